What follows belongs to an exercise in optimizing a design on an open flow for small area; a production flow would make more cautious choices.
The RTL was checked by simulation tests, not by an equivalence proof against the original design.
Runs are listed by start time; runs that overlapped did not see each other's results, and the first one shown may already differ from the original design.
The series may have gaps, and a smaller design here may also do less where the tests do not look.
No activity file was given, so power comes from the tool's default toggle rates.

<file path="run.sh">
#!/bin/bash
# synth_recipe.tcl (not shown) runs the flow's synth.tcl, then flattens the netlist and writes it again
# the make line also repeats each setting of config.mk as NAME=value (left out here)
make -C /OpenROAD-flow-scripts/flow DESIGN_CONFIG=/design/flow/config.mk WORK_HOME=/design/flow/orfs CLKGATE_MAP_FILE= SYNTH_SCRIPT=/design/flow/synth_recipe.tcl finish
</file>
<file path="config.mk">
export PLATFORM = sky130hd
export DESIGN_NAME = issue_stage
export DESIGN_NICKNAME = issue_stage
export VERILOG_FILES = /design/flow/design.v
export SDC_FILE = /design/flow/constraint.sdc
export NUM_CORES = 4
export LEC_CHECK = 0
export CAP_MARGIN = 20
export CORE_MARGIN = 2
export CORE_UTILIZATION = 40
export SLEW_MARGIN = 20
</file>
<file path="constraint.sdc">
create_clock -name core_clock -period 5.0 [get_ports {clk}]
set_input_delay 1.0000 -clock core_clock [delete_from_list [all_inputs] [get_ports {clk}]]
set_output_delay 1.0000 -clock core_clock [all_outputs]
set_load 0.01 [all_outputs]
</file>
<file path="design.v">
package issue_pkg;
  typedef logic [32-1:0]             word_t;
  typedef logic [$clog2(32)-1:0] reg_addr_t;
  typedef logic [4-1:0]        rob_tag_t;
  typedef logic [1:0]                   fu_sel_t;
  typedef logic [2:0]                   op_sel_t;
  typedef logic [3:0]                   alu_op_t;
  localparam fu_sel_t FU_NONE   = 2'd0;
  localparam fu_sel_t FU_ALU    = 2'd1;
  localparam fu_sel_t FU_LDST   = 2'd2;
  localparam fu_sel_t FU_BRANCH = 2'd3;
  localparam op_sel_t OP_LUI    = 3'd0;  
  localparam op_sel_t OP_AUIPC  = 3'd1;
  localparam op_sel_t OP_IMM    = 3'd0;  
  localparam op_sel_t OP_R      = 3'd1;
  localparam op_sel_t OP_LOAD   = 3'd0;  
  localparam op_sel_t OP_STORE  = 3'd1;
  localparam op_sel_t OP_JAL    = 3'd0;  
  localparam op_sel_t OP_JALR   = 3'd1;
  localparam op_sel_t OP_BRANCH = 3'd2;
  typedef struct packed {
    logic      en;
    fu_sel_t   fu_sel;
    op_sel_t   op_sel;
    alu_op_t   alu_op;
    reg_addr_t rd;
    reg_addr_t rs1;
    reg_addr_t rs2;
    word_t     imm;
    word_t     pc;
  } decode_t;
  typedef struct packed {
    word_t    value;
    logic     rdy;
    rob_tag_t q;  
  } operand_t;
  typedef struct packed {
    logic     valid;
    rob_tag_t tag;
    word_t    value;
  } cdb_t;
  typedef struct packed {
    logic      en;
    reg_addr_t rd;
    rob_tag_t  tag;
    word_t     value;
  } commit_t;
  typedef struct packed {
    logic  valid;
    word_t value;
  } rob_read_t;
  typedef struct packed {
    logic      en;
    reg_addr_t dest;
    logic      valid;  
    word_t     value;
    rob_tag_t  tag;
  } rob_alloc_t;
  typedef struct packed {
    logic     alu_en;
    logic     ldst_en;
    logic     br_en;
    logic     br_comp;
    alu_op_t  alu_op;
    operand_t op1;
    operand_t op2;
    word_t    offset;
    word_t    pc;
    rob_tag_t tag;
  } dispatch_t;
  typedef struct packed {
    logic      en;
    reg_addr_t rd;
    logic      valid;
    word_t     value;
  } last_issue_t;
endpackage
`timescale 1ns/10ps
module reg_file
(
  input  logic      clk,
  input  logic      rst,
  input  issue_pkg::commit_t   commit_i,
  input  issue_pkg::reg_addr_t rs1_i,
  input  issue_pkg::reg_addr_t rs2_i,
  output issue_pkg::word_t     rs1_value_o,
  output issue_pkg::word_t     rs2_value_o
);
  issue_pkg::word_t regs [32];
  always_ff @(posedge clk)
  begin
    if (!rst)
      for (int i = 0; i < 32; i++)
        regs[i] <= '0;
    else if (commit_i.en && commit_i.rd != '0)  
      regs[commit_i.rd] <= commit_i.value;
  end
  assign rs1_value_o = regs[rs1_i];
  assign rs2_value_o = regs[rs2_i];
endmodule
`timescale 1ns/10ps
module prod_table
(
  input  logic      clk,
  input  logic      rst,
  input  logic      rename_en_i,
  input  issue_pkg::reg_addr_t rename_rd_i,
  input  issue_pkg::rob_tag_t  rename_tag_i,
  input  issue_pkg::commit_t   commit_i,
  input  issue_pkg::reg_addr_t rs1_i,
  input  issue_pkg::reg_addr_t rs2_i,
  output logic      rs1_busy_o,
  output issue_pkg::rob_tag_t  rs1_tag_o,
  output logic      rs2_busy_o,
  output issue_pkg::rob_tag_t  rs2_tag_o
);
  logic [32-1:0] busy;
  issue_pkg::rob_tag_t             tags [32];
  always_ff @(posedge clk)
  begin
    if (!rst)
    begin
      busy <= '0;
      for (int i = 0; i < 32; i++)
        tags[i] <= '0;
    end
    else
    begin
      if (commit_i.en && tags[commit_i.rd] == commit_i.tag)
        busy[commit_i.rd] <= 1'b0;
      if (rename_en_i)
      begin
        busy[rename_rd_i] <= 1'b1;
        tags[rename_rd_i] <= rename_tag_i;
      end
    end
  end
  assign rs1_busy_o = busy[rs1_i];
  assign rs1_tag_o  = tags[rs1_i];
  assign rs2_busy_o = busy[rs2_i];
  assign rs2_tag_o  = tags[rs2_i];
endmodule
`timescale 1ns/10ps
module operand_snoop
(
  input  logic        need_i,
  input  issue_pkg::reg_addr_t   rs_i,
  input  logic        busy_i,
  input  issue_pkg::rob_tag_t    prod_tag_i,
  input  issue_pkg::word_t       reg_value_i,
  input  issue_pkg::rob_read_t   rob_i,
  input  issue_pkg::cdb_t        cdb_i,
  input  issue_pkg::last_issue_t last_issue_i,
  input  issue_pkg::rob_tag_t    last_tag_i,
  output issue_pkg::operand_t    operand_o
);
  always_comb
  begin
    operand_o       = '0;  
    operand_o.rdy   = 1'b1;
    if (need_i && rs_i != '0)
    begin
      if (last_issue_i.en && last_issue_i.rd == rs_i)
      begin
        if (last_issue_i.valid)
          operand_o.value = last_issue_i.value;
        else
        begin
          operand_o.rdy = 1'b0;
          operand_o.q   = last_tag_i;
        end
      end
      else if (!busy_i)
        operand_o.value = reg_value_i;
      else if (rob_i.valid)
        operand_o.value = rob_i.value;
      else if (cdb_i.valid && cdb_i.tag == prod_tag_i)
        operand_o.value = cdb_i.value;  
      else
      begin
        operand_o.rdy = 1'b0;
        operand_o.q   = prod_tag_i;
      end
    end
  end
endmodule
`timescale 1ns/10ps
module issue_ctrl
(
  input  logic        clk,
  input  logic        rst,
  input  logic        stall_i,
  input  issue_pkg::decode_t     decode_i,
  input  issue_pkg::rob_tag_t    rob_tag_i,
  input  issue_pkg::operand_t    op1_i,
  input  issue_pkg::operand_t    op2_i,
  output issue_pkg::dispatch_t   dispatch_o,
  output issue_pkg::rob_alloc_t  rob_alloc_o,
  output logic        rename_en_o,
  output issue_pkg::reg_addr_t   rename_rd_o,
  output issue_pkg::rob_tag_t    rename_tag_o,
  output issue_pkg::last_issue_t last_issue_o,
  output logic        need_rs1_o,
  output logic        need_rs2_o
);
  logic        fire;
  logic        alu_sel;
  logic        ldst_sel;
  logic        br_sel;
  logic        br_comp;
  logic        alloc;
  logic        alloc_ok;
  logic        use_pc1;
  logic        use_imm2;
  logic        res_valid;
  issue_pkg::word_t       res_value;
  issue_pkg::word_t       offset;
  issue_pkg::word_t       pc_four;
  issue_pkg::word_t       pc_imm;
  issue_pkg::rob_tag_t    next_tag;
  issue_pkg::dispatch_t   dispatch_nxt;
  issue_pkg::rob_alloc_t  alloc_nxt;
  issue_pkg::last_issue_t last_nxt;
  assign pc_four  = decode_i.pc + 32'd4;
  assign pc_imm   = decode_i.pc + decode_i.imm;
  assign next_tag = rob_tag_i + {{(4-1){1'b0}}, rob_alloc_o.en};
  always_comb
  begin
    alu_sel    = 1'b0;
    ldst_sel   = 1'b0;
    br_sel     = 1'b0;
    br_comp    = 1'b0;
    alloc      = 1'b0;
    use_pc1    = 1'b0;
    use_imm2   = 1'b0;
    res_valid  = 1'b0;
    res_value  = '0;
    offset     = '0;
    need_rs1_o = 1'b0;
    need_rs2_o = 1'b0;
    case (decode_i.fu_sel)
      issue_pkg::FU_NONE:
      begin
        alloc     = 1'b1;  
        res_valid = 1'b1;
        case (decode_i.op_sel)
          issue_pkg::OP_LUI:   res_value = decode_i.imm;
          issue_pkg::OP_AUIPC: res_value = pc_imm;
          default:  alloc = 1'b0;
        endcase
      end
      issue_pkg::FU_ALU:
      begin
        alu_sel    = 1'b1;
        alloc      = 1'b1;
        need_rs1_o = 1'b1;
        case (decode_i.op_sel)
          issue_pkg::OP_IMM:  use_imm2 = 1'b1;
          issue_pkg::OP_R:    need_rs2_o = 1'b1;
          default: alu_sel = 1'b0;
        endcase
      end
      issue_pkg::FU_LDST:
      begin
        ldst_sel   = 1'b1;
        need_rs1_o = 1'b1;
        offset     = decode_i.imm;
        case (decode_i.op_sel)
          issue_pkg::OP_LOAD:
          begin
            alloc    = 1'b1;
            use_imm2 = 1'b1;
          end
          issue_pkg::OP_STORE: need_rs2_o = 1'b1;  
          default:  ldst_sel = 1'b0;
        endcase
      end
      default:
      begin
        br_sel = 1'b1;
        case (decode_i.op_sel)
          issue_pkg::OP_JAL:
          begin
            alloc     = 1'b1;
            res_valid = 1'b1;
            res_value = pc_four;
            use_pc1   = 1'b1;
            use_imm2  = 1'b1;
          end
          issue_pkg::OP_JALR:
          begin
            alloc      = 1'b1;
            res_valid  = 1'b1;
            res_value  = pc_four;
            need_rs1_o = 1'b1;
            use_imm2   = 1'b1;
          end
          issue_pkg::OP_BRANCH:
          begin
            br_comp    = 1'b1;
            offset     = decode_i.imm;
            need_rs1_o = 1'b1;
            need_rs2_o = 1'b1;
          end
          default: br_sel = 1'b0;
        endcase
      end
    endcase
  end
  assign fire     = decode_i.en && !stall_i;
  assign alloc_ok = fire && alloc && (decode_i.rd != '0);
  assign rename_en_o  = alloc_ok;
  assign rename_rd_o  = decode_i.rd;
  assign rename_tag_o = next_tag;
  always_comb
  begin
    dispatch_nxt.alu_en  = fire && alu_sel;
    dispatch_nxt.ldst_en = fire && ldst_sel;
    dispatch_nxt.br_en   = fire && br_sel;
    dispatch_nxt.br_comp = br_comp;
    dispatch_nxt.alu_op  = decode_i.alu_op;
    dispatch_nxt.op1     = use_pc1 ? {decode_i.pc, 1'b1, {4{1'b0}}} : op1_i;
    dispatch_nxt.op2     = use_imm2 ? {decode_i.imm, 1'b1, {4{1'b0}}} : op2_i;
    dispatch_nxt.offset  = offset;
    dispatch_nxt.pc      = decode_i.pc;
    dispatch_nxt.tag     = next_tag;
    alloc_nxt = {alloc_ok, decode_i.rd, res_valid, res_value, next_tag};
    last_nxt  = {alloc_ok, decode_i.rd, res_valid, res_value};
  end
  always_ff @(posedge clk)
  begin
    dispatch_o   <= dispatch_nxt;
    rob_alloc_o  <= alloc_nxt;
    last_issue_o <= last_nxt;
    if (!rst)
    begin
      dispatch_o.alu_en  <= 1'b0;
      dispatch_o.ldst_en <= 1'b0;
      dispatch_o.br_en   <= 1'b0;
      rob_alloc_o.en     <= 1'b0;
      last_issue_o.en    <= 1'b0;
    end
  end
endmodule
`timescale 1ns/10ps
module issue_top
(
  input  logic       clk,
  input  logic       rst,
  input  issue_pkg::decode_t    decode_i,
  input  logic       stall_i,
  input  issue_pkg::rob_tag_t   rob_tag_i,
  input  issue_pkg::rob_read_t  rob_rs1_i,
  input  issue_pkg::rob_read_t  rob_rs2_i,
  input  issue_pkg::cdb_t       cdb_i,
  input  issue_pkg::commit_t    commit_i,
  output issue_pkg::dispatch_t  dispatch_o,
  output issue_pkg::rob_alloc_t rob_alloc_o,
  output issue_pkg::rob_tag_t   rob_rs1_tag_o,
  output issue_pkg::rob_tag_t   rob_rs2_tag_o
);
  issue_pkg::operand_t    op1;
  issue_pkg::operand_t    op2;
  logic        rename_en;
  issue_pkg::reg_addr_t   rename_rd;
  issue_pkg::rob_tag_t    rename_tag;
  issue_pkg::last_issue_t last_issue;
  logic        need_rs1;
  logic        need_rs2;
  logic        rs1_busy;
  logic        rs2_busy;
  issue_pkg::word_t       rs1_value;
  issue_pkg::word_t       rs2_value;
  issue_ctrl i_issue_ctrl (
    .clk          (clk),
    .rst          (rst),
    .stall_i      (stall_i),
    .decode_i     (decode_i),
    .rob_tag_i    (rob_tag_i),
    .op1_i        (op1),
    .op2_i        (op2),
    .dispatch_o   (dispatch_o),
    .rob_alloc_o  (rob_alloc_o),
    .rename_en_o  (rename_en),
    .rename_rd_o  (rename_rd),
    .rename_tag_o (rename_tag),
    .last_issue_o (last_issue),
    .need_rs1_o   (need_rs1),
    .need_rs2_o   (need_rs2)
  );
  operand_snoop i_snoop_rs1 (
    .need_i       (need_rs1),
    .rs_i         (decode_i.rs1),
    .busy_i       (rs1_busy),
    .prod_tag_i   (rob_rs1_tag_o),
    .reg_value_i  (rs1_value),
    .rob_i        (rob_rs1_i),
    .cdb_i        (cdb_i),
    .last_issue_i (last_issue),
    .last_tag_i   (rob_alloc_o.tag),
    .operand_o    (op1)
  );
  operand_snoop i_snoop_rs2 (
    .need_i       (need_rs2),
    .rs_i         (decode_i.rs2),
    .busy_i       (rs2_busy),
    .prod_tag_i   (rob_rs2_tag_o),
    .reg_value_i  (rs2_value),
    .rob_i        (rob_rs2_i),
    .cdb_i        (cdb_i),
    .last_issue_i (last_issue),
    .last_tag_i   (rob_alloc_o.tag),
    .operand_o    (op2)
  );
  prod_table i_prod_table (
    .clk          (clk),
    .rst          (rst),
    .rename_en_i  (rename_en),
    .rename_rd_i  (rename_rd),
    .rename_tag_i (rename_tag),
    .commit_i     (commit_i),
    .rs1_i        (decode_i.rs1),
    .rs2_i        (decode_i.rs2),
    .rs1_busy_o   (rs1_busy),
    .rs1_tag_o    (rob_rs1_tag_o),
    .rs2_busy_o   (rs2_busy),
    .rs2_tag_o    (rob_rs2_tag_o)
  );
  reg_file i_reg_file (
    .clk         (clk),
    .rst         (rst),
    .commit_i    (commit_i),
    .rs1_i       (decode_i.rs1),
    .rs2_i       (decode_i.rs2),
    .rs1_value_o (rs1_value),
    .rs2_value_o (rs2_value)
  );
endmodule
`timescale 1ns/10ps
module issue_stage
(
  input  logic                  clk,
  input  logic                  rst,              
  input  logic                  stall_i,
  input  logic                  decode_en_i,
  input  logic [1:0]            decode_fu_sel_i,
  input  logic [2:0]            decode_op_sel_i,
  input  logic [3:0]            decode_alu_op_i,
  input  logic [4:0]            decode_rd_i,
  input  logic [4:0]            decode_rs1_i,
  input  logic [4:0]            decode_rs2_i,
  input  logic [31:0]           decode_imm_i,
  input  logic [31:0]           decode_pc_i,
  input  logic [4-1:0] rob_tag_i,
  input  logic                  rob_rs1_valid_i,
  input  logic [31:0]           rob_rs1_value_i,
  input  logic                  rob_rs2_valid_i,
  input  logic [31:0]           rob_rs2_value_i,
  input  logic                  cdb_valid_i,
  input  logic [4-1:0] cdb_tag_i,
  input  logic [31:0]           cdb_value_i,
  input  logic                  commit_en_i,
  input  logic [4:0]            commit_rd_i,
  input  logic [4-1:0] commit_tag_i,
  input  logic [31:0]           commit_value_i,
  output logic                  disp_alu_en_o,
  output logic                  disp_ldst_en_o,
  output logic                  disp_br_en_o,
  output logic                  disp_br_comp_o,
  output logic [3:0]            disp_alu_op_o,
  output logic [31:0]           disp_op1_value_o,
  output logic                  disp_op1_rdy_o,
  output logic [4-1:0] disp_op1_q_o,
  output logic [31:0]           disp_op2_value_o,
  output logic                  disp_op2_rdy_o,
  output logic [4-1:0] disp_op2_q_o,
  output logic [31:0]           disp_offset_o,
  output logic [31:0]           disp_pc_o,
  output logic [4-1:0] disp_tag_o,
  output logic                  alloc_en_o,
  output logic [4:0]            alloc_dest_o,
  output logic                  alloc_valid_o,
  output logic [31:0]           alloc_value_o,
  output logic [4-1:0] alloc_tag_o,
  output logic [4-1:0] rob_rs1_tag_o,
  output logic [4-1:0] rob_rs2_tag_o
);
  issue_pkg::decode_t    decode;
  issue_pkg::rob_read_t  rob_rs1;
  issue_pkg::rob_read_t  rob_rs2;
  issue_pkg::cdb_t       cdb;
  issue_pkg::commit_t    commit;
  issue_pkg::dispatch_t  dispatch;
  issue_pkg::rob_alloc_t rob_alloc;
  assign decode  = {decode_en_i, decode_fu_sel_i, decode_op_sel_i, decode_alu_op_i,
                    decode_rd_i, decode_rs1_i, decode_rs2_i, decode_imm_i, decode_pc_i};
  assign rob_rs1 = {rob_rs1_valid_i, rob_rs1_value_i};
  assign rob_rs2 = {rob_rs2_valid_i, rob_rs2_value_i};
  assign cdb     = {cdb_valid_i, cdb_tag_i, cdb_value_i};
  assign commit  = {commit_en_i, commit_rd_i, commit_tag_i, commit_value_i};
  issue_top i_issue_top (
    .clk           (clk),
    .rst           (rst),
    .decode_i      (decode),
    .stall_i       (stall_i),
    .rob_tag_i     (rob_tag_i),
    .rob_rs1_i     (rob_rs1),
    .rob_rs2_i     (rob_rs2),
    .cdb_i         (cdb),
    .commit_i      (commit),
    .dispatch_o    (dispatch),
    .rob_alloc_o   (rob_alloc),
    .rob_rs1_tag_o (rob_rs1_tag_o),
    .rob_rs2_tag_o (rob_rs2_tag_o)
  );
  assign {disp_alu_en_o, disp_ldst_en_o, disp_br_en_o, disp_br_comp_o, disp_alu_op_o,
          disp_op1_value_o, disp_op1_rdy_o, disp_op1_q_o,
          disp_op2_value_o, disp_op2_rdy_o, disp_op2_q_o,
          disp_offset_o, disp_pc_o, disp_tag_o} = dispatch;
  assign {alloc_en_o, alloc_dest_o, alloc_valid_o, alloc_value_o, alloc_tag_o} = rob_alloc;
endmodule
</file>
==> results.cfg, run 1 <==
[synthesis]
ys_warn_count = 4
async_flop_share_pct = 0
syn_avg_cell_area_um2 = 13.4
post-synth-top-count-cell = edfxtp_1
synth_top_area_cell = edfxtp_1
yosysUniqueCellTypes = 87
yosysSeqAreaShare_pct = 52.2
synth.ff_latch_count = 1373
yosys-top-cells-area = edfxtp_1, mux4_2, and2_1, dfxtp_1, mux2i_1
synth_nets = 5890
synth_common_cells = edfxtp_1, and2_1, mux4_2
netlist_area_um2 = 74800
synth_top_cell_area_share_pct = 46.3
synthCells = 5598
synth-main-ff-cell = edfxtp_1
synth_edf_count = 1152

[clock_tree]
clockRootBuffer = clkbuf_16
clock_sinks = 1373
hold_buffers = 0
cts_buffers = 158
cts_htree_levels = 4
insertion_delay_ns = 0.83
tritoncts = built
clkTransAtPathRegs_ns = 0.05
cts_setup_buffers = 0
clk_path_buf_depth = 3
cts_resized = 0

[grt]
grt_max_degree = 77
grt_overflow = 0
grt_pass1_wl_mm = 409
grt_pass1_vias = 53400
antenna_found_initial = 34
met1_usage_pct = 38.3
met2_usage_pct = 49.0
busiest_layer = met2
use_met3_pct = 7.13
track_usage_pct = 30.2

[worst_setup_path]
end_kind = output pin
startpoint_type = input pin
cp_max_fo = 51
critPathArrivalTime_ns = 3.45
cp_data_required_time_ns = 4.00
timing_worst_setup_path_type = input pin to output pin

[placed_design]
postPlaceCellArea_um2 = 83500
port_buffers = 441
dpl.hpwl_mm = 192
gp_congestion = 1.00

[die]
fp.coreArea_um2 = 186000
die_area_um2 = 190000
die_h_um = 436
start_util_pct = 40.3
num_rows = 158
die-width_um = 436
io_pins = 442

[power_and_ir_drop]
p_sw_mw = 7.69
internal_power_mw = 21.3
p_clk_share_pct = 39.6
powerDensity_nw_per_um2 = 327
combPwrFrac_pct = 14.4
p_sw_share_pct = 26.6
p_leak_nw = 30.7
peakVddDrop_uv = 410
seqPwrFrac_pct = 46.0

[sta]
setup_viol_count_final = 0
slew_headroom_pct = 23.1
max_clock_freq_mhz = 225
min_period_ns = 4.45
rsz0062_at_grt = no
tightest_slew_ns = 1.14
drv_slew = 0
fin_crit_sh_pct = 88.9
fin_worst_skew_ns = 0.0354
hold_viol_final = 0

[finish]
final_util_pct = 47.6
syn2layout_area_growth_pct = 18.3
drive_above_1_share_pct = 20.7
finalNetCount = 6219
final_cell_area_um2 = 88400

[detailed_routing]
ant_nets = 0
route.detailed.drc = 0
avgViaCountPerCell = 6.29
first_iter_violations = 7302
wirelength_mm = 291
wire_per_inst_um = 34.1
dr_total_vias = 53800
drt-pass1-iter-count = 6

[min_path]
min_path_type = flip-flop to flip-flop

[flow_run]
maxCapViolCount = 0

[outcome]
status = finished clean
-- metrics by stage --
stage | instances | worst slack, ns | setup TNS, ns | power [mW] | hold slack (ns)
global route | 8545 | 0.445 | 0 | 29.7 | 0.528
CTS | 8532 | 0.540 | 0 | 29.0 | 0.496
detailed placement | 8247 | 0.292 | 0 | 17.6 | 0.488
global placement | 8247 | 0.339 | 0 | 17.6 | 0.475
floorplan | 5598 | -0.215 | -211.23 | 15.7 | 0.459
finish | 8549 | 0.555 | 0 | 28.9 | 0.500
-- final timing paths --
kind | from | to | slack, ns | cells after the start
min | i_issue_top.i_prod_table.busy[9] | i_issue_top.i_prod_table.busy[9] | 0.50 | 2
max reg2reg | i_issue_top.i_prod_table.tags[24][1] | i_issue_top.i_issue_ctrl.dispatch_o[86] | 1.64 | 10
max | decode_rs1_i[0] | rob_rs1_tag_o[1] | 0.55 | 6
min reg2reg | i_issue_top.i_prod_table.busy[9] | i_issue_top.i_prod_table.busy[9] | 0.50 | 2
-- layout make-up --
type / count / area [µm²]
antenna: 17 / 42.5
clock buffer: 211 / 4340
clock inverter: 74 / 676
fill: 16100 / 97200
inverter: 33 / 126
multi-input combinational: 3644 / 33800
sequential: 1373 / 39000
tap: 2480 / 3100
timing repair buffer: 717 / 7360
-- power groups by stage --
stage,Clock (mW),Sequential [mW],Combinational (mW)
after global placement,0,13.5,4.10
after detailed placement,0,13.5,4.11
after CTS,11.6,13.3,4.12
after floorplan,0,13.5,2.23
after global routing,12.0,13.4,4.33
final,11.5,13.3,4.18
-- layer usage --
| layer | part of all wire, % | wire [µm] | vias to the layer above |
|---|---|---|---|
| li1 | - | - | 22100 |
| met1 | 37 | 109000 | 27600 |
| met2 | 48 | 139000 | 3337 |
| met3 | 10 | 29800 | 724 |
| met4 | 4.9 | 14200 | 26 |
| met5 | 0.056 | 162 | - |
-- state kept, by name (all words and copies together), names as in the netlist --
signal	flops
i_issue_top.i_issue_ctrl.last_issue_o	38
i_issue_top.i_prod_table.busy	32
i_issue_top.i_issue_ctrl.dispatch_o	146
i_issue_top.i_reg_file.regs	1024
i_issue_top.i_issue_ctrl.rob_alloc_o	5
i_issue_top.i_prod_table.tags	128
-- worst max-delay path, cell delays in order --
cell,delay [ns]
buf_8,0.43
mux4_1,0.65
mux4_2,0.53
mux2i_4,0.18
inv_1,0.13
clkdlybuf4s50_1,0.50
-- cells in the final DEF (no fill, tap or decap), drive strengths merged, types with 12 or more instances in the layout --
master / n
mux2: 19
dfxtp: 221
mux2i: 265
a21oi: 131
and3: 13
xnor2: 35
clkinv: 59
clkbuf: 211
nor3: 24
xor2: 37
nand4: 26
nor2: 239
buf: 310
o21ai: 228
nor2b: 54
and2: 1035
nand2: 287
mux4: 580
a211oi: 17
clkdlybuf4s50: 407
a32o: 21
o2111ai: 16
a221oi: 56
ha: 50
o211ai: 68
nor3b: 14
nand3: 98
a311oi: 12
a32oi: 62
o22ai: 15
a21o: 23
edfxtp: 1152
a31oi: 42
inv: 34
diode: 17
a22oi: 75
-- cells by family (layout without fill, tap and decap cells) --
logic type,Yosys count,in the layout,synth area share [%]
mux,864,864,21.4
flops,1373,1373,52.2
compound gates,817,817,7.40
simple gates,1840,1840,13.7
other cells,0,17,0
xor+xnor,72,72,0.853
buf+inv,581,1035,3.61
fa+ha+maj,51,51,0.863
==> run 2, diff against run 1 <==
==> design.v (replaced) <==
`timescale 1ns/10ps
module issue_stage
(
  input  logic        clk,
  input  logic        rst,              
  input  logic        stall_i,
  input  logic        decode_en_i,
  input  logic [1:0]  decode_fu_sel_i,
  input  logic [2:0]  decode_op_sel_i,
  input  logic [3:0]  decode_alu_op_i,
  input  logic [4:0]  decode_rd_i,
  input  logic [4:0]  decode_rs1_i,
  input  logic [4:0]  decode_rs2_i,
  input  logic [31:0] decode_imm_i,
  input  logic [31:0] decode_pc_i,
  input  logic [3:0]  rob_tag_i,
  input  logic        rob_rs1_valid_i,
  input  logic [31:0] rob_rs1_value_i,
  input  logic        rob_rs2_valid_i,
  input  logic [31:0] rob_rs2_value_i,
  input  logic        cdb_valid_i,
  input  logic [3:0]  cdb_tag_i,
  input  logic [31:0] cdb_value_i,
  input  logic        commit_en_i,
  input  logic [4:0]  commit_rd_i,
  input  logic [3:0]  commit_tag_i,
  input  logic [31:0] commit_value_i,
  output logic        disp_alu_en_o,
  output logic        disp_ldst_en_o,
  output logic        disp_br_en_o,
  output logic        disp_br_comp_o,
  output logic [3:0]  disp_alu_op_o,
  output logic [31:0] disp_op1_value_o,
  output logic        disp_op1_rdy_o,
  output logic [3:0]  disp_op1_q_o,
  output logic [31:0] disp_op2_value_o,
  output logic        disp_op2_rdy_o,
  output logic [3:0]  disp_op2_q_o,
  output logic [31:0] disp_offset_o,
  output logic [31:0] disp_pc_o,
  output logic [3:0]  disp_tag_o,
  output logic        alloc_en_o,
  output logic [4:0]  alloc_dest_o,
  output logic        alloc_valid_o,
  output logic [31:0] alloc_value_o,
  output logic [3:0]  alloc_tag_o,
  output logic [3:0]  rob_rs1_tag_o,
  output logic [3:0]  rob_rs2_tag_o
);
  logic [31:0] rf   [1:31];  
  logic [3:0]  tags [1:31];
  logic [31:1] busy;
  logic [31:1] dec1, dec2, decc, decr;
  always_comb
    for (int i = 1; i < 32; i++)
    begin
      dec1[i] = (decode_rs1_i == 5'(i));
      dec2[i] = (decode_rs2_i == 5'(i));
      decc[i] = (commit_rd_i  == 5'(i));
      decr[i] = (decode_rd_i  == 5'(i));
    end
  logic [31:0] rf1, rf2;
  logic [3:0]  tag1, tag2, tagc;
  logic        busy1, busy2;
  logic [30:0] busy_col;
  for (genvar i = 1; i < 32; i++)
    assign busy_col[i-1] = busy[i];
  onehot_rd u_busy1 (.s(dec1), .d(busy_col), .y(busy1));
  onehot_rd u_busy2 (.s(dec2), .d(busy_col), .y(busy2));
  for (genvar b = 0; b < 4; b++)
  begin : g_tag_rd
    logic [30:0] col;
    for (genvar i = 1; i < 32; i++)
      assign col[i-1] = tags[i][b];
    onehot_rd u_rd1 (.s(dec1), .d(col), .y(tag1[b]));
    onehot_rd u_rd2 (.s(dec2), .d(col), .y(tag2[b]));
    onehot_rd u_rdc (.s(decc), .d(col), .y(tagc[b]));
  end
  for (genvar b = 0; b < 32; b++)
  begin : g_rf_rd
    logic [30:0] col;
    for (genvar i = 1; i < 32; i++)
      assign col[i-1] = rf[i][b];
    onehot_rd u_rd1 (.s(dec1), .d(col), .y(rf1[b]));
    onehot_rd u_rd2 (.s(dec2), .d(col), .y(rf2[b]));
  end
  assign rob_rs1_tag_o = tag1;
  assign rob_rs2_tag_o = tag2;
  logic fire, is_alu, is_ldst, is_br, use_rs2, use_pc1, alloc, alloc_ok, off_en;
  logic [3:0] next_tag;
  assign fire     = decode_en_i && !stall_i;
  assign is_alu   = decode_fu_sel_i == 2'd1;
  assign is_ldst  = decode_fu_sel_i == 2'd2;
  assign is_br    = decode_fu_sel_i == 2'd3;
  assign use_rs2  = ((is_alu || is_ldst) && decode_op_sel_i[0]) || (is_br && decode_op_sel_i[1]);
  assign use_pc1  = is_br && !decode_op_sel_i[0] && !decode_op_sel_i[1];
  assign alloc    = !(is_ldst && decode_op_sel_i[0]) && !(is_br && decode_op_sel_i[1]);
  assign alloc_ok = fire && alloc && (decode_rd_i != 5'd0);
  assign off_en   = is_ldst || (is_br && decode_op_sel_i[1]);
  assign next_tag = rob_tag_i + {3'd0, alloc_en_o};
  logic        lui_r;
  logic [31:0] alloc_value;
  assign alloc_value   = ({32{!lui_r}} & disp_pc_o) + (disp_br_en_o ? 32'd4 : disp_op2_value_o);
  assign alloc_value_o = alloc_value;
  assign alloc_valid_o = !(disp_alu_en_o || disp_ldst_en_o);
  assign alloc_tag_o   = disp_tag_o;
  logic        byp1, byp2, cdb1, cdb2, rdy1, rdy2;
  logic [31:0] val1, val2;
  assign byp1 = alloc_en_o && (alloc_dest_o == decode_rs1_i);
  assign byp2 = alloc_en_o && (alloc_dest_o == decode_rs2_i);
  assign cdb1 = cdb_valid_i && (cdb_tag_i == tag1);
  assign cdb2 = cdb_valid_i && (cdb_tag_i == tag2);
  always_comb
  begin
    if (byp1)                 val1 = alloc_value;
    else if (!busy1)          val1 = rf1;
    else if (rob_rs1_valid_i) val1 = rob_rs1_value_i;
    else                      val1 = cdb_value_i;
    if (byp2)                 val2 = alloc_value;
    else if (!busy2)          val2 = rf2;
    else if (rob_rs2_valid_i) val2 = rob_rs2_value_i;
    else                      val2 = cdb_value_i;
  end
  assign rdy1 = byp1 ? alloc_valid_o : (!busy1 || rob_rs1_valid_i || cdb1);
  assign rdy2 = byp2 ? alloc_valid_o : (!busy2 || rob_rs2_valid_i || cdb2);
  always_ff @(posedge clk)
  begin
    if (!rst)
    begin
      disp_alu_en_o  <= 1'b0;
      disp_ldst_en_o <= 1'b0;
      disp_br_en_o   <= 1'b0;
      alloc_en_o     <= 1'b0;
    end
    else
    begin
      disp_alu_en_o  <= fire && is_alu;
      disp_ldst_en_o <= fire && is_ldst;
      disp_br_en_o   <= fire && is_br;
      alloc_en_o     <= alloc_ok;
    end
  end
  always_ff @(posedge clk)
  begin
    disp_br_comp_o   <= decode_op_sel_i[1];
    disp_alu_op_o    <= decode_alu_op_i;
    disp_op1_value_o <= use_pc1 ? decode_pc_i : val1;
    disp_op1_rdy_o   <= use_pc1 || rdy1;
    disp_op1_q_o     <= byp1 ? disp_tag_o : tag1;
    disp_op2_value_o <= use_rs2 ? val2 : decode_imm_i;
    disp_op2_rdy_o   <= !use_rs2 || rdy2;
    disp_op2_q_o     <= byp2 ? disp_tag_o : tag2;
    disp_offset_o    <= {32{off_en}} & decode_imm_i;
    disp_pc_o        <= decode_pc_i;
    disp_tag_o       <= next_tag;
    alloc_dest_o     <= decode_rd_i;
    lui_r            <= decode_fu_sel_i == 2'd0 && !decode_op_sel_i[0];
  end
  logic [31:0] rf_d;
  logic [3:0]  tag_d;
  assign rf_d  = {32{rst}} & commit_value_i;
  assign tag_d = {4{rst}}  & next_tag;
  for (genvar i = 1; i < 32; i++)
  begin : g_reg
    logic we, ren, clr;
    assign we  = commit_en_i && decc[i];
    assign ren = alloc_ok && decr[i];
    assign clr = we && (tagc == commit_tag_i);
    always_ff @(posedge clk)
      if (we || !rst)
        rf[i] <= rf_d;
    always_ff @(posedge clk)
      if (ren || !rst)
        tags[i] <= tag_d;
    always_ff @(posedge clk)
      if (!rst)
        busy[i] <= 1'b0;
      else if (ren || clr)
        busy[i] <= ren;
  end
endmodule
module onehot_rd
(
  input  logic [30:0] s,
  input  logic [30:0] d,
  output logic        y
);
  logic [10:0] t;
  logic [2:0]  u;
  for (genvar k = 0; k < 10; k++)
  begin : g_aoi
    aoi222 i_aoi (.a1(s[3*k]), .a2(d[3*k]), .b1(s[3*k+1]), .b2(d[3*k+1]),
                  .c1(s[3*k+2]), .c2(d[3*k+2]), .y(t[k]));
  end
  assign t[10] = ~(s[30] & d[30]);
  nand4x i_n0 (.a(t[0]), .b(t[1]), .c(t[2]),  .d(t[3]), .y(u[0]));
  nand4x i_n1 (.a(t[4]), .b(t[5]), .c(t[6]),  .d(t[7]), .y(u[1]));
  nand4x i_n2 (.a(t[8]), .b(t[9]), .c(t[10]), .d(1'b1), .y(u[2]));
  assign y = |u;
endmodule
module aoi222
(
  input  logic a1, a2, b1, b2, c1, c2,
  output logic y
);
  assign y = ~((a1 & a2) | (b1 & b2) | (c1 & c2));
endmodule
module nand4x
(
  input  logic a, b, c, d,
  output logic y
);
  assign y = ~(a & b & c & d);
endmodule
--- a/config.mk
+++ b/config.mk
@@ -9,3 +9,4 @@
 export CORE_MARGIN = 2
 export CORE_UTILIZATION = 40
 export SLEW_MARGIN = 20
+export SYNTH_HIERARCHICAL = 1
==> run 2 against run 1 <==
Now fails the layout checks on negative setup slack. Core utilization is 3.3 points higher. Global-route usage is 1.0 points higher. Critical path depth is 10 higher. Maximum frequency is 11% lower. Clock skew is 0.013 ns higher. Largest cell class unchanged.
==> results.cfg, run 2 <==
[sta]
setup_viol_count_final = 1
slew_headroom_pct = 22.7
timing.final.ws_setup_ns = -0.00497
drv_slew = 0
tightest_slew_ns = 1.16
fin_crit_sh_pct = 100
fin_worst_skew_ns = 0.0480
rsz0062_at_grt = yes
holdWs_ns = 0.479
setup-tns-final_ns = -0.00497
hold_viol_final = 0
min_period_ns = 5.00
max_clock_freq_mhz = 200

[clock_tree]
clockRootBuffer = clkbuf_16
clk_path_buf_depth = 3
cts_htree_levels = 4
clkTransAtPathRegs_ns = 0.06
cts_buffers = 139
clock_sinks = 1304
hold_buffers = 0
tritoncts = built
insertion_delay_ns = 0.79

[grt]
grt_pass1_wl_mm = 314
track_usage_pct = 31.2
grt_pass1_vias = 42700
grt_max_degree = 59
antenna_found_initial = 20
grt_overflow = 0

[finish]
final_common_cell = edfxtp_1
largest_reg_flops = 992
drive_above_1_share_pct = 15.2
syn2layout_area_growth_pct = 26.8
max_flop_register = rf
finalNetCount = 4883
final_util_pct = 50.9
largestRegisters = rf: 992 flops, tags: 124 flops
final_cell_area_um2 = 69800
layoutNonFillerInstCount = 6513
most-common-layout-cells = edfxtp_1, a222oi_1, clkdlybuf4s50_1, buf_4, nand4_1

[worst_setup_path]
cp_data_required_time_ns = 4.00
critPathArrivalTime_ns = 4.00
crit_path_top_delay_cell = fa_2
cp_cell_sequence = nor2b_4 > ha_4 > inv_1 > fa_2 > nor2b_4 > o21ai_2 > nand2b_4 > a31oi_4 > o21ai_4 > a31oi_4 > o31ai_4 > mux2_4 > a2111oi_4 > buf_4 > inv_1 > dlygate4sd2_1
cp_max_fo = 2
cp_top_family = compound AO/OA/AOI/OAI gates
startpoint_type = flip-flop
max_stage_delay_ns = 0.39
cp_num_buf_inv = 4
reg2reg_from = disp_br_en_o
crit_path_start = disp_op2_value_o[0]
timing_worst_setup_path_type = flip-flop to output pin
end_kind = output pin

[placed_design]
port_buffers = 440
gp_congestion = 0.984
postPlaceCellArea_um2 = 64700
dpl.hpwl_mm = 154
dp_cells = 6233
pre_cts_ws_ns = 0.0107

[synthesis]
syn_avg_cell_area_um2 = 14.4
yosys-top-cells-area = edfxtp_1, a222oi_1, dfxtp_1, nand4_1, nand2_1
synth_nets = 4091
netlist_area_um2 = 55100
synth.ff_latch_count = 1304
synth-main-ff-cell = edfxtp_1
synthCells = 3812
synth_top_area_cell = edfxtp_1
synth_edf_count = 1116
yosysUniqueCellTypes = 63
post-synth-top-count-cell = edfxtp_1
async_flop_share_pct = 0
yosysSeqAreaShare_pct = 67.7
synth_top_cell_area_share_pct = 60.9
ys_warn_count = 9
synth_common_cells = edfxtp_1, a222oi_1, nand4_1

[power_and_ir_drop]
peakVddDrop_uv = 365
powerDensity_nw_per_um2 = 388
p_leak_nw = 23.7
power_mw = 27.1

[detailed_routing]
wire_per_inst_um = 35.0
ant_nets = 0
drt-pass1-iter-count = 13
dr_total_vias = 44400
first_iter_violations = 9367
avgViaCountPerCell = 6.82
route.detailed.drc = 0
wirelength_mm = 228

[die]
die_area_um2 = 141000
die_h_um = 375
fp.coreArea_um2 = 137000
num_rows = 136
io_pins = 442
start_util_pct = 40.2
die-width_um = 375

[flow_run]
maxCapViolCount = 0

[outcome]
status = finished with violations
check.faults = negative setup slack

[min_path]
min_path_type = flip-flop to flip-flop
hp-start = disp_tag_o[2]
## run 2: cell types whose count changed in the layout (fill, tap and decap cells not counted), sizes merged, moves of 78 or more
cell    before  now
a222oi       1  780
and2      1035   55
conb         0   78
mux2i      265   70
mux4       580    0
nand3       98   19
nand4       26  238
or3          7   87
## run 2: worst register-to-register path, cell delays in order, from the launching register on
cell and delay [ns]:
dfxtp_2 0.37, buf_8 0.15, buf_12 0.16, nor2b_1 0.07, ha_1 0.33, a21o_1 0.23
a21oi_2 0.16, o21bai_1 0.10, a21oi_2 0.13, o21ai_2 0.08, a31oi_4 0.23, o31ai_4 0.12
buf_6 0.15, buf_4 0.13, o41ai_4 0.38, buf_4 0.20, mux2i_1 0.07, a211o_1 0.27
## run 2: layout make-up
type,count,area [µm²]
antenna,8,20.0
clock buffer,191,3820
clock inverter,57,664
inverter,25,93.8
sequential,1304,37300
timing repair buffer,755,7200
multi-input combinational,2379,18500
fill,11600,67200
tap,1794,2240
## run 2: where the power goes
part | internal, mW | total, mW | switching, mW
Clock | 5.78 | 10.2 | 4.44
Sequential | 12.8 | 13.3 | 0.464
Combinational | 1.40 | 3.62 | 2.22
Total | 20.0 | 27.1 | 7.12
## run 2: worst paths after layout
path / slack (ns) / endpoint / cells past startpoint
setup / recovery: -0.005 / alloc_value_o[24] / 16
setup reg to reg: 1.55 / disp_op1_value_o[28] / 17
hold reg to reg: 0.48 / disp_op2_q_o[2] / 2
hold / removal: 0.48 / disp_op2_q_o[2] / 2
## run 2: timing repair
item                       CTS  global route
setup endpoints to repair   22            19
resized for setup           67            44
setup buffers               16             9
pin swaps                   16            23
## run 2: per-module statistics from Yosys, one instance, submodules excluded
module / copies in the design / cells / flops+latches
aoi222: 780 / 1 / 0
nand4x: 234 / 1 / 0
issue_stage: 1 / 2564 / 1304
onehot_rd: 78 / 3 / 0
## run 2: routing by layer
layer / global-route usage [%] / share of wire, %
met1: 39.8 / 36
met2: 48.9 / 45
met3: 10.4 / 14
met4: 12.7 / 4.3
met5: 0 / 0.011
## run 2: logic make-up (layout without fill, tap and decap cells)
family,Yosys count,in the layout,share of synthesized area (%)
fa+ha+maj,38,38,0.877
compound gates,1164,1164,18.6
simple gates,972,972,9.22
mux,76,76,1.40
buf+inv,129,1028,0.907
other cells,78,86,0.532
xor+xnor,51,51,0.811
flops,1304,1304,67.7
==> run 3, diff against run 2 <==
--- a/design.v
+++ b/design.v
@@ -96,11 +96,12 @@
   assign use_pc1  = is_br && !decode_op_sel_i[0] && !decode_op_sel_i[1];
   assign alloc    = !(is_ldst && decode_op_sel_i[0]) && !(is_br && decode_op_sel_i[1]);
   assign alloc_ok = fire && alloc && (decode_rd_i != 5'd0);
-  assign off_en   = is_ldst || (is_br && decode_op_sel_i[1]);
+  assign off_en   = !decode_fu_sel_i[0] || decode_op_sel_i[1];  
   assign next_tag = rob_tag_i + {3'd0, alloc_en_o};
   logic        lui_r;
   logic [31:0] alloc_value;
-  assign alloc_value   = ({32{!lui_r}} & disp_pc_o) + (disp_br_en_o ? 32'd4 : disp_op2_value_o);
+  assign alloc_value   = ({32{!lui_r}} & disp_pc_o)
+                       + (disp_offset_o | {29'd0, disp_br_en_o, 2'd0});
   assign alloc_value_o = alloc_value;
   assign alloc_valid_o = !(disp_alu_en_o || disp_ldst_en_o);
   assign alloc_tag_o   = disp_tag_o;
@@ -195,7 +196,7 @@
   assign t[10] = ~(s[30] & d[30]);
   nand4x i_n0 (.a(t[0]), .b(t[1]), .c(t[2]),  .d(t[3]), .y(u[0]));
   nand4x i_n1 (.a(t[4]), .b(t[5]), .c(t[6]),  .d(t[7]), .y(u[1]));
-  nand4x i_n2 (.a(t[8]), .b(t[9]), .c(t[10]), .d(1'b1), .y(u[2]));
+  nand3x i_n2 (.a(t[8]), .b(t[9]), .c(t[10]), .y(u[2]));
   assign y = |u;
 endmodule
 module aoi222
@@ -212,3 +213,10 @@
 );
   assign y = ~(a & b & c & d);
 endmodule
+module nand3x
+(
+  input  logic a, b, c,
+  output logic y
+);
+  assign y = ~(a & b & c);
+endmodule
--- a/config.mk
+++ b/config.mk
@@ -8,5 +8,6 @@
 export CAP_MARGIN = 20
 export CORE_MARGIN = 2
 export CORE_UTILIZATION = 40
+export SETUP_SLACK_MARGIN = 0.15
 export SLEW_MARGIN = 20
 export SYNTH_HIERARCHICAL = 1
==> run 3 against run 2 <==
Now clean on timing, DRC and antenna. Register-to-register slack better by 0.10 ns. Clock power up 4%. Largest power group unchanged. Highest routed layer unchanged. Critical path type unchanged. First-iteration DRC count down 0.99%. Global-route usage up 0.60 points.
==> results.cfg, run 3 <==
[synthesis]
post-synth-top-count-cell = edfxtp_1
syn_avg_cell_area_um2 = 14.7
synth-main-ff-cell = edfxtp_1
yosys-top-cells-area = edfxtp_1, a222oi_1, dfxtp_1, nand4_1, nand2_1
yosysUniqueCellTypes = 61
async_flop_share_pct = 0
synth_top_cell_area_share_pct = 61.5
netlist_area_um2 = 54500
synth_edf_count = 1116
synth.ff_latch_count = 1304
synth_nets = 3997
synth_common_cells = edfxtp_1, a222oi_1, nand2_1
ys_warn_count = 9
synthCells = 3718
yosysSeqAreaShare_pct = 68.4
synth_top_area_cell = edfxtp_1

[die]
die_h_um = 373
start_util_pct = 40.3
die_area_um2 = 139000
die-width_um = 373
io_pins = 442
fp.coreArea_um2 = 135000
num_rows = 135

[sta]
tightest_slew_ns = 1.20
slew_headroom_pct = 19.7
drv_slew = 0
max_clock_freq_mhz = 204
rsz0062_at_grt = yes
hold_viol_final = 0
min_period_ns = 4.89
setup-tns-final_ns = 0
fin_worst_skew_ns = 0.0289
setup_viol_count_final = 0
fin_crit_sh_pct = 97.8

[worst_setup_path]
cp_top_family = compound AO/OA/AOI/OAI gates
cp_data_required_time_ns = 4.00
crit_path_top_delay_cell = clkdlybuf4s50_1
cp_cell_sequence = buf_4 > nor2b_1 > ha_1 > a21oi_1 > o21bai_1 > a21oi_1 > inv_1 > a31oi_2 > o31ai_4 > mux2i_1 > or2_2 > clkdlybuf4s50_1
end_kind = output pin
cp_max_fo = 13
critPathArrivalTime_ns = 3.89
crit_top_cell = a21oi_1
startpoint_type = flip-flop
timing_worst_setup_path_type = flip-flop to output pin
max_stage_delay_ns = 0.48
cp_num_buf_inv = 3

[detailed_routing]
wire_per_inst_um = 35.8
ant_nets = 0
route.detailed.drc = 0
drt-pass1-iter-count = 12
dr_total_vias = 44500
wirelength_mm = 230
first_iter_violations = 9274
avgViaCountPerCell = 6.95

[clock_tree]
tritoncts = built
insertion_delay_ns = 0.79
clk_path_buf_depth = 3
cts_htree_levels = 4
clock_sinks = 1304
clockRootBuffer = clkbuf_16
clkTransAtPathRegs_ns = 0.06
cts_buffers = 141

[finish]
final_cell_area_um2 = 69400
max_flop_register = rf
finalNetCount = 4780
drive_above_1_share_pct = 15.1
largest_reg_flops = 992
final_common_cell = edfxtp_1
syn2layout_area_growth_pct = 27.4
largestRegisters = rf: 992 flops, tags: 124 flops
most-common-layout-cells = edfxtp_1, a222oi_1, clkdlybuf4s50_1, buf_4, nand2_1
final_util_pct = 51.3

[grt]
grt_pass1_wl_mm = 317
use_met3_pct = 7.76
track_usage_pct = 31.8
antenna_found_initial = 20
grt_pass1_vias = 42700
met1_usage_pct = 40.2
busiest_layer = met2
met2_usage_pct = 50.6
grt_overflow = 0
grt_max_degree = 69

[placed_design]
port_buffers = 440
postPlaceCellArea_um2 = 64200
gp_congestion = 0.984
dpl.hpwl_mm = 153

[outcome]
status = finished clean

[min_path]
min_path_type = flip-flop to flip-flop

[power_and_ir_drop]
powerDensity_nw_per_um2 = 394
internal_power_mw = 20.3
seqPwrFrac_pct = 48.7
combPwrFrac_pct = 12.6
p_leak_nw = 23.9
p_clk_share_pct = 38.7
p_sw_mw = 7.03
p_sw_share_pct = 25.7
peakVddDrop_uv = 378

[flow_run]
maxCapViolCount = 0
[run 3: changes by cell type after synthesis, sizes merged, moves of 9 or more]
cell / change
a211oi: +14
and2: +31
conb: -78
inv: -12
nand2: +17
nand3: +80
nand4: -76
nor2b: -61
nor3: +10
o21ai: +9
[run 3: repair_timing]
action / CTS / global route
gates cloned: 0 / 0
resized for setup: 50 / 30
setup endpoints to repair: 26 / 21
hold buffers: 0 / 0
setup buffers: 12 / 15
pin swaps: 14 / 25
[run 3: path summary, 6_finish.rpt]
check / startpoint / to / slack (ns) / cells after the start
max reg2reg: tags[1][3] / busy[11] / 1.65 / 11
max: lui_r / alloc_value_o[29] / 0.11 / 12
min reg2reg: disp_tag_o[2] / disp_op2_q_o[2] / 0.48 / 2
min: disp_tag_o[2] / disp_op2_q_o[2] / 0.48 / 2
[run 3: kinds of logic (layout without fill, tap and decap cells)]
logic type	Yosys count	count (layout)	share of synthesized area [%]
AOI/OAI and AO/OA	1165	1165	18.6
xor gates and xnor gates	49	49	0.788
adders and majority gates	38	38	0.886
buffers and inverters	118	1010	0.850
DFF	1304	1304	68.4
muxes	76	76	1.41
other	0	12	0
and+or+nand+nor	968	968	9.01
[run 3: modules after synthesis (local to each module, per instance)]
module	cells	flip-flops and latches
nand3x	1	0
issue_stage	2548	1304
onehot_rd	2	0
nand4x	1	0
aoi222	1	0
[run 3: stage by stage]
step	setup slack [ns]	total power, mW	hold WS (ns)	instances
4_1_cts	0.0583	27.3	0.481	6373
3_3_place_gp	0.0755	16.7	0.465	6108
6_report	0.108	27.3	0.483	6403
2_1_floorplan	0.281	14.8	0.469	3718
3_5_place_dp	0.0529	16.8	0.472	6109
5_1_grt	0.0156	28.0	0.489	6397
[run 3: routing by layer]
| layer | vias up | share of wire, % |
|---|---|---|
| met3 | 619 | 13 |
| met4 | 10 | 5.4 |
| met1 | 22100 | 36 |
| met5 | - | 0.029 |
| li1 | 18300 | - |
| met2 | 3523 | 46 |
[run 3: power by group through the flow]
stage / Combinational, mW / Sequential [mW] / Clock, mW
after CTS: 3.31 / 13.3 / 10.7
after global routing: 3.54 / 13.4 / 11.1
final: 3.43 / 13.3 / 10.6
after floorplan: 1.29 / 13.5 / 0
after detailed placement: 3.26 / 13.5 / 0
after global placement: 3.24 / 13.5 / 0
[run 3: tightest hold or removal path, cell delays in order (launching register included)]
cell	delay, ns
dfxtp_1	0.34
nand2_1	0.06
nand2_1	0.04
[run 3: final cells by class]
class,instances,area (µm²)
Clock buffer,172,3780
Multi-Input combinational cell,2296,17900
Antenna cell,12,30.0
Fill cell,11400,65900
Clock inverter,80,876
Tap cell,1781,2230
Timing Repair Buffer,745,7210
Sequential cell,1304,37300
Inverter,13,48.8
==> run 4, diff against run 3 <==
==> flow/run.sh (new file) <==
#!/bin/bash
# The standard layout, with two changes:
# - the port buffers are buf_1 cells instead of the buffer_ports default
# - clock tree synthesis adds no dummy loads and builds from clkbuf_4/clkbuf_8
set -euo pipefail
cd "$(dirname "${BASH_SOURCE[0]}")/.."
bash standard.sh \
  BUFFER_PORTS_ARGS="-buffer_cell sky130_fd_sc_hd__buf_1" \
  CTS_ARGS="-sink_clustering_enable -repair_clock_nets -dont_use_dummy_load -buf_list {sky130_fd_sc_hd__clkbuf_4 sky130_fd_sc_hd__clkbuf_8}" \
  finish > flow_make.log 2>&1
==> standard.sh (new file) <==
#!/bin/bash
# synth_recipe.tcl (not shown) runs the flow's synth.tcl, then flattens the netlist and writes it again
# the make line also repeats each setting of config.mk as NAME=value (left out here)
make -C /OpenROAD-flow-scripts/flow DESIGN_CONFIG=/design/flow/config.mk WORK_HOME=/design/flow/orfs CLKGATE_MAP_FILE= SYNTH_SCRIPT=/design/flow/synth_recipe.tcl "${@:-finish}"
--- a/config.mk
+++ b/config.mk
@@ -7,7 +7,7 @@
 export LEC_CHECK = 0
 export CAP_MARGIN = 20
 export CORE_MARGIN = 2
-export CORE_UTILIZATION = 40
+export CORE_UTILIZATION = 50
 export SETUP_SLACK_MARGIN = 0.15
 export SLEW_MARGIN = 20
 export SYNTH_HIERARCHICAL = 1
removed: run.sh
==> run 4 against run 3 <==
Still clean on timing, DRC and antenna. First-iteration DRC count up 6.6%. Power down 13%. Clock skew up 0.044 ns. Critical path depth down 4. Core utilization up 7.4 points. Via count down 0.30%.
==> results.cfg, run 4 <==
[finish]
final_common_cell = edfxtp_1
drive_above_1_share_pct = 14.1
finalNetCount = 4778
syn2layout_area_growth_pct = 16.8
largest_reg_flops = 992
final_util_pct = 58.7
most-common-layout-cells = edfxtp_1, a222oi_1, buf_1, nand2_1, buf_4
largestRegisters = rf: 992 flops, tags: 124 flops
multi_input_area_um2 = 18000
max_flop_register = rf
n_fill_cell = 8678
regArea_um2 = 37300

[synthesis]
synth.ff_latch_count = 1304
syn_avg_cell_area_um2 = 14.7
async_flop_share_pct = 0
synth_common_cells = edfxtp_1, a222oi_1, nand2_1
ys_warn_count = 9
synth_nets = 3997
post-synth-top-count-cell = edfxtp_1
synth_top_area_cell = edfxtp_1
synthCells = 3718
yosys-top-cells-area = edfxtp_1, a222oi_1, dfxtp_1, nand4_1, nand2_1
yosysUniqueCellTypes = 61
netlist_area_um2 = 54500
synth-main-ff-cell = edfxtp_1
synth_top_cell_area_share_pct = 61.5
yosysSeqAreaShare_pct = 68.4
synth_edf_count = 1116

[clock_tree]
cts_htree_levels = 4
cts_buffers = 211
clock_sinks = 1304
clk_path_buf_depth = 3
tritoncts = built
insertion_delay_ns = 0.90
clockRootBuffer = clkbuf_8
clkTransAtPathRegs_ns = 0.05

[detailed_routing]
first_iter_violations = 9886
wirelength_mm = 226
drt-pass1-iter-count = 15
wire_per_inst_um = 38.2
ant_nets = 0
avgViaCountPerCell = 7.49
route.detailed.drc = 0
dr_total_vias = 44400

[power_and_ir_drop]
power_mw = 23.8
p_leak_nw = 21.4
peakVddDrop_uv = 241
powerDensity_nw_per_um2 = 373

[grt]
grt_pass1_wl_mm = 308
antenna_found_initial = 29
track_usage_pct = 39.3
grt_pass1_vias = 41600
grt_max_degree = 66
grt_overflow = 0

[worst_setup_path]
cp_data_required_time_ns = 4.00
end_kind = output pin
cp_max_fo = 10
startpoint_type = input pin
timing_worst_setup_path_type = input pin to output pin
reg2reg_slack_ns = 1.36
critPathArrivalTime_ns = 3.75

[die]
fp.coreArea_um2 = 108000
num_rows = 121
io_pins = 442
die_area_um2 = 112000
start_util_pct = 50.3
die-width_um = 334
die_h_um = 334

[sta]
min_period_ns = 4.75
fin_worst_skew_ns = 0.0724
rsz0062_at_grt = yes
drv_slew = 0
setup_viol_count_final = 0
tightest_slew_ns = 0.981
hold_viol_final = 0
fin_crit_sh_pct = 94.9
setup-tns-final_ns = 0
slew_headroom_pct = 34.6
max_clock_freq_mhz = 211

[placed_design]
gp_congestion = 1.01
dpl.hpwl_mm = 149
port_buffers = 440

[min_path]
min_path_type = input pin to flip-flop

[flow_run]
maxCapViolCount = 0

[outcome]
status = finished clean
run 4: changes by cell type in the layout (fill, tap and decap cells not counted), sizes merged:
cell / before / now
dlymetal6s2s: 6 / 0
inv: 23 / 13
clkinv: 52 / 0
buf: 311 / 668
clkdlybuf4s50: 414 / 0
bufinv: 14 / 0
clkbuf: 172 / 216
diode: 12 / 10
dlygate4sd2: 14 / 0
clkinvlp: 4 / 0
run 4: layout make-up:
cell class              count  share of cell area (%)
repair buffers            673                    5.72
diodes                     10                  0.0393
flip-flops and latches   1304                    58.6
well taps                1414                    2.78
clock buffers             211                    4.56
inverters                  13                  0.0767
multi-input cells        2296                    28.2
run 4: where the power goes:
group          switching (mW)  internal (mW)  total, mW
clock                    3.80           3.68       7.48
combinational            2.10          0.868       2.97
sequential              0.469           12.8       13.3
run 4: metal layers:
layer	wire length (µm)	track usage [%]	up-vias
met5	57	0	-
met4	11500	18.9	8
met3	36800	15.2	594
met2	96500	57.2	3805
met1	81600	51.6	21800
li1	-	-	18100
run 4: through the flow:
step	instance area, µm²	instances	setup slack, ns	hold WS (ns)
final	63600	5921	0.254	0.214
after global routing	63600	5915	0.145	0.199
after CTS	63400	5901	0.158	0.162
after detailed placement	60300	5686	-0.0156	0.487
after global placement	60300	5685	-0.0528	0.483
after floorplan	54600	3718	0.281	0.469
run 4: final timing paths:
check / startpoint / endpoint / cells after the start
setup reg to reg: lui_r / disp_op1_value_o[28] / 14
setup / recovery: decode_rs2_i[1] / rob_rs2_tag_o[2] / 8
hold reg to reg: busy[26] / busy[26] / 2
hold / removal: decode_alu_op_i[3] / disp_alu_op_o[3] / 1
run 4: worst max-delay path, cell delays in order:
cell	delay [ns]
buf_1	0.61
nand2b_1	0.20
buf_4	0.24
nor3_4	0.10
a222oi_1	0.59
nand4_1	0.26
or3_1	0.54
buf_1	0.19
run 4: kinds of logic after synthesis:
kind of cell / after synthesis / synth area share (%)
muxes: 76 / 1.41
AOI/OAI and AO/OA: 1165 / 18.6
adders and majority gates: 38 / 0.886
and+or+nand+nor: 968 / 9.01
DFF: 1304 / 68.4
xor gates and xnor gates: 49 / 0.788
buffers and inverters: 118 / 0.850
run 4: per-module statistics from Yosys, one instance, submodules excluded:
| module | cells | copies in the design | flip-flops and latches | cell area [µm²] |
|---|---|---|---|---|
| issue_stage | 2548 | 1 | 1304 | 44500 |
| nand4x | 1 | 156 | 0 | 6.26 |
| aoi222 | 1 | 780 | 0 | 10.0 |
| nand3x | 1 | 78 | 0 | 5.00 |
| onehot_rd | 2 | 78 | 0 | 10.0 |
run 4: timing repair:
item                                    in CTS  in global routing
resized for setup                           29                 27
setup buffers                                4                 10
pin swaps                                    7                 10
hold buffers                                 0                  0
endpoints found under the setup margin      19                  8
==> run 5, diff against run 4 <==
--- a/design.v
+++ b/design.v
@@ -51,14 +51,11 @@
   logic [3:0]  tags [1:31];
   logic [31:1] busy;
   logic [31:1] dec1, dec2, decc, decr;
-  always_comb
-    for (int i = 1; i < 32; i++)
-    begin
-      dec1[i] = (decode_rs1_i == 5'(i));
-      dec2[i] = (decode_rs2_i == 5'(i));
-      decc[i] = (commit_rd_i  == 5'(i));
-      decr[i] = (decode_rd_i  == 5'(i));
-    end
+  logic        alloc_ok;
+  dec5   u_dec1 (.a(decode_rs1_i), .y(dec1));
+  dec5   u_dec2 (.a(decode_rs2_i), .y(dec2));
+  dec5en u_decc (.en(commit_en_i), .a(commit_rd_i), .y(decc));
+  dec5en u_decr (.en(alloc_ok),    .a(decode_rd_i), .y(decr));
   logic [31:0] rf1, rf2;
   logic [3:0]  tag1, tag2, tagc;
   logic        busy1, busy2;
@@ -86,7 +83,7 @@
   end
   assign rob_rs1_tag_o = tag1;
   assign rob_rs2_tag_o = tag2;
-  logic fire, is_alu, is_ldst, is_br, use_rs2, use_pc1, alloc, alloc_ok, off_en;
+  logic fire, is_alu, is_ldst, is_br, use_rs2, use_pc1, alloc, off_en;
   logic [3:0] next_tag;
   assign fire     = decode_en_i && !stall_i;
   assign is_alu   = decode_fu_sel_i == 2'd1;
@@ -111,16 +108,21 @@
   assign byp2 = alloc_en_o && (alloc_dest_o == decode_rs2_i);
   assign cdb1 = cdb_valid_i && (cdb_tag_i == tag1);
   assign cdb2 = cdb_valid_i && (cdb_tag_i == tag2);
-  always_comb
-  begin
-    if (byp1)                 val1 = alloc_value;
-    else if (!busy1)          val1 = rf1;
-    else if (rob_rs1_valid_i) val1 = rob_rs1_value_i;
-    else                      val1 = cdb_value_i;
-    if (byp2)                 val2 = alloc_value;
-    else if (!busy2)          val2 = rf2;
-    else if (rob_rs2_valid_i) val2 = rob_rs2_value_i;
-    else                      val2 = cdb_value_i;
+  logic [4:0] s1, s2;
+  assign s1[0] = use_pc1;
+  assign s1[1] = !use_pc1 && byp1;
+  assign s1[2] = !use_pc1 && !byp1 && !busy1;
+  assign s1[3] = !use_pc1 && !byp1 && busy1 && rob_rs1_valid_i;
+  assign s1[4] = !use_pc1 && !byp1 && busy1 && !rob_rs1_valid_i;
+  assign s2[0] = !use_rs2;
+  assign s2[1] = use_rs2 && byp2;
+  assign s2[2] = use_rs2 && !byp2 && !busy2;
+  assign s2[3] = use_rs2 && !byp2 && busy2 && rob_rs2_valid_i;
+  assign s2[4] = use_rs2 && !byp2 && busy2 && !rob_rs2_valid_i;
+  for (genvar b = 0; b < 32; b++)
+  begin : g_opsel
+    opsel u_op1 (.s(s1), .d({cdb_value_i[b], rob_rs1_value_i[b], rf1[b], alloc_value[b], decode_pc_i[b]}),  .y(val1[b]));
+    opsel u_op2 (.s(s2), .d({cdb_value_i[b], rob_rs2_value_i[b], rf2[b], alloc_value[b], decode_imm_i[b]}), .y(val2[b]));
   end
   assign rdy1 = byp1 ? alloc_valid_o : (!busy1 || rob_rs1_valid_i || cdb1);
   assign rdy2 = byp2 ? alloc_valid_o : (!busy2 || rob_rs2_valid_i || cdb2);
@@ -145,10 +147,10 @@
   begin
     disp_br_comp_o   <= decode_op_sel_i[1];
     disp_alu_op_o    <= decode_alu_op_i;
-    disp_op1_value_o <= use_pc1 ? decode_pc_i : val1;
+    disp_op1_value_o <= val1;
     disp_op1_rdy_o   <= use_pc1 || rdy1;
     disp_op1_q_o     <= byp1 ? disp_tag_o : tag1;
-    disp_op2_value_o <= use_rs2 ? val2 : decode_imm_i;
+    disp_op2_value_o <= val2;
     disp_op2_rdy_o   <= !use_rs2 || rdy2;
     disp_op2_q_o     <= byp2 ? disp_tag_o : tag2;
     disp_offset_o    <= {32{off_en}} & decode_imm_i;
@@ -164,8 +166,8 @@
   for (genvar i = 1; i < 32; i++)
   begin : g_reg
     logic we, ren, clr;
-    assign we  = commit_en_i && decc[i];
-    assign ren = alloc_ok && decr[i];
+    assign we  = decc[i];
+    assign ren = decr[i];
     assign clr = we && (tagc == commit_tag_i);
     always_ff @(posedge clk)
       if (we || !rst)
@@ -220,3 +222,28 @@
 );
   assign y = ~(a & b & c);
 endmodule
+module dec5
+(
+  input  logic [4:0]  a,
+  output logic [31:1] y
+);
+  for (genvar i = 1; i < 32; i++)
+    assign y[i] = (a == 5'(i));
+endmodule
+module dec5en
+(
+  input  logic        en,
+  input  logic [4:0]  a,
+  output logic [31:1] y
+);
+  for (genvar i = 1; i < 32; i++)
+    assign y[i] = en && (a == 5'(i));
+endmodule
+module opsel
+(
+  input  logic [4:0] s,
+  input  logic [4:0] d,
+  output logic       y
+);
+  assign y = |(s & d);
+endmodule
==> run 5 against run 4 <==
Still clean on timing, DRC and antenna. Setup slack worse by 0.19 ns. Via count is 2.0% higher. Sequential power about the same. Critical endpoint is now rob_rs1_tag_o[2].
==> results.cfg, run 5 <==
[outcome]
status = finished clean

[clock_tree]
clkTransAtPathRegs_ns = 0.05
cts_htree_levels = 4
clk_path_buf_depth = 3
cts_buffers = 206
clock_sinks = 1304
tritoncts = built
hold_buffers = 0
insertion_delay_ns = 0.92
clockRootBuffer = clkbuf_8

[synthesis]
synth_top_cell_area_share_pct = 62.5
post-synth-top-count-cell = edfxtp_1
yosysSeqAreaShare_pct = 69.5
synth_top_area_cell = edfxtp_1
synth_common_cells = edfxtp_1, a222oi_1, nand2_1
netlist_area_um2 = 53600
yosysUniqueCellTypes = 67
syn_avg_cell_area_um2 = 15.4
synth.ff_latch_count = 1304
async_flop_share_pct = 0
ys_warn_count = 9
synth_nets = 3772
yosys-top-cells-area = edfxtp_1, a222oi_1, dfxtp_1, nand4_1, nand2_1
synthCells = 3493
synth-main-ff-cell = edfxtp_1
synth_edf_count = 1116

[finish]
max_flop_register = rf
final_common_cell = edfxtp_1
finalNetCount = 4589
most-common-layout-cells = edfxtp_1, a222oi_1, buf_1, nand2_1, clkbuf_8
drive_above_1_share_pct = 15.7
largestRegisters = rf: 992 flops, tags: 124 flops
largest_reg_flops = 992
layoutNonFillerInstCount = 5725
syn2layout_area_growth_pct = 17.3

[worst_setup_path]
r2r_cells = 16
crit_path_start = decode_rs1_i[1]
timing_worst_setup_path_type = input pin to output pin
cp_max_fo = 20
crit_top_cell = buf_1
cp_cell_sequence = buf_1 > or3b_4 > nor2_4 > a222oi_1 > nand4_1 > or3_1 > buf_1
crit_end = rob_rs1_tag_o[2]
max_stage_delay_ns = 0.80
startpoint_type = input pin
reg2reg_slack_ns = 1.48
critPathArrivalTime_ns = 3.94
crit_path_top_delay_cell = nor2_4
end_kind = output pin
cp_data_required_time_ns = 4.00
reg2reg_from = lui_r
r2r_end = disp_op1_value_o[10]

[power_and_ir_drop]
powerDensity_nw_per_um2 = 377
peakVddDrop_uv = 223
p_sw_mw = 6.37
p_leak_nw = 20.9
internal_power_mw = 17.3
seqPwrFrac_pct = 56.3
p_clk_share_pct = 31.2
p_sw_share_pct = 26.9
combPwrFrac_pct = 12.4

[min_path]
min_path_type = input pin to flip-flop

[grt]
grt_pass1_wl_mm = 327
grt_pass1_vias = 43700
track_usage_pct = 42.6
grt_max_degree = 57
grt_overflow = 0
antenna_found_initial = 24

[sta]
setup_viol_count_final = 0
hold_viol_final = 0
slew_headroom_pct = 21.3
min_period_ns = 4.94
rsz0062_at_grt = yes
max_clock_freq_mhz = 203
fin_crit_sh_pct = 98.7
tightest_slew_ns = 1.18
setup-tns-final_ns = 0
fin_worst_skew_ns = 0.101
drv_slew = 0

[detailed_routing]
drt-pass1-iter-count = 14
avgViaCountPerCell = 7.90
wire_per_inst_um = 42.6
route.detailed.drc = 0
first_iter_violations = 11200
dr_total_vias = 45200
wirelength_mm = 244
ant_nets = 0

[die]
num_rows = 120
fp.coreArea_um2 = 107000
io_pins = 442
die_h_um = 332
start_util_pct = 50.2
die_area_um2 = 110000
die-width_um = 332

[placed_design]
gp_congestion = 0.988
port_buffers = 440
dpl.hpwl_mm = 156
dp_cells = 5462

[flow_run]
maxCapViolCount = 0
==> run 5: cell count changes after synthesis, sizes merged, moves of 15 or more <==
cell / before / now
nor2b: 44 / 67
a21boi: 21 / 3
nor2: 162 / 145
and2: 86 / 71
o21ai: 168 / 15
mux2i: 68 / 0
a22oi: 1 / 66
nand2b: 17 / 75
a222oi: 780 / 844
clkbuf: 90 / 45
nor3: 28 / 10
a211oi: 58 / 7
nand2: 248 / 209
a21oi: 79 / 64
==> run 5: area by class of cell <==
class | instances | area (µm²)
clock buffer | 206 | 2840
timing repair buffer | 663 | 3690
tap | 1403 | 1760
multi-input combinational | 2128 | 17300
sequential | 1304 | 37300
inverter | 7 | 26.3
fill | 8534 | 43800
antenna | 14 | 35.0
==> run 5: worst max-delay path, delay by kind of cell <==
| family | cells | cell delay, ns |
|---|---|---|
| AND/OR/NAND/NOR | 4 | 1.95 |
| AO/OA/AOI/OAI | 1 | 0.25 |
| buffers and inverters | 2 | 0.71 |
==> run 5: per-module statistics from Yosys, one instance, submodules excluded <==
module | flip-flops and latches | cells inside | area [µm²] | copies in the design
onehot_rd | 0 | 2 | 10.0 | 78
nand3x | 0 | 1 | 5.00 | 78
dec5 | 0 | 46 | 218 | 2
aoi222 | 0 | 1 | 10.0 | 780
issue_stage | 1304 | 1947 | 41400 | 1
nand4x | 0 | 1 | 6.26 | 156
opsel | 0 | 3 | 21.3 | 64
dec5en | 0 | 46 | 230 | 2
==> run 5: kinds of logic (layout without fill, tap and decap cells) <==
| group | after synthesis | after routing | synth area share (%) |
|---|---|---|---|
| DFF | 1304 | 1304 | 69.5 |
| AOI/OAI and AO/OA | 1049 | 1049 | 18.3 |
| and+or+nand+nor | 979 | 983 | 9.77 |
| buffers and inverters | 65 | 876 | 0.534 |
| xor gates and xnor gates | 50 | 50 | 0.816 |
| adders and majority gates | 38 | 38 | 0.900 |
| muxes | 8 | 8 | 0.168 |
| other | 0 | 14 | 0 |
==> run 5: timing repair <==
item	4_1_cts	5_1_grt
gates resized for setup	87	49
setup buffers	16	17
gates cloned	2	4
endpoints found under the setup margin	23	24
pin swaps	14	25
==> run 5: metrics by stage <==
step / area (µm²) / hold WS, ns / utilization [%] / power [mW] / worst slack, ns
after floorplan: 53600 / 0.498 / - / 14.6 / 0.291
after global placement: 59100 / 0.518 / 55.3 / 16.1 / 0.292
after detailed placement: 59100 / 0.523 / 55.3 / 16.2 / 0.260
after CTS: 62500 / 0.140 / 58.5 / 23.5 / 0.133
after global routing: 62900 / 0.189 / 58.9 / 24.2 / 0.0488
final: 62900 / 0.208 / 58.9 / 23.7 / 0.0643
==> run 5: power by group through the flow <==
stage               logic (mW)  registers, mW  clock network (mW)
CTS                       2.75           13.3                7.41
floorplan                 1.18           13.4                   0
detailed placement        2.63           13.5                   0
global route              3.00           13.4                7.81
global placement          2.62           13.5                   0
finish                    2.95           13.3                7.40
==> run 5: layer usage <==
layer	up-vias	global-route usage, %	wire [µm]
met3	891	16.2	40000
met1	22100	52.2	80600
met5	-	0	63
met2	4589	63.0	105000
li1	17600	-	-
met4	12	28.2	18500
==> run 5: worst min path at each step <==
stage,start,endpoint,slack [ns],cells after the start
floorplan,busy[1],busy[1],0.50,2
global placement,busy[17],busy[17],0.52,2
detailed placement,busy[17],busy[17],0.52,2
CTS,decode_alu_op_i[0],disp_alu_op_o[0],0.14,1
global route,decode_alu_op_i[3],disp_alu_op_o[3],0.19,1
finish,decode_alu_op_i[0],disp_alu_op_o[0],0.21,1
==> run 6, diff against run 5 <==
--- a/design.v
+++ b/design.v
@@ -95,9 +95,8 @@
   assign alloc_ok = fire && alloc && (decode_rd_i != 5'd0);
   assign off_en   = !decode_fu_sel_i[0] || decode_op_sel_i[1];  
   assign next_tag = rob_tag_i + {3'd0, alloc_en_o};
-  logic        lui_r;
   logic [31:0] alloc_value;
-  assign alloc_value   = ({32{!lui_r}} & disp_pc_o)
+  assign alloc_value   = ({32{!disp_br_comp_o}} & disp_pc_o)
                        + (disp_offset_o | {29'd0, disp_br_en_o, 2'd0});
   assign alloc_value_o = alloc_value;
   assign alloc_valid_o = !(disp_alu_en_o || disp_ldst_en_o);
@@ -145,7 +144,7 @@
   end
   always_ff @(posedge clk)
   begin
-    disp_br_comp_o   <= decode_op_sel_i[1];
+    disp_br_comp_o   <= decode_op_sel_i[1] || (decode_fu_sel_i == 2'd0 && !decode_op_sel_i[0]);
     disp_alu_op_o    <= decode_alu_op_i;
     disp_op1_value_o <= val1;
     disp_op1_rdy_o   <= use_pc1 || rdy1;
@@ -157,7 +156,6 @@
     disp_pc_o        <= decode_pc_i;
     disp_tag_o       <= next_tag;
     alloc_dest_o     <= decode_rd_i;
-    lui_r            <= decode_fu_sel_i == 2'd0 && !decode_op_sel_i[0];
   end
   logic [31:0] rf_d;
   logic [3:0]  tag_d;
==> flow/run.sh (replaced) <==
#!/bin/bash
# The standard layout, with two changes:
# - the port buffers are buf_1 cells instead of the buffer_ports default
# - clock tree synthesis adds no dummy loads and clusters up to 25 sinks within 70 um and builds from clkbuf_16
set -euo pipefail
cd "$(dirname "${BASH_SOURCE[0]}")/.."
bash standard.sh \
  BUFFER_PORTS_ARGS="-buffer_cell sky130_fd_sc_hd__buf_1" \
  CTS_ARGS="-sink_clustering_enable -repair_clock_nets -dont_use_dummy_load -sink_clustering_size 25 -sink_clustering_max_diameter 70 -buf_list {sky130_fd_sc_hd__clkbuf_16}" \
  finish > flow_make.log 2>&1
==> run 6 against run 5 <==
Sequential share of layout area rose by 0.83 points. Sequential power barely moved. Clock skew fell by 0.025 ns. Setup slack improved by 0.010 ns. Largest cell class unchanged. Via count fell by 1.8%.
==> results.cfg, run 6 <==
[placed_design]
port_buffers = 440
dpl.hpwl_mm = 155
gp_congestion = 1.03
postPlaceCellArea_um2 = 59300

[grt]
grt_pass1_vias = 42100
grt_overflow = 0
grt_pass1_wl_mm = 322
track_usage_pct = 42.1
antenna_found_initial = 16
grt_max_degree = 61

[synthesis]
syn_avg_cell_area_um2 = 15.4
yosys.area_share.simple_pct = 9.76
synth_compound_area_share_pct = 18.3
synth_top_area_cell = edfxtp_1
synth_nets = 3772
synth_common_cells = edfxtp_1, a222oi_1, nand2_1
synth-xor-area-share_pct = 0.817
yosysUniqueCellTypes = 67
synthMuxAreaShare_pct = 0.168
netlist_area_um2 = 53600
synth_fa_ha_area_share_pct = 0.901
ys_warn_count = 9
synth_top_cell_area_share_pct = 62.5
async_flop_share_pct = 0
synthCells = 3493
yosysSeqAreaShare_pct = 69.5
synth_comb_area_leader = compound AO/OA/AOI/OAI gates
synth.ff_latch_count = 1303
yosys-top-cells-area = edfxtp_1, a222oi_1, dfxtp_1, nand4_1, nand2_1
post-synth-top-count-cell = edfxtp_1
synth_edf_count = 1116
synth-main-ff-cell = edfxtp_1

[power_and_ir_drop]
peakVddDrop_uv = 248
powerDensity_nw_per_um2 = 361
p_clk_share_pct = 28.2
p_leak_nw = 20.4
combPwrFrac_pct = 12.3
power_mw = 22.4
p_sw_share_pct = 26.3
p_sw_mw = 5.89
internal_power_mw = 16.5
seqPwrFrac_pct = 59.5

[sta]
fin_worst_skew_ns = 0.0760
hold_viol_final = 0
setup_viol_count_final = 0
setup-tns-final_ns = 0
rsz0062_at_grt = yes
tightest_slew_ns = 1.18
slew_headroom_pct = 20.9
holdWs_ns = 0.416
fin_crit_sh_pct = 98.5
drv_slew = 0
max_clock_freq_mhz = 203
min_period_ns = 4.93

[clock_tree]
clockRootBuffer = clkbuf_16
clk_path_buf_depth = 3
tritoncts = built
cts_buffers = 80
clkTransAtPathRegs_ns = 0.08
insertion_delay_ns = 0.71
cts_htree_levels = 3
clock_sinks = 1303

[detailed_routing]
wirelength_mm = 241
avgViaCountPerCell = 7.91
wire_per_inst_um = 42.9
dr_total_vias = 44400
drt-pass1-iter-count = 14
ant_nets = 0
route.detailed.drc = 0
first_iter_violations = 10900

[min_path]
min_path_cells = 1
hp-start = decode_alu_op_i[0]
min_path_type = input pin to flip-flop
min_to = disp_alu_op_o[0]

[worst_setup_path]
end_kind = output pin
timing_worst_setup_path_type = input pin to output pin
r2r_cells = 14
startpoint_type = input pin
cp_max_fo = 21
cp_data_required_time_ns = 4.00
reg2reg_from = disp_br_comp_o
critPathArrivalTime_ns = 3.93
reg2reg_slack_ns = 1.35
r2r_end = disp_op1_value_o[8]
crit_path_start = decode_rs2_i[1]

[die]
die-width_um = 332
fp.coreArea_um2 = 107000
start_util_pct = 50.2
io_pins = 442
num_rows = 120
die_h_um = 332
die_area_um2 = 110000

[flow_run]
maxCapViolCount = 0

[finish]
finalNetCount = 4474
most-common-layout-cells = edfxtp_1, a222oi_1, buf_1, nand2_1, buf_4
final_cell_area_um2 = 62000
largestRegisters = rf: 992 flops, tags: 124 flops
syn2layout_area_growth_pct = 15.6
drive_above_1_share_pct = 12.4
n_fill_cell = 8582
final_common_cell = edfxtp_1
max_flop_register = rf
largest_reg_flops = 992

[outcome]
status = finished clean
run 6: cell count changes after synthesis:
cell and change:
nor2b_1 -1, inv_1 +1, a21o_1 +1, dfxtp_1 -1
run 6: kinds of logic (layout without fill, tap and decap cells):
group                    Yosys count  count (layout)
other                              0              24
multiplexers                       8               8
buffers and inverters             66             763
AO/OA/AOI/OAI                   1050            1050
XOR/XNOR                          50              50
AND/OR/NAND/NOR                  978             981
flip-flops                      1303            1303
adder cells (fa/ha/maj)           38              38
run 6: final cells by class:
type	instances	area, µm²	area share (%)
sequential	1303	37300	60.1
multi-input combinational	2127	17100	27.5
timing repair buffer	675	3830	6.18
clock buffer	80	2000	3.23
tap	1403	1760	2.83
antenna	24	60.1	0.0969
inverter	8	30.0	0.0484
run 6: worst max-delay path by stage:
stage                                 to  cells past startpoint
floorplan            disp_op1_value_o[0]                      9
global placement        rob_rs2_tag_o[0]                      7
detailed placement  disp_op1_value_o[11]                     10
CTS                    alloc_value_o[19]                     11
global route           alloc_value_o[19]                     12
finish                  rob_rs2_tag_o[0]                      7
run 6: metrics by stage:
stage | setup WS, ns | instances | util, %
2_1_floorplan | 0.291 | 3493 | -
3_3_place_gp | 0.344 | 5490 | 55.6
3_5_place_dp | 0.311 | 5490 | 55.6
4_1_cts | 0.144 | 5580 | 57.7
5_1_grt | 0.107 | 5601 | 58.0
6_report | 0.0747 | 5620 | 58.1
run 6: critical path, cell delays in order:
cell and delay [ns]:
buf_1 0.36, or3b_4 0.51, nor2_4 0.92, a222oi_1 0.22
nand4_1 0.42, or3_1 0.30, buf_1 0.18
run 6: layer usage:
layer	share of wire (%)	wire, µm	track usage (%)
met1	33	80500	52.6
met2	42	101000	60.3
met3	18	42200	18.1
met4	7.4	17700	26.1
met5	0.024	58	0
run 6: power by group through the flow:
stage	clock (mW)	sequential (mW)	combinational (mW)
2_1_floorplan	0	13.4	1.11
3_3_place_gp	0	13.5	2.52
3_5_place_dp	0	13.5	2.53
4_1_cts	6.33	13.3	2.58
5_1_grt	6.66	13.4	2.81
6_report	6.32	13.3	2.75
run 6: Yosys stat by module (local to each module, per instance):
| module | flops+latches | times used | cells |
|---|---|---|---|
| issue_stage | 1303 | 1 | 1947 |
| dec5en | 0 | 2 | 46 |
| dec5 | 0 | 2 | 46 |
| opsel | 0 | 64 | 3 |
| aoi222 | 0 | 780 | 1 |
| onehot_rd | 0 | 78 | 2 |
| nand4x | 0 | 156 | 1 |
| nand3x | 0 | 78 | 1 |
run 6: timing repair:
item,in CTS,in global routing
hold buffers,0,0
endpoints found under the hold margin,0,0
setup buffers,8,12
pin swaps,6,16
gates cloned,2,3
setup endpoints to repair,19,22
gates resized for setup,48,38
==> run 7, diff against run 6 <==
--- a/design.v
+++ b/design.v
@@ -54,6 +54,9 @@
   logic        alloc_ok;
   dec5   u_dec1 (.a(decode_rs1_i), .y(dec1));
   dec5   u_dec2 (.a(decode_rs2_i), .y(dec2));
+  logic [31:1] dec1t, dec2t;
+  dec5   u_dec1t (.a(decode_rs1_i), .y(dec1t));
+  dec5   u_dec2t (.a(decode_rs2_i), .y(dec2t));
   dec5en u_decc (.en(commit_en_i), .a(commit_rd_i), .y(decc));
   dec5en u_decr (.en(alloc_ok),    .a(decode_rd_i), .y(decr));
   logic [31:0] rf1, rf2;
@@ -62,15 +65,15 @@
   logic [30:0] busy_col;
   for (genvar i = 1; i < 32; i++)
     assign busy_col[i-1] = busy[i];
-  onehot_rd u_busy1 (.s(dec1), .d(busy_col), .y(busy1));
-  onehot_rd u_busy2 (.s(dec2), .d(busy_col), .y(busy2));
+  onehot_rd u_busy1 (.s(dec1t), .d(busy_col), .y(busy1));
+  onehot_rd u_busy2 (.s(dec2t), .d(busy_col), .y(busy2));
   for (genvar b = 0; b < 4; b++)
   begin : g_tag_rd
     logic [30:0] col;
     for (genvar i = 1; i < 32; i++)
       assign col[i-1] = tags[i][b];
-    onehot_rd u_rd1 (.s(dec1), .d(col), .y(tag1[b]));
-    onehot_rd u_rd2 (.s(dec2), .d(col), .y(tag2[b]));
+    onehot_rd u_rd1 (.s(dec1t), .d(col), .y(tag1[b]));
+    onehot_rd u_rd2 (.s(dec2t), .d(col), .y(tag2[b]));
     onehot_rd u_rdc (.s(decc), .d(col), .y(tagc[b]));
   end
   for (genvar b = 0; b < 32; b++)
==> run 7 against run 6 <==
Still clean on timing, DRC and antenna. Combinational power is 4% lower. Largest cell class unchanged. Power decreased by 0.98%. Final cell count is 1.4% higher. Critical path type is now flip-flop to output pin. Sequential power barely moved. Hold slack worse by 0.013 ns.
==> results.cfg, run 7 <==
[grt]
grt_max_degree = 43
antenna_found_initial = 10
grt_pass1_wl_mm = 315
grt_pass1_vias = 42400
grt_overflow = 0
track_usage_pct = 40.3

[flow_run]
maxCapViolCount = 0

[finish]
largest_reg_flops = 992
max_flop_register = rf
syn2layout_area_growth_pct = 15.2
final_common_cell = edfxtp_1
final_util_pct = 58.1
drive_above_1_share_pct = 12.1
largestRegisters = rf: 992 flops, tags: 124 flops
n_fill_cell = 8479
regArea_um2 = 37300
finalNetCount = 4566
multi_input_area_um2 = 17300
layoutNonFillerInstCount = 5698
most-common-layout-cells = edfxtp_1, a222oi_1, buf_1, nand2_1, buf_4

[worst_setup_path]
crit_path_top_delay_cell = xnor2_1
timing_worst_setup_path_type = flip-flop to output pin
cp_cell_sequence = buf_12 > nor2b_1 > ha_2 > and4_4 > nand3_4 > a211o_1 > o211a_2 > o21ba_2 > xnor2_1 > buf_1
cp_num_buf_inv = 2
startpoint_type = flip-flop
cp_data_required_time_ns = 4.00
reg2reg_from = disp_br_comp_o
cp_top_family = compound AO/OA/AOI/OAI gates
end_kind = output pin
r2r_end = disp_op2_value_o[10]
r2r_cells = 14
cp_num_cells = 10
critPathArrivalTime_ns = 3.80
reg2reg_slack_ns = 1.57
max_stage_delay_ns = 0.46
cp_max_fo = 22

[sta]
tightest_slew_ns = 1.21
setup-tns-final_ns = 0
max_clock_freq_mhz = 208
min_period_ns = 4.80
hold_viol_final = 0
fin_crit_sh_pct = 96.0
slew_headroom_pct = 19.0
timing.final.ws_setup_ns = 0.198
setup_viol_count_final = 0
fin_worst_skew_ns = 0.0789
drv_slew = 0
rsz0062_at_grt = no

[power_and_ir_drop]
p_leak_nw = 20.6
peakVddDrop_uv = 333
powerDensity_nw_per_um2 = 356

[die]
die_h_um = 333
start_util_pct = 50.4
num_rows = 120
die-width_um = 333
io_pins = 442
die_area_um2 = 111000
fp.coreArea_um2 = 107000

[clock_tree]
cts_buffers = 78
cts_htree_levels = 3
clk_path_buf_depth = 3
tritoncts = built
insertion_delay_ns = 0.70
clkTransAtPathRegs_ns = 0.10
clock_sinks = 1303
clockRootBuffer = clkbuf_16

[detailed_routing]
wirelength_mm = 231
dr_total_vias = 44800
ant_nets = 0
avgViaCountPerCell = 7.86
drt-pass1-iter-count = 14
route.detailed.drc = 0
wire_per_inst_um = 40.6
first_iter_violations = 11800

[placed_design]
dpl.hpwl_mm = 156
dp_cells = 5599
gp_congestion = 0.962
port_buffers = 440
pre_cts_ws_ns = 0.441

[synthesis]
synth_common_cells = edfxtp_1, a222oi_1, nand2_1
synth.ff_latch_count = 1303
syn_avg_cell_area_um2 = 15.1
yosys-top-cells-area = edfxtp_1, a222oi_1, dfxtp_1, nand4_1, nand2_1
yosysUniqueCellTypes = 67
yosysSeqAreaShare_pct = 68.9
async_flop_share_pct = 0
synth_top_cell_area_share_pct = 62.0
synthCells = 3585
synth_top_area_cell = edfxtp_1
post-synth-top-count-cell = edfxtp_1
synth_nets = 3864
netlist_area_um2 = 54100
ys_warn_count = 9
synth_edf_count = 1116
synth-main-ff-cell = edfxtp_1

[outcome]
status = finished clean

[min_path]
min_to = disp_alu_op_o[3]
min_path_type = input pin to flip-flop
min_path_cells = 1
hp-start = decode_alu_op_i[3]
## run 7: cell types whose count changed after synthesis
cell	change
or3_1	+2
nor2_1	+62
nand3_1	+2
clkbuf_1	+6
nand2_1	+2
or2_2	+2
nand3b_1	+6
or3b_4	+6
nand2b_1	+4
## run 7: layout make-up
type | instances | area share (%)
Multi-Input combinational cell | 2210 | 27.8
Sequential cell | 1303 | 59.8
Clock buffer | 78 | 3.13
Inverter | 8 | 0.0482
Antenna cell | 10 | 0.0402
Tap cell | 1403 | 2.82
Timing Repair Buffer | 686 | 6.36
## run 7: Yosys stat by module (local to each module, per instance), excerpt
module | flip-flops and latches | cells | times used
aoi222 | 0 | 1 | 780
dec5 | 0 | 46 | 4
dec5en | 0 | 46 | 2
issue_stage | 1303 | 1947 | 1
nand3x | 0 | 1 | 78
onehot_rd | 0 | 2 | 78
opsel | 0 | 3 | 64
## run 7: what timing repair did
action	4_1_cts	5_1_grt
gates resized for setup	30	18
hold buffers	0	0
setup buffers	4	1
pin swaps	2	1
endpoints found under the setup margin	16	17
## run 7: power by group
group	internal [mW]	switching [mW]	total, mW
sequential	12.8	0.500	13.3
clock	2.77	3.43	6.20
combinational	0.782	1.86	2.65
total	16.4	5.79	22.2
## run 7: how the worst max path moves through the flow
| stage | slack (ns) | end | from |
|---|---|---|---|
| 3_5_place_dp | 0.44 | alloc_value_o[10] | disp_br_comp_o |
| 2_1_floorplan | 0.39 | disp_op1_value_o[0] | decode_fu_sel_i[0] |
| 3_3_place_gp | 0.42 | rob_rs1_tag_o[1] | decode_rs1_i[3] |
| 5_1_grt | 0.12 | alloc_value_o[31] | disp_br_comp_o |
| 4_1_cts | 0.15 | alloc_value_o[17] | disp_br_comp_o |
| 6_report | 0.20 | alloc_value_o[27] | disp_br_comp_o |
## run 7: stage by stage
stage               power, mW  hold WS (ns)  cell area (µm²)
floorplan                14.6         0.498            54100
global placement         16.0         0.518            59900
detailed placement       16.0         0.520            59900
CTS                      22.0         0.377            62100
global route             22.7         0.393            62300
finish                   22.2         0.402            62300
## run 7: layer usage
metal / part of all wire, % / up-vias / wire length [µm] / track usage (%)
met5: 0.11 / - / 258 / 0
met3: 16 / 810 / 37200 / 12.8
met1: 34 / 21900 / 79300 / 52.6
met4: 6.4 / 6 / 14900 / 21.6
li1: - / 17700 / - / -
met2: 43 / 4355 / 99500 / 60.3
## run 7: cells by family (layout without fill, tap and decap cells)
| logic type | Yosys count | after routing | share of synthesized area, % |
|---|---|---|---|
| AO/OA/AOI/OAI | 1050 | 1050 | 18.2 |
| XOR/XNOR | 50 | 50 | 0.810 |
| adder cells (fa/ha/maj) | 38 | 38 | 0.893 |
| buffers and inverters | 72 | 772 | 0.579 |
| flip-flops | 1303 | 1303 | 68.9 |
| multiplexers | 8 | 8 | 0.167 |
| other | 0 | 10 | 0 |
| AND/OR/NAND/NOR | 1064 | 1064 | 10.4 |
==> run 8, diff against run 7 <==
--- a/design.v
+++ b/design.v
@@ -54,9 +54,6 @@
   logic        alloc_ok;
   dec5   u_dec1 (.a(decode_rs1_i), .y(dec1));
   dec5   u_dec2 (.a(decode_rs2_i), .y(dec2));
-  logic [31:1] dec1t, dec2t;
-  dec5   u_dec1t (.a(decode_rs1_i), .y(dec1t));
-  dec5   u_dec2t (.a(decode_rs2_i), .y(dec2t));
   dec5en u_decc (.en(commit_en_i), .a(commit_rd_i), .y(decc));
   dec5en u_decr (.en(alloc_ok),    .a(decode_rd_i), .y(decr));
   logic [31:0] rf1, rf2;
@@ -65,15 +62,15 @@
   logic [30:0] busy_col;
   for (genvar i = 1; i < 32; i++)
     assign busy_col[i-1] = busy[i];
-  onehot_rd u_busy1 (.s(dec1t), .d(busy_col), .y(busy1));
-  onehot_rd u_busy2 (.s(dec2t), .d(busy_col), .y(busy2));
+  onehot_rd u_busy1 (.s(dec1), .d(busy_col), .y(busy1));
+  onehot_rd u_busy2 (.s(dec2), .d(busy_col), .y(busy2));
   for (genvar b = 0; b < 4; b++)
   begin : g_tag_rd
     logic [30:0] col;
     for (genvar i = 1; i < 32; i++)
       assign col[i-1] = tags[i][b];
-    onehot_rd u_rd1 (.s(dec1t), .d(col), .y(tag1[b]));
-    onehot_rd u_rd2 (.s(dec2t), .d(col), .y(tag2[b]));
+    onehot_rd u_rd1 (.s(dec1), .d(col), .y(tag1[b]));
+    onehot_rd u_rd2 (.s(dec2), .d(col), .y(tag2[b]));
     onehot_rd u_rdc (.s(decc), .d(col), .y(tagc[b]));
   end
   for (genvar b = 0; b < 32; b++)
==> flow/run.sh (replaced) <==
#!/bin/bash
# The standard layout, with three changes:
# - the port buffers are buf_1 cells instead of the buffer_ports default
# - clock tree synthesis adds no dummy loads, clusters up to 28 sinks within
#   80 um and builds from clkbuf_16
# - after global routing, gates on paths with positive slack are downsized
#   (ORFS RECOVER_POWER)
set -euo pipefail
cd "$(dirname "${BASH_SOURCE[0]}")/.."
bash standard.sh \
  BUFFER_PORTS_ARGS="-buffer_cell sky130_fd_sc_hd__buf_1" \
  CTS_ARGS="-sink_clustering_enable -repair_clock_nets -dont_use_dummy_load -sink_clustering_size 28 -sink_clustering_max_diameter 80 -buf_list {sky130_fd_sc_hd__clkbuf_16}" \
  RECOVER_POWER=100 \
  finish > flow_make.log 2>&1
--- a/config.mk
+++ b/config.mk
@@ -7,7 +7,8 @@
 export LEC_CHECK = 0
 export CAP_MARGIN = 20
 export CORE_MARGIN = 2
-export CORE_UTILIZATION = 50
+export CORE_UTILIZATION = 55
+export PLACE_DENSITY = 0.65
 export SETUP_SLACK_MARGIN = 0.15
 export SLEW_MARGIN = 20
 export SYNTH_HIERARCHICAL = 1
==> run 8 against run 7 <==
The layout now fails its checks (max-capacitance violations, max-slew violations, negative setup slack). Maximum frequency down 4.2%. First-iteration DRC count up 7.2%. Clock power down 13%. Global-route usage up 6.6 points. Non-clock buffer count down 54. Critical path depth down 8. Setup slack worse by 0.21 ns. Final cell count down 4.8%. Core utilization up 4.2 points. Cell area down 3.3%. Via count up 0.48%. Critical endpoint is now rf[12][17].
==> results.cfg, run 8 <==
[outcome]
status = finished with violations
check.faults = max-capacitance violations, max-slew violations, negative setup slack

[grt]
met1_usage_pct = 58.0
grt_max_degree = 48
grt_overflow = 0
busiest_layer = met2
antenna_found_initial = 28
use_met3_pct = 22.2
met2_usage_pct = 66.7
track_usage_pct = 46.9
grt_pass1_wl_mm = 321
grt_pass1_vias = 42200

[power_and_ir_drop]
p_sw_mw = 5.75
internal_power_mw = 15.6
p_clk_share_pct = 25.3
combPwrFrac_pct = 12.2
powerDensity_nw_per_um2 = 354
p_sw_share_pct = 26.9
p_leak_nw = 19.7
seqPwrFrac_pct = 62.5
peakVddDrop_uv = 338

[die]
die-width_um = 316
num_rows = 114
fp.coreArea_um2 = 96700
start_util_pct = 55.5
die_area_um2 = 100000
die_h_um = 316
io_pins = 442

[placed_design]
gp_congestion = 0.980
port_buffers = 440
dpl.hpwl_mm = 153
postPlaceCellArea_um2 = 58800

[synthesis]
syn_avg_cell_area_um2 = 15.4
synth_common_cells = edfxtp_1, a222oi_1, nand2_1
synth.ff_latch_count = 1303
synth_top_area_cell = edfxtp_1
ys_warn_count = 9
synth_edf_count = 1116
synth_top_cell_area_share_pct = 62.5
synth_nets = 3772
async_flop_share_pct = 0
yosys-top-cells-area = edfxtp_1, a222oi_1, dfxtp_1, nand4_1, nand2_1
synth-main-ff-cell = edfxtp_1
synthCells = 3493
yosysUniqueCellTypes = 67
post-synth-top-count-cell = edfxtp_1
yosysSeqAreaShare_pct = 69.5
netlist_area_um2 = 53600

[worst_setup_path]
crit_path_start = rst
crit_path_top_delay_cell = clkbuf_1
critPathArrivalTime_ns = 5.02
startpoint_type = input pin
r2r_end = busy[21]
cp_data_required_time_ns = 5.01
timing_worst_setup_path_type = input pin to flip-flop
cp_max_fo = 45
reg2reg_from = tags[13][2]
cp_num_buf_inv = 1
max_stage_delay_ns = 2.13
end_kind = flip-flop
cp_cell_sequence = clkbuf_1 > nand2b_2
r2r_cells = 9
cp_top_family = buffers and inverters
reg2reg_slack_ns = 0.86

[min_path]
min_path_type = input pin to flip-flop
min_to = disp_pc_o[5]
hp-start = decode_pc_i[5]
min_path_cells = 1

[finish]
regArea_um2 = 37300
final_cell_area_um2 = 60300
final_common_cell = edfxtp_1
largestRegisters = rf: 992 flops, tags: 124 flops
final_util_pct = 62.3
max_flop_register = rf
finalNetCount = 4406
largest_reg_flops = 992
drive_above_1_share_pct = 9.21
syn2layout_area_growth_pct = 12.4
n_fill_cell = 7380
most-common-layout-cells = edfxtp_1, a222oi_1, buf_1, nand2_1, dfxtp_1
multi_input_area_um2 = 16800

[sta]
fin_worst_skew_ns = 0.0602
drv_slew = 1234
hold_viol_final = 0
min_period_ns = 5.01
max_clock_freq_mhz = 200
tightest_slew_ns = 3.08
timing.final.ws_setup_ns = -0.0112
setup_viol_count_final = 7
slew_headroom_pct = -106
fin_crit_sh_pct = 100
rsz0062_at_grt = yes

[detailed_routing]
drt-pass1-iter-count = 13
wire_per_inst_um = 44.7
first_iter_violations = 12600
route.detailed.drc = 0
wirelength_mm = 242
ant_nets = 0
avgViaCountPerCell = 8.30
dr_total_vias = 45000

[clock_tree]
clock_sinks = 1303
cts_buffers = 58
clk_path_buf_depth = 3
insertion_delay_ns = 0.74
tritoncts = built
clockRootBuffer = clkbuf_16
hold_buffers = 0
cts_htree_levels = 2
clkTransAtPathRegs_ns = 0.11

[flow_run]
maxCapViolCount = 42
## run 8: area by class of cell
class | instances | share of cell area (%)
sequential | 1303 | 61.8
timing repair buffer | 632 | 5.07
antenna | 22 | 0.0913
clock buffer | 58 | 2.41
tap | 1276 | 2.65
inverter | 8 | 0.0519
multi-input combinational | 2124 | 27.9
## run 8: power by group through the flow
stage / registers [mW] / logic (mW) / clock network, mW
global route: 13.4 / 2.65 / 5.66
CTS: 13.3 / 2.48 / 5.34
detailed placement: 13.5 / 2.45 / 0
global placement: 13.5 / 2.43 / 0
floorplan: 13.4 / 1.11 / 0
finish: 13.3 / 2.61 / 5.40
## run 8: repair_timing
| item | 4_1_cts | 5_1_grt |
|---|---|---|
| setup buffers | 2 | 2 |
| endpoints found under the setup margin | 19 | 17 |
| pin swaps | 2 | 4 |
| resized for setup | 22 | 26 |
## run 8: routing by layer
metal  wire [µm]  part of all wire [%]
met5         322                  0.13
met2      100000                    41
met1       78300                    32
met3       45700                    19
met4       17700                   7.3
## run 8: per-module statistics from Yosys (local to each module, per instance)
module,cell area (µm²),flip-flops and latches
aoi222,10.0,0
dec5,218,0
dec5en,230,0
issue_stage,41400,1303
nand3x,5.00,0
nand4x,6.26,0
onehot_rd,10.0,0
opsel,21.3,0
## run 8: how the worst max path moves through the flow
stage	to	depth (start not counted)	slack, ns
2_1_floorplan	disp_op1_value_o[0]	9	0.29
3_3_place_gp	alloc_value_o[26]	12	-0.004
3_5_place_dp	alloc_value_o[26]	12	-0.05
4_1_cts	alloc_value_o[25]	10	0.11
5_1_grt	alloc_value_o[25]	9	0.02
6_report	rf[12][17]	2	-0.01
## run 8: kinds of logic after synthesis
kind of cell             synth area share [%]
flip-flops                               69.5
buffers and inverters                   0.541
multiplexers                            0.168
AO/OA/AOI/OAI                            18.3
AND/OR/NAND/NOR                          9.76
adder cells (fa/ha/maj)                 0.901
XOR/XNOR                                0.817
## run 8: stage by stage
| step | TNS [ns] | instances | worst slack (ns) | hold WS, ns | power, mW |
|---|---|---|---|---|---|
| 2_1_floorplan | 0 | 3493 | 0.291 | 0.498 | 14.5 |
| 3_3_place_gp | -0.00364 | 5337 | -0.00364 | 0.521 | 15.9 |
| 3_5_place_dp | -0.0520 | 5338 | -0.0520 | 0.519 | 16.0 |
| 4_1_cts | 0 | 5398 | 0.106 | 0.361 | 21.1 |
| 5_1_grt | 0 | 5410 | 0.0227 | 0.366 | 21.7 |
| 6_report | -0.0374 | 5423 | -0.0112 | 0.378 | 21.4 |
==> run 9, diff against run 8 <==
--- a/design.v
+++ b/design.v
@@ -225,8 +225,32 @@
   input  logic [4:0]  a,
   output logic [31:1] y
 );
+  logic [4:0] an;
+  logic [7:0] lo_n;
+  logic [3:0] hi_n;
+  for (genvar k = 0; k < 5; k++)
+  begin : g_inv
+    invx i_inv (.a(a[k]), .y(an[k]));
+  end
+  for (genvar k = 0; k < 8; k++)
+  begin : g_lo
+    nand3x i_lo (.a(k[0] ? a[0] : an[0]), .b(k[1] ? a[1] : an[1]), .c(k[2] ? a[2] : an[2]), .y(lo_n[k]));
+  end
+  for (genvar k = 0; k < 4; k++)
+  begin : g_hi
+    nand2x i_hi (.a(k[0] ? a[3] : an[3]), .b(k[1] ? a[4] : an[4]), .y(hi_n[k]));
+  end
   for (genvar i = 1; i < 32; i++)
-    assign y[i] = (a == 5'(i));
+  begin : g_y
+    nor2x i_y (.a(lo_n[i % 8]), .b(hi_n[i / 8]), .y(y[i]));
+  end
+endmodule
+module nand2x
+(
+  input  logic a, b,
+  output logic y
+);
+  assign y = ~(a & b);
 endmodule
 module dec5en
 (
@@ -234,8 +258,39 @@
   input  logic [4:0]  a,
   output logic [31:1] y
 );
+  logic [4:0] an;
+  logic [7:0] lo_n;
+  logic [3:0] hi_n;
+  for (genvar k = 0; k < 5; k++)
+  begin : g_inv
+    invx i_inv (.a(a[k]), .y(an[k]));
+  end
+  for (genvar k = 0; k < 8; k++)
+  begin : g_lo
+    nand3x i_lo (.a(k[0] ? a[0] : an[0]), .b(k[1] ? a[1] : an[1]), .c(k[2] ? a[2] : an[2]), .y(lo_n[k]));
+  end
+  for (genvar k = 0; k < 4; k++)
+  begin : g_hi
+    nand3x i_hi (.a(en), .b(k[0] ? a[3] : an[3]), .c(k[1] ? a[4] : an[4]), .y(hi_n[k]));
+  end
   for (genvar i = 1; i < 32; i++)
-    assign y[i] = en && (a == 5'(i));
+  begin : g_y
+    nor2x i_y (.a(lo_n[i % 8]), .b(hi_n[i / 8]), .y(y[i]));
+  end
+endmodule
+module invx
+(
+  input  logic a,
+  output logic y
+);
+  assign y = ~a;
+endmodule
+module nor2x
+(
+  input  logic a, b,
+  output logic y
+);
+  assign y = ~(a | b);
 endmodule
 module opsel
 (
==> flow/run.sh (replaced) <==
#!/bin/bash
# The standard layout, with two changes:
# - the port buffers are buf_1 cells instead of the buffer_ports default
# - clock tree synthesis adds no dummy loads and clusters up to 25 sinks within 70 um and builds from clkbuf_16
set -euo pipefail
cd "$(dirname "${BASH_SOURCE[0]}")/.."
bash standard.sh \
  BUFFER_PORTS_ARGS="-buffer_cell sky130_fd_sc_hd__buf_1" \
  CTS_ARGS="-sink_clustering_enable -repair_clock_nets -dont_use_dummy_load -sink_clustering_size 25 -sink_clustering_max_diameter 70 -buf_list {sky130_fd_sc_hd__clkbuf_16}" \
  finish > flow_make.log 2>&1
--- a/config.mk
+++ b/config.mk
@@ -7,8 +7,7 @@
 export LEC_CHECK = 0
 export CAP_MARGIN = 20
 export CORE_MARGIN = 2
-export CORE_UTILIZATION = 55
-export PLACE_DENSITY = 0.65
+export CORE_UTILIZATION = 50
 export SETUP_SLACK_MARGIN = 0.15
 export SLEW_MARGIN = 20
 export SYNTH_HIERARCHICAL = 1
==> run 9 against run 8 <==
Now clean on timing, DRC and antenna. First-iteration DRC count down 9.1%. Setup slack improved by 0.18 ns. Power up 4.3%. Register-to-register slack better by 0.51 ns. Hold slack gained 0.050 ns. Critical path type is now flip-flop to output pin.
==> results.cfg, run 9 <==
[outcome]
status = finished clean

[power_and_ir_drop]
peakVddDrop_uv = 249
powerDensity_nw_per_um2 = 363
p_leak_nw = 20.3

[clock_tree]
clockRootBuffer = clkbuf_16
clock_sinks = 1303
hold_buffers = 0
cts_htree_levels = 3
insertion_delay_ns = 0.70
clk_path_buf_depth = 3
clkTransAtPathRegs_ns = 0.09
tritoncts = built
cts_buffers = 80

[sta]
timing.final.ws_setup_ns = 0.165
fin_crit_sh_pct = 96.7
slew_headroom_pct = 17.1
drv_slew = 0
setup-tns-final_ns = 0
hold_viol_final = 0
min_period_ns = 4.84
rsz0062_at_grt = yes
holdWs_ns = 0.428
fin_worst_skew_ns = 0.0653
setup_viol_count_final = 0
tightest_slew_ns = 1.24
max_clock_freq_mhz = 207

[synthesis]
netlist_area_um2 = 53500
synth_common_cells = edfxtp_1, a222oi_1, nand2_1
ys_warn_count = 9
synth_top_cell_area_share_pct = 62.7
synth_top_area_cell = edfxtp_1
syn_avg_cell_area_um2 = 15.3
synthCells = 3500
yosys-top-cells-area = edfxtp_1, a222oi_1, dfxtp_1, nand4_1, nand2_1
synth_edf_count = 1116
yosysSeqAreaShare_pct = 69.7
synth.ff_latch_count = 1303
synth-main-ff-cell = edfxtp_1
yosysUniqueCellTypes = 63
post-synth-top-count-cell = edfxtp_1
async_flop_share_pct = 0
synth_nets = 3779

[die]
die-width_um = 331
num_rows = 119
start_util_pct = 50.6
io_pins = 442
die_area_um2 = 110000
fp.coreArea_um2 = 106000
die_h_um = 331

[detailed_routing]
route.detailed.drc = 0
avgViaCountPerCell = 7.96
wire_per_inst_um = 43.0
dr_total_vias = 44600
drt-pass1-iter-count = 14
first_iter_violations = 11500
ant_nets = 0
wirelength_mm = 241

[finish]
final_common_cell = edfxtp_1
largestRegisters = rf: 992 flops, tags: 124 flops
most-common-layout-cells = edfxtp_1, a222oi_1, buf_1, nand2_1, buf_4
syn2layout_area_growth_pct = 14.7
final_util_pct = 58.0
max_flop_register = rf
finalNetCount = 4479
largest_reg_flops = 992
drive_above_1_share_pct = 11.1

[worst_setup_path]
r2r_end = disp_op1_value_o[13]
cp_max_fo = 16
startpoint_type = flip-flop
cp_cell_sequence = buf_12 > nor2b_1 > ha_2 > nand2_1 > a21oi_1 > buf_4 > a21boi_1 > or4_1 > nand3b_1 > xor2_2 > buf_2
timing_worst_setup_path_type = flip-flop to output pin
cp_data_required_time_ns = 4.00
max_stage_delay_ns = 0.63
critPathArrivalTime_ns = 3.84
crit_end = alloc_value_o[25]
crit_path_start = disp_br_comp_o
r2r_cells = 14
reg2reg_from = disp_br_comp_o
reg2reg_slack_ns = 1.37
end_kind = output pin
crit_path_top_delay_cell = or4_1

[grt]
grt_pass1_vias = 42100
grt_overflow = 0
antenna_found_initial = 21
grt_pass1_wl_mm = 322
track_usage_pct = 42.9
grt_max_degree = 49

[min_path]
min_path_type = input pin to flip-flop

[placed_design]
port_buffers = 440
dpl.hpwl_mm = 159
pre_cts_ws_ns = 0.143
gp_congestion = 1.03

[flow_run]
maxCapViolCount = 0
## run 9: cell count changes in the layout (fill, tap and decap cells not counted), sizes merged, moves of 6 or more
cell	delta
diode	-8
nand4b	-6
or3b	-6
nand4bb	-6
nand2b	-8
buf	+96
inv	+21
clkbuf	-41
nand3	+38
nand3b	-6
## run 9: through the flow
step	area [µm²]	total power, mW	instances
after detailed placement	59100	16.0	5503
after global placement	59100	16.0	5502
after CTS	61200	22.1	5585
final	61300	22.3	5603
after global routing	61300	22.8	5592
after floorplan	53500	14.5	3500
## run 9: metal layers
metal | GRT usage (%) | wire length (µm)
met5 | 0 | 75
met4 | 26.5 | 18100
met3 | 17.0 | 42500
met2 | 61.4 | 99700
met1 | 54.7 | 80800
## run 9: cell families (layout without fill, tap and decap cells)
family / Yosys count / after routing / share of synthesized area, %
and+or+nand+nor: 977 / 977 / 9.47
xor gates and xnor gates: 50 / 50 / 0.819
AOI/OAI and AO/OA: 1050 / 1050 / 18.4
buffers and inverters: 74 / 772 / 0.590
muxes: 8 / 8 / 0.168
other: 0 / 14 / 0
adders and majority gates: 38 / 38 / 0.903
DFF: 1303 / 1303 / 69.7
## run 9: worst min-delay path by stage
stage                                from             to  cells after the start
final                      decode_pc_i[2]   disp_pc_o[2]                      1
after global routing       decode_pc_i[2]   disp_pc_o[2]                      1
after CTS                 decode_pc_i[14]  disp_pc_o[14]                      1
after detailed placement         busy[17]       busy[17]                      2
after global placement           busy[13]       busy[13]                      2
after floorplan                  busy[16]       busy[16]                      2
## run 9: area by class of cell
type	instances	area, µm²
diodes	14	35.0
clock buffers	80	2000
fillers	8387	44400
inverters	28	105
multi-input cells	2123	16700
flip-flops and latches	1303	37300
well taps	1391	1740
repair buffers	664	3510
## run 9: worst max-delay path: cells and delay by family, from the launching register on
| family | cells | cell delay (ns) |
|---|---|---|
| adder cells (fa/ha/maj) | 1 | 0.58 |
| AO/OA/AOI/OAI | 2 | 0.28 |
| flip-flops | 1 | 0.43 |
| buffers and inverters | 3 | 0.62 |
| AND/OR/NAND/NOR | 4 | 0.97 |
| XOR/XNOR | 1 | 0.22 |
## run 9: per-module statistics from Yosys (local to each module, per instance), excerpt
module,times used,flops+latches,cells,area [µm²]
onehot_rd,78,0,2,10.0
issue_stage,1,1303,1946,41400
nand4x,156,0,1,6.26
nand3x,118,0,1,5.00
nor2x,124,0,1,3.75
invx,20,0,1,3.75
aoi222,780,0,1,10.0
opsel,64,0,3,21.3
## run 9: what timing repair did
action | CTS | global route
resized for setup | 10 | 23
setup buffers | 2 | 2
cloned | 0 | 0
endpoints found under the setup margin | 18 | 20
pin swaps | 0 | 1
## run 9: power by group
| part | total (mW) | internal [mW] | leakage [nW] | switching, mW |
|---|---|---|---|---|
| Combinational | 2.66 | 0.752 | 6.89 | 1.91 |
| Sequential | 13.3 | 12.8 | 12.4 | 0.486 |
| Clock | 6.30 | 2.84 | 0.986 | 3.46 |
| Total | 22.3 | 16.4 | 20.3 | 5.86 |
==> run 10, diff against run 9 <==
==> flow/run.sh (replaced) <==
#!/bin/bash
# The standard layout, with two changes:
# - the port buffers are buf_1 cells instead of the buffer_ports default
# - clock tree synthesis adds no dummy loads, clusters up to 28 sinks within
#   80 um and builds from clkbuf_16
set -euo pipefail
cd "$(dirname "${BASH_SOURCE[0]}")/.."
bash standard.sh \
  BUFFER_PORTS_ARGS="-buffer_cell sky130_fd_sc_hd__buf_1" \
  CTS_ARGS="-sink_clustering_enable -repair_clock_nets -dont_use_dummy_load -sink_clustering_size 28 -sink_clustering_max_diameter 80 -buf_list {sky130_fd_sc_hd__clkbuf_16}" \
  finish > flow_make.log 2>&1
--- a/config.mk
+++ b/config.mk
@@ -7,7 +7,8 @@
 export LEC_CHECK = 0
 export CAP_MARGIN = 20
 export CORE_MARGIN = 2
-export CORE_UTILIZATION = 50
+export CORE_UTILIZATION = 55
+export PLACE_DENSITY = 0.65
 export SETUP_SLACK_MARGIN = 0.15
 export SLEW_MARGIN = 20
 export SYNTH_HIERARCHICAL = 1
==> run 10 against run 9 <==
Still clean on timing, DRC and antenna. Non-clock buffer count decreased by 24. Combinational power hardly changed. Die area is 9.0% lower. Clock skew up 0.0085 ns. Critical path depth grew 1. Global-route usage increased by 4.2 points. Cell area decreased by 1.1%. Final cell count shrank 2.9%. Critical endpoint unchanged.
==> results.cfg, run 10 <==
[outcome]
status = finished clean

[finish]
max_flop_register = rf
largestRegisters = rf: 992 flops, tags: 124 flops
final_cell_area_um2 = 60700
largest_reg_flops = 992
most-common-layout-cells = edfxtp_1, a222oi_1, buf_1, nand2_1, buf_4
finalNetCount = 4433
final_common_cell = edfxtp_1
syn2layout_area_growth_pct = 13.4
drive_above_1_share_pct = 10.8

[worst_setup_path]
critPathArrivalTime_ns = 3.89
startpoint_type = flip-flop
cp_data_required_time_ns = 4.00
reg2reg_from = disp_br_comp_o
cp_max_fo = 17
end_kind = output pin
r2r_cells = 14
timing_worst_setup_path_type = flip-flop to output pin
crit_path_start = disp_br_comp_o

[grt]
grt_pass1_vias = 42400
grt_max_degree = 55
antenna_found_initial = 22
grt_overflow = 0
track_usage_pct = 47.1
grt_pass1_wl_mm = 321

[clock_tree]
clockRootBuffer = clkbuf_16
hold_buffers = 0
clock_sinks = 1303
cts_buffers = 58
cts_htree_levels = 2
tritoncts = built
clk_path_buf_depth = 3
insertion_delay_ns = 0.76
clkTransAtPathRegs_ns = 0.08

[sta]
tightest_slew_ns = 1.26
fin_crit_sh_pct = 97.9
hold_viol_final = 0
timing.final.ws_setup_ns = 0.106
min_period_ns = 4.89
max_clock_freq_mhz = 204
rsz0062_at_grt = yes
drv_slew = 0
setup-tns-final_ns = 0
setup_viol_count_final = 0
fin_worst_skew_ns = 0.0738
slew_headroom_pct = 15.9

[synthesis]
synth_top_cell_area_share_pct = 62.7
synth.ff_latch_count = 1303
synth_nets = 3779
synthCells = 3500
synth_common_cells = edfxtp_1, a222oi_1, nand2_1
async_flop_share_pct = 0
yosys-top-cells-area = edfxtp_1, a222oi_1, dfxtp_1, nand4_1, nand2_1
syn_avg_cell_area_um2 = 15.3
synth_top_area_cell = edfxtp_1
netlist_area_um2 = 53500
synth-main-ff-cell = edfxtp_1
post-synth-top-count-cell = edfxtp_1
yosysUniqueCellTypes = 63
ys_warn_count = 9
synth_edf_count = 1116
yosysSeqAreaShare_pct = 69.7

[detailed_routing]
drt-pass1-iter-count = 13
first_iter_violations = 12900
route.detailed.drc = 0
dr_total_vias = 44900
ant_nets = 0
avgViaCountPerCell = 8.27
wire_per_inst_um = 44.4
wirelength_mm = 241

[die]
io_pins = 442
die_h_um = 316
die-width_um = 316
fp.coreArea_um2 = 96600
num_rows = 114
die_area_um2 = 99700
start_util_pct = 55.4

[power_and_ir_drop]
peakVddDrop_uv = 318
p_clk_share_pct = 25.2
combPwrFrac_pct = 12.5
powerDensity_nw_per_um2 = 352
p_leak_nw = 19.9
internal_power_mw = 15.7
p_sw_mw = 5.72
seqPwrFrac_pct = 62.2
p_sw_share_pct = 26.8

[flow_run]
maxCapViolCount = 0

[min_path]
min_path_type = input pin to flip-flop
hp-start = decode_alu_op_i[2]
min_path_cells = 1

[placed_design]
dpl.hpwl_mm = 154
gp_congestion = 1.04
pre_cts_ws_ns = 0.119
postPlaceCellArea_um2 = 58700
port_buffers = 440
-- run 10: cell counts after synthesis --
Identical to the previous run, type by type.
-- run 10: Yosys stat by module (local to each module, per instance), a selection --
module       cells  times used  flip-flops and latches
nand2x           1           8                       0
opsel            3          64                       0
aoi222           1         780                       0
onehot_rd        2          78                       0
nand3x           1         118                       0
nand4x           1         156                       0
issue_stage   1946           1                    1303
nor2x            1         124                       0
invx             1          20                       0
-- run 10: final cells by class --
class	count	area, µm²
multi-input cells	2123	16900
fillers	7350	35900
repair buffers	640	3320
flip-flops and latches	1303	37300
inverters	28	105
well taps	1276	1600
clock buffers	58	1450
diodes	10	25.0
-- run 10: critical path, stage by stage, from the launching register on --
cell and delay (ns):
dfxtp_4 0.53, buf_12 0.20, nor2b_1 0.07, ha_2 0.59, nand2_1 0.09, a21oi_1 0.14, buf_4 0.25, a21boi_2 0.10
or4_4 0.57, nand3b_1 0.12, xor2_1 0.15, buf_4 0.15, buf_2 0.14
-- run 10: power groups by stage --
stage	clock network, mW	registers, mW	logic [mW]
2_1_floorplan	0	13.4	1.10
3_3_place_gp	0	13.5	2.45
3_5_place_dp	0	13.5	2.46
4_1_cts	5.33	13.3	2.49
5_1_grt	5.68	13.4	2.73
6_report	5.39	13.3	2.68
-- run 10: cell families (layout without fill, tap and decap cells) --
| logic type | after synthesis | count (layout) | synth area share (%) |
|---|---|---|---|
| other | 0 | 10 | 0 |
| and+or+nand+nor | 977 | 977 | 9.47 |
| DFF | 1303 | 1303 | 69.7 |
| AOI/OAI and AO/OA | 1050 | 1050 | 18.4 |
| adders and majority gates | 38 | 38 | 0.903 |
| muxes | 8 | 8 | 0.168 |
| xor gates and xnor gates | 50 | 50 | 0.819 |
| buffers and inverters | 74 | 726 | 0.590 |
-- run 10: final timing paths --
| path | end | slack, ns |
|---|---|---|
| worst max-delay path | alloc_value_o[25] | 0.11 |
| worst min-delay path | disp_alu_op_o[2] | 0.36 |
| worst max register to register | disp_op2_value_o[31] | 1.47 |
| worst min register to register | busy[11] | 0.54 |
-- run 10: metrics by stage --
stage / util (%) / hold slack, ns / std cells / power [mW]
CTS: 62.5 / 0.343 / 5421 / 21.1
global route: 62.8 / 0.342 / 5432 / 21.8
global placement: 60.8 / 0.520 / 5360 / 15.9
finish: 62.8 / 0.360 / 5438 / 21.4
floorplan: - / 0.498 / 3500 / 14.5
detailed placement: 60.8 / 0.526 / 5360 / 16.0
-- run 10: routing by layer --
metal,vias up,GRT usage (%),routed length [µm]
met3,988,21.3,44900
met2,4865,67.1,99600
met1,21800,57.3,76800
li1,17300,-,-
met5,-,3.88,607
met4,16,31.3,19500
-- run 10: repair_timing --
| item | CTS | global route |
|---|---|---|
| pin swaps | 2 | 5 |
| setup buffers | 3 | 5 |
| gates resized for setup | 35 | 45 |
| hold endpoints to repair | 0 | 0 |
| endpoints found under the setup margin | 21 | 21 |
==> run 11, diff against run 10 <==
--- a/config.mk
+++ b/config.mk
@@ -7,8 +7,8 @@
 export LEC_CHECK = 0
 export CAP_MARGIN = 20
 export CORE_MARGIN = 2
-export CORE_UTILIZATION = 55
-export PLACE_DENSITY = 0.65
+export CORE_UTILIZATION = 60
+export PLACE_DENSITY = 0.68
 export SETUP_SLACK_MARGIN = 0.15
 export SLEW_MARGIN = 20
 export SYNTH_HIERARCHICAL = 1
==> run 11 against run 10 <==
The layout now fails its checks (negative setup slack). Via count grew 1.5%. Setup slack lost 0.21 ns. Register-to-register slack lost 0.33 ns. Flip-flop and latch count is the same. Synthesized area is the same. Core utilization grew 5.4 points. Clock power shrank 3%. Wire length shrank 3.3%. Cell area shrank 0.68%. Critical endpoint is now alloc_value_o[17].
==> results.cfg, run 11 <==
[clock_tree]
clkTransAtPathRegs_ns = 0.10
clock_sinks = 1303
clockRootBuffer = clkbuf_16
clk_path_buf_depth = 3
insertion_delay_ns = 0.73
cts_buffers = 57
tritoncts = built
cts_htree_levels = 2

[sta]
min_period_ns = 5.10
holdWs_ns = 0.359
tightest_slew_ns = 1.36
fin_worst_skew_ns = 0.0515
fin_crit_sh_pct = 102
timing.final.ws_setup_ns = -0.104
max_clock_freq_mhz = 196
slew_headroom_pct = 9.05
setup-tns-final_ns = -0.234
rsz0062_at_grt = yes
hold_viol_final = 0
setup_viol_count_final = 3
drv_slew = 0

[detailed_routing]
first_iter_violations = 13300
wirelength_mm = 234
avgViaCountPerCell = 8.57
drt-pass1-iter-count = 17
wire_per_inst_um = 43.9
ant_nets = 0
dr_total_vias = 45600
route.detailed.drc = 0

[die]
io_pins = 442
start_util_pct = 60.5
fp.coreArea_um2 = 88400
die_h_um = 303
num_rows = 109
die_area_um2 = 91500
die-width_um = 303

[synthesis]
post-synth-top-count-cell = edfxtp_1
syn_avg_cell_area_um2 = 15.3
synth.ff_latch_count = 1303
synthCells = 3500
netlist_area_um2 = 53500
yosysUniqueCellTypes = 63
yosys-top-cells-area = edfxtp_1, a222oi_1, dfxtp_1, nand4_1, nand2_1
synth_common_cells = edfxtp_1, a222oi_1, nand2_1
synth_top_area_cell = edfxtp_1
synth_top_cell_area_share_pct = 62.7
ys_warn_count = 9
synth-main-ff-cell = edfxtp_1
synth_nets = 3779
async_flop_share_pct = 0
yosysSeqAreaShare_pct = 69.7
synth_edf_count = 1116

[worst_setup_path]
timing_worst_setup_path_type = flip-flop to output pin
end_kind = output pin
critPathArrivalTime_ns = 4.10
r2r_end = disp_op2_value_o[10]
r2r_cells = 14
max_stage_delay_ns = 0.46
crit_path_top_delay_cell = ha_2
startpoint_type = flip-flop
reg2reg_from = disp_br_comp_o
cp_cell_sequence = buf_12 > nor2b_1 > ha_2 > a21oi_4 > o311ai_1 > buf_4 > a21boi_2 > o21ai_1 > buf_4 > a311oi_2 > buf_1
cp_data_required_time_ns = 4.00
reg2reg_slack_ns = 1.14
cp_num_buf_inv = 4
cp_max_fo = 8
cp_top_family = compound AO/OA/AOI/OAI gates
crit_top_cell = buf_4

[placed_design]
dp_cells = 5248
port_buffers = 440
dpl.hpwl_mm = 150
gp_congestion = 1.06

[finish]
finalNetCount = 4425
multi_input_area_um2 = 16700
final_common_cell = edfxtp_1
most-common-layout-cells = edfxtp_1, a222oi_1, buf_1, nand2_1, dfxtp_1
syn2layout_area_growth_pct = 12.6
drive_above_1_share_pct = 10.0
largestRegisters = rf: 992 flops, tags: 124 flops
n_fill_cell = 6082
max_flop_register = rf
regArea_um2 = 37300
largest_reg_flops = 992
layoutNonFillerInstCount = 5324

[grt]
grt_max_degree = 58
grt_pass1_vias = 44000
grt_overflow = 0
grt_pass1_wl_mm = 317
antenna_found_initial = 25
track_usage_pct = 49.7

[min_path]
min_path_type = input pin to flip-flop
min_path_cells = 1
hp-start = decode_alu_op_i[2]
min_to = disp_alu_op_o[2]

[power_and_ir_drop]
peakVddDrop_uv = 322
powerDensity_nw_per_um2 = 352
p_leak_nw = 19.9

[flow_run]
maxCapViolCount = 0

[outcome]
check.faults = negative setup slack
status = finished with violations
-- run 11: worst max-delay path by stage --
stage,slack [ns],cells past startpoint,endpoint,startpoint
CTS,0.13,11,alloc_value_o[17],disp_br_comp_o
global route,-0.05,11,alloc_value_o[17],disp_br_comp_o
finish,-0.10,11,alloc_value_o[17],disp_br_comp_o
global placement,0.28,11,alloc_value_o[10],disp_br_comp_o
detailed placement,0.24,10,alloc_value_o[17],disp_br_comp_o
floorplan,0.39,5,disp_op1_value_o[0],decode_fu_sel_i[0]
-- run 11: layer usage --
layer  wire length [µm]  global-route usage [%]
met4              24200                    39.5
met2              96100                    71.2
met1              66800                    57.5
met5                149                   0.259
met3              46400                    23.3
-- run 11: what timing repair did --
action | 4_1_cts | 5_1_grt
pin swaps | 1 | 3
hold buffers | 0 | 0
endpoints found under the setup margin | 23 | 19
resized for setup | 25 | 29
setup buffers | 2 | 2
-- run 11: power breakdown --
group / switching (mW) / internal [mW]
logic: 1.89 / 0.729
registers: 0.541 / 12.8
clock network: 3.22 / 2.03
total: 5.65 / 15.6
-- run 11: logic make-up after synthesis --
kind of cell | after synthesis | synth area share, %
XOR/XNOR | 50 | 0.819
flip-flops | 1303 | 69.7
AND/OR/NAND/NOR | 977 | 9.47
multiplexers | 8 | 0.168
buffers and inverters | 74 | 0.590
AO/OA/AOI/OAI | 1050 | 18.4
adder cells (fa/ha/maj) | 38 | 0.903
-- run 11: stage by stage --
stage                     power, mW  cell area [µm²]  setup WS [ns]  utilization [%]
after floorplan                14.5            53500          0.387                -
after global placement         15.8            58500          0.277             66.2
after detailed placement       16.0            58500          0.238             66.2
after CTS                      20.9            60100          0.134             68.0
after global routing           21.6            60200        -0.0463             68.1
final                          21.2            60200         -0.104             68.2
-- run 11: layout make-up --
| class | count | share of cell area, % |
|---|---|---|
| flip-flops and latches | 1303 | 61.8 |
| well taps | 1165 | 2.42 |
| multi-input cells | 2123 | 27.8 |
| inverters | 28 | 0.174 |
| clock buffers | 57 | 2.37 |
| repair buffers | 633 | 5.36 |
| diodes | 15 | 0.0623 |
-- run 11: Yosys stat by module, one instance, submodules excluded, excerpt --
module / flops+latches / times used
issue_stage: 1303 / 1
aoi222: 0 / 780
nor2x: 0 / 124
nand3x: 0 / 118
nand4x: 0 / 156
nand2x: 0 / 8
invx: 0 / 20
opsel: 0 / 64
onehot_rd: 0 / 78
==> run 12, diff against run 11 <==
--- a/config.mk
+++ b/config.mk
@@ -7,8 +7,8 @@
 export LEC_CHECK = 0
 export CAP_MARGIN = 20
 export CORE_MARGIN = 2
-export CORE_UTILIZATION = 60
-export PLACE_DENSITY = 0.68
-export SETUP_SLACK_MARGIN = 0.15
+export CORE_UTILIZATION = 55
+export PLACE_DENSITY = 0.65
+export SETUP_SLACK_MARGIN = 0.05
 export SLEW_MARGIN = 20
 export SYNTH_HIERARCHICAL = 1
==> run 12 against run 11 <==
Still fails the layout checks on negative setup slack. Core utilization shrank 5.5 points. Synthesized area did not move. Clock power increased by 2%. Non-clock buffer count rose by 6. Largest power group unchanged.
==> results.cfg, run 12 <==
[clock_tree]
tritoncts = built
clock_sinks = 1303
cts_htree_levels = 2
cts_buffers = 58
clk_path_buf_depth = 3
clockRootBuffer = clkbuf_16
insertion_delay_ns = 0.76
clkTransAtPathRegs_ns = 0.09

[synthesis]
ys_warn_count = 9
synth_top_cell_area_share_pct = 62.7
async_flop_share_pct = 0
post-synth-top-count-cell = edfxtp_1
syn_avg_cell_area_um2 = 15.3
yosysSeqAreaShare_pct = 69.7
synth_nets = 3779
synthCells = 3500
synth_common_cells = edfxtp_1, a222oi_1, nand2_1
yosysUniqueCellTypes = 63
yosys-top-cells-area = edfxtp_1, a222oi_1, dfxtp_1, nand4_1, nand2_1
synth.ff_latch_count = 1303
netlist_area_um2 = 53500
synth_edf_count = 1116
synth_top_area_cell = edfxtp_1
synth-main-ff-cell = edfxtp_1

[finish]
regArea_um2 = 37300
final_util_pct = 62.7
largestRegisters = rf: 992 flops, tags: 124 flops
drive_above_1_share_pct = 10.4
largest_reg_flops = 992
n_fill_cell = 7366
finalNetCount = 4432
final_common_cell = edfxtp_1
multi_input_area_um2 = 16800
syn2layout_area_growth_pct = 13.2
most-common-layout-cells = edfxtp_1, a222oi_1, buf_1, nand2_1
max_flop_register = rf

[power_and_ir_drop]
powerDensity_nw_per_um2 = 352
power_mw = 21.3
p_leak_nw = 19.9
peakVddDrop_uv = 325

[worst_setup_path]
cp_cell_sequence = buf_6 > nor2b_1 > ha_1 > a21oi_1 > a211o_1 > o211a_1 > or4_1 > o211ai_1 > clkbuf_2
startpoint_type = flip-flop
cp_top_family = compound AO/OA/AOI/OAI gates
end_kind = output pin
timing_worst_setup_path_type = flip-flop to output pin
cp_num_buf_inv = 2
crit_path_start = disp_br_comp_o
cp_max_fo = 7
crit_path_top_delay_cell = ha_1
critPathArrivalTime_ns = 4.04
reg2reg_slack_ns = 1.44
max_stage_delay_ns = 0.67
reg2reg_from = disp_br_comp_o
cp_data_required_time_ns = 4.00

[sta]
rsz0062_at_grt = yes
timing.final.ws_setup_ns = -0.0431
setup-tns-final_ns = -0.0431
setup_viol_count_final = 1
fin_worst_skew_ns = 0.0738
hold_viol_final = 0
max_clock_freq_mhz = 198
drv_slew = 0
holdWs_ns = 0.350
tightest_slew_ns = 1.27
slew_headroom_pct = 15.0
fin_crit_sh_pct = 101
min_period_ns = 5.04

[outcome]
status = finished with violations
check.faults = negative setup slack

[placed_design]
gp_congestion = 1.04
dpl.hpwl_mm = 154
port_buffers = 440
pre_cts_ws_ns = 0.119

[detailed_routing]
dr_total_vias = 45100
wirelength_mm = 241
drt-pass1-iter-count = 15
first_iter_violations = 13100
avgViaCountPerCell = 8.29
route.detailed.drc = 0
ant_nets = 0
wire_per_inst_um = 44.3

[grt]
grt_pass1_wl_mm = 321
grt_max_degree = 55
antenna_found_initial = 22
track_usage_pct = 47.0
grt_overflow = 0
grt_pass1_vias = 42400

[min_path]
min_path_type = input pin to flip-flop
hp-start = decode_alu_op_i[2]

[die]
fp.coreArea_um2 = 96600
die_h_um = 316
start_util_pct = 55.4
num_rows = 114
io_pins = 442
die_area_um2 = 99700
die-width_um = 316

[flow_run]
maxCapViolCount = 0
-- run 12: per-stage QoR --
step / area [µm²] / instances
floorplan: 53500 / 3500
global placement: 58700 / 5360
detailed placement: 58700 / 5360
CTS: 60300 / 5419
global route: 60500 / 5433
finish: 60500 / 5438
-- run 12: worst register-to-register path, cell delays in order (launching register included) --
cell and delay [ns]:
dfxtp_4 0.45, buf_6 0.19, nor2b_1 0.21, ha_1 0.67
a21oi_1 0.32, a211o_1 0.33, o211a_1 0.29, o311ai_0 0.34
o211ai_1 0.21, buf_4 0.19, a22oi_1 0.17, nand2_1 0.08
-- run 12: timing repair --
action                     in CTS  in global routing
setup buffers                   1                  6
setup endpoints to repair      19                 19
gates cloned                    0                  0
gates resized for setup        24                 33
pin swaps                       2                  4
hold buffers                    0                  0
-- run 12: logic make-up (layout without fill, tap and decap cells) --
family,Yosys count,count (layout),share of synthesized area (%)
xor+xnor,50,50,0.819
mux,8,8,0.168
other cells,0,11,0
simple gates,977,977,9.47
compound gates,1050,1050,18.4
flops,1303,1303,69.7
fa+ha+maj,38,38,0.903
buf+inv,74,725,0.590
-- run 12: final cells by class --
type                            count  share of cell area, %
Sequential cell                  1303                   61.5
Multi-Input combinational cell   2123                   27.8
Timing Repair Buffer              639                   5.46
Tap cell                         1276                   2.64
Clock buffer                       58                   2.40
Inverter                           28                  0.174
Antenna cell                       11                 0.0455
-- run 12: Yosys stat by module (local to each module, per instance), excerpt --
module | cell area, µm² | cells inside | times used | flops+latches
nand3x | 5.00 | 1 | 118 | 0
onehot_rd | 10.0 | 2 | 78 | 0
invx | 3.75 | 1 | 20 | 0
issue_stage | 41400 | 1946 | 1 | 1303
opsel | 21.3 | 3 | 64 | 0
nand2x | 3.75 | 1 | 8 | 0
aoi222 | 10.0 | 1 | 780 | 0
nor2x | 3.75 | 1 | 124 | 0
nand4x | 6.26 | 1 | 156 | 0
-- run 12: final timing paths --
path / to / cells past startpoint
setup / recovery: alloc_value_o[31] / 9
hold / removal: disp_alu_op_o[2] / 1
setup reg to reg: disp_op2_value_o[31] / 11
hold reg to reg: busy[11] / 2
-- run 12: metal layers --
layer / track usage, % / share of wire (%) / vias to the layer above
li1: - / - / 17300
met1: 57.6 / 32 / 21800
met2: 67.0 / 41 / 4995
met3: 21.2 / 19 / 1013
met4: 31.4 / 8.2 / 12
met5: 2.13 / 0.15 / -
-- run 12: report_power, final --
part,internal (mW),switching [mW],leakage (nW),total (mW)
Combinational,0.763,1.90,6.76,2.66
Clock,2.07,3.31,0.715,5.38
Sequential,12.8,0.492,12.4,13.3
Total,15.6,5.70,19.9,21.3
==> run 13, diff against run 12 <==
--- a/design.v
+++ b/design.v
@@ -52,8 +52,9 @@
   logic [31:1] busy;
   logic [31:1] dec1, dec2, decc, decr;
   logic        alloc_ok;
-  dec5   u_dec1 (.a(decode_rs1_i), .y(dec1));
-  dec5   u_dec2 (.a(decode_rs2_i), .y(dec2));
+  logic [31:1] dec1h, dec2h;  
+  dec5   u_dec1 (.a(decode_rs1_i), .y(dec1), .y2(dec1h));
+  dec5   u_dec2 (.a(decode_rs2_i), .y(dec2), .y2(dec2h));
   dec5en u_decc (.en(commit_en_i), .a(commit_rd_i), .y(decc));
   dec5en u_decr (.en(alloc_ok),    .a(decode_rd_i), .y(decr));
   logic [31:0] rf1, rf2;
@@ -78,8 +79,8 @@
     logic [30:0] col;
     for (genvar i = 1; i < 32; i++)
       assign col[i-1] = rf[i][b];
-    onehot_rd u_rd1 (.s(dec1), .d(col), .y(rf1[b]));
-    onehot_rd u_rd2 (.s(dec2), .d(col), .y(rf2[b]));
+    onehot_rd u_rd1 (.s(b < 16 ? dec1 : dec1h), .d(col), .y(rf1[b]));
+    onehot_rd u_rd2 (.s(b < 16 ? dec2 : dec2h), .d(col), .y(rf2[b]));
   end
   assign rob_rs1_tag_o = tag1;
   assign rob_rs2_tag_o = tag2;
@@ -223,7 +224,8 @@
 module dec5
 (
   input  logic [4:0]  a,
-  output logic [31:1] y
+  output logic [31:1] y,
+  output logic [31:1] y2   
 );
   logic [4:0] an;
   logic [7:0] lo_n;
@@ -242,7 +244,8 @@
   end
   for (genvar i = 1; i < 32; i++)
   begin : g_y
-    nor2x i_y (.a(lo_n[i % 8]), .b(hi_n[i / 8]), .y(y[i]));
+    nor2x i_y  (.a(lo_n[i % 8]), .b(hi_n[i / 8]), .y(y[i]));
+    nor2x i_y2 (.a(lo_n[i % 8]), .b(hi_n[i / 8]), .y(y2[i]));
   end
 endmodule
 module nand2x
--- a/config.mk
+++ b/config.mk
@@ -9,6 +9,6 @@
 export CORE_MARGIN = 2
 export CORE_UTILIZATION = 55
 export PLACE_DENSITY = 0.65
-export SETUP_SLACK_MARGIN = 0.05
+export SETUP_SLACK_MARGIN = 0.15
 export SLEW_MARGIN = 20
 export SYNTH_HIERARCHICAL = 1
==> run 13 against run 12 <==
The run now finishes clean. Combinational power fell by 5%. Wire length shrank 13%. Via count shrank 4.3%. First-iteration DRC count shrank 14%. Sequential power hardly changed. Power down 1.2%. Clock power fell by 2%. Critical path depth shrank 1. Cell area is 0.28% lower. Synthesized area rose by 0.44%.
==> results.cfg, run 13 <==
[outcome]
status = finished clean

[synthesis]
yosysUniqueCellTypes = 63
netlist_area_um2 = 53700
yosysSeqAreaShare_pct = 69.4
synth_common_cells = edfxtp_1, a222oi_1, nand2_1
synth_nets = 3841
synth_top_area_cell = edfxtp_1
synth-main-ff-cell = edfxtp_1
async_flop_share_pct = 0
synthCells = 3562
ys_warn_count = 9
synth.ff_latch_count = 1303
synth_edf_count = 1116
yosys-top-cells-area = edfxtp_1, a222oi_1, dfxtp_1, nand4_1, nand2_1
syn_avg_cell_area_um2 = 15.1
post-synth-top-count-cell = edfxtp_1
synth_top_cell_area_share_pct = 62.4

[power_and_ir_drop]
combPwrFrac_pct = 11.9
p_clk_share_pct = 25.1
seqPwrFrac_pct = 63.0
peakVddDrop_uv = 374
powerDensity_nw_per_um2 = 349
p_sw_share_pct = 26.2
p_sw_mw = 5.52
internal_power_mw = 15.5
p_leak_nw = 20.0

[finish]
largest_reg_flops = 992
regArea_um2 = 37300
max_flop_register = rf
drive_above_1_share_pct = 10.8
most-common-layout-cells = edfxtp_1, a222oi_1, buf_1, nand2_1, buf_4
largestRegisters = rf: 992 flops, tags: 124 flops
syn2layout_area_growth_pct = 12.4
final_common_cell = edfxtp_1
multi_input_area_um2 = 16600
finalNetCount = 4506
final_util_pct = 62.4
n_fill_cell = 7488

[placed_design]
dpl.hpwl_mm = 142
gp_congestion = 0.990
port_buffers = 440

[detailed_routing]
wirelength_mm = 210
avgViaCountPerCell = 7.84
wire_per_inst_um = 38.2
drt-pass1-iter-count = 14
first_iter_violations = 11300
ant_nets = 0
dr_total_vias = 43200
route.detailed.drc = 0

[clock_tree]
clkTransAtPathRegs_ns = 0.11
insertion_delay_ns = 0.73
clk_path_buf_depth = 3
clockRootBuffer = clkbuf_16
cts_buffers = 57
clock_sinks = 1303
tritoncts = built
cts_htree_levels = 2
hold_buffers = 0

[die]
io_pins = 442
fp.coreArea_um2 = 96700
die_area_um2 = 100000
num_rows = 114
die-width_um = 317
die_h_um = 317
start_util_pct = 55.5

[sta]
max_clock_freq_mhz = 205
setup_viol_count_final = 0
min_period_ns = 4.88
drv_slew = 0
rsz0062_at_grt = yes
fin_worst_skew_ns = 0.0784
setup-tns-final_ns = 0
tightest_slew_ns = 1.25
slew_headroom_pct = 16.7
hold_viol_final = 0
fin_crit_sh_pct = 97.5

[min_path]
min_path_type = input pin to flip-flop

[grt]
track_usage_pct = 40.7
antenna_found_initial = 11
grt_overflow = 0
grt_pass1_vias = 40300
grt_pass1_wl_mm = 289
grt_max_degree = 58

[worst_setup_path]
reg2reg_slack_ns = 1.53
cp_top_family = simple AND/OR/NAND/NOR gates
cp_num_buf_inv = 3
startpoint_type = input pin
critPathArrivalTime_ns = 3.88
crit_path_top_delay_cell = nand3_1
timing_worst_setup_path_type = input pin to output pin
cp_data_required_time_ns = 4.00
max_stage_delay_ns = 0.58
cp_max_fo = 13
end_kind = output pin
crit_top_cell = buf_1
cp_cell_sequence = buf_1 > inv_1 > nand3_1 > nor2_2 > a222oi_1 > nand4_1 > or3_1 > buf_1

[flow_run]
maxCapViolCount = 0
run 13: timing repair:
| action | 4_1_cts | 5_1_grt |
|---|---|---|
| setup buffers | 0 | 2 |
| gates resized for setup | 9 | 16 |
| pin swaps | 0 | 2 |
| endpoints found under the setup margin | 17 | 14 |
run 13: routing by layer:
| layer | up-vias | wire [µm] | track usage (%) |
|---|---|---|---|
| met2 | 3873 | 91800 | 61.1 |
| li1 | 17500 | - | - |
| met3 | 605 | 29300 | 8.52 |
| met4 | 6 | 15500 | 25.3 |
| met5 | - | 32 | 0 |
| met1 | 21200 | 73400 | 54.7 |
run 13: logic make-up after synthesis:
| logic type | after synthesis | share of synthesized area [%] |
|---|---|---|
| adders and majority gates | 38 | 0.899 |
| and+or+nand+nor | 1039 | 9.86 |
| AOI/OAI and AO/OA | 1050 | 18.3 |
| DFF | 1303 | 69.4 |
| muxes | 8 | 0.168 |
| buffers and inverters | 74 | 0.587 |
| xor gates and xnor gates | 50 | 0.815 |
run 13: Yosys stat by module, one instance, submodules excluded, excerpt:
module       flip-flops and latches  area (µm²)  cells inside
opsel                             0        21.3             3
nand3x                            0        5.00             1
nand2x                            0        3.75             1
nor2x                             0        3.75             1
onehot_rd                         0        10.0             2
nand4x                            0        6.26             1
issue_stage                    1303       41400          1946
invx                              0        3.75             1
run 13: power by group through the flow:
stage	combinational (mW)	clock [mW]	sequential [mW]
5_1_grt	2.58	5.62	13.4
6_report	2.52	5.29	13.3
2_1_floorplan	1.11	0	13.4
3_5_place_dp	2.41	0	13.5
3_3_place_gp	2.39	0	13.4
4_1_cts	2.42	5.29	13.2
run 13: cell type report:
type	count	area share, %
diodes	6	0.0249
flip-flops and latches	1303	61.7
inverters	28	0.174
multi-input cells	2185	27.6
repair buffers	652	5.54
well taps	1276	2.64
clock buffers	57	2.36
run 13: final timing paths:
kind,endpoint,cells after the start,start
max reg2reg,disp_op2_value_o[31],12,disp_br_comp_o
min,disp_alu_op_o[3],1,decode_alu_op_i[3]
max,rob_rs2_tag_o[3],8,decode_rs2_i[0]
min reg2reg,busy[17],2,busy[17]
run 13: worst register-to-register path, cell delays in order, from the launching register on:
cell	delay, ns
dfxtp_1	0.36
buf_12	0.19
nor2b_1	0.09
ha_1	0.43
nand2_1	0.15
o311ai_4	0.40
a21oi_1	0.25
o211a_1	0.35
o311ai_0	0.35
o211ai_1	0.21
buf_4	0.20
a22oi_1	0.28
nand2_1	0.09
run 13: metrics by stage:
stage               total power, mW  cell area, µm²  std cells  setup slack (ns)  hold WS [ns]
floorplan                      14.5           53700       3562             0.376         0.498
global placement               15.8           58700       5439             0.392         0.513
detailed placement             15.9           58800       5440             0.356         0.521
CTS                            21.0           60200       5497             0.110         0.333
global route                   21.6           60400       5503            0.0843         0.356
finish                         21.1           60400       5507             0.125         0.359
==> run 14, diff against run 13 <==
--- a/design.v
+++ b/design.v
@@ -168,9 +168,15 @@
     assign we  = decc[i];
     assign ren = decr[i];
     assign clr = we && (tagc == commit_tag_i);
+    logic le_lo, le_hi;
+    or2nx i_le_lo (.a(we), .bn(rst), .y(le_lo));
+    or2nx i_le_hi (.a(we), .bn(rst), .y(le_hi));
     always_ff @(posedge clk)
-      if (we || !rst)
-        rf[i] <= rf_d;
+      if (le_lo)
+        rf[i][15:0] <= rf_d[15:0];
+    always_ff @(posedge clk)
+      if (le_hi)
+        rf[i][31:16] <= rf_d[31:16];
     always_ff @(posedge clk)
       if (ren || !rst)
         tags[i] <= tag_d;
@@ -303,3 +309,10 @@
 );
   assign y = |(s & d);
 endmodule
+module or2nx
+(
+  input  logic a, bn,
+  output logic y
+);
+  assign y = a | ~bn;
+endmodule
==> run 14 against run 13 <==
Still clean. Sequential share of layout area is 0.088 points higher. Flip-flop and latch count unchanged. Die area grew 0.33%. Clock power is 1% lower. Critical path type unchanged.
==> results.cfg, run 14 <==
[worst_setup_path]
max_stage_delay_ns = 0.64
end_kind = output pin
timing_worst_setup_path_type = input pin to output pin
crit_path_top_delay_cell = a222oi_1
critPathArrivalTime_ns = 3.85
cp_top_family = simple AND/OR/NAND/NOR gates
cp_cell_sequence = buf_1 > inv_1 > nand2_1 > nor2_2 > a222oi_1 > nand4_1 > or3_1 > buf_1
startpoint_type = input pin
cp_data_required_time_ns = 4.00
cp_max_fo = 9
cp_num_buf_inv = 3
crit_top_cell = buf_1

[synthesis]
ys_warn_count = 9
synth_nets = 3869
synth_top_area_cell = edfxtp_1
synthCells = 3590
yosysSeqAreaShare_pct = 69.1
synth_top_cell_area_share_pct = 62.2
synth_edf_count = 1116
async_flop_share_pct = 0
netlist_area_um2 = 53900
synth_common_cells = edfxtp_1, a222oi_1, nand2_1
synth-main-ff-cell = edfxtp_1
yosys-top-cells-area = edfxtp_1, a222oi_1, dfxtp_1, nand4_1, nand2_1
synth.ff_latch_count = 1303
syn_avg_cell_area_um2 = 15.0
yosysUniqueCellTypes = 63
post-synth-top-count-cell = edfxtp_1

[power_and_ir_drop]
peakVddDrop_uv = 308
powerDensity_nw_per_um2 = 349
p_leak_nw = 19.8

[grt]
grt_pass1_wl_mm = 289
grt_max_degree = 70
antenna_found_initial = 23
grt_overflow = 0
grt_pass1_vias = 40200
track_usage_pct = 40.7

[finish]
largest_reg_flops = 992
most-common-layout-cells = edfxtp_1, a222oi_1, buf_1, nand2_1, dfxtp_1
max_flop_register = rf
drive_above_1_share_pct = 10.0
final_common_cell = edfxtp_1
final_cell_area_um2 = 60300
syn2layout_area_growth_pct = 11.9
finalNetCount = 4493
largestRegisters = rf: 992 flops, tags: 124 flops
n_fill_cell = 7509

[sta]
setup_viol_count_final = 0
hold_viol_final = 0
fin_worst_skew_ns = 0.0718
fin_crit_sh_pct = 96.9
setup-tns-final_ns = 0
slew_headroom_pct = 9.20
drv_slew = 0
tightest_slew_ns = 1.36
rsz0062_at_grt = no
max_clock_freq_mhz = 206
min_period_ns = 4.85

[detailed_routing]
first_iter_violations = 11400
dr_total_vias = 43500
wirelength_mm = 213
route.detailed.drc = 0
ant_nets = 0
drt-pass1-iter-count = 11
avgViaCountPerCell = 7.91
wire_per_inst_um = 38.7

[die]
die_area_um2 = 101000
die_h_um = 317
num_rows = 114
die-width_um = 317
fp.coreArea_um2 = 96900
start_util_pct = 55.6
io_pins = 442

[clock_tree]
clockRootBuffer = clkbuf_16
hold_buffers = 0
clkTransAtPathRegs_ns = 0.11
cts_buffers = 56
insertion_delay_ns = 0.74
clock_sinks = 1303
cts_setup_buffers = 0
clk_path_buf_depth = 3
cts_htree_levels = 2
tritoncts = built

[placed_design]
dpl.hpwl_mm = 143
port_buffers = 440
postPlaceCellArea_um2 = 58600
gp_congestion = 1.03

[outcome]
status = finished clean

[flow_run]
maxCapViolCount = 0

[min_path]
min_path_type = input pin to flip-flop
-- run 14: changes by cell type after synthesis --
cell and change:
nand2b_1 +31, clkbuf_1 -3
-- run 14: logic make-up (layout without fill, tap and decap cells) --
group	after synthesis	after routing	share of synthesized area, %
xor gates and xnor gates	50	50	0.813
adders and majority gates	38	38	0.896
and+or+nand+nor	1070	1070	10.2
other	0	14	0
buffers and inverters	71	693	0.564
DFF	1303	1303	69.1
AOI/OAI and AO/OA	1050	1050	18.2
muxes	8	8	0.167
-- run 14: final timing paths --
kind	to	from	cells past startpoint	slack [ns]
setup / recovery	rob_rs1_tag_o[0]	decode_rs1_i[4]	8	0.15
hold / removal	disp_alu_op_o[0]	decode_alu_op_i[0]	1	0.37
setup reg to reg	disp_op2_rdy_o	tags[10][0]	8	1.72
hold reg to reg	busy[29]	busy[29]	2	0.54
-- run 14: modules after synthesis, one instance, submodules excluded, a selection --
module	cell area (µm²)	cells inside	flip-flops and latches
nor2x	3.75	1	0
issue_stage	41200	1912	1303
or2nx	6.26	1	0
onehot_rd	10.0	2	0
aoi222	10.0	1	0
opsel	21.3	3	0
invx	3.75	1	0
nand2x	3.75	1	0
nand3x	5.00	1	0
nand4x	6.26	1	0
-- run 14: where the power goes --
| group | total [mW] | internal (mW) | leakage (nW) | switching [mW] |
|---|---|---|---|---|
| combinational | 2.54 | 0.701 | 6.72 | 1.84 |
| sequential | 13.3 | 12.8 | 12.4 | 0.467 |
| clock | 5.23 | 2.00 | 0.690 | 3.22 |
| total | 21.0 | 15.5 | 19.8 | 5.53 |
-- run 14: stage by stage --
step	power [mW]	utilization, %	hold slack [ns]	setup slack (ns)	std cells
after floorplan	14.5	-	0.498	0.376	3590
after global placement	15.8	60.5	0.520	0.315	5427
after detailed placement	15.9	60.5	0.525	0.271	5428
after CTS	20.9	62.0	0.351	0.152	5484
after global routing	21.5	62.2	0.381	0.113	5491
final	21.0	62.3	0.375	0.154	5502
-- run 14: layout make-up --
type,instances,area [µm²],share of cell area (%)
Multi-Input combinational cell,2216,16900,28.0
Clock buffer,56,1400,2.32
Antenna cell,14,35.0,0.0581
Inverter,28,105,0.174
Timing Repair Buffer,609,3010,5.00
Tap cell,1276,1600,2.65
Sequential cell,1303,37300,61.8
-- run 14: timing repair --
action	4_1_cts	5_1_grt
setup endpoints to repair	18	14
cloned	0	0
resized for setup	15	18
-- run 14: layer usage --
| metal | track usage (%) | share of wire, % | vias up |
|---|---|---|---|
| met5 | 0.900 | 0.11 | - |
| met4 | 26.6 | 7.8 | 18 |
| met3 | 10.1 | 14 | 654 |
| met2 | 60.9 | 44 | 3903 |
| met1 | 53.1 | 34 | 21400 |
| li1 | - | - | 17500 |
==> run 15, diff against run 14 <==
--- a/design.v
+++ b/design.v
@@ -52,9 +52,9 @@
   logic [31:1] busy;
   logic [31:1] dec1, dec2, decc, decr;
   logic        alloc_ok;
-  logic [31:1] dec1h, dec2h;  
-  dec5   u_dec1 (.a(decode_rs1_i), .y(dec1), .y2(dec1h));
-  dec5   u_dec2 (.a(decode_rs2_i), .y(dec2), .y2(dec2h));
+  logic [31:1] dec1h, dec2h, dec1u, dec2u;
+  dec5   u_dec1 (.a(decode_rs1_i), .y(dec1), .y2(dec1h), .y3(dec1u));
+  dec5   u_dec2 (.a(decode_rs2_i), .y(dec2), .y2(dec2h), .y3(dec2u));
   dec5en u_decc (.en(commit_en_i), .a(commit_rd_i), .y(decc));
   dec5en u_decr (.en(alloc_ok),    .a(decode_rd_i), .y(decr));
   logic [31:0] rf1, rf2;
@@ -79,8 +79,8 @@
     logic [30:0] col;
     for (genvar i = 1; i < 32; i++)
       assign col[i-1] = rf[i][b];
-    onehot_rd u_rd1 (.s(b < 16 ? dec1 : dec1h), .d(col), .y(rf1[b]));
-    onehot_rd u_rd2 (.s(b < 16 ? dec2 : dec2h), .d(col), .y(rf2[b]));
+    onehot_rd u_rd1 (.s(b < 11 ? dec1 : b < 22 ? dec1h : dec1u), .d(col), .y(rf1[b]));
+    onehot_rd u_rd2 (.s(b < 11 ? dec2 : b < 22 ? dec2h : dec2u), .d(col), .y(rf2[b]));
   end
   assign rob_rs1_tag_o = tag1;
   assign rob_rs2_tag_o = tag2;
@@ -168,15 +168,9 @@
     assign we  = decc[i];
     assign ren = decr[i];
     assign clr = we && (tagc == commit_tag_i);
-    logic le_lo, le_hi;
-    or2nx i_le_lo (.a(we), .bn(rst), .y(le_lo));
-    or2nx i_le_hi (.a(we), .bn(rst), .y(le_hi));
     always_ff @(posedge clk)
-      if (le_lo)
-        rf[i][15:0] <= rf_d[15:0];
-    always_ff @(posedge clk)
-      if (le_hi)
-        rf[i][31:16] <= rf_d[31:16];
+      if (we || !rst)
+        rf[i] <= rf_d;
     always_ff @(posedge clk)
       if (ren || !rst)
         tags[i] <= tag_d;
@@ -231,7 +225,8 @@
 (
   input  logic [4:0]  a,
   output logic [31:1] y,
-  output logic [31:1] y2   
+  output logic [31:1] y2,  
+  output logic [31:1] y3
 );
   logic [4:0] an;
   logic [7:0] lo_n;
@@ -252,6 +247,7 @@
   begin : g_y
     nor2x i_y  (.a(lo_n[i % 8]), .b(hi_n[i / 8]), .y(y[i]));
     nor2x i_y2 (.a(lo_n[i % 8]), .b(hi_n[i / 8]), .y(y2[i]));
+    nor2x i_y3 (.a(lo_n[i % 8]), .b(hi_n[i / 8]), .y(y3[i]));
   end
 endmodule
 module nand2x
@@ -309,10 +305,3 @@
 );
   assign y = |(s & d);
 endmodule
-module or2nx
-(
-  input  logic a, bn,
-  output logic y
-);
-  assign y = a | ~bn;
-endmodule
==> run 15 against run 14 <==
First-iteration DRC count increased by 9.9%. Non-clock buffer count increased by 65. Synthesized cell count increased by 0.95%. Maximum frequency decreased by 0.14%. Combinational power increased by 6%. Die area about the same. Synthesized area about the same. Global-route usage increased by 3.1 points. Critical path type unchanged. Critical endpoint is now rob_rs2_tag_o[2]. Largest power group unchanged. Highest routed layer unchanged.
==> results.cfg, run 15 <==
[synthesis]
async_flop_share_pct = 0
synth.ff_latch_count = 1303
synth_common_cells = edfxtp_1, a222oi_1, nor2_1
yosys-top-cells-area = edfxtp_1, a222oi_1, dfxtp_1, nand4_1, nor2_1
yosysUniqueCellTypes = 63
netlist_area_um2 = 53900
synth_top_cell_area_share_pct = 62.1
synth-main-ff-cell = edfxtp_1
synth_top_area_cell = edfxtp_1
syn_avg_cell_area_um2 = 14.9
synth_edf_count = 1116
post-synth-top-count-cell = edfxtp_1
ys_warn_count = 9
yosysSeqAreaShare_pct = 69.1
synth_nets = 3903
synthCells = 3624

[placed_design]
gp_congestion = 1.03
port_buffers = 440
dp_cells = 5522
dpl.hpwl_mm = 159

[sta]
rsz0062_at_grt = yes
setup_viol_count_final = 0
drv_slew = 0
hold_viol_final = 0
setup-tns-final_ns = 0
min_period_ns = 4.85
fin_crit_sh_pct = 97.1
max_clock_freq_mhz = 206
slew_headroom_pct = 10.9
tightest_slew_ns = 1.33
fin_worst_skew_ns = 0.0520

[finish]
final_common_cell = edfxtp_1
largestRegisters = rf: 992 flops, tags: 124 flops
regArea_um2 = 37300
drive_above_1_share_pct = 9.42
n_fill_cell = 7438
most-common-layout-cells = edfxtp_1, a222oi_1, buf_1, nor2_1, buf_4
multi_input_area_um2 = 16700
layoutNonFillerInstCount = 5594
finalNetCount = 4590
largest_reg_flops = 992
syn2layout_area_growth_pct = 12.5
max_flop_register = rf

[worst_setup_path]
reg2reg_from = disp_br_comp_o
cp_cell_sequence = buf_1 > inv_1 > nand3_1 > nor2_1 > a222oi_1 > nand4_1 > or3_1 > buf_1
r2r_cells = 11
end_kind = output pin
crit_path_top_delay_cell = or3_1
max_stage_delay_ns = 0.57
r2r_end = disp_op2_value_o[31]
cp_max_fo = 6
timing_worst_setup_path_type = input pin to output pin
reg2reg_slack_ns = 1.64
cp_data_required_time_ns = 4.00
crit_top_cell = buf_1
critPathArrivalTime_ns = 3.85
startpoint_type = input pin

[detailed_routing]
drt-pass1-iter-count = 11
avgViaCountPerCell = 8.02
wire_per_inst_um = 40.6
dr_total_vias = 44900
wirelength_mm = 227
ant_nets = 0
first_iter_violations = 12500
route.detailed.drc = 0

[grt]
grt_max_degree = 81
grt_overflow = 0
track_usage_pct = 43.8
grt_pass1_wl_mm = 306
grt_pass1_vias = 40900
antenna_found_initial = 25

[clock_tree]
hold_buffers = 0
clkTransAtPathRegs_ns = 0.10
clk_path_buf_depth = 3
tritoncts = built
clockRootBuffer = clkbuf_16
cts_buffers = 57
cts_htree_levels = 2
clock_sinks = 1303
insertion_delay_ns = 0.73

[min_path]
min_path_type = input pin to flip-flop
hp-start = decode_alu_op_i[2]
min_to = disp_alu_op_o[2]
min_path_cells = 1

[outcome]
status = finished clean

[flow_run]
maxCapViolCount = 0

[die]
start_util_pct = 55.6
die_h_um = 317
fp.coreArea_um2 = 97000
die-width_um = 317
num_rows = 114
io_pins = 442
die_area_um2 = 101000

[power_and_ir_drop]
seqPwrFrac_pct = 62.5
combPwrFrac_pct = 12.7
power_mw = 21.3
internal_power_mw = 15.6
p_leak_nw = 20.2
p_clk_share_pct = 24.9
peakVddDrop_uv = 309
p_sw_mw = 5.72
powerDensity_nw_per_um2 = 351
p_sw_share_pct = 26.8
run 15: changes by cell type in the layout (fill, tap and decap cells not counted), sizes merged:
cell / delta
buf: +67
diode: -5
clkbuf: -1
nor2: +62
nand2b: -31
run 15: routing by layer:
layer,global-route usage [%],vias to the layer above,routed length [µm]
met5,0,-,294
met4,24.4,44,16300
met3,19.3,829,40200
met2,64.1,4442,95000
met1,54.5,21800,75100
li1,-,17700,-
run 15: critical path: cells and delay by family:
kind | cells | cell delay [ns]
compound gates | 1 | 0.52
simple gates | 4 | 1.70
buf+inv | 3 | 0.61
run 15: modules after synthesis (local to each module, per instance), a selection:
module	times used	flip-flops and latches	cells inside	cell area [µm²]
aoi222	780	0	1	10.0
nand4x	156	0	1	6.26
nand3x	118	0	1	5.00
nand2x	8	0	1	3.75
onehot_rd	78	0	2	10.0
invx	20	0	1	3.75
nor2x	248	0	1	3.75
opsel	64	0	3	21.3
issue_stage	1	1303	1946	41400
run 15: power groups by stage:
| stage | combinational, mW | clock, mW | sequential, mW |
|---|---|---|---|
| after floorplan | 1.12 | 0 | 13.4 |
| after global placement | 2.49 | 0 | 13.5 |
| after detailed placement | 2.51 | 0 | 13.5 |
| after CTS | 2.53 | 5.28 | 13.3 |
| after global routing | 2.75 | 5.61 | 13.4 |
| final | 2.70 | 5.30 | 13.3 |
run 15: kinds of logic after synthesis:
group,Yosys count,share of synthesized area (%)
muxes,8,0.167
xor gates and xnor gates,50,0.812
AOI/OAI and AO/OA,1050,18.2
adders and majority gates,38,0.895
DFF,1303,69.1
buffers and inverters,74,0.584
and+or+nand+nor,1101,10.3
run 15: worst max-delay path by stage:
stage	startpoint	endpoint	slack, ns	depth (start not counted)
after floorplan	decode_rs1_i[3]	disp_op1_value_o[0]	0.24	9
after global routing	disp_br_comp_o	alloc_value_o[31]	0.1	10
after global placement	decode_rs1_i[0]	disp_op1_value_o[3]	0.19	12
after detailed placement	decode_rs1_i[2]	disp_op1_value_o[3]	0.15	12
final	decode_rs2_i[2]	rob_rs2_tag_o[2]	0.15	8
after CTS	disp_br_comp_o	alloc_value_o[26]	0.16	11
run 15: stage by stage:
step / hold WS, ns / cell area, µm² / setup slack [ns] / utilization, %
global route: 0.347 / 60700 / 0.0960 / 62.6
finish: 0.364 / 60700 / 0.147 / 62.6
detailed placement: 0.526 / 58900 / 0.153 / 60.8
floorplan: 0.498 / 53900 / 0.243 / -
global placement: 0.516 / 58900 / 0.187 / 60.7
CTS: 0.340 / 60400 / 0.156 / 62.3
run 15: layout make-up:
type | count | area share [%]
tap | 1276 | 2.63
clock buffer | 57 | 2.35
sequential | 1303 | 61.4
timing repair buffer | 674 | 5.84
multi-input combinational | 2247 | 27.6
inverter | 28 | 0.173
antenna | 9 | 0.0371
run 15: timing repair:
| action | 4_1_cts | 5_1_grt |
|---|---|---|
| endpoints found under the setup margin | 14 | 13 |
| setup buffers | 0 | 1 |
| pin swaps | 0 | 1 |
| hold endpoints to repair | 0 | 0 |
| gates resized for setup | 16 | 23 |

-- re-timing with driven ports --
How much do the figures lean on ideal ports? The routed layouts below were timed once more, with nothing changed but the port constraints. Step 1 (the two cells are an assumption about what drives the block):
set clk [get_ports {clk}]
set_driving_cell -lib_cell sky130_fd_sc_hd__clkbuf_16 $clk
set_driving_cell -lib_cell sky130_fd_sc_hd__buf_2 [delete_from_list [all_inputs] $clk]
Step 2, shift: input delay + t, output delay - t, t = (earliest + latest rising clock arrival at the registers) / 2. This alone moves slack from input paths to output paths. Slacks: ideal ports / drivers / drivers and shift; pairs: ideal ports / drivers.
run | t, ns | setup slack, ns | worst register clock-pin slew, ns
run 1 | 0.908 | 0.555 / 0.500 / 0.186 | 0.07 / 0.07
run 2 | 0.845 | -0.005 / -0.081 / -0.109 | 0.06 / 0.06
run 3 | 0.858 | 0.108 / 0.025 / -0.160 | 0.07 / 0.07
run 4 | 0.933 | 0.254 / 0.192 / -0.249 | 0.07 / 0.07
run 5 | 0.952 | 0.064 / 0.027 / 0.027 | 0.07 / 0.07
run 6 | 0.748 | 0.075 / 0.003 / 0.003 | 0.10 / 0.10
run 7 | 0.736 | 0.198 / 0.124 / 0.250 | 0.10 / 0.10
run 8 | 0.791 | -0.011 / -0.026 / -0.773 | 0.12 / 0.12
run 9 | 0.746 | 0.165 / 0.086 / -0.002 | 0.10 / 0.10
run 10 | 0.799 | 0.106 / 0.027 / -0.205 | 0.11 / 0.11
run 11 | 0.777 | -0.104 / -0.180 / 0.089 | 0.11 / 0.11
run 12 | 0.800 | -0.043 / -0.122 / -0.180 | 0.11 / 0.11
run 13 | 0.768 | 0.125 / 0.103 / -0.021 | 0.11 / 0.11
run 14 | 0.774 | 0.154 / 0.118 / -0.003 | 0.11 / 0.11
run 15 | 0.776 | 0.147 / 0.112 / -0.190 | 0.12 / 0.12
With both steps, setup timing fails in 7 of these runs, where it was met with ideal ports. For run 8, which loses most, drivers alone change the setup slack by -0.015 ns; drivers and shift together by -0.762 ns.
